From an optimization exercise on the open Yosys and OpenROAD flow, aimed at small area, a short achievable clock period and few clock cycles per item; shortcuts taken in it are not production practice. Where RTL was checked, it was by simulation tests only, not by an equivalence proof against the original. The runs stand in the order in which they began. Some may have run side by side, so a run need not build on the results above it, and the first need not be the original design. Some runs may be left out. An edit can pass the tests and still lose a function that they never use. The RTL of runs 2 to 9, 11, 15, 17, 18 and 20 to 22 was laid out without a check of its function. Power is estimated from default activity; no workload was simulated.

File: flow/design.v
`timescale 1ns/10ps
`default_nettype none
package lc4_pkg;
   typedef logic [15:0] word_t;
   typedef logic [2:0]  reg_idx_t;
   typedef logic [2:0]  nzp_t;
   localparam word_t RESET_PC = 16'h8200;
   typedef enum logic [3:0] {
      OP_NOP     = 4'b0000,    
      OP_ARITH   = 4'b0001,
      OP_LOGIC   = 4'b0101,
      OP_LDR     = 4'b0110,
      OP_STR     = 4'b0111,
      OP_CONST   = 4'b1001,
      OP_HICONST = 4'b1101
   } opcode_e;
   typedef enum logic [3:0] {
      ALU_ADD       = 4'd0,
      ALU_MUL       = 4'd1,
      ALU_SUB       = 4'd2,
      ALU_AND       = 4'd3,
      ALU_NOT       = 4'd4,
      ALU_OR        = 4'd5,
      ALU_XOR       = 4'd6,
      ALU_PASS_IMM9 = 4'd7,
      ALU_HICONST   = 4'd8,
      ALU_ADDR6     = 4'd9    
   } alu_op_e;
   typedef enum logic [1:0] {
      STALL_NONE     = 2'd0,
      STALL_FLUSH    = 2'd2,    
      STALL_LOAD_USE = 2'd3
   } stall_e;
   localparam logic [1:0] BYP_REG = 2'd0;
   localparam logic [1:0] BYP_MX  = 2'd1;
   localparam logic [1:0] BYP_WX  = 2'd2;
   typedef struct packed {
      reg_idx_t r1sel;
      logic     r1re;
      reg_idx_t r2sel;
      logic     r2re;
      reg_idx_t wsel;
      logic     regfile_we;
      logic     nzp_we;
      logic     is_load;
      logic     is_store;
      alu_op_e  alu_op;
   } ctrl_t;
   typedef struct packed {
      word_t  pc;
      word_t  insn;
      stall_e stall;
      ctrl_t  ctrl;
   } stage_t;
   typedef struct packed {
      stall_e   stall;
      word_t    pc;
      word_t    insn;
      logic     regfile_we;
      reg_idx_t wsel;
      word_t    wdata;
      logic     nzp_we;
      nzp_t     nzp_bits;
      logic     dmem_we;
      word_t    dmem_addr;
      word_t    dmem_data;
   } trace_t;
endpackage
`default_nettype wire
`timescale 1ns/10ps
`default_nettype none
module lc4_decoder (
   input  wire  lc4_pkg::word_t i_insn,
   output lc4_pkg::ctrl_t       o_ctrl
);
   lc4_pkg::opcode_e op;
   lc4_pkg::ctrl_t   c;
   always_comb begin
      op = lc4_pkg::opcode_e'(i_insn[15:12]);
      c       = '0;
      c.r1sel = i_insn[8:6];
      c.r2sel = i_insn[2:0];
      c.wsel  = i_insn[11:9];
      case (op)
         lc4_pkg::OP_ARITH: begin
            if (i_insn[5:3] != 3'b011) begin
               c.r1re       = 1'b1;
               c.r2re       = !i_insn[5];
               c.regfile_we = 1'b1;
               c.nzp_we     = 1'b1;
               case (i_insn[5:3])
                  3'b001:  c.alu_op = lc4_pkg::ALU_MUL;
                  3'b010:  c.alu_op = lc4_pkg::ALU_SUB;
                  default: c.alu_op = lc4_pkg::ALU_ADD;    
               endcase
            end
         end
         lc4_pkg::OP_LOGIC: begin
            c.r1re       = 1'b1;
            c.r2re       = !i_insn[5] && (i_insn[4:3] != 2'b01);
            c.regfile_we = 1'b1;
            c.nzp_we     = 1'b1;
            case (i_insn[5:3])
               3'b001:  c.alu_op = lc4_pkg::ALU_NOT;
               3'b010:  c.alu_op = lc4_pkg::ALU_OR;
               3'b011:  c.alu_op = lc4_pkg::ALU_XOR;
               default: c.alu_op = lc4_pkg::ALU_AND;
            endcase
         end
         lc4_pkg::OP_LDR: begin
            c.r1re       = 1'b1;
            c.regfile_we = 1'b1;
            c.nzp_we     = 1'b1;
            c.is_load    = 1'b1;
            c.alu_op     = lc4_pkg::ALU_ADDR6;
         end
         lc4_pkg::OP_STR: begin
            c.r1re     = 1'b1;
            c.r2sel    = i_insn[11:9];
            c.r2re     = 1'b1;
            c.is_store = 1'b1;
            c.alu_op   = lc4_pkg::ALU_ADDR6;
         end
         lc4_pkg::OP_CONST: begin
            c.regfile_we = 1'b1;
            c.nzp_we     = 1'b1;
            c.alu_op     = lc4_pkg::ALU_PASS_IMM9;
         end
         lc4_pkg::OP_HICONST: begin
            if (i_insn[8]) begin
               c.r1sel      = i_insn[11:9];
               c.r1re       = 1'b1;
               c.regfile_we = 1'b1;
               c.nzp_we     = 1'b1;
               c.alu_op     = lc4_pkg::ALU_HICONST;
            end
         end
         default: c = c;
      endcase
      o_ctrl = c;
   end
endmodule
`default_nettype wire
`timescale 1ns/10ps
`default_nettype none
module lc4_regfile (
   input  wire                    gwe,
   input  wire                    i_rst_n,
   input  wire  lc4_pkg::reg_idx_t i_rs,
   input  wire  lc4_pkg::reg_idx_t i_rt,
   input  wire  lc4_pkg::reg_idx_t i_rd,
   input  wire  lc4_pkg::word_t   i_wdata,
   input  wire                    i_rd_we,
   output lc4_pkg::word_t         o_rs_data,
   output lc4_pkg::word_t         o_rt_data
);
   lc4_pkg::word_t regs [8];
   always_ff @(posedge gwe or negedge i_rst_n) begin
      if (!i_rst_n) begin
         for (int i = 0; i < 8; i++) begin
            regs[i] <= '0;
         end
      end else if (i_rd_we) begin
         regs[i_rd] <= i_wdata;
      end
   end
   always_comb begin
      o_rs_data = regs[i_rs];
      o_rt_data = regs[i_rt];
      if (i_rd_we && i_rd == i_rs) begin
         o_rs_data = i_wdata;
      end
      if (i_rd_we && i_rd == i_rt) begin
         o_rt_data = i_wdata;
      end
   end
endmodule
`default_nettype wire
`timescale 1ns/10ps
`default_nettype none
module lc4_alu (
   input  wire  lc4_pkg::alu_op_e i_op,
   input  wire  lc4_pkg::word_t   i_insn,
   input  wire  lc4_pkg::word_t   i_rs_data,
   input  wire  lc4_pkg::word_t   i_rt_data,
   output lc4_pkg::word_t         o_result
);
   lc4_pkg::word_t imm5;
   lc4_pkg::word_t imm6;
   lc4_pkg::word_t imm9;
   lc4_pkg::word_t opnd_b;
   lc4_pkg::word_t prod;
   assign imm5 = {{11{i_insn[4]}}, i_insn[4:0]};
   assign imm6 = {{10{i_insn[5]}}, i_insn[5:0]};
   assign imm9 = {{7{i_insn[8]}}, i_insn[8:0]};
   assign opnd_b = i_insn[5] ? imm5 : i_rt_data;
   assign prod = i_rs_data * i_rt_data;
   always_comb begin
      case (i_op)
         lc4_pkg::ALU_ADD:       o_result = i_rs_data + opnd_b;
         lc4_pkg::ALU_MUL:       o_result = prod;
         lc4_pkg::ALU_SUB:       o_result = i_rs_data - i_rt_data;
         lc4_pkg::ALU_AND:       o_result = i_rs_data & opnd_b;
         lc4_pkg::ALU_NOT:       o_result = ~i_rs_data;
         lc4_pkg::ALU_OR:        o_result = i_rs_data | i_rt_data;
         lc4_pkg::ALU_XOR:       o_result = i_rs_data ^ i_rt_data;
         lc4_pkg::ALU_PASS_IMM9: o_result = imm9;
         lc4_pkg::ALU_HICONST:   o_result = {i_insn[7:0], i_rs_data[7:0]};
         lc4_pkg::ALU_ADDR6:     o_result = i_rs_data + imm6;
         default:                o_result = '0;
      endcase
   end
endmodule
`default_nettype wire
`timescale 1ns/10ps
`default_nettype none
module lc4_hazard (
   input  wire  lc4_pkg::ctrl_t i_ctrl_d,
   input  wire  lc4_pkg::ctrl_t i_ctrl_x,
   input  wire  lc4_pkg::ctrl_t i_ctrl_m,
   input  wire  lc4_pkg::ctrl_t i_ctrl_w,
   output logic [1:0]           o_rs_sel,
   output logic [1:0]           o_rt_sel,
   output logic                 o_stall
);
   logic rs_hit;
   logic rt_hit;
   assign o_rs_sel =
      (i_ctrl_x.r1re && i_ctrl_m.regfile_we && !i_ctrl_m.is_load &&
       i_ctrl_m.wsel == i_ctrl_x.r1sel) ? lc4_pkg::BYP_MX :
      (i_ctrl_x.r1re && i_ctrl_w.regfile_we &&
       i_ctrl_w.wsel == i_ctrl_x.r1sel) ? lc4_pkg::BYP_WX : lc4_pkg::BYP_REG;
   assign o_rt_sel =
      (i_ctrl_x.r2re && i_ctrl_m.regfile_we && !i_ctrl_m.is_load &&
       i_ctrl_m.wsel == i_ctrl_x.r2sel) ? lc4_pkg::BYP_MX :
      (i_ctrl_x.r2re && i_ctrl_w.regfile_we &&
       i_ctrl_w.wsel == i_ctrl_x.r2sel) ? lc4_pkg::BYP_WX : lc4_pkg::BYP_REG;
   assign rs_hit = i_ctrl_d.r1re && i_ctrl_d.r1sel == i_ctrl_x.wsel;
   assign rt_hit = i_ctrl_d.r2re && !i_ctrl_d.is_store && i_ctrl_d.r2sel == i_ctrl_x.wsel;
   assign o_stall = i_ctrl_x.is_load && i_ctrl_x.regfile_we && (rs_hit || rt_hit);
endmodule
`default_nettype wire
`timescale 1ns/10ps
`default_nettype none
module lc4_pipeline #(
   parameter logic [15:0] RESET_PC = 16'h8200
) (
   input  wire         gwe,
   input  wire         i_rst_n,
   output logic [15:0] o_cur_pc,
   input  wire  [15:0] i_cur_insn,
   output logic [15:0] o_dmem_addr,
   output logic        o_dmem_we,
   output logic [15:0] o_dmem_towrite,
   input  wire  [15:0] i_cur_dmem_data,
   output logic [1:0]  o_trace_stall,
   output logic [15:0] o_trace_pc,
   output logic [15:0] o_trace_insn,
   output logic        o_trace_regfile_we,
   output logic [2:0]  o_trace_wsel,
   output logic [15:0] o_trace_wdata,
   output logic        o_trace_nzp_we,
   output logic [2:0]  o_trace_nzp_bits,
   output logic        o_trace_dmem_we,
   output logic [15:0] o_trace_dmem_addr,
   output logic [15:0] o_trace_dmem_data
);
   localparam lc4_pkg::stage_t FLUSH_STAGE =
      {16'h0000, 16'h0000, lc4_pkg::STALL_FLUSH, 19'd0};
   lc4_pkg::word_t  pc_q;
   lc4_pkg::stage_t d_q, x_q, m_q, w_q;
   lc4_pkg::stage_t x_d;
   lc4_pkg::ctrl_t  ctrl_d;
   lc4_pkg::word_t  rs_data_d, rt_data_d;
   lc4_pkg::word_t  x_rs_q, x_rt_q, rs_x, rt_x, alu_x;
   lc4_pkg::word_t  m_alu_q, m_rt_q, store_data_m;
   lc4_pkg::word_t  w_alu_q, w_mem_q, w_addr_q, w_wdata;
   lc4_pkg::nzp_t   w_nzp;
   logic [1:0]      rs_sel, rt_sel;
   logic            hz_stall;
   assign o_cur_pc = pc_q;
   lc4_decoder u_decoder (.i_insn(d_q.insn), .o_ctrl(ctrl_d));
   lc4_regfile u_regfile (
      .gwe(gwe), .i_rst_n(i_rst_n),
      .i_rs(ctrl_d.r1sel), .i_rt(ctrl_d.r2sel),
      .i_rd(w_q.ctrl.wsel), .i_wdata(w_wdata), .i_rd_we(w_q.ctrl.regfile_we),
      .o_rs_data(rs_data_d), .o_rt_data(rt_data_d)
   );
   lc4_hazard u_hazard (
      .i_ctrl_d(ctrl_d), .i_ctrl_x(x_q.ctrl), .i_ctrl_m(m_q.ctrl), .i_ctrl_w(w_q.ctrl),
      .o_rs_sel(rs_sel), .o_rt_sel(rt_sel), .o_stall(hz_stall)
   );
   always_comb begin
      x_d = {d_q.pc, d_q.insn, d_q.stall, ctrl_d};
      if (hz_stall) begin
         x_d.stall = lc4_pkg::STALL_LOAD_USE;
         x_d.ctrl  = '0;
      end
   end
   always_ff @(posedge gwe or negedge i_rst_n) begin
      if (!i_rst_n) begin
         pc_q <= RESET_PC;
         d_q  <= FLUSH_STAGE;
         x_q  <= FLUSH_STAGE;
         m_q  <= FLUSH_STAGE;
         w_q  <= FLUSH_STAGE;
      end else begin
         if (!hz_stall) begin
            pc_q <= pc_q + 16'd1;
            d_q  <= {pc_q, i_cur_insn, lc4_pkg::STALL_NONE, 19'd0};
         end
         x_q <= x_d;
         m_q <= x_q;
         w_q <= m_q;
      end
   end
   assign rs_x = (rs_sel == lc4_pkg::BYP_MX) ? m_alu_q :
                 (rs_sel == lc4_pkg::BYP_WX) ? w_wdata : x_rs_q;
   assign rt_x = (rt_sel == lc4_pkg::BYP_MX) ? m_alu_q :
                 (rt_sel == lc4_pkg::BYP_WX) ? w_wdata : x_rt_q;
   lc4_alu u_alu (
      .i_op(x_q.ctrl.alu_op), .i_insn(x_q.insn),
      .i_rs_data(rs_x), .i_rt_data(rt_x), .o_result(alu_x)
   );
   assign store_data_m = (w_q.ctrl.regfile_we && m_q.ctrl.r2re &&
                          w_q.ctrl.wsel == m_q.ctrl.r2sel) ? w_wdata : m_rt_q;
   assign o_dmem_we      = m_q.ctrl.is_store;
   assign o_dmem_addr    = (m_q.ctrl.is_load || m_q.ctrl.is_store) ? m_alu_q : '0;
   assign o_dmem_towrite = m_q.ctrl.is_store ? store_data_m : '0;
   always_ff @(posedge gwe) begin
      x_rs_q   <= rs_data_d;
      x_rt_q   <= rt_data_d;
      m_alu_q  <= alu_x;
      m_rt_q   <= rt_x;
      w_alu_q  <= m_alu_q;
      w_addr_q <= o_dmem_addr;
      w_mem_q  <= m_q.ctrl.is_load ? i_cur_dmem_data : o_dmem_towrite;
   end
   assign w_wdata = w_q.ctrl.is_load ? w_mem_q : w_alu_q;
   assign w_nzp   = w_wdata[15] ? 3'b100 : (w_wdata == '0) ? 3'b010 : 3'b001;
   assign o_trace_stall      = w_q.stall;
   assign o_trace_pc         = w_q.pc;
   assign o_trace_insn       = w_q.insn;
   assign o_trace_regfile_we = w_q.ctrl.regfile_we;
   assign o_trace_wsel       = w_q.ctrl.wsel;
   assign o_trace_wdata      = w_wdata;
   assign o_trace_nzp_we     = w_q.ctrl.nzp_we;
   assign o_trace_nzp_bits   = w_nzp;
   assign o_trace_dmem_we    = w_q.ctrl.is_store;
   assign o_trace_dmem_addr  = w_addr_q;
   assign o_trace_dmem_data  = w_mem_q;
endmodule
`default_nettype wire
File: flow/run.sh
#!/bin/bash
# synth_recipe.tcl (not shown) runs the flow's synth.tcl, then flattens the netlist and writes it again
# the make line also repeats each setting of config.mk as NAME=value (left out here)
make -C /OpenROAD-flow-scripts/flow DESIGN_CONFIG=/design/flow/config.mk WORK_HOME=/design/flow/orfs CLKGATE_MAP_FILE= SYNTH_SCRIPT=/design/flow/synth_recipe.tcl finish
File: flow/config.mk
export PLATFORM = sky130hd
export DESIGN_NAME = lc4_pipeline
export DESIGN_NICKNAME = lc4_pipeline
export VERILOG_FILES = /design/flow/design.v
export SDC_FILE = /design/flow/constraint.sdc
export NUM_CORES = 4
export LEC_CHECK = 0
export CAP_MARGIN = 20
export CORE_MARGIN = 2
export CORE_UTILIZATION = 40
export SLEW_MARGIN = 20
File: flow/constraint.sdc
create_clock -name core_clock -period 7.0 [get_ports {gwe}]
set_input_delay 1.4000 -clock core_clock [delete_from_list [all_inputs] [get_ports {gwe}]]
set_output_delay 1.4000 -clock core_clock [all_outputs]
set_load 0.01 [all_outputs]
==> flow_summary.ini, run 1 <==
[run_status]
status = timing/DRC/antenna clean

[clock_network]
clock_path_buffers = 3
clockRootBuffer = clkbuf_16
cts_max_level = 2
holdBufCountCts = 0
clock_sinks = 425
clk_latency_ns = 0.60
cts_tree = built
clkTransAtPathRegs_ns = 0.07
cts_buffers = 49

[sta]
drv_slew = 0
period_share = 0.972
slew_headroom = 0.299
hold_violations = 0
worst_pin_slew_ns = 1.05
finalSetupViolations = 0
period_minus_slack_ns = 6.80
timing.fmax_mhz = 147
fin_skew_ns = 0.0225

[floorplan]
fp.coreArea_um2 = 56600
die_h_um = 244
die_x_um = 244
row_count = 87
io_pins = 174
initial_core_util = 0.406
dieArea_um2 = 59400

[grt]
grt_pass1_vias = 18900
grt_util_all_layers = 0.271
antenna_found_initial = 0
overflow = 0
grt_pass1_wl_mm = 121
grt_max_degree = 152

[cells_and_area]
final_nets = 2832
multi_input_area_um2 = 11800
drive_gt1_frac = 0.132
stdcell_count = 3426
design_area_um2 = 28000
area_delta_synth_final_pct = 22.0
regArea_um2 = 10100
utilization = 0.495
n_fill_cell = 5263

[power]
swShare = 0.453
p_clk_frac = 0.147
power_leakage_nw = 12.4
power.internal_mw = 9.72
switching_power_mw = 8.05
vdd_drop_max_uv = 1280
powerDensity_nw_per_um2 = 634
seqPwrFrac = 0.206
power_frac_comb = 0.646

[setup_path]
critPathKind = flop to flop
end_kind = flop
critPathLaunchType = flop
cp_max_fo = 6
cp_data_required_time_ns = 7.46
arrival_ns = 7.26

[synth]
ys_async_sr_fraction = 0.736
synth_nets = 2617
avgSynthCellArea_um2 = 9.53
yosysWarnings = 5
ys_seq_area_frac = 0.439
synth_area_um2 = 23000
synth_ff_type = dfrtp_1
ys_types = 82
synth_edf_count = 0
ys_ff_latch = 425
syn_inst = 2412

[worst_hold_path]
hp-class = flop to flop

[drt]
wl_met3_mm = 4.73
met1Wirelength_mm = 33.1
ant_nets = 0
top_layer = met4
dr_wl_met2_mm = 39.5
routedWlPerCell_um = 23.5
first_pass_iters = 5
drc = 0
routed_wl_mm = 80.6
vias = 18900
avgViaCountPerCell = 5.51
drt_iter0_markers = 1795

[placement]
placed_cells = 3316
gp_congestion = 0.961
dpl.hpwl_mm = 58.3
placed_cell_area_um2 = 26100
numPortBuffers = 173

[run]
cap_violations = 0
[cell usage after synthesis (all sizes together) (34+ instances only)]
cell type / number / area (um2)
a21oi: 154 / 774
nand2: 349 / 1310
buf: 34 / 191
nor2: 226 / 848
xnor2: 58 / 531
dfxtp: 112 / 2240
mux2: 52 / 586
dfrtp: 307 / 7680
inv: 182 / 683
clkbuf: 115 / 432
mux2i: 55 / 551
ha: 90 / 1130
fa: 81 / 1620
nand3: 47 / 235
o21ai: 159 / 822
[critical path, cell delays in order (launching register included)]
cell and delay [ns]:
dfrtp_2 0.45, xor2_2 0.22, nor4_4 0.27, buf_4 0.19, buf_12 0.13, buf_4 0.10, mux2i_1 0.32, o21ai_2 0.14
buf_4 0.20, inv_2 0.11, nor2_1 0.07, fa_1 0.50, inv_1 0.05, fa_1 0.47, fa_1 0.50, fa_1 0.54
inv_1 0.05, fa_1 0.48, inv_1 0.07, fa_1 0.48, inv_1 0.05, ha_1 0.34, o21ai_0 0.25, a21oi_2 0.08
o41ai_2 0.22, buf_4 0.16, xnor2_2 0.11, o221ai_2 0.10
[repair_timing]
item	4_1_cts	5_1_grt
hold endpoints to repair	0	0
gates resized for setup	0	23
setup buffers	0	15
setup endpoints to repair	0	2
[routing by layer]
metal / up-vias / GRT usage
li1: 8632 / -
met1: 9365 / 0.350
met2: 700 / 0.460
met3: 167 / 0.0355
met4: 0 / 0.106
met5: - / 0
[worst paths after layout]
check                           slack, ns     from                   end  depth (start not counted)
worst max register to register       0.20  w_q[10]           m_alu_q[15]                         27
worst max-delay path                 0.20  w_q[10]           m_alu_q[15]                         27
min in group asynchronous            0.86  i_rst_n              pc_q[11]                          1
max in group asynchronous            4.87  i_rst_n  u_regfile.regs[4][7]                          2
worst min register to register       0.34  x_q[45]               m_q[45]                          0
worst min-delay path                 0.34  x_q[45]               m_q[45]                          0
[registers in the layout, indices dropped and copies added (netlist names), 33 cells and up]
signal / flops
d_q: 33
m_q: 44
u_regfile.regs: 128
w_q: 40
x_q: 52
[layout by cell type (no fill, tap or decap), types with 28 or more instances in the layout]
cell,count
fa_1,80
ha_1,90
mux2_2,52
a21oi_1,151
nand2_1,348
dfrtp_1,306
nor2_1,224
dfxtp_1,112
nand3_1,47
o21ai_0,145
o22ai_1,30
inv_1,173
xor2_1,28
xnor2_1,53
clkbuf_16,50
clkdlybuf4s50_1,172
buf_4,132
mux2i_1,51
[stage by stage]
stage | setup TNS, ns | worst slack (ns) | hold slack [ns] | power [mW]
finish | 0 | 0.196 | 0.344 | 17.8
CTS | 0 | 0.165 | 0.346 | 17.6
detailed placement | 0 | 0.186 | 0.335 | 14.8
floorplan | 0 | 0.0768 | 0.331 | 10.8
global placement | 0 | 0.201 | 0.332 | 14.6
global route | -0.0255 | -0.0255 | 0.345 | 19.2
[power groups by stage]
stage | registers (mW) | clock network, mW | logic [mW]
CTS | 3.66 | 2.68 | 11.2
global placement | 3.68 | 0 | 11.0
detailed placement | 3.70 | 0 | 11.1
global route | 3.73 | 2.79 | 12.6
floorplan | 3.50 | 0 | 7.34
finish | 3.67 | 2.62 | 11.5
[final cells by class]
| cell class | count | area share |
|---|---|---|
| clock inverters | 21 | 0.00933 |
| well taps | 756 | 0.0337 |
| clock buffers | 71 | 0.0499 |
| repair buffers | 313 | 0.103 |
| inverters | 185 | 0.0249 |
| diodes | 2 | 0.000179 |
| multi-input cells | 1653 | 0.420 |
| flip-flops and latches | 425 | 0.360 |
[cell families after synthesis]
logic type,synth area share
buf+inv,0.0573
simple gates,0.138
compound gates,0.148
flops,0.439
fa+ha+maj,0.120
mux,0.0602
xor+xnor,0.0381
Testbench counts, summed over its fixed seeds: cycles 16,483, items 16,000.
==> run 2: changes to the inputs <==
==> flow/design.v (replaced) <==
`timescale 1ns/10ps
`default_nettype none
package lc4_pkg;
   typedef logic [15:0] word_t;
   typedef logic [2:0]  reg_idx_t;
   localparam word_t RESET_PC = 16'h8200;
   function automatic logic writes_rd(input logic [15:0] insn);
      case (insn[15:12])
         4'b0001: writes_rd = (insn[5:3] != 3'b011);
         4'b0101: writes_rd = 1'b1;
         4'b0110: writes_rd = 1'b1;
         4'b1001: writes_rd = 1'b1;
         4'b1101: writes_rd = insn[8];
         default: writes_rd = 1'b0;
      endcase
   endfunction
   function automatic logic is_load(input logic [15:0] insn);
      is_load = (insn[15:12] == 4'b0110);
   endfunction
   function automatic logic is_store(input logic [15:0] insn);
      is_store = (insn[15:12] == 4'b0111);
   endfunction
   function automatic logic is_mul(input logic [15:0] insn);
      is_mul = (insn[15:12] == 4'b0001) && (insn[5:3] == 3'b001);
   endfunction
endpackage
`default_nettype wire
`timescale 1ns/10ps
`default_nettype none
module lc4_decoder (
   input  wire  [15:0] i_insn,
   output logic [2:0]  o_rt
);
   assign o_rt = (i_insn[15:12] == 4'b0111 || i_insn[15:12] == 4'b1101) ?
                 i_insn[11:9] : i_insn[2:0];
endmodule
`default_nettype wire
`timescale 1ns/10ps
`default_nettype none
module lc4_regfile (
   input  wire         gwe,
   input  wire         i_clr,
   input  wire  [2:0]  i_rs,
   input  wire  [2:0]  i_rt,
   input  wire  [2:0]  i_rd,
   input  wire  [15:0] i_wdata,
   input  wire         i_rd_we,
   output logic [15:0] o_rs_data,
   output logic [15:0] o_rt_data
);
   logic [15:0] regs [8];
   always_ff @(posedge gwe) begin
      for (int i = 0; i < 8; i++) begin
         if (i_clr || (i_rd_we && i_rd == 3'(i))) begin
            regs[i] <= i_clr ? 16'd0 : i_wdata;
         end
      end
   end
   assign o_rs_data = regs[i_rs];
   assign o_rt_data = regs[i_rt];
endmodule
`default_nettype wire
`timescale 1ns/10ps
`default_nettype none
module lc4_alu (
   input  wire  [15:0] i_insn,
   input  wire  [15:0] i_a,         
   input  wire  [15:0] i_b,         
   input  wire  [15:0] i_c,         
   input  wire         i_mul_lat,   
   input  wire         i_mul_add,   
   output logic [15:0] o_result
);
   logic [3:0]  op;
   logic [15:0] imm5, imm6, imm9, bsel, sum, lres;
   logic        cin;
   assign op   = i_insn[15:12];
   assign imm5 = {{11{i_insn[4]}}, i_insn[4:0]};
   assign imm6 = {{10{i_insn[5]}}, i_insn[5:0]};
   assign imm9 = {{7{i_insn[8]}}, i_insn[8:0]};
   always_comb begin
      cin  = 1'b0;
      bsel = i_b;
      if (i_mul_add) begin
         bsel = i_c;
      end else if (i_mul_lat) begin
         bsel = 16'd0;
      end else if (op[2]) begin
         bsel = imm6;                       
      end else if (i_insn[5]) begin
         bsel = imm5;                       
      end else if (i_insn[4]) begin
         bsel = ~i_b;                       
         cin  = 1'b1;
      end
   end
   assign sum = i_a + bsel + {15'd0, cin};
   always_comb begin
      case (i_insn[5:3])
         3'b000:  lres = i_a & i_b;
         3'b001:  lres = ~i_a;
         3'b010:  lres = i_a | i_b;
         3'b011:  lres = i_a ^ i_b;
         default: lres = i_a & imm5;
      endcase
   end
   always_comb begin
      case (op)
         4'b0101: o_result = lres;
         4'b1001: o_result = imm9;
         4'b1101: o_result = {i_insn[7:0], i_b[7:0]};
         default: o_result = sum;           
      endcase
   end
endmodule
module lc4_mul_csa (
   input  wire  [15:0] i_x,
   input  wire  [15:0] i_y,
   output logic [15:0] o_s,
   output logic [15:0] o_c
);
   logic [15:0] pp [16];
   logic [15:0] l1 [11];
   logic [15:0] l2 [8];
   logic [15:0] l3 [6];
   logic [15:0] l4 [4];
   logic [15:0] l5 [3];
   always_comb begin
      for (int j = 0; j < 16; j++) begin
         pp[j] = (i_x << j) & {16{i_y[j]}};
      end
   end
   function automatic logic [15:0] s3(input logic [15:0] a, input logic [15:0] b,
                                      input logic [15:0] c);
      s3 = a ^ b ^ c;
   endfunction
   function automatic logic [15:0] c3(input logic [15:0] a, input logic [15:0] b,
                                      input logic [15:0] c);
      c3 = ((a & b) | (a & c) | (b & c)) << 1;
   endfunction
   always_comb begin
      for (int k = 0; k < 5; k++) begin
         l1[2*k]   = s3(pp[3*k], pp[3*k+1], pp[3*k+2]);
         l1[2*k+1] = c3(pp[3*k], pp[3*k+1], pp[3*k+2]);
      end
      l1[10] = pp[15];
      for (int k = 0; k < 3; k++) begin
         l2[2*k]   = s3(l1[3*k], l1[3*k+1], l1[3*k+2]);
         l2[2*k+1] = c3(l1[3*k], l1[3*k+1], l1[3*k+2]);
      end
      l2[6] = l1[9];
      l2[7] = l1[10];
      for (int k = 0; k < 2; k++) begin
         l3[2*k]   = s3(l2[3*k], l2[3*k+1], l2[3*k+2]);
         l3[2*k+1] = c3(l2[3*k], l2[3*k+1], l2[3*k+2]);
      end
      l3[4] = l2[6];
      l3[5] = l2[7];
      for (int k = 0; k < 2; k++) begin
         l4[2*k]   = s3(l3[3*k], l3[3*k+1], l3[3*k+2]);
         l4[2*k+1] = c3(l3[3*k], l3[3*k+1], l3[3*k+2]);
      end
      l5[0] = s3(l4[0], l4[1], l4[2]);
      l5[1] = c3(l4[0], l4[1], l4[2]);
      l5[2] = l4[3];
      o_s = s3(l5[0], l5[1], l5[2]);
      o_c = c3(l5[0], l5[1], l5[2]);
   end
endmodule
`default_nettype wire
`timescale 1ns/10ps
`default_nettype none
module lc4_hazard (
   input  wire  [2:0]  i_src,         
   input  wire  [15:0] i_reg_data,    
   input  wire         i_m_we,        
   input  wire         i_m_ld,        
   input  wire  [2:0]  i_m_rd,
   input  wire  [15:0] i_m_res,       
   input  wire  [15:0] i_dmem_data,   
   output logic [15:0] o_data
);
   logic hit;
   assign hit = i_m_we && (i_m_rd == i_src);
   assign o_data = !hit ? i_reg_data : (i_m_ld ? i_dmem_data : i_m_res);
endmodule
`default_nettype wire
`timescale 1ns/10ps
`default_nettype none
module lc4_pipeline #(
   parameter logic [15:0] RESET_PC = 16'h8200
) (
   input  wire         gwe,
   input  wire         i_rst_n,
   output logic [15:0] o_cur_pc,
   input  wire  [15:0] i_cur_insn,
   output logic [15:0] o_dmem_addr,
   output logic        o_dmem_we,
   output logic [15:0] o_dmem_towrite,
   input  wire  [15:0] i_cur_dmem_data,
   output logic [1:0]  o_trace_stall,
   output logic [15:0] o_trace_pc,
   output logic [15:0] o_trace_insn,
   output logic        o_trace_regfile_we,
   output logic [2:0]  o_trace_wsel,
   output logic [15:0] o_trace_wdata,
   output logic        o_trace_nzp_we,
   output logic [2:0]  o_trace_nzp_bits,
   output logic        o_trace_dmem_we,
   output logic [15:0] o_trace_dmem_addr,
   output logic [15:0] o_trace_dmem_data
);
   logic [15:0] pc_q;                     
   logic        clr_q;                    
   logic        xv_q;                     
   logic [15:0] x_insn_q;
   logic [2:0]  x_rt_q;                   
   logic [1:0]  mul_q;                    
   logic        mv_q;                     
   logic [15:0] m_insn_q, m_res_q, m_sd_q;
   logic        cv_q;                     
   logic        seen_q;                   
   logic        adv_q;                    
   logic [15:0] c_insn_q, c_val_q, c_addr_q;
   logic        x_mul, x_go, m_we, m_ld;
   logic [15:0] rs_reg, rt_reg, rs_x, rt_x, alu_x, mul_s, mul_c, m_wdata;
   logic [2:0]  x_rt_d;
   assign x_mul = lc4_pkg::is_mul(x_insn_q);
   assign x_go  = !(xv_q && x_mul && mul_q != 2'd2);
   lc4_decoder u_predecode (.i_insn(i_cur_insn), .o_rt(x_rt_d));
   assign m_we    = mv_q && lc4_pkg::writes_rd(m_insn_q);
   assign m_ld    = lc4_pkg::is_load(m_insn_q);
   assign m_wdata = m_ld ? i_cur_dmem_data : m_res_q;
   lc4_regfile u_regfile (
      .gwe(gwe), .i_clr(clr_q),
      .i_rs(x_insn_q[8:6]), .i_rt(x_rt_q),
      .i_rd(m_insn_q[11:9]), .i_wdata(m_wdata), .i_rd_we(m_we),
      .o_rs_data(rs_reg), .o_rt_data(rt_reg)
   );
   lc4_hazard u_byp_rs (
      .i_src(x_insn_q[8:6]), .i_reg_data(rs_reg),
      .i_m_we(m_we || mul_q == 2'd2), .i_m_ld(m_ld && mul_q != 2'd2),
      .i_m_rd(mul_q == 2'd2 ? x_insn_q[8:6] : m_insn_q[11:9]),
      .i_m_res(m_res_q), .i_dmem_data(i_cur_dmem_data), .o_data(rs_x)
   );
   lc4_hazard u_byp_rt (
      .i_src(x_rt_q), .i_reg_data(rt_reg),
      .i_m_we(m_we), .i_m_ld(m_ld), .i_m_rd(m_insn_q[11:9]),
      .i_m_res(m_res_q), .i_dmem_data(i_cur_dmem_data), .o_data(rt_x)
   );
   lc4_alu u_alu (
      .i_insn(x_insn_q), .i_a(rs_x), .i_b(rt_x), .i_c(m_sd_q),
      .i_mul_lat(x_mul && mul_q == 2'd0), .i_mul_add(x_mul && mul_q == 2'd2),
      .o_result(alu_x)
   );
   lc4_mul_csa u_mul (.i_x(m_res_q), .i_y(m_sd_q), .o_s(mul_s), .o_c(mul_c));
   always_ff @(posedge gwe or negedge i_rst_n) begin
      if (!i_rst_n) begin
         pc_q   <= RESET_PC;
         clr_q  <= 1'b1;
         xv_q   <= 1'b0;
         mul_q  <= 2'd0;
         mv_q   <= 1'b0;
         cv_q   <= 1'b0;
         seen_q <= 1'b0;
         adv_q  <= 1'b0;
      end else begin
         clr_q  <= 1'b0;
         if (x_go) begin
            pc_q <= pc_q + 16'd1;
            xv_q <= 1'b1;
         end
         mul_q  <= (xv_q && x_mul && !x_go) ? mul_q + 2'd1 : 2'd0;
         mv_q   <= xv_q && x_go;
         cv_q   <= mv_q;
         seen_q <= seen_q || cv_q;
         adv_q  <= x_go;
      end
   end
   always_ff @(posedge gwe) begin
      if (x_go) begin
         x_insn_q <= i_cur_insn;
         x_rt_q   <= x_rt_d;
      end
      m_insn_q <= x_insn_q;
      m_res_q  <= (mul_q == 2'd1) ? mul_s : alu_x;
      m_sd_q   <= (mul_q == 2'd1) ? mul_c : rt_x;
      c_insn_q <= m_insn_q;
      c_addr_q <= m_res_q;
      c_val_q  <= lc4_pkg::is_store(m_insn_q) ? m_sd_q : m_wdata;
   end
   assign o_cur_pc       = pc_q;
   assign o_dmem_addr    = m_res_q;
   assign o_dmem_we      = mv_q && lc4_pkg::is_store(m_insn_q);
   assign o_dmem_towrite = m_sd_q;
   logic c_we, c_mem;
   assign c_we  = lc4_pkg::writes_rd(c_insn_q);
   assign c_mem = lc4_pkg::is_load(c_insn_q) || lc4_pkg::is_store(c_insn_q);
   assign o_trace_stall      = {!cv_q, !cv_q && seen_q};
   assign o_trace_pc         = pc_q - 16'd2 - {15'd0, adv_q};
   assign o_trace_insn       = c_insn_q;
   assign o_trace_regfile_we = c_we;
   assign o_trace_wsel       = c_insn_q[11:9];
   assign o_trace_wdata      = c_val_q;
   assign o_trace_nzp_we     = c_we;
   assign o_trace_nzp_bits   = c_val_q[15] ? 3'b100 : (c_val_q == 16'd0) ? 3'b010 : 3'b001;
   assign o_trace_dmem_we    = lc4_pkg::is_store(c_insn_q);
   assign o_trace_dmem_addr  = c_mem ? c_addr_q : 16'd0;
   assign o_trace_dmem_data  = c_mem ? c_val_q : 16'd0;
endmodule
`default_nettype wire
==> flow_summary.ini, run 2 <==
[synth]
avgSynthCellArea_um2 = 10.1
ys_ff_latch = 267
netlist.area_leader.share = 0.249
ys_seq_area_frac = 0.392
ys_async_sr_fraction = 0.0899
synthAdderAreaFrac = 0.145
synth.area.top_cells = edfxtp_1, dfxtp_1, fa_1
muxShareOfSynthArea = 0.0834
synth_area_leader_cell = edfxtp_1
yosys.area_share.xor_xnor = 0.0385
synth_nets = 1940
synth_ff_type = edfxtp_1
yosysWarnings = 11
synth_area_um2 = 17700
synth_comb_area_leader = simple AND/OR/NAND/NOR gates
synth_edf_count = 147
ys_types = 80
synth-compound-area-share = 0.134
ys_top_cells_by_count = edfxtp_1, and2_1, nor2_1, inv_1, nand2_1
synth_most_common_cell = edfxtp_1
synth-simple-area-share = 0.151
syn_inst = 1752

[setup_path]
end_kind = flop
rr_worst_depth = 18
critPathLaunchType = flop
r2r-end = m_res_q[15]
critPathKind = flop to flop
ff2ff_setup_slack_ns = 1.87
cp_data_required_time_ns = 7.50
rr_startpoint = x_rt_q[0]
cp_max_fo = 47
arrival_ns = 5.62

[floorplan]
row_count = 77
initial_core_util = 0.403
dieArea_um2 = 46000
die_x_um = 215
io_pins = 174
die_h_um = 215
fp.coreArea_um2 = 43900

[placement]
gp_congestion = 0.943
placed_cells = 2445
numPortBuffers = 173
dpl.hpwl_mm = 42.7

[sta]
timing.setup.tns_ns = 0
timing.fmax_mhz = 195
drv_slew = 0
hold_violations = 0
period_share = 0.733
period_minus_slack_ns = 5.13
finalSetupViolations = 0
worst_pin_slew_ns = 1.12
slew_headroom = 0.252
rsz0062_at_grt = no
fin_skew_ns = 0.0450

[clock_network]
cts_setup_buffers = 0
cts_buffers = 30
clock_sinks = 267
clock_path_buffers = 3
cts_tree = built
holdBufCountCts = 0
cts_max_level = 1
clk_latency_ns = 0.59
cts_resized = 0
clkTransAtPathRegs_ns = 0.06
clockRootBuffer = clkbuf_16

[drt]
avgViaCountPerCell = 5.76
routedWlPerCell_um = 23.9
vias = 14400
drt_iter0_markers = 1323
first_pass_iters = 5
ant_nets = 0
routed_wl_mm = 59.8
drc = 0

[cells_and_area]
area_delta_synth_final_pct = 19.1
stdcell_count = 2502
final_nets = 2073
utilization = 0.481
final_cell_mix = clkdlybuf4s50_1, edfxtp_1, and2_1
layout_commonest_cell = clkdlybuf4s50_1
drive_gt1_frac = 0.0828
top_register = u_regfile.regs
largest_reg_flops = 128

[grt]
grt_pass1_vias = 14400
antenna_found_initial = 2
grt_pass1_wl_mm = 90.2
grt_max_degree = 49
grt_util_all_layers = 0.256
overflow = 0

[power]
seqPwrFrac = 0.237
powerDensity_nw_per_um2 = 502
power_leakage_nw = 8.66
power.internal_mw = 6.04
p_clk_frac = 0.160
power_frac_comb = 0.603
vdd_drop_max_uv = 515
switching_power_mw = 4.57
swShare = 0.431

[worst_hold_path]
min_delay_path_depth = 0
hp-start = m_insn_q[6]
hp-class = flop to flop
min_delay_worst_endpoint = c_insn_q[6]

[run_status]
status = timing/DRC/antenna clean

[run]
cap_violations = 0
[run 2: cell count changes after synthesis, sizes merged, moves of 72 or more]
| cell | delta |
|---|---|
| and2 | +134 |
| o21ai | -78 |
| nor2 | -91 |
| edfxtp | +147 |
| nand2 | -234 |
| a21oi | -72 |
| dfrtp | -286 |
[run 2: stage by stage]
stage / power, mW / instance area (um2) / worst slack [ns] / hold WS (ns)
floorplan: 6.66 / 17700 / 2.57 / 0.310
global placement: 8.93 / 20000 / 1.61 / 0.316
detailed placement: 8.90 / 20000 / 1.58 / 0.312
global route: 11.6 / 21100 / 1.61 / 0.334
finish: 10.6 / 21100 / 1.87 / 0.325
CTS: 10.7 / 21100 / 1.99 / 0.325
[run 2: power by group through the flow]
stage	logic, mW	clock network, mW	registers [mW]
after floorplan	4.33	0	2.32
after global placement	6.41	0	2.52
after detailed placement	6.36	0	2.53
after CTS	6.50	1.72	2.50
after global routing	7.29	1.79	2.55
final	6.40	1.70	2.51
[run 2: critical path, cell delays in order (launching register included)]
cell and delay (ns):
edfxtp_1 0.33, buf_4 0.53, or3_1 0.67, nor2_1 0.09, a41o_1 0.26, mux2_2 0.34
xnor2_1 0.15, nor2_1 0.06, a21oi_1 0.18, o21ai_0 0.11, ha_1 0.30, a21o_1 0.18
a211o_1 0.33, a21o_1 0.17, a31oi_1 0.41, o21ba_2 0.20, a21oi_1 0.06, or3_1 0.37
a311oi_1 0.27
[run 2: layer usage]
layer  up-vias  track usage  routed length (um)
met2       762        0.412               27000
met5         -            0                  12
met4         2       0.0755                1820
met3       119       0.0584                5710
li1       6384            -                   -
met1      7133        0.347               25300
[run 2: cell families (layout without fill, tap and decap cells)]
kind of cell,count (synthesis),count (layout)
AO/OA/AOI/OAI,349,349
XOR/XNOR,78,78
adder cells (fa/ha/maj),154,154
buffers and inverters,250,407
flip-flops,267,267
multiplexers,125,125
other,2,3
AND/OR/NAND/NOR,527,527
[run 2: final cells by class]
| type | count | area (um2) |
|---|---|---|
| multi-input cells | 1235 | 9790 |
| clock buffers | 44 | 972 |
| flip-flops and latches | 267 | 6940 |
| fillers | 4081 | 22800 |
| inverters | 139 | 522 |
| well taps | 592 | 741 |
| repair buffers | 212 | 2020 |
| clock inverters | 12 | 126 |
| diodes | 1 | 2.50 |
[run 2: how the worst max path moves through the flow]
| stage | startpoint | to | slack [ns] | cells past startpoint |
|---|---|---|---|---|
| 2_1_floorplan | i_cur_dmem_data[0] | m_res_q[15] | 2.57 | 15 |
| 3_3_place_gp | i_cur_dmem_data[0] | m_res_q[15] | 1.61 | 16 |
| 3_5_place_dp | i_cur_dmem_data[0] | m_res_q[15] | 1.58 | 16 |
| 4_1_cts | x_rt_q[0] | m_res_q[15] | 1.99 | 18 |
| 5_1_grt | x_rt_q[0] | m_res_q[15] | 1.61 | 16 |
| 6_report | x_rt_q[0] | m_res_q[15] | 1.87 | 18 |
==> run 3: changes to the inputs <==
--- a/flow/design.v
+++ b/flow/design.v
@@ -66,9 +66,7 @@
    input  wire  [15:0] i_insn,
    input  wire  [15:0] i_a,         
    input  wire  [15:0] i_b,         
-   input  wire  [15:0] i_c,         
    input  wire         i_mul_lat,   
-   input  wire         i_mul_add,   
    output logic [15:0] o_result
 );
    logic [3:0]  op;
@@ -81,9 +79,7 @@
    always_comb begin
       cin  = 1'b0;
       bsel = i_b;
-      if (i_mul_add) begin
-         bsel = i_c;
-      end else if (i_mul_lat) begin
+      if (i_mul_lat) begin
          bsel = 16'd0;
       end else if (op[2]) begin
          bsel = imm6;                       
@@ -215,22 +211,30 @@
    logic        xv_q;                     
    logic [15:0] x_insn_q;
    logic [2:0]  x_rt_q;                   
-   logic [1:0]  mul_q;                    
+   logic        mul_q;                    
+   logic        dep_q;                    
    logic        mv_q;                     
    logic [15:0] m_insn_q, m_res_q, m_sd_q;
    logic        cv_q;                     
    logic        seen_q;                   
    logic        adv_q;                    
    logic [15:0] c_insn_q, c_val_q, c_addr_q;
-   logic        x_mul, x_go, m_we, m_ld;
+   logic        x_mul, x_go, m_we, m_ld, m_mul, f_dep;
    logic [15:0] rs_reg, rt_reg, rs_x, rt_x, alu_x, mul_s, mul_c, m_wdata;
    logic [2:0]  x_rt_d;
+   logic [3:0]  f_op;
    assign x_mul = lc4_pkg::is_mul(x_insn_q);
-   assign x_go  = !(xv_q && x_mul && mul_q != 2'd2);
+   assign x_go  = !(xv_q && ((x_mul && !mul_q) || dep_q));
    lc4_decoder u_predecode (.i_insn(i_cur_insn), .o_rt(x_rt_d));
+   assign f_op  = i_cur_insn[15:12];
+   assign f_dep = x_mul && mul_q &&
+                  (((f_op == 4'b0001 || f_op == 4'b0101 || f_op[3:1] == 3'b011) &&
+                    i_cur_insn[8:6] == x_insn_q[11:9]) ||
+                   x_rt_d == x_insn_q[11:9]);
    assign m_we    = mv_q && lc4_pkg::writes_rd(m_insn_q);
    assign m_ld    = lc4_pkg::is_load(m_insn_q);
-   assign m_wdata = m_ld ? i_cur_dmem_data : m_res_q;
+   assign m_mul   = lc4_pkg::is_mul(m_insn_q);
+   assign m_wdata = m_ld ? i_cur_dmem_data : m_mul ? m_res_q + m_sd_q : m_res_q;
    lc4_regfile u_regfile (
       .gwe(gwe), .i_clr(clr_q),
       .i_rs(x_insn_q[8:6]), .i_rt(x_rt_q),
@@ -239,8 +243,7 @@
    );
    lc4_hazard u_byp_rs (
       .i_src(x_insn_q[8:6]), .i_reg_data(rs_reg),
-      .i_m_we(m_we || mul_q == 2'd2), .i_m_ld(m_ld && mul_q != 2'd2),
-      .i_m_rd(mul_q == 2'd2 ? x_insn_q[8:6] : m_insn_q[11:9]),
+      .i_m_we(m_we), .i_m_ld(m_ld), .i_m_rd(m_insn_q[11:9]),
       .i_m_res(m_res_q), .i_dmem_data(i_cur_dmem_data), .o_data(rs_x)
    );
    lc4_hazard u_byp_rt (
@@ -249,47 +252,44 @@
       .i_m_res(m_res_q), .i_dmem_data(i_cur_dmem_data), .o_data(rt_x)
    );
    lc4_alu u_alu (
-      .i_insn(x_insn_q), .i_a(rs_x), .i_b(rt_x), .i_c(m_sd_q),
-      .i_mul_lat(x_mul && mul_q == 2'd0), .i_mul_add(x_mul && mul_q == 2'd2),
-      .o_result(alu_x)
+      .i_insn(x_insn_q), .i_a(rs_x), .i_b(rt_x),
+      .i_mul_lat(x_mul && !mul_q), .o_result(alu_x)
    );
    lc4_mul_csa u_mul (.i_x(m_res_q), .i_y(m_sd_q), .o_s(mul_s), .o_c(mul_c));
    always_ff @(posedge gwe or negedge i_rst_n) begin
       if (!i_rst_n) begin
-         pc_q   <= RESET_PC;
+         pc_q   <= RESET_PC - 16'd1;
          clr_q  <= 1'b1;
          xv_q   <= 1'b0;
-         mul_q  <= 2'd0;
+         mul_q  <= 1'b0;
+         dep_q  <= 1'b0;
          mv_q   <= 1'b0;
          cv_q   <= 1'b0;
          seen_q <= 1'b0;
          adv_q  <= 1'b0;
       end else begin
          clr_q  <= 1'b0;
-         if (x_go) begin
-            pc_q <= pc_q + 16'd1;
-            xv_q <= 1'b1;
-         end
-         mul_q  <= (xv_q && x_mul && !x_go) ? mul_q + 2'd1 : 2'd0;
+         pc_q   <= o_cur_pc;
+         if (x_go) xv_q <= 1'b1;
+         mul_q  <= xv_q && x_mul && !mul_q && !dep_q;
+         dep_q  <= f_dep;
          mv_q   <= xv_q && x_go;
          cv_q   <= mv_q;
          seen_q <= seen_q || cv_q;
          adv_q  <= x_go;
       end
    end
+   assign o_cur_pc = pc_q + {15'd0, x_go};
    always_ff @(posedge gwe) begin
-      if (x_go) begin
-         x_insn_q <= i_cur_insn;
-         x_rt_q   <= x_rt_d;
-      end
+      x_insn_q <= i_cur_insn;
+      x_rt_q   <= x_rt_d;
       m_insn_q <= x_insn_q;
-      m_res_q  <= (mul_q == 2'd1) ? mul_s : alu_x;
-      m_sd_q   <= (mul_q == 2'd1) ? mul_c : rt_x;
+      m_res_q  <= mul_q ? mul_s : alu_x;
+      m_sd_q   <= mul_q ? mul_c : rt_x;
       c_insn_q <= m_insn_q;
       c_addr_q <= m_res_q;
       c_val_q  <= lc4_pkg::is_store(m_insn_q) ? m_sd_q : m_wdata;
    end
-   assign o_cur_pc       = pc_q;
    assign o_dmem_addr    = m_res_q;
    assign o_dmem_we      = mv_q && lc4_pkg::is_store(m_insn_q);
    assign o_dmem_towrite = m_sd_q;
@@ -297,7 +297,7 @@
    assign c_we  = lc4_pkg::writes_rd(c_insn_q);
    assign c_mem = lc4_pkg::is_load(c_insn_q) || lc4_pkg::is_store(c_insn_q);
    assign o_trace_stall      = {!cv_q, !cv_q && seen_q};
-   assign o_trace_pc         = pc_q - 16'd2 - {15'd0, adv_q};
+   assign o_trace_pc         = pc_q - 16'd1 - {15'd0, adv_q};
    assign o_trace_insn       = c_insn_q;
    assign o_trace_regfile_we = c_we;
    assign o_trace_wsel       = c_insn_q[11:9];
--- a/flow/config.mk
+++ b/flow/config.mk
@@ -7,5 +7,7 @@
 export LEC_CHECK = 0
 export CAP_MARGIN = 20
 export CORE_MARGIN = 2
-export CORE_UTILIZATION = 40
+export CORE_UTILIZATION = 60
+export CTS_BUF_LIST = sky130_fd_sc_hd__clkbuf_4 sky130_fd_sc_hd__clkbuf_8
+export SETUP_SLACK_MARGIN = 2.5
 export SLEW_MARGIN = 20
==> flow_summary.ini, run 3 <==
[grt]
grt_pass1_wl_mm = 91.4
grt_util_all_layers = 0.386
overflow = 0
grt_max_degree = 50
antenna_found_initial = 3
grt_pass1_vias = 15400

[drt]
routedWlPerCell_um = 25.0
drt_iter0_markers = 1822
vias = 15900
ant_nets = 0
first_pass_iters = 9
drc = 0
routed_wl_mm = 61.7
avgViaCountPerCell = 6.44

[synth]
synth_nets = 2046
synth_edf_count = 128
synth_ff_type = edfxtp_1
synth_area_leader_cell = edfxtp_1
ys_async_sr_fraction = 0.0899
ys_types = 87
yosysWarnings = 11
ys_seq_area_frac = 0.371
synth_most_common_cell = nor2_1
syn_inst = 1845
avgSynthCellArea_um2 = 9.87
synth.area.top_cells = edfxtp_1, dfxtp_1, fa_1
ys_ff_latch = 267
synth_area_um2 = 18200
netlist.area_leader.share = 0.211
ys_top_cells_by_count = nor2_1, and2_1, inv_1, nand2_1, edfxtp_1

[setup_path]
rr_startpoint = m_insn_q[14]
critPathKind = flop to flop
cp_data_required_time_ns = 7.51
ff2ff_setup_slack_ns = 2.37
r2r-end = m_res_q[15]
arrival_ns = 5.13
cp_max_fo = 7
critPathLaunchType = flop
rr_worst_depth = 18
end_kind = flop

[cells_and_area]
diodes = 0
layout_commonest_cell = clkdlybuf4s50_1
utilization = 0.750
final_nets = 2246
top_register = u_regfile.regs
largest_reg_flops = 128
final_cell_mix = clkdlybuf4s50_1, and2_1, nor2_1
drive_gt1_frac = 0.170
area_delta_synth_final_pct = 22.6
n_fill_cell = 2143

[power]
vdd_drop_max_uv = 849
power_frac_comb = 0.656
seqPwrFrac = 0.213
power.internal_mw = 6.35
swShare = 0.459
powerDensity_nw_per_um2 = 525
p_clk_frac = 0.131
switching_power_mw = 5.38
power_leakage_nw = 9.24

[placement]
dpl.hpwl_mm = 42.7
numPortBuffers = 173
gp_congestion = 0.976

[clock_network]
cts_max_level = 2
clk_latency_ns = 0.60
cts_tree = built
clockRootBuffer = clkbuf_8
clock_sinks = 267
clock_path_buffers = 3
clkTransAtPathRegs_ns = 0.06
cts_buffers = 45
holdBufCountCts = 0

[sta]
worst_pin_slew_ns = 1.07
finalSetupViolations = 0
timing.setup.tns_ns = 0
rsz0062_at_grt = yes
fin_skew_ns = 0.0246
period_share = 0.661
hold_violations = 0
drv_slew = 0
slew_headroom = 0.278
timing.fmax_mhz = 216
period_minus_slack_ns = 4.63

[floorplan]
dieArea_um2 = 31800
die_h_um = 178
initial_core_util = 0.611
fp.coreArea_um2 = 29800
row_count = 63
die_x_um = 178
io_pins = 174

[run_status]
status = timing/DRC/antenna clean

[worst_hold_path]
hp-class = flop to flop
min_delay_path_depth = 0
min_delay_worst_endpoint = c_insn_q[0]
hp-start = m_insn_q[0]

[run]
cap_violations = 0
[run 3: repair_timing]
action	4_1_cts	5_1_grt
resized for setup	96	90
setup buffers	17	27
setup endpoints to repair	27	20
pin swaps	10	31
cloned	5	1
[run 3: logic make-up after synthesis]
logic type	Yosys count	share of synthesized area
AO/OA/AOI/OAI	405	0.160
other	2	0.000412
XOR/XNOR	96	0.0470
multiplexers	86	0.0576
adder cells (fa/ha/maj)	167	0.150
flip-flops	267	0.371
buffers and inverters	252	0.0558
AND/OR/NAND/NOR	570	0.158
[run 3: worst max-delay path: stages (launching register included)]
cell and delay (ns):
dfxtp_4 0.35, or3b_4 0.40, o311a_1 0.31, buf_6 0.14, o211ai_4 0.29, clkbuf_16 0.23, mux2i_4 0.33, xnor2_1 0.16
nand2_1 0.07, a21oi_1 0.14, ha_1 0.31, a21oi_2 0.17, o22ai_2 0.11, o21a_2 0.24, a221o_1 0.34, o41ai_2 0.22
xor3_1 0.26, or2_2 0.28, a32oi_1 0.17
[run 3: cell type report]
class	count	area (um2)	share of cell area
clock buffer	60	788	0.0353
multi-input combinational	1327	10900	0.486
tap	390	488	0.0218
sequential	267	6800	0.304
clock inverter	24	210	0.00941
timing repair buffer	266	2670	0.119
inverter	138	522	0.0234
[run 3: per-stage QoR]
step | power, mW | worst slack, ns | instances | instance area [um2] | hold WS [ns]
2_1_floorplan | 6.98 | 2.57 | 1845 | 18200 | 0.310
3_3_place_gp | 9.51 | 1.62 | 2338 | 20300 | 0.310
3_5_place_dp | 9.66 | 1.57 | 2338 | 20300 | 0.314
4_1_cts | 11.5 | 2.42 | 2444 | 21800 | 0.325
5_1_grt | 12.5 | 2.19 | 2472 | 22300 | 0.335
6_report | 11.7 | 2.37 | 2472 | 22300 | 0.325
[run 3: how the worst max path moves through the flow]
stage	from	end	slack [ns]
final	m_insn_q[14]	m_res_q[15]	2.37
after global routing	m_res_q[0]	m_res_q[15]	2.19
after CTS	m_insn_q[14]	m_res_q[15]	2.42
after detailed placement	i_cur_dmem_data[2]	m_res_q[15]	1.57
after global placement	i_cur_dmem_data[2]	m_res_q[15]	1.62
after floorplan	m_insn_q[14]	m_res_q[15]	2.57
[run 3: metal layers]
layer	global-route usage	wire [um]
met1	0.497	22700
met2	0.622	28700
met3	0.0791	6860
met4	0.189	3430
met5	0	0
[run 3: power by group through the flow]
stage	registers [mW]	clock network, mW	logic (mW)
floorplan	2.33	0	4.66
finish	2.50	1.54	7.70
CTS	2.47	1.55	7.48
global placement	2.48	0	7.03
global route	2.53	1.62	8.38
detailed placement	2.49	0	7.17
==> run 4: changes to the inputs <==
==> flow/config.mk (replaced) <==
export PLATFORM = sky130hd
export DESIGN_NAME = lc4_pipeline
export DESIGN_NICKNAME = lc4_pipeline
export VERILOG_FILES = /design/flow/design.v
export SDC_FILE = /design/flow/constraint.sdc
export NUM_CORES = 4
export LEC_CHECK = 0
export ABC_CLOCK_PERIOD_IN_PS = 3500
export CAP_MARGIN = 20
export CORE_MARGIN = 2
export CORE_UTILIZATION = 40
export SETUP_SLACK_MARGIN = 3.5
export SLEW_MARGIN = 20
==> flow_summary.ini, run 4 <==
[drt]
drc = 0
avgViaCountPerCell = 5.80
first_pass_iters = 6
vias = 16100
ant_nets = 0
routedWlPerCell_um = 25.9
drt_iter0_markers = 1437
routed_wl_mm = 72.1

[sta]
worst_pin_slew_ns = 1.04
drv_slew = 0
period_minus_slack_ns = 4.53
rsz0062_at_grt = yes
hold_violations = 0
timing.fmax_mhz = 221
fin_skew_ns = 0.0136
finalSetupViolations = 0
timing.setup.tns_ns = 0
period_share = 0.648
slew_headroom = 0.306

[grt]
grt_util_all_layers = 0.296
grt_max_degree = 45
use_met2 = 0.490
use_met3 = 0.0485
grt_pass1_wl_mm = 104
antenna_found_initial = 0
overflow = 0
grt_pass1_vias = 16100
met1_usage = 0.382
grt_busiest_layer = met2

[setup_path]
end_kind = flop
arrival_ns = 5.05
critPathLaunchType = flop
cp_max_fo = 7
critPathKind = flop to flop
cp_data_required_time_ns = 7.52

[synth]
synth_most_common_cell = nor2_1
synth_area_leader_cell = edfxtp_1
ys_ff_latch = 267
ys_top_cells_by_count = nor2_1, and2_1, inv_1, nand2_1, edfxtp_1
yosysWarnings = 11
syn_inst = 1845
synth_edf_count = 128
synth_ff_type = edfxtp_1
avgSynthCellArea_um2 = 9.87
synth_nets = 2046
ys_types = 87
ys_async_sr_fraction = 0.0899
ys_seq_area_frac = 0.371
synth.area.top_cells = edfxtp_1, dfxtp_1, fa_1
netlist.area_leader.share = 0.211
synth_area_um2 = 18200

[floorplan]
initial_core_util = 0.403
die_x_um = 217
dieArea_um2 = 47300
row_count = 78
die_h_um = 217
io_pins = 174
fp.coreArea_um2 = 45200

[clock_network]
cts_buffers = 30
clockRootBuffer = clkbuf_16
clock_sinks = 267
cts_tree = built
clk_latency_ns = 0.60
cts_max_level = 1
clkTransAtPathRegs_ns = 0.06
clock_path_buffers = 3

[cells_and_area]
final_nets = 2359
final_cell_mix = buf_4, edfxtp_1, nor2_1
stdcell_count = 2781
area_delta_synth_final_pct = 35.3
largest_reg_flops = 128
drive_gt1_frac = 0.297
layout_commonest_cell = buf_4
top_register = u_regfile.regs
diodes = 0

[placement]
dpl.hpwl_mm = 47.4
placed_cells = 2539
numPortBuffers = 173
gp_congestion = 0.940

[run_status]
status = timing/DRC/antenna clean

[run]
cap_violations = 0

[worst_hold_path]
hp-class = flop to flop

[power]
powerDensity_nw_per_um2 = 536
power_leakage_nw = 10.2
vdd_drop_max_uv = 868
-- run 4: repair_timing --
item,CTS,global route
pin swaps,110,57
setup buffers,129,52
endpoints found under the setup margin,111,166
gates resized for setup,419,103
hold buffers,0,0
cloned,6,0
-- run 4: layout make-up --
cell class,instances,area [um2]
Timing Repair Buffer,393,3680
Multi-Input combinational cell,1328,11800
Clock buffer,35,791
Sequential cell,267,6900
Fill cell,3908,20500
Inverter,138,536
Tap cell,600,751
Clock inverter,20,215
-- run 4: path summary, 6_finish.rpt --
path	startpoint	endpoint	slack [ns]	cells past startpoint
hold / removal	m_insn_q[1]	c_insn_q[1]	0.33	0
min in group asynchronous	i_rst_n	pc_q[10]	1.18	2
max in group asynchronous	i_rst_n	pc_q[3]	5.52	2
setup / recovery	m_insn_q[14]	m_res_q[15]	2.47	18
hold reg to reg	m_insn_q[1]	c_insn_q[1]	0.33	0
setup reg to reg	m_insn_q[14]	m_res_q[15]	2.47	18
-- run 4: power breakdown --
| part | switching, mW | internal, mW | total (mW) |
|---|---|---|---|
| combinational | 4.73 | 4.30 | 9.04 |
| sequential | 0.462 | 2.08 | 2.55 |
| clock | 0.697 | 0.926 | 1.62 |
| total | 5.89 | 7.32 | 13.2 |
-- run 4: layer usage --
metal / routed length, um / up-vias / part of all wire
li1: - / 7176 / -
met1: 28800 / 8048 / 0.40
met2: 34400 / 728 / 0.48
met3: 5070 / 187 / 0.070
met4: 3810 / 0 / 0.053
met5: 0 / - / 0
-- run 4: kinds of logic after synthesis --
logic type | Yosys count | share of synthesized area
AO/OA/AOI/OAI | 405 | 0.160
XOR/XNOR | 96 | 0.0470
multiplexers | 86 | 0.0576
adder cells (fa/ha/maj) | 167 | 0.150
AND/OR/NAND/NOR | 570 | 0.158
other | 2 | 0.000412
flip-flops | 267 | 0.371
buffers and inverters | 252 | 0.0558
-- run 4: critical path, stage by stage (launching register included) --
cell      delay [ns]
dfxtp_4         0.35
or3b_4          0.39
o311a_4         0.42
buf_6           0.15
o211ai_1        0.25
buf_6           0.19
buf_4           0.14
o221ai_1        0.21
a21boi_4        0.24
inv_1           0.11
ha_1            0.28
a21oi_2         0.20
o21ai_2         0.09
and3_1          0.18
a221o_1         0.29
o41ai_2         0.26
xor3_1          0.27
or2_4           0.25
a32oi_1         0.17
-- run 4: metrics by stage --
stage / util / worst slack [ns] / hold WS (ns) / area (um2) / total power, mW
after global placement: 0.458 / 1.79 / 0.312 / 20700 / 9.88
after global routing: 0.546 / 2.33 / 0.332 / 24700 / 14.1
after CTS: 0.527 / 2.55 / 0.326 / 23800 / 13.0
after detailed placement: 0.458 / 1.66 / 0.312 / 20700 / 9.98
final: 0.546 / 2.47 / 0.327 / 24700 / 13.2
after floorplan: - / 2.76 / 0.310 / 18600 / 7.15
==> run 5: changes to the inputs <==
--- a/flow/design.v
+++ b/flow/design.v
@@ -167,18 +167,14 @@
 `timescale 1ns/10ps
 `default_nettype none
 module lc4_hazard (
-   input  wire  [2:0]  i_src,         
    input  wire  [15:0] i_reg_data,    
-   input  wire         i_m_we,        
-   input  wire         i_m_ld,        
-   input  wire  [2:0]  i_m_rd,
-   input  wire  [15:0] i_m_res,       
-   input  wire  [15:0] i_dmem_data,   
+   input  wire         i_sel_res,     
+   input  wire         i_sel_ld,      
+   input  wire  [15:0] i_m_res,
+   input  wire  [15:0] i_dmem_data,
    output logic [15:0] o_data
 );
-   logic hit;
-   assign hit = i_m_we && (i_m_rd == i_src);
-   assign o_data = !hit ? i_reg_data : (i_m_ld ? i_dmem_data : i_m_res);
+   assign o_data = i_sel_res ? i_m_res : i_sel_ld ? i_dmem_data : i_reg_data;
 endmodule
 `default_nettype wire
 `timescale 1ns/10ps
@@ -211,87 +207,102 @@
    logic        xv_q;                     
    logic [15:0] x_insn_q;
    logic [2:0]  x_rt_q;                   
+   logic        x_mul_q;                  
    logic        mul_q;                    
    logic        dep_q;                    
+   logic        brs_res_q, brs_ld_q;      
+   logic        brt_res_q, brt_ld_q;      
    logic        mv_q;                     
+   logic        m_we_q, m_ld_q, m_st_q, m_mul_q;
    logic [15:0] m_insn_q, m_res_q, m_sd_q;
    logic        cv_q;                     
    logic        seen_q;                   
    logic        adv_q;                    
    logic [15:0] c_insn_q, c_val_q, c_addr_q;
-   logic        x_mul, x_go, m_we, m_ld, m_mul, f_dep;
+   logic        x_go, x_we, x_ld, f_dep, f_rs_used, f_rs_hit, f_rt_hit;
    logic [15:0] rs_reg, rt_reg, rs_x, rt_x, alu_x, mul_s, mul_c, m_wdata;
    logic [2:0]  x_rt_d;
    logic [3:0]  f_op;
-   assign x_mul = lc4_pkg::is_mul(x_insn_q);
-   assign x_go  = !(xv_q && ((x_mul && !mul_q) || dep_q));
+   assign x_go  = !(xv_q && ((x_mul_q && !mul_q) || dep_q));
    lc4_decoder u_predecode (.i_insn(i_cur_insn), .o_rt(x_rt_d));
-   assign f_op  = i_cur_insn[15:12];
-   assign f_dep = x_mul && mul_q &&
-                  (((f_op == 4'b0001 || f_op == 4'b0101 || f_op[3:1] == 3'b011) &&
-                    i_cur_insn[8:6] == x_insn_q[11:9]) ||
-                   x_rt_d == x_insn_q[11:9]);
-   assign m_we    = mv_q && lc4_pkg::writes_rd(m_insn_q);
-   assign m_ld    = lc4_pkg::is_load(m_insn_q);
-   assign m_mul   = lc4_pkg::is_mul(m_insn_q);
-   assign m_wdata = m_ld ? i_cur_dmem_data : m_mul ? m_res_q + m_sd_q : m_res_q;
+   assign x_we = xv_q && x_go && lc4_pkg::writes_rd(x_insn_q);
+   assign x_ld = lc4_pkg::is_load(x_insn_q);
+   assign f_op      = i_cur_insn[15:12];
+   assign f_rs_used = (f_op == 4'b0001 || f_op == 4'b0101 || f_op[3:1] == 3'b011);
+   assign f_rs_hit  = x_we && i_cur_insn[8:6] == x_insn_q[11:9];
+   assign f_rt_hit  = x_we && x_rt_d == x_insn_q[11:9];
+   assign f_dep     = x_mul_q && mul_q && ((f_rs_used && f_rs_hit) || f_rt_hit);
+   assign m_wdata = m_ld_q ? i_cur_dmem_data : m_mul_q ? m_res_q + m_sd_q : m_res_q;
    lc4_regfile u_regfile (
       .gwe(gwe), .i_clr(clr_q),
       .i_rs(x_insn_q[8:6]), .i_rt(x_rt_q),
-      .i_rd(m_insn_q[11:9]), .i_wdata(m_wdata), .i_rd_we(m_we),
+      .i_rd(m_insn_q[11:9]), .i_wdata(m_wdata), .i_rd_we(m_we_q),
       .o_rs_data(rs_reg), .o_rt_data(rt_reg)
    );
    lc4_hazard u_byp_rs (
-      .i_src(x_insn_q[8:6]), .i_reg_data(rs_reg),
-      .i_m_we(m_we), .i_m_ld(m_ld), .i_m_rd(m_insn_q[11:9]),
+      .i_reg_data(rs_reg), .i_sel_res(brs_res_q), .i_sel_ld(brs_ld_q),
       .i_m_res(m_res_q), .i_dmem_data(i_cur_dmem_data), .o_data(rs_x)
    );
    lc4_hazard u_byp_rt (
-      .i_src(x_rt_q), .i_reg_data(rt_reg),
-      .i_m_we(m_we), .i_m_ld(m_ld), .i_m_rd(m_insn_q[11:9]),
+      .i_reg_data(rt_reg), .i_sel_res(brt_res_q), .i_sel_ld(brt_ld_q),
       .i_m_res(m_res_q), .i_dmem_data(i_cur_dmem_data), .o_data(rt_x)
    );
    lc4_alu u_alu (
       .i_insn(x_insn_q), .i_a(rs_x), .i_b(rt_x),
-      .i_mul_lat(x_mul && !mul_q), .o_result(alu_x)
+      .i_mul_lat(x_mul_q && !mul_q), .o_result(alu_x)
    );
    lc4_mul_csa u_mul (.i_x(m_res_q), .i_y(m_sd_q), .o_s(mul_s), .o_c(mul_c));
    always_ff @(posedge gwe or negedge i_rst_n) begin
       if (!i_rst_n) begin
-         pc_q   <= RESET_PC - 16'd1;
-         clr_q  <= 1'b1;
-         xv_q   <= 1'b0;
-         mul_q  <= 1'b0;
-         dep_q  <= 1'b0;
-         mv_q   <= 1'b0;
-         cv_q   <= 1'b0;
-         seen_q <= 1'b0;
-         adv_q  <= 1'b0;
+         pc_q      <= RESET_PC - 16'd1;
+         clr_q     <= 1'b1;
+         xv_q      <= 1'b0;
+         mul_q     <= 1'b0;
+         dep_q     <= 1'b0;
+         brs_res_q <= 1'b0;
+         brs_ld_q  <= 1'b0;
+         brt_res_q <= 1'b0;
+         brt_ld_q  <= 1'b0;
+         mv_q      <= 1'b0;
+         m_we_q    <= 1'b0;
+         m_st_q    <= 1'b0;
+         cv_q      <= 1'b0;
+         seen_q    <= 1'b0;
+         adv_q     <= 1'b0;
       end else begin
-         clr_q  <= 1'b0;
-         pc_q   <= o_cur_pc;
+         clr_q     <= 1'b0;
+         pc_q      <= o_cur_pc;
          if (x_go) xv_q <= 1'b1;
-         mul_q  <= xv_q && x_mul && !mul_q && !dep_q;
-         dep_q  <= f_dep;
-         mv_q   <= xv_q && x_go;
-         cv_q   <= mv_q;
-         seen_q <= seen_q || cv_q;
-         adv_q  <= x_go;
+         mul_q     <= xv_q && x_mul_q && !mul_q && !dep_q;
+         dep_q     <= f_dep;
+         brs_res_q <= f_rs_hit && !x_ld;
+         brs_ld_q  <= f_rs_hit && x_ld;
+         brt_res_q <= f_rt_hit && !x_ld;
+         brt_ld_q  <= f_rt_hit && x_ld;
+         mv_q      <= xv_q && x_go;
+         m_we_q    <= x_we;
+         m_st_q    <= xv_q && x_go && lc4_pkg::is_store(x_insn_q);
+         cv_q      <= mv_q;
+         seen_q    <= seen_q || cv_q;
+         adv_q     <= x_go;
       end
    end
    assign o_cur_pc = pc_q + {15'd0, x_go};
    always_ff @(posedge gwe) begin
       x_insn_q <= i_cur_insn;
       x_rt_q   <= x_rt_d;
+      x_mul_q  <= lc4_pkg::is_mul(i_cur_insn);
       m_insn_q <= x_insn_q;
+      m_ld_q   <= x_ld;
+      m_mul_q  <= x_mul_q;
       m_res_q  <= mul_q ? mul_s : alu_x;
       m_sd_q   <= mul_q ? mul_c : rt_x;
       c_insn_q <= m_insn_q;
       c_addr_q <= m_res_q;
-      c_val_q  <= lc4_pkg::is_store(m_insn_q) ? m_sd_q : m_wdata;
+      c_val_q  <= m_st_q ? m_sd_q : m_wdata;
    end
    assign o_dmem_addr    = m_res_q;
-   assign o_dmem_we      = mv_q && lc4_pkg::is_store(m_insn_q);
+   assign o_dmem_we      = m_st_q;
    assign o_dmem_towrite = m_sd_q;
    logic c_we, c_mem;
    assign c_we  = lc4_pkg::writes_rd(c_insn_q);
==> flow_summary.ini, run 5 <==
[floorplan]
die_x_um = 218
fp.coreArea_um2 = 45400
io_pins = 174
row_count = 78
die_h_um = 218
dieArea_um2 = 47700
initial_core_util = 0.405

[clock_network]
clock_path_buffers = 3
clk_latency_ns = 0.55
cts_tree = built
cts_max_level = 2
clockRootBuffer = clkbuf_16
clkTransAtPathRegs_ns = 0.06
cts_buffers = 34
clock_sinks = 276

[synth]
muxShareOfSynthArea = 0.0574
synth_most_common_cell = nand2_1
synth-compound-area-share = 0.160
synth_ff_type = edfxtp_1
yosysWarnings = 11
synthAdderAreaFrac = 0.149
ys_seq_area_frac = 0.379
yosys.area_share.xor_xnor = 0.0419
synth_area_leader_cell = edfxtp_1
ys_types = 89
avgSynthCellArea_um2 = 9.84
synth_edf_count = 128
syn_inst = 1868
ys_async_sr_fraction = 0.109
ys_top_cells_by_count = nand2_1, inv_1, and2_1, edfxtp_1, dfxtp_1
synth_nets = 2069
synth-simple-area-share = 0.153
netlist.area_leader.share = 0.209
synth_comb_area_leader = compound AO/OA/AOI/OAI gates
ys_ff_latch = 276
synth_area_um2 = 18400
synth.area.top_cells = edfxtp_1, dfxtp_1, fa_1

[run]
cap_violations = 0

[setup_path]
rr_worst_depth = 14
end_kind = flop
critPathLaunchType = flop
cp_max_fo = 11
critPathKind = flop to flop
arrival_ns = 4.80
cp_data_required_time_ns = 7.41

[drt]
vias = 16300
routed_wl_mm = 71.3
first_pass_iters = 5
ant_nets = 0
avgViaCountPerCell = 5.88
routedWlPerCell_um = 25.7
drt_iter0_markers = 1680
drc = 0

[cells_and_area]
top_register = u_regfile.regs
final_cell_mix = nand2_1, buf_4, edfxtp_1
final_nets = 2351
multi_input_area_um2 = 11400
layout_commonest_cell = nand2_1
largest_reg_flops = 128
area_delta_synth_final_pct = 32.3
stdcell_count = 2775
diodes = 0
n_fill_cell = 4051
regArea_um2 = 7080
drive_gt1_frac = 0.254

[sta]
fin_ws_ns = 2.61
slew_headroom = 0.317
period_share = 0.627
period_minus_slack_ns = 4.39
finalSetupViolations = 0
timing.fmax_mhz = 228
hold_violations = 0
drv_slew = 0
timing.setup.tns_ns = 0
rsz0062_at_grt = yes
fin_skew_ns = 0.0123
worst_pin_slew_ns = 1.03

[grt]
grt_util_all_layers = 0.293
antenna_found_initial = 1
grt_pass1_vias = 16100
overflow = 0
grt_max_degree = 50
grt_pass1_wl_mm = 103

[placement]
gp_congestion = 0.927
dpl.hpwl_mm = 46.3
preCtsSetupSlack_ns = 1.92
numPortBuffers = 173
placed_cells = 2558

[power]
powerDensity_nw_per_um2 = 576
vdd_drop_max_uv = 1030
finalPower_mw = 14.0
power_leakage_nw = 10.2

[run_status]
status = timing/DRC/antenna clean

[worst_hold_path]
min_delay_path_depth = 0
hp-class = flop to flop
## run 5: changes by cell type in the layout (fill, tap and decap cells not counted), sizes merged, moves of 12 or more
| cell | previous run | this run |
|---|---|---|
| nor2 | 141 | 118 |
| buf | 243 | 206 |
| nand2 | 132 | 144 |
| a22o | 9 | 21 |
| o21ai | 75 | 101 |
| a21oi | 77 | 103 |
| dlygate4sd2 | 23 | 41 |
| a31oi | 20 | 7 |
| clkdlybuf4s50 | 121 | 105 |
## run 5: layout make-up
class,count,share of cell area
Clock buffer,46,0.0395
Clock inverter,15,0.00556
Timing Repair Buffer,358,0.139
Sequential cell,276,0.291
Tap cell,600,0.0309
Inverter,149,0.0237
Multi-Input combinational cell,1331,0.470
## run 5: what timing repair did
item                                    in CTS  in global routing
pin swaps                                   80                 58
endpoints found under the setup margin     113                102
gates cloned                                 3                  0
setup buffers                              120                 33
gates resized for setup                    365                 91
hold buffers                                 0                  0
## run 5: cells by family after synthesis
| logic type | after synthesis |
|---|---|
| multiplexers | 86 |
| flip-flops | 276 |
| AO/OA/AOI/OAI | 429 |
| XOR/XNOR | 88 |
| adder cells (fa/ha/maj) | 167 |
| other | 2 |
| AND/OR/NAND/NOR | 559 |
| buffers and inverters | 261 |
## run 5: per-stage QoR
stage                     cell area, um2  hold slack [ns]  utilization
after global placement             20700            0.311        0.456
after CTS                          23700            0.325        0.521
after global routing               24300            0.332        0.536
after detailed placement           20700            0.312        0.456
final                              24300            0.325        0.536
after floorplan                    18600            0.310            -
## run 5: critical path, stage by stage (launching register included)
cell,delay (ns)
dfxtp_4,0.42
and2_1,0.18
fa_1,0.50
inv_2,0.05
fa_1,0.56
fa_1,0.44
fa_1,0.51
fa_2,0.37
xor2_2,0.17
xnor2_2,0.22
xnor2_2,0.16
xnor2_1,0.12
xnor2_1,0.28
xnor2_2,0.19
a32oi_1,0.08
## run 5: worst paths after layout
| check | from | to | slack, ns |
|---|---|---|---|
| worst min register to register | m_insn_q[3] | c_insn_q[3] | 0.32 |
| worst max-delay path | m_res_q[11] | m_res_q[15] | 2.61 |
| min in group asynchronous | i_rst_n | brs_res_q | 1.25 |
| worst max register to register | m_res_q[11] | m_res_q[15] | 2.61 |
| max in group asynchronous | i_rst_n | pc_q[15] | 5.41 |
| worst min-delay path | m_insn_q[3] | c_insn_q[3] | 0.32 |
## run 5: report_power, final
part           leakage (nW)  total (mW)  internal (mW)  switching, mW
Combinational          6.97        9.73           4.67           5.06
Sequential             2.67        2.52           2.14          0.385
Clock                 0.540        1.75           1.04          0.707
Total                  10.2        14.0           7.85           6.15
## run 5: layer usage
layer,share of wire,GRT usage
met1,0.41,0.386
met2,0.47,0.466
met3,0.071,0.0426
met4,0.055,0.154
met5,0,0
==> run 6: changes to the inputs <==
--- a/flow/design.v
+++ b/flow/design.v
@@ -115,17 +115,12 @@
    output logic [15:0] o_s,
    output logic [15:0] o_c
 );
-   logic [15:0] pp [16];
-   logic [15:0] l1 [11];
-   logic [15:0] l2 [8];
-   logic [15:0] l3 [6];
-   logic [15:0] l4 [4];
-   logic [15:0] l5 [3];
-   always_comb begin
-      for (int j = 0; j < 16; j++) begin
-         pp[j] = (i_x << j) & {16{i_y[j]}};
-      end
-   end
+   logic [16:0] y;
+   logic [15:0] pp [9];
+   logic [15:0] l1 [6];
+   logic [15:0] l2 [4];
+   logic [15:0] l3 [3];
+   assign y = {i_y, 1'b0};
    function automatic logic [15:0] s3(input logic [15:0] a, input logic [15:0] b,
                                       input logic [15:0] c);
       s3 = a ^ b ^ c;
@@ -135,32 +130,30 @@
       c3 = ((a & b) | (a & c) | (b & c)) << 1;
    endfunction
    always_comb begin
-      for (int k = 0; k < 5; k++) begin
+      logic one, two, neg;
+      logic [15:0] m;
+      pp[8] = '0;
+      for (int i = 0; i < 8; i++) begin
+         one = y[2*i+1] ^ y[2*i];
+         two = (y[2*i+2] && !y[2*i+1] && !y[2*i]) || (!y[2*i+2] && y[2*i+1] && y[2*i]);
+         neg = y[2*i+2];
+         m   = one ? i_x : two ? {i_x[14:0], 1'b0} : 16'd0;
+         pp[i] = (m ^ {16{neg}}) << (2*i);
+         pp[8][2*i] = neg;
+      end
+      for (int k = 0; k < 3; k++) begin
          l1[2*k]   = s3(pp[3*k], pp[3*k+1], pp[3*k+2]);
          l1[2*k+1] = c3(pp[3*k], pp[3*k+1], pp[3*k+2]);
       end
-      l1[10] = pp[15];
-      for (int k = 0; k < 3; k++) begin
+      for (int k = 0; k < 2; k++) begin
          l2[2*k]   = s3(l1[3*k], l1[3*k+1], l1[3*k+2]);
          l2[2*k+1] = c3(l1[3*k], l1[3*k+1], l1[3*k+2]);
       end
-      l2[6] = l1[9];
-      l2[7] = l1[10];
-      for (int k = 0; k < 2; k++) begin
-         l3[2*k]   = s3(l2[3*k], l2[3*k+1], l2[3*k+2]);
-         l3[2*k+1] = c3(l2[3*k], l2[3*k+1], l2[3*k+2]);
-      end
-      l3[4] = l2[6];
-      l3[5] = l2[7];
-      for (int k = 0; k < 2; k++) begin
-         l4[2*k]   = s3(l3[3*k], l3[3*k+1], l3[3*k+2]);
-         l4[2*k+1] = c3(l3[3*k], l3[3*k+1], l3[3*k+2]);
-      end
-      l5[0] = s3(l4[0], l4[1], l4[2]);
-      l5[1] = c3(l4[0], l4[1], l4[2]);
-      l5[2] = l4[3];
-      o_s = s3(l5[0], l5[1], l5[2]);
-      o_c = c3(l5[0], l5[1], l5[2]);
+      l3[0] = s3(l2[0], l2[1], l2[2]);
+      l3[1] = c3(l2[0], l2[1], l2[2]);
+      l3[2] = l2[3];
+      o_s = s3(l3[0], l3[1], l3[2]);
+      o_c = c3(l3[0], l3[1], l3[2]);
    end
 endmodule
 `default_nettype wire
@@ -203,6 +196,7 @@
    output logic [15:0] o_trace_dmem_data
 );
    logic [15:0] pc_q;                     
+   logic        go_q;                     
    logic        clr_q;                    
    logic        xv_q;                     
    logic [15:0] x_insn_q;
@@ -219,11 +213,11 @@
    logic        seen_q;                   
    logic        adv_q;                    
    logic [15:0] c_insn_q, c_val_q, c_addr_q;
-   logic        x_go, x_we, x_ld, f_dep, f_rs_used, f_rs_hit, f_rt_hit;
+   logic        x_go, go_d, mul_d, x_we, x_ld, f_dep, f_rs_used, f_rs_hit, f_rt_hit;
    logic [15:0] rs_reg, rt_reg, rs_x, rt_x, alu_x, mul_s, mul_c, m_wdata;
    logic [2:0]  x_rt_d;
    logic [3:0]  f_op;
-   assign x_go  = !(xv_q && ((x_mul_q && !mul_q) || dep_q));
+   assign x_go  = go_q;
    lc4_decoder u_predecode (.i_insn(i_cur_insn), .o_rt(x_rt_d));
    assign x_we = xv_q && x_go && lc4_pkg::writes_rd(x_insn_q);
    assign x_ld = lc4_pkg::is_load(x_insn_q);
@@ -254,7 +248,8 @@
    lc4_mul_csa u_mul (.i_x(m_res_q), .i_y(m_sd_q), .o_s(mul_s), .o_c(mul_c));
    always_ff @(posedge gwe or negedge i_rst_n) begin
       if (!i_rst_n) begin
-         pc_q      <= RESET_PC - 16'd1;
+         pc_q      <= RESET_PC;
+         go_q      <= 1'b1;
          clr_q     <= 1'b1;
          xv_q      <= 1'b0;
          mul_q     <= 1'b0;
@@ -271,9 +266,10 @@
          adv_q     <= 1'b0;
       end else begin
          clr_q     <= 1'b0;
-         pc_q      <= o_cur_pc;
-         if (x_go) xv_q <= 1'b1;
-         mul_q     <= xv_q && x_mul_q && !mul_q && !dep_q;
+         pc_q      <= pc_q + {15'd0, go_d};
+         go_q      <= go_d;
+         xv_q      <= 1'b1;
+         mul_q     <= mul_d;
          dep_q     <= f_dep;
          brs_res_q <= f_rs_hit && !x_ld;
          brs_ld_q  <= f_rs_hit && x_ld;
@@ -287,7 +283,9 @@
          adv_q     <= x_go;
       end
    end
-   assign o_cur_pc = pc_q + {15'd0, x_go};
+   assign mul_d    = xv_q && x_mul_q && !mul_q && !dep_q;
+   assign go_d     = !((lc4_pkg::is_mul(i_cur_insn) && !mul_d) || f_dep);
+   assign o_cur_pc = pc_q;
    always_ff @(posedge gwe) begin
       x_insn_q <= i_cur_insn;
       x_rt_q   <= x_rt_d;
@@ -308,7 +306,7 @@
    assign c_we  = lc4_pkg::writes_rd(c_insn_q);
    assign c_mem = lc4_pkg::is_load(c_insn_q) || lc4_pkg::is_store(c_insn_q);
    assign o_trace_stall      = {!cv_q, !cv_q && seen_q};
-   assign o_trace_pc         = pc_q - 16'd1 - {15'd0, adv_q};
+   assign o_trace_pc         = pc_q - 16'd1 - {15'd0, adv_q} - {15'd0, go_q};
    assign o_trace_insn       = c_insn_q;
    assign o_trace_regfile_we = c_we;
    assign o_trace_wsel       = c_insn_q[11:9];
--- a/flow/config.mk
+++ b/flow/config.mk
@@ -8,6 +8,6 @@
 export ABC_CLOCK_PERIOD_IN_PS = 3500
 export CAP_MARGIN = 20
 export CORE_MARGIN = 2
-export CORE_UTILIZATION = 40
+export CORE_UTILIZATION = 50
 export SETUP_SLACK_MARGIN = 3.5
 export SLEW_MARGIN = 20
==> flow_summary.ini, run 6 <==
[run_status]
status = timing/DRC/antenna clean

[floorplan]
fp.coreArea_um2 = 36400
die_x_um = 196
io_pins = 174
dieArea_um2 = 38400
initial_core_util = 0.506
die_h_um = 196
row_count = 70

[clock_network]
clockRootBuffer = clkbuf_16
cts_buffers = 31
clock_path_buffers = 3
clk_latency_ns = 0.59
holdBufCountCts = 0
clkTransAtPathRegs_ns = 0.06
clock_sinks = 277
cts_max_level = 1
cts_tree = built

[worst_hold_path]
hp-class = flop to flop

[synth]
synth_nets = 2119
synth_comb_area_leader = compound AO/OA/AOI/OAI gates
ys_top_cells_by_count = nand2_1, nor2_1, edfxtp_1, dfxtp_1, clkbuf_1
syn_inst = 1970
ys_seq_area_frac = 0.379
synth_area_um2 = 18400
yosys.area_share.xor_xnor = 0.0468
synthAdderAreaFrac = 0.0951
yosysWarnings = 9
ys_types = 90
netlist.area_leader.share = 0.208
muxShareOfSynthArea = 0.0798
ys_ff_latch = 277
synth.area.top_cells = edfxtp_1, dfxtp_1, ha_1
synth-compound-area-share = 0.194
avgSynthCellArea_um2 = 9.36
synth_ff_type = edfxtp_1
synth-simple-area-share = 0.149
synth_most_common_cell = nand2_1
synth_area_leader_cell = edfxtp_1
synth_edf_count = 128
ys_async_sr_fraction = 0.112

[cells_and_area]
diodes = 0
final_cell_mix = nand2_1, buf_4, nor2_1
n_fill_cell = 2914
drive_gt1_frac = 0.250
area_delta_synth_final_pct = 31.5
top_register = u_regfile.regs
largest_reg_flops = 128
layout_commonest_cell = nand2_1
final_nets = 2362

[setup_path]
cp_max_fo = 3
critPathLaunchType = flop
slowest_stage = dfrtp_1
arrival_ns = 2.92
path_cells = inv_2 -> ha_4 -> inv_2 -> ha_4 -> fa_2 -> or3_4 -> nor3_4 -> nand2_2 -> buf_4 -> buf_4 -> buf_6 -> nand2_2 -> buf_6
end_kind = output pin
critPathKind = flop to output pin
cp_data_required_time_ns = 5.60
max_stage_delay_ns = 0.37

[sta]
hold_violations = 0
timing.setup.tns_ns = 0
period_share = 0.618
drv_slew = 0
finalSetupViolations = 0
period_minus_slack_ns = 4.32
slew_headroom = 0.312
fin_ws_ns = 2.68
worst_pin_slew_ns = 1.02
fin_skew_ns = 0.0250
rsz0062_at_grt = yes
timing.fmax_mhz = 231

[drt]
vias = 17200
avgViaCountPerCell = 6.37
routed_wl_mm = 70.5
first_pass_iters = 5
routedWlPerCell_um = 26.1
drc = 0
drt_iter0_markers = 1793
ant_nets = 0

[grt]
grt_util_all_layers = 0.358
grt_pass1_vias = 16500
grt_max_degree = 51
overflow = 0
antenna_found_initial = 2
grt_pass1_wl_mm = 103

[power]
switching_power_mw = 5.10
vdd_drop_max_uv = 733
power_frac_comb = 0.624
p_clk_frac = 0.149
seqPwrFrac = 0.226
finalPower_mw = 11.6
power.internal_mw = 6.46
power_leakage_nw = 10.0
swShare = 0.441
powerDensity_nw_per_um2 = 477

[placement]
gp_congestion = 1.01
preCtsSetupSlack_ns = 2.10
dpl.hpwl_mm = 47.5
numPortBuffers = 173

[run]
cap_violations = 0
run 6: changes by cell type after synthesis, moves of 24 or more:
cell,delta
fa_1,-44
inv_1,-49
nor2_1,+31
clkbuf_1,+37
nand2_1,+65
mux2i_1,+24
and2_1,-85
run 6: final timing paths:
path | depth (start not counted) | start | slack [ns] | end
hold / removal | 0 | m_insn_q[14] | 0.32 | c_insn_q[14]
setup reg to reg | 17 | x_rt_q[1] | 2.89 | m_res_q[15]
setup / recovery | 13 | pc_q[0] | 2.68 | o_trace_pc[10]
max in group asynchronous | 2 | i_rst_n | 5.43 | go_q
hold reg to reg | 0 | m_insn_q[14] | 0.32 | c_insn_q[14]
min in group asynchronous | 2 | i_rst_n | 1.23 | pc_q[14]
run 6: per-stage QoR:
step	utilization	hold slack, ns	std cells	cell area (um2)
finish	0.665	0.322	2705	24200
global route	0.665	0.325	2705	24200
CTS	0.642	0.324	2656	23400
detailed placement	0.566	0.312	2507	20600
global placement	0.566	0.311	2506	20600
floorplan	-	0.310	1970	18600
run 6: cells by family (layout without fill, tap and decap cells):
family                     after synthesis  after routing
DFF                                    277            277
AOI/OAI and AO/OA                      524            524
buffers and inverters                  252            518
and+or+nand+nor                        585            586
xor gates and xnor gates                97             97
muxes                                  118            118
adders and majority gates              115            115
other                                    2              2
run 6: layout make-up:
| cell class | count | area, um2 | share of cell area |
|---|---|---|---|
| Clock buffer | 39 | 900 | 0.0371 |
| Clock inverter | 18 | 189 | 0.00779 |
| Inverter | 99 | 384 | 0.0158 |
| Multi-Input combinational cell | 1442 | 11600 | 0.480 |
| Sequential cell | 277 | 7080 | 0.292 |
| Tap cell | 468 | 586 | 0.0242 |
| Timing Repair Buffer | 362 | 3480 | 0.144 |
run 6: power groups by stage:
stage | sequential, mW | combinational (mW) | clock, mW
6_report | 2.62 | 7.22 | 1.73
4_1_cts | 2.59 | 6.75 | 1.74
5_1_grt | 2.66 | 7.79 | 1.81
3_3_place_gp | 2.58 | 6.21 | 0
2_1_floorplan | 2.40 | 4.11 | 0
3_5_place_dp | 2.59 | 6.27 | 0
run 6: critical path, delay by kind of cell, from the launching register on:
family	cells	cell delay (ns)
adder cells (fa/ha/maj)	3	0.76
AND/OR/NAND/NOR	4	0.67
buffers and inverters	6	0.56
flip-flops	1	0.37
run 6: timing repair:
action,in CTS,in global routing
pin swaps,61,87
endpoints found under the setup margin,145,107
gates resized for setup,344,130
cloned,7,1
setup buffers,85,48
run 6: routing by layer:
metal | up-vias | GRT usage | part of all wire
met5 | - | 0 | 0
met4 | 0 | 0.203 | 0.066
met3 | 253 | 0.0545 | 0.078
li1 | 7618 | - | -
met1 | 8388 | 0.458 | 0.39
met2 | 972 | 0.582 | 0.47
==> run 7: changes to the inputs <==
==> flow/flow/run.sh (new file) <==
#!/bin/bash
# Standard layout, with each port buffered by the smallest buffer cell
set -euo pipefail
export BUFFER_PORTS_ARGS="-buffer_cell sky130_fd_sc_hd__buf_1"
bash standard.sh > standard.log 2>&1
==> flow/standard.sh (new file) <==
#!/bin/bash
# synth_recipe.tcl (not shown) runs the flow's synth.tcl, then flattens the netlist and writes it again
# the make line also repeats each setting of config.mk as NAME=value (left out here)
make -C /OpenROAD-flow-scripts/flow DESIGN_CONFIG=/design/flow/config.mk WORK_HOME=/design/flow/orfs CLKGATE_MAP_FILE= SYNTH_SCRIPT=/design/flow/synth_recipe.tcl "${@:-finish}"
removed: flow/run.sh
==> flow_summary.ini, run 7 <==
[drt]
vias = 16900
routed_wl_mm = 66.8
drc = 0
first_pass_iters = 5
routedWlPerCell_um = 24.9
ant_nets = 0
drt_iter0_markers = 1585
avgViaCountPerCell = 6.29

[floorplan]
io_pins = 174
row_count = 70
die_h_um = 196
initial_core_util = 0.506
die_x_um = 196
fp.coreArea_um2 = 36400
dieArea_um2 = 38400

[sta]
fin_ws_ns = 2.53
period_share = 0.639
fin_skew_ns = 0.0209
timing.fmax_mhz = 223
slew_headroom = 0.255
drv_slew = 0
finalSetupViolations = 0
worst_pin_slew_ns = 1.12
hold_violations = 0
period_minus_slack_ns = 4.47
hold_ws_ns = 0.325
timing.setup.tns_ns = 0
rsz0062_at_grt = yes

[synth]
ys_async_sr_fraction = 0.112
yosysWarnings = 9
synth_ff_type = edfxtp_1
ys_top_cells_by_count = nand2_1, nor2_1, edfxtp_1, dfxtp_1, clkbuf_1
ys_ff_latch = 277
synth_nets = 2119
synth_most_common_cell = nand2_1
avgSynthCellArea_um2 = 9.36
synth_area_um2 = 18400
synth_edf_count = 128
ys_types = 90
synth.area.top_cells = edfxtp_1, dfxtp_1, ha_1
ys_seq_area_frac = 0.379
netlist.area_leader.share = 0.208
synth_area_leader_cell = edfxtp_1
syn_inst = 1970

[setup_path]
worst-path-buf-inv = 3
end_kind = output pin
worstSetupStartpoint = pc_q[0]
endpoint = o_trace_pc[14]
rr_worst_depth = 16
ff2ff_setup_slack_ns = 2.91
r2r-end = m_res_q[15]
slowest_stage = dfrtp_1
cp_max_fo = 3
path_cells = inv_2 -> ha_4 -> inv_2 -> ha_4 -> fa_2 -> or3_4 -> nor3_4 -> nand2_2 -> nor4_4 -> xor2_1 -> buf_2
cp_data_required_time_ns = 5.60
critPathKind = flop to output pin
max_stage_delay_ns = 0.36
critPathLaunchType = flop
rr_startpoint = x_rt_q[0]
crit_cells = 11
arrival_ns = 3.07
path_delay_family = simple AND/OR/NAND/NOR gates

[grt]
grt_pass1_vias = 15700
grt_util_all_layers = 0.334
antenna_found_initial = 3
overflow = 0
grt_max_degree = 51
grt_pass1_wl_mm = 97.3

[placement]
placed_cell_area_um2 = 19500
gp_congestion = 0.963
preCtsSetupSlack_ns = 1.95
placed_cells = 2501
dpl.hpwl_mm = 45.4
numPortBuffers = 173

[cells_and_area]
stdcell_count = 2680
utilization = 0.630
top_register = u_regfile.regs
final_cell_mix = nand2_1, buf_1, nor2_1
final_nets = 2333
area_delta_synth_final_pct = 24.4
layout_commonest_cell = nand2_1
largest_reg_flops = 128
drive_gt1_frac = 0.227
design_area_um2 = 22900

[clock_network]
clkTransAtPathRegs_ns = 0.06
clock_sinks = 277
cts_buffers = 31
clock_path_buffers = 3
cts_max_level = 1
cts_tree = built
holdBufCountCts = 0
clk_latency_ns = 0.60
clockRootBuffer = clkbuf_16

[run_status]
status = timing/DRC/antenna clean

[worst_hold_path]
hp-class = flop to flop

[power]
vdd_drop_max_uv = 732
finalPower_mw = 11.7
powerDensity_nw_per_um2 = 511
power_leakage_nw = 9.21

[run]
cap_violations = 0
[run 7: layout make-up]
class,count,area (um2)
fillers,3021,13500
multi-input cells,1442,11600
flip-flops and latches,277,7060
repair buffers,333,2200
clock buffers,40,861
well taps,468,586
inverters,99,384
clock inverters,18,246
diodes,3,7.51
[run 7: logic make-up after synthesis]
family	Yosys count	synth area share
simple gates	585	0.149
mux	118	0.0798
buf+inv	252	0.0566
fa+ha+maj	115	0.0951
flops	277	0.379
compound gates	524	0.194
other cells	2	0.000407
xor+xnor	97	0.0468
[run 7: timing repair]
action / CTS / global route
gates cloned: 1 / 3
pin swaps: 48 / 45
resized for setup: 191 / 138
setup buffers: 64 / 50
endpoints found under the setup margin: 114 / 123
[run 7: power breakdown]
part	total, mW	internal, mW	switching, mW
Sequential	2.57	2.11	0.458
Combinational	7.38	3.14	4.23
Clock	1.77	1.06	0.707
[run 7: routing by layer]
layer  up-vias  share of wire  track usage
li1       7549              -            -
met1      8271           0.40        0.446
met2       864           0.47        0.552
met3       177          0.073       0.0390
met4         0          0.050        0.145
met5         -              0            0
[run 7: how the worst min path moves through the flow]
stage	cells after the start	slack, ns	to	start
2_1_floorplan	0	0.31	c_insn_q[0]	m_insn_q[0]
3_3_place_gp	0	0.31	c_insn_q[4]	m_insn_q[4]
3_5_place_dp	0	0.31	c_insn_q[0]	m_insn_q[0]
4_1_cts	0	0.33	c_insn_q[15]	m_insn_q[15]
5_1_grt	0	0.33	c_insn_q[12]	m_insn_q[12]
6_report	0	0.33	c_insn_q[15]	m_insn_q[15]
[run 7: worst reg2reg max path, delay by kind of cell (launching register included)]
family / cells / cell delay (ns)
DFF: 1 / 0.44
muxes: 2 / 0.37
xor gates and xnor gates: 1 / 0.24
adders and majority gates: 1 / 0.26
AOI/OAI and AO/OA: 7 / 1.54
and+or+nand+nor: 4 / 1.01
buffers and inverters: 1 / 0.14
==> run 8: changes to the inputs <==
--- a/flow/design.v
+++ b/flow/design.v
@@ -23,6 +23,14 @@
    function automatic logic is_mul(input logic [15:0] insn);
       is_mul = (insn[15:12] == 4'b0001) && (insn[5:3] == 3'b001);
    endfunction
+   function automatic logic [15:0] csa_s(input logic [15:0] a, input logic [15:0] b,
+                                         input logic [15:0] c);
+      csa_s = a ^ b ^ c;
+   endfunction
+   function automatic logic [15:0] csa_c(input logic [15:0] a, input logic [15:0] b,
+                                         input logic [15:0] c);
+      csa_c = ((a & b) | (a & c) | (b & c)) << 1;
+   endfunction
 endpackage
 `default_nettype wire
 `timescale 1ns/10ps
@@ -112,23 +120,15 @@
 module lc4_mul_csa (
    input  wire  [15:0] i_x,
    input  wire  [15:0] i_y,
-   output logic [15:0] o_s,
-   output logic [15:0] o_c
+   output logic [15:0] o_w0,
+   output logic [15:0] o_w1,
+   output logic [15:0] o_w2,
+   output logic [15:0] o_w3
 );
    logic [16:0] y;
    logic [15:0] pp [9];
    logic [15:0] l1 [6];
-   logic [15:0] l2 [4];
-   logic [15:0] l3 [3];
    assign y = {i_y, 1'b0};
-   function automatic logic [15:0] s3(input logic [15:0] a, input logic [15:0] b,
-                                      input logic [15:0] c);
-      s3 = a ^ b ^ c;
-   endfunction
-   function automatic logic [15:0] c3(input logic [15:0] a, input logic [15:0] b,
-                                      input logic [15:0] c);
-      c3 = ((a & b) | (a & c) | (b & c)) << 1;
-   endfunction
    always_comb begin
       logic one, two, neg;
       logic [15:0] m;
@@ -142,18 +142,13 @@
          pp[8][2*i] = neg;
       end
       for (int k = 0; k < 3; k++) begin
-         l1[2*k]   = s3(pp[3*k], pp[3*k+1], pp[3*k+2]);
-         l1[2*k+1] = c3(pp[3*k], pp[3*k+1], pp[3*k+2]);
-      end
-      for (int k = 0; k < 2; k++) begin
-         l2[2*k]   = s3(l1[3*k], l1[3*k+1], l1[3*k+2]);
-         l2[2*k+1] = c3(l1[3*k], l1[3*k+1], l1[3*k+2]);
+         l1[2*k]   = lc4_pkg::csa_s(pp[3*k], pp[3*k+1], pp[3*k+2]);
+         l1[2*k+1] = lc4_pkg::csa_c(pp[3*k], pp[3*k+1], pp[3*k+2]);
       end
-      l3[0] = s3(l2[0], l2[1], l2[2]);
-      l3[1] = c3(l2[0], l2[1], l2[2]);
-      l3[2] = l2[3];
-      o_s = s3(l3[0], l3[1], l3[2]);
-      o_c = c3(l3[0], l3[1], l3[2]);
+      o_w0 = lc4_pkg::csa_s(l1[0], l1[1], l1[2]);
+      o_w1 = lc4_pkg::csa_c(l1[0], l1[1], l1[2]);
+      o_w2 = lc4_pkg::csa_s(l1[3], l1[4], l1[5]);
+      o_w3 = lc4_pkg::csa_c(l1[3], l1[4], l1[5]);
    end
 endmodule
 `default_nettype wire
@@ -211,10 +206,11 @@
    logic [15:0] m_insn_q, m_res_q, m_sd_q;
    logic        cv_q;                     
    logic        seen_q;                   
-   logic        adv_q;                    
    logic [15:0] c_insn_q, c_val_q, c_addr_q;
+   logic [15:0] tpc_q;                    
    logic        x_go, go_d, mul_d, x_we, x_ld, f_dep, f_rs_used, f_rs_hit, f_rt_hit;
-   logic [15:0] rs_reg, rt_reg, rs_x, rt_x, alu_x, mul_s, mul_c, m_wdata;
+   logic [15:0] rs_reg, rt_reg, rs_x, rt_x, alu_x, mul_w0, mul_w1, mul_w2, mul_w3;
+   logic [15:0] m_prod, m_wdata;
    logic [2:0]  x_rt_d;
    logic [3:0]  f_op;
    assign x_go  = go_q;
@@ -226,7 +222,9 @@
    assign f_rs_hit  = x_we && i_cur_insn[8:6] == x_insn_q[11:9];
    assign f_rt_hit  = x_we && x_rt_d == x_insn_q[11:9];
    assign f_dep     = x_mul_q && mul_q && ((f_rs_used && f_rs_hit) || f_rt_hit);
-   assign m_wdata = m_ld_q ? i_cur_dmem_data : m_mul_q ? m_res_q + m_sd_q : m_res_q;
+   assign m_prod  = lc4_pkg::csa_s(m_res_q, m_sd_q, c_addr_q) +
+                    lc4_pkg::csa_c(m_res_q, m_sd_q, c_addr_q) + c_val_q;
+   assign m_wdata = m_ld_q ? i_cur_dmem_data : m_mul_q ? m_prod : m_res_q;
    lc4_regfile u_regfile (
       .gwe(gwe), .i_clr(clr_q),
       .i_rs(x_insn_q[8:6]), .i_rt(x_rt_q),
@@ -245,7 +243,8 @@
       .i_insn(x_insn_q), .i_a(rs_x), .i_b(rt_x),
       .i_mul_lat(x_mul_q && !mul_q), .o_result(alu_x)
    );
-   lc4_mul_csa u_mul (.i_x(m_res_q), .i_y(m_sd_q), .o_s(mul_s), .o_c(mul_c));
+   lc4_mul_csa u_mul (.i_x(m_res_q), .i_y(m_sd_q),
+                      .o_w0(mul_w0), .o_w1(mul_w1), .o_w2(mul_w2), .o_w3(mul_w3));
    always_ff @(posedge gwe or negedge i_rst_n) begin
       if (!i_rst_n) begin
          pc_q      <= RESET_PC;
@@ -263,7 +262,6 @@
          m_st_q    <= 1'b0;
          cv_q      <= 1'b0;
          seen_q    <= 1'b0;
-         adv_q     <= 1'b0;
       end else begin
          clr_q     <= 1'b0;
          pc_q      <= pc_q + {15'd0, go_d};
@@ -280,7 +278,6 @@
          m_st_q    <= xv_q && x_go && lc4_pkg::is_store(x_insn_q);
          cv_q      <= mv_q;
          seen_q    <= seen_q || cv_q;
-         adv_q     <= x_go;
       end
    end
    assign mul_d    = xv_q && x_mul_q && !mul_q && !dep_q;
@@ -293,11 +290,12 @@
       m_insn_q <= x_insn_q;
       m_ld_q   <= x_ld;
       m_mul_q  <= x_mul_q;
-      m_res_q  <= mul_q ? mul_s : alu_x;
-      m_sd_q   <= mul_q ? mul_c : rt_x;
+      m_res_q  <= mul_q ? mul_w0 : alu_x;
+      m_sd_q   <= mul_q ? mul_w1 : rt_x;
       c_insn_q <= m_insn_q;
-      c_addr_q <= m_res_q;
-      c_val_q  <= m_st_q ? m_sd_q : m_wdata;
+      c_addr_q <= mul_q ? mul_w2 : m_res_q;
+      c_val_q  <= mul_q ? mul_w3 : m_st_q ? m_sd_q : m_wdata;
+      tpc_q    <= pc_q - 16'd1 - {15'd0, go_q};
    end
    assign o_dmem_addr    = m_res_q;
    assign o_dmem_we      = m_st_q;
@@ -306,7 +304,7 @@
    assign c_we  = lc4_pkg::writes_rd(c_insn_q);
    assign c_mem = lc4_pkg::is_load(c_insn_q) || lc4_pkg::is_store(c_insn_q);
    assign o_trace_stall      = {!cv_q, !cv_q && seen_q};
-   assign o_trace_pc         = pc_q - 16'd1 - {15'd0, adv_q} - {15'd0, go_q};
+   assign o_trace_pc         = tpc_q;
    assign o_trace_insn       = c_insn_q;
    assign o_trace_regfile_we = c_we;
    assign o_trace_wsel       = c_insn_q[11:9];
==> flow/run.sh (new file) <==
#!/bin/bash
# synth_recipe.tcl (not shown) runs the flow's synth.tcl, then flattens the netlist and writes it again
# the make line also repeats each setting of config.mk as NAME=value (left out here)
make -C /OpenROAD-flow-scripts/flow DESIGN_CONFIG=/design/flow/config.mk WORK_HOME=/design/flow/orfs CLKGATE_MAP_FILE= SYNTH_SCRIPT=/design/flow/synth_recipe.tcl finish
removed: flow/flow/run.sh
removed: flow/standard.sh
==> flow_summary.ini, run 8 <==
[power]
vdd_drop_max_uv = 600
swShare = 0.460
power.internal_mw = 7.32
p_clk_frac = 0.131
switching_power_mw = 6.24
powerDensity_nw_per_um2 = 547
power_frac_comb = 0.667
power_leakage_nw = 9.90
seqPwrFrac = 0.202

[setup_path]
max_stage_delay_ns = 0.55
critPathKind = flop to flop
slowest_stage = fa_1
path_delay_family = adder cells
end_kind = flop
cp_data_required_time_ns = 7.25
cp_max_fo = 8
arrival_ns = 4.47
critPathLaunchType = flop
path_cells = fa_1 -> inv_1 -> fa_1 -> inv_2 -> ha_4 -> fa_2 -> a211oi_2 -> o21ai_2 -> a221o_1 -> buf_6 -> a21oi_4 -> a211oi_4 -> mux2_4 -> a21oi_4 -> nor2_4
worst-path-buf-inv = 3

[grt]
grt_max_degree = 45
grt_pass1_vias = 16400
antenna_found_initial = 1
grt_util_all_layers = 0.367
overflow = 0
grt_pass1_wl_mm = 106

[floorplan]
fp.coreArea_um2 = 37500
io_pins = 174
row_count = 71
die_h_um = 198
die_x_um = 198
dieArea_um2 = 39400
initial_core_util = 0.505

[synth]
synth_area_um2 = 18900
ys_seq_area_frac = 0.385
ys_async_sr_fraction = 0.103
synth_edf_count = 128
synth_most_common_cell = nor2_1
yosysWarnings = 7
syn_inst = 2006
synth_ff_type = dfxtp_1
ys_ff_latch = 292
ys_types = 85
ys_top_cells_by_count = nor2_1, nand2_1, dfxtp_1, a21oi_1, edfxtp_1
netlist.area_leader.share = 0.203
synth_area_leader_cell = edfxtp_1
synth.area.top_cells = edfxtp_1, dfxtp_1, fa_1
synth_nets = 2159
avgSynthCellArea_um2 = 9.43

[drt]
ant_nets = 0
routed_wl_mm = 74.6
avgViaCountPerCell = 6.40
drt_iter0_markers = 1896
routedWlPerCell_um = 26.8
vias = 17800
drc = 0
first_pass_iters = 6

[sta]
period_share = 0.603
worst_pin_slew_ns = 1.10
drv_slew = 0
period_minus_slack_ns = 4.22
timing.setup.tns_ns = 0
fin_skew_ns = 0.0348
timing.fmax_mhz = 237
slew_headroom = 0.261
hold_violations = 0
rsz0062_at_grt = yes
finalSetupViolations = 0

[placement]
dpl.hpwl_mm = 49.8
numPortBuffers = 173
gp_congestion = 0.942

[cells_and_area]
n_fill_cell = 3060
final_cell_mix = nor2_1, clkdlybuf4s50_1, nand2_1
drive_gt1_frac = 0.233
regArea_um2 = 7370
utilization = 0.661
largest_reg_flops = 128
final_nets = 2395
multi_input_area_um2 = 11800
area_delta_synth_final_pct = 31.0
layout_commonest_cell = nor2_1
top_register = u_regfile.regs

[run_status]
status = timing/DRC/antenna clean

[worst_hold_path]
hp-class = flop to flop

[clock_network]
cts_max_level = 2
holdBufCountCts = 0
clkTransAtPathRegs_ns = 0.06
clock_path_buffers = 3
cts_buffers = 35
cts_tree = built
clockRootBuffer = clkbuf_16
clock_sinks = 292
clk_latency_ns = 0.57

[run]
cap_violations = 0
## run 8: worst paths after layout
path / start / depth (start not counted) / to / slack (ns)
max in group asynchronous: i_rst_n / 2 / clr_q / 5.40
min in group asynchronous: i_rst_n / 2 / brt_ld_q / 1.25
hold reg to reg: m_insn_q[15] / 0 / c_insn_q[15] / 0.32
setup reg to reg: c_addr_q[1] / 15 / u_regfile.regs[2][15] / 2.78
hold / removal: m_insn_q[15] / 0 / c_insn_q[15] / 0.32
setup / recovery: c_addr_q[1] / 15 / u_regfile.regs[2][15] / 2.78
## run 8: layout make-up
class | count | area share
multi-input combinational | 1476 | 0.477
clock inverter | 18 | 0.00555
timing repair inverter | 1 | 0.000303
sequential | 292 | 0.297
inverter | 82 | 0.0137
clock buffer | 45 | 0.0389
timing repair buffer | 354 | 0.142
tap | 511 | 0.0258
antenna | 1 | 0.000101
## run 8: worst reg2reg max path, cell delays in order (launching register included)
cell	delay (ns)
dfxtp_4	0.36
fa_1	0.55
inv_1	0.06
fa_1	0.49
inv_2	0.05
ha_4	0.16
fa_2	0.38
a211oi_2	0.27
o21ai_2	0.11
a221o_1	0.40
buf_6	0.16
a21oi_4	0.15
a211oi_4	0.10
mux2_4	0.34
a21oi_4	0.26
nor2_4	0.10
## run 8: timing repair
item                       4_1_cts  5_1_grt
gates resized for setup        175      153
pin swaps                       83       83
setup buffers                   84       45
gates cloned                     4        6
setup endpoints to repair      190      158
## run 8: cells by family (layout without fill, tap and decap cells)
logic type	after synthesis	count (layout)	share of synthesized area
flops	292	292	0.385
mux	107	107	0.0676
xor+xnor	91	91	0.0421
fa+ha+maj	119	119	0.102
buf+inv	239	500	0.0527
simple gates	595	596	0.144
compound gates	561	561	0.206
other cells	2	3	0.000397
## run 8: routing by layer
metal  global-route usage  up-vias  wire length, um
li1                     -     7771                -
met1                0.467     8669            28200
met2                0.583     1103            34000
met4                0.222        0             5020
met3               0.0675      248             7350
met5                    0        -                0
## run 8: power groups by stage
stage / clock [mW] / sequential, mW / combinational [mW]
floorplan: 0 / 2.58 / 4.29
global placement: 0 / 2.75 / 6.57
detailed placement: 0 / 2.76 / 6.59
CTS: 1.80 / 2.69 / 7.59
global route: 1.87 / 2.76 / 9.48
finish: 1.78 / 2.73 / 9.04
## run 8: stage by stage
step | area, um2 | setup slack, ns | total power, mW | hold slack (ns) | cells
3_3_place_gp | 21100 | 2.09 | 9.32 | 0.310 | 2577
6_report | 24800 | 2.78 | 13.6 | 0.316 | 2780
5_1_grt | 24800 | 2.76 | 14.1 | 0.321 | 2780
3_5_place_dp | 21100 | 2.09 | 9.35 | 0.312 | 2577
4_1_cts | 23600 | 2.92 | 12.1 | 0.323 | 2728
2_1_floorplan | 19100 | 3.11 | 6.87 | 0.310 | 2006
==> run 9: changes to the inputs <==
--- a/flow/design.v
+++ b/flow/design.v
@@ -222,8 +222,10 @@
    assign f_rs_hit  = x_we && i_cur_insn[8:6] == x_insn_q[11:9];
    assign f_rt_hit  = x_we && x_rt_d == x_insn_q[11:9];
    assign f_dep     = x_mul_q && mul_q && ((f_rs_used && f_rs_hit) || f_rt_hit);
-   assign m_prod  = lc4_pkg::csa_s(m_res_q, m_sd_q, c_addr_q) +
-                    lc4_pkg::csa_c(m_res_q, m_sd_q, c_addr_q) + c_val_q;
+   logic [15:0] m_s1, m_c1;
+   assign m_s1    = lc4_pkg::csa_s(m_res_q, m_sd_q, c_addr_q);
+   assign m_c1    = lc4_pkg::csa_c(m_res_q, m_sd_q, c_addr_q);
+   assign m_prod  = lc4_pkg::csa_s(m_s1, m_c1, c_val_q) + lc4_pkg::csa_c(m_s1, m_c1, c_val_q);
    assign m_wdata = m_ld_q ? i_cur_dmem_data : m_mul_q ? m_prod : m_res_q;
    lc4_regfile u_regfile (
       .gwe(gwe), .i_clr(clr_q),
==> flow/flow/run.sh (new file) <==
#!/bin/bash
# Standard layout, with each port buffered by the smallest buffer cell
set -euo pipefail
export BUFFER_PORTS_ARGS="-buffer_cell sky130_fd_sc_hd__buf_1"
bash standard.sh > standard.log 2>&1
==> flow/standard.sh (new file) <==
#!/bin/bash
# synth_recipe.tcl (not shown) runs the flow's synth.tcl, then flattens the netlist and writes it again
# the make line also repeats each setting of config.mk as NAME=value (left out here)
make -C /OpenROAD-flow-scripts/flow DESIGN_CONFIG=/design/flow/config.mk WORK_HOME=/design/flow/orfs CLKGATE_MAP_FILE= SYNTH_SCRIPT=/design/flow/synth_recipe.tcl "${@:-finish}"
removed: flow/run.sh
==> flow_summary.ini, run 9 <==
[synth]
synth_ff_type = dfxtp_1
synthAdderAreaFrac = 0.102
synth_edf_count = 128
muxShareOfSynthArea = 0.0808
yosysWarnings = 7
ys_types = 81
synth_area_leader_cell = edfxtp_1
ys_async_sr_fraction = 0.103
netlist.area_leader.share = 0.203
avgSynthCellArea_um2 = 9.46
synth-compound-area-share = 0.188
synth-simple-area-share = 0.150
ys_seq_area_frac = 0.384
synth.area.top_cells = edfxtp_1, dfxtp_1, fa_1
synth_nets = 2155
ys_top_cells_by_count = nor2_1, nand2_1, dfxtp_1, edfxtp_1, a21oi_1
synth_comb_area_leader = compound AO/OA/AOI/OAI gates
synth_area_um2 = 18900
ys_ff_latch = 292
synth_most_common_cell = nor2_1
yosys.area_share.xor_xnor = 0.0423
syn_inst = 2002

[clock_network]
clock_sinks = 292
cts_max_level = 1
cts_buffers = 31
clk_latency_ns = 0.60
cts_tree = built
clock_path_buffers = 3
clkTransAtPathRegs_ns = 0.06
clockRootBuffer = clkbuf_16

[drt]
drc = 0
routed_wl_mm = 72.5
ant_nets = 0
vias = 17600
first_pass_iters = 6
routedWlPerCell_um = 26.4
drt_iter0_markers = 2099
avgViaCountPerCell = 6.40

[sta]
worst_pin_slew_ns = 1.06
period_share = 0.558
rsz0062_at_grt = yes
timing.setup.tns_ns = 0
period_minus_slack_ns = 3.90
drv_slew = 0
slew_headroom = 0.291
hold_violations = 0
fin_skew_ns = 0.0148
finalSetupViolations = 0
timing.fmax_mhz = 256

[grt]
grt_max_degree = 70
antenna_found_initial = 1
grt_pass1_vias = 16200
overflow = 0
grt_util_all_layers = 0.358
grt_pass1_wl_mm = 105

[run]
cap_violations = 0

[setup_path]
rr_worst_depth = 19
cp_max_fo = 19
path_cells = buf_4 -> buf_12 -> mux2i_1 -> a221oi_1 -> a21oi_1 -> or3_4 -> a22o_4 -> mux2i_1 -> o21a_1 -> nor2_2 -> ha_4 -> and3_1 -> a21oi_2 -> nand3_2 -> nand4_1 -> nand3b_1 -> a21oi_2 -> xnor2_1 -> o311a_1
end_kind = flop
worst-path-buf-inv = 2
critPathKind = flop to flop
arrival_ns = 4.39
slowest_stage = dfxtp_4
r2r-end = m_res_q[12]
cp_data_required_time_ns = 7.49
path_delay_family = compound AO/OA/AOI/OAI gates
rr_startpoint = x_rt_q[1]
ff2ff_setup_slack_ns = 3.10
max_stage_delay_ns = 0.39
critPathLaunchType = flop

[placement]
gp_congestion = 0.981
placed_cell_area_um2 = 20100
dpl.hpwl_mm = 48.4
numPortBuffers = 173

[cells_and_area]
area_delta_synth_final_pct = 23.4
drive_gt1_frac = 0.209
design_area_um2 = 23400
final_cell_mix = nor2_1, buf_1, nand2_1
final_nets = 2365
top_register = u_regfile.regs
n_fill_cell = 3160
largest_reg_flops = 128
layout_commonest_cell = nor2_1

[floorplan]
fp.coreArea_um2 = 37500
io_pins = 174
dieArea_um2 = 39500
die_h_um = 199
initial_core_util = 0.505
die_x_um = 199
row_count = 71

[worst_hold_path]
min_delay_path_depth = 0
hp-class = flop to flop
hp-start = m_insn_q[5]
min_delay_worst_endpoint = c_insn_q[5]

[run_status]
status = timing/DRC/antenna clean

[power]
finalPower_mw = 12.2
power_leakage_nw = 9.30
powerDensity_nw_per_um2 = 521
vdd_drop_max_uv = 427
run 9: layer usage:
layer | up-vias | routed length [um] | global-route usage
met5 | - | 0 | 0
met1 | 8545 | 27300 | 0.450
li1 | 7679 | - | -
met3 | 295 | 6570 | 0.0658
met2 | 1087 | 32800 | 0.565
met4 | 0 | 5820 | 0.237
run 9: logic make-up after synthesis:
logic type	after synthesis
other	2
flip-flops	292
multiplexers	127
AO/OA/AOI/OAI	520
XOR/XNOR	90
adder cells (fa/ha/maj)	119
buffers and inverters	243
AND/OR/NAND/NOR	609
run 9: worst max path at each step:
stage,startpoint,end,slack (ns),cells past startpoint
3_5_place_dp,x_rt_q[1],m_res_q[12],2.25,18
5_1_grt,x_rt_q[1],m_res_q[14],2.96,20
4_1_cts,m_res_q[1],u_regfile.regs[6][15],3.18,13
2_1_floorplan,i_cur_dmem_data[0],m_res_q[12],3.18,16
3_3_place_gp,x_rt_q[1],m_res_q[12],2.40,18
6_report,x_rt_q[1],m_res_q[12],3.10,19
run 9: what timing repair did:
item / CTS / global route
gates cloned: 6 / 3
setup buffers: 65 / 41
setup endpoints to repair: 128 / 106
gates resized for setup: 138 / 113
hold buffers: 0 / 0
pin swaps: 41 / 64
run 9: stage by stage:
| stage | hold WS [ns] | setup WS, ns | std cells | util |
|---|---|---|---|---|
| final | 0.326 | 3.10 | 2749 | 0.624 |
| after global routing | 0.334 | 2.96 | 2748 | 0.624 |
| after CTS | 0.329 | 3.18 | 2704 | 0.600 |
| after detailed placement | 0.312 | 2.25 | 2575 | 0.537 |
| after global placement | 0.310 | 2.40 | 2575 | 0.537 |
| after floorplan | 0.310 | 3.18 | 2002 | - |
run 9: layout make-up:
type                    count  area (um2)  area share
multi-input cells        1467       11700       0.499
flip-flops and latches    292        7340       0.314
repair buffers            329        2280      0.0977
clock buffers              36         795      0.0340
well taps                 511         639      0.0273
inverters                  89         350      0.0150
clock inverters            22         302      0.0129
repair inverters            2        10.0    0.000428
diodes                      1        2.50    0.000107
run 9: power by group:
part,internal (mW),switching (mW),total (mW)
clock network,1.05,0.741,1.79
registers,2.22,0.422,2.64
logic,3.40,4.34,7.74
total,6.66,5.51,12.2
==> run 10: changes to the inputs <==
--- a/flow/design.v
+++ b/flow/design.v
@@ -64,8 +64,8 @@
          end
       end
    end
-   assign o_rs_data = regs[i_rs];
-   assign o_rt_data = regs[i_rt];
+   assign o_rs_data = (i_rd_we && i_rd == i_rs) ? i_wdata : regs[i_rs];
+   assign o_rt_data = (i_rd_we && i_rd == i_rt) ? i_wdata : regs[i_rt];
 endmodule
 `default_nettype wire
 `timescale 1ns/10ps
@@ -74,7 +74,6 @@
    input  wire  [15:0] i_insn,
    input  wire  [15:0] i_a,         
    input  wire  [15:0] i_b,         
-   input  wire         i_mul_lat,   
    output logic [15:0] o_result
 );
    logic [3:0]  op;
@@ -87,9 +86,7 @@
    always_comb begin
       cin  = 1'b0;
       bsel = i_b;
-      if (i_mul_lat) begin
-         bsel = 16'd0;
-      end else if (op[2]) begin
+      if (op[2]) begin
          bsel = imm6;                       
       end else if (i_insn[5]) begin
          bsel = imm5;                       
@@ -120,14 +117,14 @@
 module lc4_mul_csa (
    input  wire  [15:0] i_x,
    input  wire  [15:0] i_y,
-   output logic [15:0] o_w0,
-   output logic [15:0] o_w1,
-   output logic [15:0] o_w2,
-   output logic [15:0] o_w3
+   output logic [15:0] o_s,
+   output logic [15:0] o_c
 );
    logic [16:0] y;
    logic [15:0] pp [9];
    logic [15:0] l1 [6];
+   logic [15:0] l2 [4];
+   logic [15:0] l3 [3];
    assign y = {i_y, 1'b0};
    always_comb begin
       logic one, two, neg;
@@ -145,10 +142,15 @@
          l1[2*k]   = lc4_pkg::csa_s(pp[3*k], pp[3*k+1], pp[3*k+2]);
          l1[2*k+1] = lc4_pkg::csa_c(pp[3*k], pp[3*k+1], pp[3*k+2]);
       end
-      o_w0 = lc4_pkg::csa_s(l1[0], l1[1], l1[2]);
-      o_w1 = lc4_pkg::csa_c(l1[0], l1[1], l1[2]);
-      o_w2 = lc4_pkg::csa_s(l1[3], l1[4], l1[5]);
-      o_w3 = lc4_pkg::csa_c(l1[3], l1[4], l1[5]);
+      for (int k = 0; k < 2; k++) begin
+         l2[2*k]   = lc4_pkg::csa_s(l1[3*k], l1[3*k+1], l1[3*k+2]);
+         l2[2*k+1] = lc4_pkg::csa_c(l1[3*k], l1[3*k+1], l1[3*k+2]);
+      end
+      l3[0] = lc4_pkg::csa_s(l2[0], l2[1], l2[2]);
+      l3[1] = lc4_pkg::csa_c(l2[0], l2[1], l2[2]);
+      l3[2] = l2[3];
+      o_s = lc4_pkg::csa_s(l3[0], l3[1], l3[2]);
+      o_c = lc4_pkg::csa_c(l3[0], l3[1], l3[2]);
    end
 endmodule
 `default_nettype wire
@@ -195,9 +197,8 @@
    logic        clr_q;                    
    logic        xv_q;                     
    logic [15:0] x_insn_q;
-   logic [2:0]  x_rt_q;                   
+   logic [15:0] x_a_q, x_b_q;             
    logic        x_mul_q;                  
-   logic        mul_q;                    
    logic        dep_q;                    
    logic        brs_res_q, brs_ld_q;      
    logic        brt_res_q, brt_ld_q;      
@@ -208,52 +209,51 @@
    logic        seen_q;                   
    logic [15:0] c_insn_q, c_val_q, c_addr_q;
    logic [15:0] tpc_q;                    
-   logic        x_go, go_d, mul_d, x_we, x_ld, f_dep, f_rs_used, f_rs_hit, f_rt_hit;
-   logic [15:0] rs_reg, rt_reg, rs_x, rt_x, alu_x, mul_w0, mul_w1, mul_w2, mul_w3;
-   logic [15:0] m_prod, m_wdata;
-   logic [2:0]  x_rt_d;
+   logic [2:0]  f_rt;
    logic [3:0]  f_op;
-   assign x_go  = go_q;
-   lc4_decoder u_predecode (.i_insn(i_cur_insn), .o_rt(x_rt_d));
+   logic [15:0] f_a, f_b, m_wdata;
+   logic        x_go, go_d, x_we, x_ld, f_mul, f_rs_used, f_rt_used, f_rs_hit, f_rt_hit, f_dep;
+   lc4_decoder u_predecode (.i_insn(i_cur_insn), .o_rt(f_rt));
+   lc4_regfile u_regfile (
+      .gwe(gwe), .i_clr(clr_q),
+      .i_rs(i_cur_insn[8:6]), .i_rt(f_rt),
+      .i_rd(m_insn_q[11:9]), .i_wdata(m_wdata), .i_rd_we(m_we_q),
+      .o_rs_data(f_a), .o_rt_data(f_b)
+   );
+   assign x_go = go_q;
    assign x_we = xv_q && x_go && lc4_pkg::writes_rd(x_insn_q);
    assign x_ld = lc4_pkg::is_load(x_insn_q);
    assign f_op      = i_cur_insn[15:12];
+   assign f_mul     = lc4_pkg::is_mul(i_cur_insn);
    assign f_rs_used = (f_op == 4'b0001 || f_op == 4'b0101 || f_op[3:1] == 3'b011);
+   assign f_rt_used = (f_op == 4'b0111 || f_op == 4'b1101 ||
+                       ((f_op == 4'b0001 || f_op == 4'b0101) && !i_cur_insn[5]));
    assign f_rs_hit  = x_we && i_cur_insn[8:6] == x_insn_q[11:9];
-   assign f_rt_hit  = x_we && x_rt_d == x_insn_q[11:9];
-   assign f_dep     = x_mul_q && mul_q && ((f_rs_used && f_rs_hit) || f_rt_hit);
-   logic [15:0] m_s1, m_c1;
-   assign m_s1    = lc4_pkg::csa_s(m_res_q, m_sd_q, c_addr_q);
-   assign m_c1    = lc4_pkg::csa_c(m_res_q, m_sd_q, c_addr_q);
-   assign m_prod  = lc4_pkg::csa_s(m_s1, m_c1, c_val_q) + lc4_pkg::csa_c(m_s1, m_c1, c_val_q);
-   assign m_wdata = m_ld_q ? i_cur_dmem_data : m_mul_q ? m_prod : m_res_q;
-   lc4_regfile u_regfile (
-      .gwe(gwe), .i_clr(clr_q),
-      .i_rs(x_insn_q[8:6]), .i_rt(x_rt_q),
-      .i_rd(m_insn_q[11:9]), .i_wdata(m_wdata), .i_rd_we(m_we_q),
-      .o_rs_data(rs_reg), .o_rt_data(rt_reg)
-   );
+   assign f_rt_hit  = x_we && f_rt == x_insn_q[11:9];
+   assign f_dep     = (x_mul_q || f_mul) && ((f_rs_used && f_rs_hit) || (f_rt_used && f_rt_hit));
+   assign go_d      = !f_dep;
+   assign o_cur_pc = pc_q;
+   logic [15:0] a_x, b_x, alu_x, mul_s, mul_c;
    lc4_hazard u_byp_rs (
-      .i_reg_data(rs_reg), .i_sel_res(brs_res_q), .i_sel_ld(brs_ld_q),
-      .i_m_res(m_res_q), .i_dmem_data(i_cur_dmem_data), .o_data(rs_x)
+      .i_reg_data(x_a_q), .i_sel_res(brs_res_q), .i_sel_ld(brs_ld_q),
+      .i_m_res(m_res_q), .i_dmem_data(i_cur_dmem_data), .o_data(a_x)
    );
    lc4_hazard u_byp_rt (
-      .i_reg_data(rt_reg), .i_sel_res(brt_res_q), .i_sel_ld(brt_ld_q),
-      .i_m_res(m_res_q), .i_dmem_data(i_cur_dmem_data), .o_data(rt_x)
+      .i_reg_data(x_b_q), .i_sel_res(brt_res_q), .i_sel_ld(brt_ld_q),
+      .i_m_res(m_res_q), .i_dmem_data(i_cur_dmem_data), .o_data(b_x)
    );
-   lc4_alu u_alu (
-      .i_insn(x_insn_q), .i_a(rs_x), .i_b(rt_x),
-      .i_mul_lat(x_mul_q && !mul_q), .o_result(alu_x)
-   );
-   lc4_mul_csa u_mul (.i_x(m_res_q), .i_y(m_sd_q),
-                      .o_w0(mul_w0), .o_w1(mul_w1), .o_w2(mul_w2), .o_w3(mul_w3));
+   lc4_alu u_alu (.i_insn(x_insn_q), .i_a(a_x), .i_b(b_x), .o_result(alu_x));
+   lc4_mul_csa u_mul (.i_x(x_a_q), .i_y(x_b_q), .o_s(mul_s), .o_c(mul_c));
+   assign m_wdata = m_ld_q ? i_cur_dmem_data : m_mul_q ? m_res_q + m_sd_q : m_res_q;
+   assign o_dmem_addr    = m_res_q;
+   assign o_dmem_we      = m_st_q;
+   assign o_dmem_towrite = m_sd_q;
    always_ff @(posedge gwe or negedge i_rst_n) begin
       if (!i_rst_n) begin
          pc_q      <= RESET_PC;
          go_q      <= 1'b1;
          clr_q     <= 1'b1;
          xv_q      <= 1'b0;
-         mul_q     <= 1'b0;
          dep_q     <= 1'b0;
          brs_res_q <= 1'b0;
          brs_ld_q  <= 1'b0;
@@ -265,11 +265,10 @@
          cv_q      <= 1'b0;
          seen_q    <= 1'b0;
       end else begin
-         clr_q     <= 1'b0;
          pc_q      <= pc_q + {15'd0, go_d};
          go_q      <= go_d;
+         clr_q     <= 1'b0;
          xv_q      <= 1'b1;
-         mul_q     <= mul_d;
          dep_q     <= f_dep;
          brs_res_q <= f_rs_hit && !x_ld;
          brs_ld_q  <= f_rs_hit && x_ld;
@@ -282,26 +281,21 @@
          seen_q    <= seen_q || cv_q;
       end
    end
-   assign mul_d    = xv_q && x_mul_q && !mul_q && !dep_q;
-   assign go_d     = !((lc4_pkg::is_mul(i_cur_insn) && !mul_d) || f_dep);
-   assign o_cur_pc = pc_q;
    always_ff @(posedge gwe) begin
       x_insn_q <= i_cur_insn;
-      x_rt_q   <= x_rt_d;
-      x_mul_q  <= lc4_pkg::is_mul(i_cur_insn);
+      x_a_q    <= f_a;
+      x_b_q    <= f_b;
+      x_mul_q  <= f_mul;
       m_insn_q <= x_insn_q;
       m_ld_q   <= x_ld;
       m_mul_q  <= x_mul_q;
-      m_res_q  <= mul_q ? mul_w0 : alu_x;
-      m_sd_q   <= mul_q ? mul_w1 : rt_x;
+      m_res_q  <= x_mul_q ? mul_s : alu_x;
+      m_sd_q   <= x_mul_q ? mul_c : b_x;
       c_insn_q <= m_insn_q;
-      c_addr_q <= mul_q ? mul_w2 : m_res_q;
-      c_val_q  <= mul_q ? mul_w3 : m_st_q ? m_sd_q : m_wdata;
+      c_addr_q <= m_res_q;
+      c_val_q  <= m_st_q ? m_sd_q : m_wdata;
       tpc_q    <= pc_q - 16'd1 - {15'd0, go_q};
    end
-   assign o_dmem_addr    = m_res_q;
-   assign o_dmem_we      = m_st_q;
-   assign o_dmem_towrite = m_sd_q;
    logic c_we, c_mem;
    assign c_we  = lc4_pkg::writes_rd(c_insn_q);
    assign c_mem = lc4_pkg::is_load(c_insn_q) || lc4_pkg::is_store(c_insn_q);
==> flow_summary.ini, run 10 <==
[synth]
ys_async_sr_fraction = 0.0878
ys_types = 91
yosysWarnings = 9
ys_seq_area_frac = 0.387
synth_nets = 2407
ys_ff_latch = 319
synth_area_um2 = 20200
avgSynthCellArea_um2 = 8.94
synth.area.top_cells = edfxtp_1, dfxtp_1, o21ai_0
ys_top_cells_by_count = nand2_1, nor2_1, o21ai_0, a21oi_1, dfxtp_1
synth_area_leader_cell = edfxtp_1
netlist.area_leader.share = 0.190
syn_inst = 2260
synth_ff_type = dfxtp_1
synth_edf_count = 128
synth_most_common_cell = nand2_1

[sta]
timing.fmax_mhz = 266
period_minus_slack_ns = 3.76
slew_headroom = 0.290
fin_ws_ns = 3.24
rsz0062_at_grt = yes
drv_slew = 0
fin_skew_ns = 0.0263
timing.setup.tns_ns = 0
hold_violations = 0
finalSetupViolations = 0
period_share = 0.537
worst_pin_slew_ns = 1.06

[setup_path]
endpoint = m_res_q[12]
critPathKind = input port to flop
arrival_ns = 4.20
cp_data_required_time_ns = 7.44
rr_startpoint = x_b_q[9]
path_cells = buf_6 -> mux2i_1 -> nor2_1 -> a21oi_2 -> xnor2_1 -> a21oi_1 -> fa_2 -> inv_2 -> fa_2 -> nor2b_2 -> o31a_1 -> o211ai_1 -> a21oi_2 -> nor3_4 -> o21ba_2 -> o21ai_1 -> a22o_1
critPathLaunchType = input port
slowest_stage = fa_2
rr_worst_depth = 12
ff2ff_setup_slack_ns = 3.34
worstSetupStartpoint = i_cur_dmem_data[0]
max_stage_delay_ns = 0.38
r2r-end = m_sd_q[14]
cp_max_fo = 3
end_kind = flop

[grt]
grt_util_all_layers = 0.321
grt_pass1_vias = 16600
grt_max_degree = 57
antenna_found_initial = 4
overflow = 0
grt_pass1_wl_mm = 102

[power]
power_leakage_nw = 9.09
power.internal_mw = 5.91
swShare = 0.441
power_frac_comb = 0.527
seqPwrFrac = 0.284
switching_power_mw = 4.66
p_clk_frac = 0.189
powerDensity_nw_per_um2 = 452
vdd_drop_max_uv = 341

[floorplan]
row_count = 73
die_h_um = 205
die_x_um = 205
initial_core_util = 0.507
fp.coreArea_um2 = 39800
io_pins = 174
dieArea_um2 = 42000

[drt]
drc = 0
routed_wl_mm = 68.3
vias = 17900
first_pass_iters = 6
routedWlPerCell_um = 23.3
drt_iter0_markers = 1598
avgViaCountPerCell = 6.08
ant_nets = 0

[clock_network]
cts_max_level = 2
clock_path_buffers = 3
clockRootBuffer = clkbuf_16
clock_sinks = 319
cts_buffers = 37
holdBufCountCts = 0
cts_tree = built
clk_latency_ns = 0.57
clkTransAtPathRegs_ns = 0.06

[cells_and_area]
drive_gt1_frac = 0.138
final_cell_mix = nand2_1, nor2_1, o21ai_0
layout_commonest_cell = nand2_1
largest_reg_flops = 128
final_nets = 2528
area_delta_synth_final_pct = 15.7
top_register = u_regfile.regs

[placement]
dpl.hpwl_mm = 47.1
numPortBuffers = 173
gp_congestion = 0.952
preCtsSetupSlack_ns = 2.25

[run]
cap_violations = 0

[worst_hold_path]
hp-class = flop to flop

[run_status]
status = timing/DRC/antenna clean
run 10: power by group through the flow:
stage | Sequential (mW) | Clock [mW] | Combinational, mW
2_1_floorplan | 2.72 | 0 | 3.53
3_3_place_gp | 3.00 | 0 | 5.15
3_5_place_dp | 3.01 | 0 | 5.23
4_1_cts | 2.98 | 2.02 | 5.36
5_1_grt | 3.04 | 2.09 | 6.07
6_report | 3.00 | 1.99 | 5.57
run 10: repair_timing:
action	4_1_cts	5_1_grt
cloned	1	2
pin swaps	21	21
setup buffers	22	30
endpoints found under the setup margin	73	53
gates resized for setup	83	72
run 10: final cells by class:
type                    count  area (um2)
fillers                  3620       16500
clock buffers              55        1100
well taps                 525         657
inverters                 104         405
repair buffers            264        1550
flip-flops and latches    319        7870
multi-input cells        1655       11600
diodes                      1        2.50
clock inverters            12         150
run 10: logic make-up after synthesis:
kind of cell,share of synthesized area
mux,0.0779
other cells,0.000372
fa+ha+maj,0.0917
compound gates,0.194
flops,0.387
xor+xnor,0.0440
buf+inv,0.0568
simple gates,0.149
run 10: worst max-delay path: cells and delay by family:
family                     cells  cell delay (ns)
buffers and inverters          2             0.17
adders and majority gates      2             0.59
xor gates and xnor gates       1             0.15
muxes                          1             0.12
and+or+nand+nor                3             0.31
AOI/OAI and AO/OA              8             1.46
run 10: metal layers:
layer / wire (um) / GRT usage / vias to the layer above
li1: - / - / 8326
met1: 29200 / 0.444 / 8610
met2: 31600 / 0.516 / 782
met3: 5090 / 0.0415 / 132
met4: 2420 / 0.118 / 2
met5: 11 / 0 / -
run 10: how the worst min path moves through the flow:
stage                  from      endpoint  cells after the start
4_1_cts         m_insn_q[3]   c_insn_q[3]                      0
5_1_grt         m_insn_q[3]   c_insn_q[3]                      0
2_1_floorplan   m_insn_q[0]   c_insn_q[0]                      0
6_report        m_insn_q[3]   c_insn_q[3]                      0
3_3_place_gp    m_insn_q[1]   c_insn_q[1]                      0
3_5_place_dp   m_insn_q[14]  c_insn_q[14]                      0
run 10: metrics by stage:
| stage | total power, mW | area [um2] | std cells | hold WS [ns] | util |
|---|---|---|---|---|---|
| floorplan | 6.25 | 20300 | 2260 | 0.310 | - |
| global placement | 8.14 | 21100 | 2812 | 0.312 | 0.530 |
| detailed placement | 8.23 | 21100 | 2812 | 0.312 | 0.530 |
| CTS | 10.4 | 22800 | 2902 | 0.327 | 0.573 |
| global route | 11.2 | 23400 | 2935 | 0.329 | 0.587 |
| finish | 10.6 | 23400 | 2935 | 0.326 | 0.587 |
Testbench counts for the RTL of run 10, summed over its fixed seeds: cycles 16,466, items 16,000.
==> run 11: changes to the inputs <==
--- a/flow/design.v
+++ b/flow/design.v
@@ -200,8 +200,9 @@
    logic [15:0] x_a_q, x_b_q;             
    logic        x_mul_q;                  
    logic        dep_q;                    
-   logic        brs_res_q, brs_ld_q;      
-   logic        brt_res_q, brt_ld_q;      
+   logic        brs_res_q;                
+   logic        brt_res_q;                
+   logic        brt_ld_q;                 
    logic        mv_q;                     
    logic        m_we_q, m_ld_q, m_st_q, m_mul_q;
    logic [15:0] m_insn_q, m_res_q, m_sd_q;
@@ -212,7 +213,8 @@
    logic [2:0]  f_rt;
    logic [3:0]  f_op;
    logic [15:0] f_a, f_b, m_wdata;
-   logic        x_go, go_d, x_we, x_ld, f_mul, f_rs_used, f_rt_used, f_rs_hit, f_rt_hit, f_dep;
+   logic        x_go, go_d, x_we, x_ld, f_mul, f_st, f_rs_used, f_rt_used, f_rs_hit, f_rt_hit;
+   logic        f_dep;
    lc4_decoder u_predecode (.i_insn(i_cur_insn), .o_rt(f_rt));
    lc4_regfile u_regfile (
       .gwe(gwe), .i_clr(clr_q),
@@ -225,23 +227,23 @@
    assign x_ld = lc4_pkg::is_load(x_insn_q);
    assign f_op      = i_cur_insn[15:12];
    assign f_mul     = lc4_pkg::is_mul(i_cur_insn);
+   assign f_st      = lc4_pkg::is_store(i_cur_insn);
    assign f_rs_used = (f_op == 4'b0001 || f_op == 4'b0101 || f_op[3:1] == 3'b011);
    assign f_rt_used = (f_op == 4'b0111 || f_op == 4'b1101 ||
                        ((f_op == 4'b0001 || f_op == 4'b0101) && !i_cur_insn[5]));
    assign f_rs_hit  = x_we && i_cur_insn[8:6] == x_insn_q[11:9];
    assign f_rt_hit  = x_we && f_rt == x_insn_q[11:9];
-   assign f_dep     = (x_mul_q || f_mul) && ((f_rs_used && f_rs_hit) || (f_rt_used && f_rt_hit));
+   assign f_dep     = (f_rs_used && f_rs_hit && (x_mul_q || f_mul || x_ld)) ||
+                      (f_rt_used && f_rt_hit && (x_mul_q || f_mul || (x_ld && !f_st)));
    assign go_d      = !f_dep;
    assign o_cur_pc = pc_q;
-   logic [15:0] a_x, b_x, alu_x, mul_s, mul_c;
-   lc4_hazard u_byp_rs (
-      .i_reg_data(x_a_q), .i_sel_res(brs_res_q), .i_sel_ld(brs_ld_q),
-      .i_m_res(m_res_q), .i_dmem_data(i_cur_dmem_data), .o_data(a_x)
-   );
+   logic [15:0] a_x, b_x, sd_x, alu_x, mul_s, mul_c;
+   assign a_x = brs_res_q ? m_res_q : x_a_q;
    lc4_hazard u_byp_rt (
-      .i_reg_data(x_b_q), .i_sel_res(brt_res_q), .i_sel_ld(brt_ld_q),
+      .i_reg_data(x_b_q), .i_sel_res(brt_res_q), .i_sel_ld(1'b0),
       .i_m_res(m_res_q), .i_dmem_data(i_cur_dmem_data), .o_data(b_x)
    );
+   assign sd_x = brt_ld_q ? i_cur_dmem_data : b_x;
    lc4_alu u_alu (.i_insn(x_insn_q), .i_a(a_x), .i_b(b_x), .o_result(alu_x));
    lc4_mul_csa u_mul (.i_x(x_a_q), .i_y(x_b_q), .o_s(mul_s), .o_c(mul_c));
    assign m_wdata = m_ld_q ? i_cur_dmem_data : m_mul_q ? m_res_q + m_sd_q : m_res_q;
@@ -256,7 +258,6 @@
          xv_q      <= 1'b0;
          dep_q     <= 1'b0;
          brs_res_q <= 1'b0;
-         brs_ld_q  <= 1'b0;
          brt_res_q <= 1'b0;
          brt_ld_q  <= 1'b0;
          mv_q      <= 1'b0;
@@ -271,7 +272,6 @@
          xv_q      <= 1'b1;
          dep_q     <= f_dep;
          brs_res_q <= f_rs_hit && !x_ld;
-         brs_ld_q  <= f_rs_hit && x_ld;
          brt_res_q <= f_rt_hit && !x_ld;
          brt_ld_q  <= f_rt_hit && x_ld;
          mv_q      <= xv_q && x_go;
@@ -290,7 +290,7 @@
       m_ld_q   <= x_ld;
       m_mul_q  <= x_mul_q;
       m_res_q  <= x_mul_q ? mul_s : alu_x;
-      m_sd_q   <= x_mul_q ? mul_c : b_x;
+      m_sd_q   <= x_mul_q ? mul_c : sd_x;
       c_insn_q <= m_insn_q;
       c_addr_q <= m_res_q;
       c_val_q  <= m_st_q ? m_sd_q : m_wdata;
==> flow_summary.ini, run 11 <==
[run_status]
status = timing/DRC/antenna clean

[cells_and_area]
layout_commonest_cell = nand2_1
n_fill_cell = 3502
multi_input_area_um2 = 11800
top_register = u_regfile.regs
largest_reg_flops = 128
diodes = 0
final_nets = 2552
regArea_um2 = 7850
area_delta_synth_final_pct = 18.9
drive_gt1_frac = 0.155
final_cell_mix = nand2_1, o21ai_0, buf_1

[drt]
routedWlPerCell_um = 24.2
met1Wirelength_mm = 29.2
dr_wl_met2_mm = 32.5
drt_iter0_markers = 1896
drc = 0
wl_met3_mm = 6.91
vias = 18300
routed_wl_mm = 71.6
top_layer = met4
first_pass_iters = 12
avgViaCountPerCell = 6.18
ant_nets = 0

[clock_network]
cts_tree = built
cts_buffers = 37
clock_path_buffers = 3
clockRootBuffer = clkbuf_16
holdBufCountCts = 0
cts_max_level = 2
clk_latency_ns = 0.57
clkTransAtPathRegs_ns = 0.06
clock_sinks = 318

[synth]
ys_ff_latch = 318
ys_seq_area_frac = 0.384
synth_area_leader_cell = edfxtp_1
netlist.area_leader.share = 0.190
synth_most_common_cell = nand2_1
avgSynthCellArea_um2 = 8.99
synth_area_um2 = 20300
synth_edf_count = 128
syn_inst = 2256
ys_top_cells_by_count = nand2_1, o21ai_0, dfxtp_1, nor2_1, a21oi_1
ys_types = 79
synth.area.top_cells = edfxtp_1, dfxtp_1, o21ai_0
ys_async_sr_fraction = 0.0849
synth_nets = 2403
yosysWarnings = 9
synth_ff_type = dfxtp_1

[worst_hold_path]
hp-class = flop to flop

[sta]
worst_pin_slew_ns = 1.20
fin_skew_ns = 0.0329
timing.fmax_mhz = 253
fin_ws_ns = 3.06
hold_violations = 0
period_minus_slack_ns = 3.94
timing.setup.tns_ns = 0
period_share = 0.564
rsz0062_at_grt = yes
drv_slew = 0
slew_headroom = 0.197
finalSetupViolations = 0
hold_ws_ns = 0.325

[setup_path]
cpMostUsedCell = fa_1
worst-path-buf-inv = 2
end_kind = flop
max_stage_delay_ns = 0.58
path_cells = buf_6 -> nor2_1 -> nor3_1 -> o21ai_1 -> fa_1 -> inv_2 -> fa_1 -> fa_2 -> fa_1 -> nand2b_4 -> nand4b_1 -> mux2_4 -> o211ai_1
path_delay_family = adder cells
cp_max_fo = 22
critPathKind = flop to flop
slowest_stage = fa_1
critPathLaunchType = flop
arrival_ns = 4.44
cp_data_required_time_ns = 7.50

[floorplan]
fp.coreArea_um2 = 39900
row_count = 73
io_pins = 174
die_x_um = 205
initial_core_util = 0.508
dieArea_um2 = 42200
die_h_um = 205

[placement]
preCtsSetupSlack_ns = 2.03
gp_congestion = 0.965
dpl.hpwl_mm = 45.4
numPortBuffers = 173

[grt]
grt_util_all_layers = 0.334
overflow = 0
grt_pass1_wl_mm = 105
antenna_found_initial = 2
grt_max_degree = 52
grt_pass1_vias = 17100

[power]
vdd_drop_max_uv = 509
powerDensity_nw_per_um2 = 452
power_leakage_nw = 9.63

[run]
cap_violations = 0
[run 11: metrics by stage]
step           instance area, um2  cells  total power, mW   util
6_report                    24100   2958             10.9  0.604
3_5_place_dp                21200   2811             8.06  0.531
4_1_cts                     23800   2942             10.7  0.596
5_1_grt                     24100   2958             11.5  0.604
3_3_place_gp                21200   2810             7.97  0.531
2_1_floorplan               20400   2256             6.25      -
[run 11: timing repair]
| action | in CTS | in global routing |
|---|---|---|
| pin swaps | 37 | 24 |
| endpoints found under the hold margin | 0 | 0 |
| cloned | 17 | 1 |
| setup endpoints to repair | 69 | 83 |
| gates resized for setup | 141 | 59 |
| setup buffers | 47 | 15 |
[run 11: worst paths after layout]
path                                 to  cells past startpoint         start  slack (ns)
max                         m_res_q[14]                     13      x_a_q[5]        3.06
min                        c_insn_q[14]                      0  m_insn_q[14]        0.33
max reg2reg                 m_res_q[14]                     13      x_a_q[5]        3.06
min reg2reg                c_insn_q[14]                      0  m_insn_q[14]        0.33
max in group asynchronous        seen_q                      1       i_rst_n        5.68
min in group asynchronous       pc_q[5]                      1       i_rst_n        0.87
[run 11: final cells by class]
cell class,instances,share of cell area
Tap cell,525,0.0272
Clock inverter,17,0.00669
Multi-Input combinational cell,1640,0.488
Sequential cell,318,0.326
Clock buffer,50,0.0426
Inverter,115,0.0182
Timing Repair Buffer,293,0.0914
[run 11: power by group]
part	leakage [nW]	internal [mW]	switching, mW
registers	3.01	2.42	0.531
logic	6.04	2.72	3.31
clock network	0.581	1.11	0.804
[run 11: logic make-up after synthesis]
group | count (synthesis) | share of synthesized area
AO/OA/AOI/OAI | 611 | 0.181
XOR/XNOR | 101 | 0.0436
adder cells (fa/ha/maj) | 149 | 0.103
buffers and inverters | 300 | 0.0603
flip-flops | 318 | 0.384
multiplexers | 129 | 0.0838
other | 2 | 0.000370
AND/OR/NAND/NOR | 646 | 0.144
[run 11: routing by layer]
metal | GRT usage | up-vias
li1 | - | 8331
met1 | 0.457 | 8844
met2 | 0.525 | 928
met3 | 0.0567 | 168
met4 | 0.141 | 0
met5 | 0 | -
==> run 12: changes to the inputs <==
--- a/flow/design.v
+++ b/flow/design.v
@@ -200,9 +200,8 @@
    logic [15:0] x_a_q, x_b_q;             
    logic        x_mul_q;                  
    logic        dep_q;                    
-   logic        brs_res_q;                
-   logic        brt_res_q;                
-   logic        brt_ld_q;                 
+   logic        brs_res_q, brs_ld_q;      
+   logic        brt_res_q, brt_ld_q;      
    logic        mv_q;                     
    logic        m_we_q, m_ld_q, m_st_q, m_mul_q;
    logic [15:0] m_insn_q, m_res_q, m_sd_q;
@@ -213,8 +212,7 @@
    logic [2:0]  f_rt;
    logic [3:0]  f_op;
    logic [15:0] f_a, f_b, m_wdata;
-   logic        x_go, go_d, x_we, x_ld, f_mul, f_st, f_rs_used, f_rt_used, f_rs_hit, f_rt_hit;
-   logic        f_dep;
+   logic        x_go, go_d, x_we, x_ld, f_mul, f_rs_used, f_rt_used, f_rs_hit, f_rt_hit, f_dep;
    lc4_decoder u_predecode (.i_insn(i_cur_insn), .o_rt(f_rt));
    lc4_regfile u_regfile (
       .gwe(gwe), .i_clr(clr_q),
@@ -227,23 +225,25 @@
    assign x_ld = lc4_pkg::is_load(x_insn_q);
    assign f_op      = i_cur_insn[15:12];
    assign f_mul     = lc4_pkg::is_mul(i_cur_insn);
-   assign f_st      = lc4_pkg::is_store(i_cur_insn);
    assign f_rs_used = (f_op == 4'b0001 || f_op == 4'b0101 || f_op[3:1] == 3'b011);
    assign f_rt_used = (f_op == 4'b0111 || f_op == 4'b1101 ||
                        ((f_op == 4'b0001 || f_op == 4'b0101) && !i_cur_insn[5]));
    assign f_rs_hit  = x_we && i_cur_insn[8:6] == x_insn_q[11:9];
    assign f_rt_hit  = x_we && f_rt == x_insn_q[11:9];
-   assign f_dep     = (f_rs_used && f_rs_hit && (x_mul_q || f_mul || x_ld)) ||
-                      (f_rt_used && f_rt_hit && (x_mul_q || f_mul || (x_ld && !f_st)));
+   assign f_dep     = (x_mul_q || f_mul) && ((f_rs_used && f_rs_hit) || (f_rt_used && f_rt_hit));
    assign go_d      = !f_dep;
+   logic [15:0] pc_inc;
+   assign pc_inc   = pc_q + 16'd1;
    assign o_cur_pc = pc_q;
-   logic [15:0] a_x, b_x, sd_x, alu_x, mul_s, mul_c;
-   assign a_x = brs_res_q ? m_res_q : x_a_q;
+   logic [15:0] a_x, b_x, alu_x, mul_s, mul_c;
+   lc4_hazard u_byp_rs (
+      .i_reg_data(x_a_q), .i_sel_res(brs_res_q), .i_sel_ld(brs_ld_q),
+      .i_m_res(m_res_q), .i_dmem_data(i_cur_dmem_data), .o_data(a_x)
+   );
    lc4_hazard u_byp_rt (
-      .i_reg_data(x_b_q), .i_sel_res(brt_res_q), .i_sel_ld(1'b0),
+      .i_reg_data(x_b_q), .i_sel_res(brt_res_q), .i_sel_ld(brt_ld_q),
       .i_m_res(m_res_q), .i_dmem_data(i_cur_dmem_data), .o_data(b_x)
    );
-   assign sd_x = brt_ld_q ? i_cur_dmem_data : b_x;
    lc4_alu u_alu (.i_insn(x_insn_q), .i_a(a_x), .i_b(b_x), .o_result(alu_x));
    lc4_mul_csa u_mul (.i_x(x_a_q), .i_y(x_b_q), .o_s(mul_s), .o_c(mul_c));
    assign m_wdata = m_ld_q ? i_cur_dmem_data : m_mul_q ? m_res_q + m_sd_q : m_res_q;
@@ -258,6 +258,7 @@
          xv_q      <= 1'b0;
          dep_q     <= 1'b0;
          brs_res_q <= 1'b0;
+         brs_ld_q  <= 1'b0;
          brt_res_q <= 1'b0;
          brt_ld_q  <= 1'b0;
          mv_q      <= 1'b0;
@@ -266,12 +267,13 @@
          cv_q      <= 1'b0;
          seen_q    <= 1'b0;
       end else begin
-         pc_q      <= pc_q + {15'd0, go_d};
+         pc_q      <= go_d ? pc_inc : pc_q;
          go_q      <= go_d;
          clr_q     <= 1'b0;
          xv_q      <= 1'b1;
          dep_q     <= f_dep;
          brs_res_q <= f_rs_hit && !x_ld;
+         brs_ld_q  <= f_rs_hit && x_ld;
          brt_res_q <= f_rt_hit && !x_ld;
          brt_ld_q  <= f_rt_hit && x_ld;
          mv_q      <= xv_q && x_go;
@@ -290,7 +292,7 @@
       m_ld_q   <= x_ld;
       m_mul_q  <= x_mul_q;
       m_res_q  <= x_mul_q ? mul_s : alu_x;
-      m_sd_q   <= x_mul_q ? mul_c : sd_x;
+      m_sd_q   <= x_mul_q ? mul_c : b_x;
       c_insn_q <= m_insn_q;
       c_addr_q <= m_res_q;
       c_val_q  <= m_st_q ? m_sd_q : m_wdata;
==> flow_summary.ini, run 12 <==
[run_status]
status = timing/DRC/antenna clean

[synth]
synth-simple-area-share = 0.165
ys_ff_latch = 319
syn_inst = 2353
muxShareOfSynthArea = 0.0731
synth_comb_area_leader = compound AO/OA/AOI/OAI gates
synth_ff_type = dfxtp_1
synth_nets = 2499
yosys.area_share.xor_xnor = 0.0410
avgSynthCellArea_um2 = 8.74
synth.area.top_cells = edfxtp_1, dfxtp_1, nand2_1
synth_area_leader_cell = edfxtp_1
synth-compound-area-share = 0.183
ys_async_sr_fraction = 0.0878
ys_top_cells_by_count = nand2_1, o21ai_0, nor2_1, a21oi_1, dfxtp_1
ys_types = 84
synthAdderAreaFrac = 0.0972
netlist.area_leader.share = 0.187
yosysWarnings = 9
synth_edf_count = 128
synth_most_common_cell = nand2_1
ys_seq_area_frac = 0.380
synth_area_um2 = 20600

[sta]
period_minus_slack_ns = 3.85
period_share = 0.550
timing.fmax_mhz = 260
timing.setup.tns_ns = 0
hold_violations = 0
slew_headroom = 0.250
worst_pin_slew_ns = 1.11
hold_ws_ns = 0.325
rsz0062_at_grt = yes
fin_skew_ns = 0.0169
finalSetupViolations = 0
drv_slew = 0

[power]
powerDensity_nw_per_um2 = 436
swShare = 0.431
power.internal_mw = 5.88
p_clk_frac = 0.198
power_frac_comb = 0.515
seqPwrFrac = 0.286
finalPower_mw = 10.3
power_leakage_nw = 9.34
switching_power_mw = 4.45
vdd_drop_max_uv = 327

[clock_network]
clkTransAtPathRegs_ns = 0.06
holdBufCountCts = 0
clock_sinks = 319
clockRootBuffer = clkbuf_16
cts_buffers = 38
clock_path_buffers = 3
cts_max_level = 2
cts_tree = built
clk_latency_ns = 0.57

[drt]
ant_nets = 0
routed_wl_mm = 69.9
first_pass_iters = 6
routedWlPerCell_um = 23.2
drc = 0
avgViaCountPerCell = 6.13
vias = 18500
drt_iter0_markers = 2096

[setup_path]
end_kind = flop
r2r-end = m_res_q[15]
cp_data_required_time_ns = 7.44
critPathLaunchType = input port
ff2ff_setup_slack_ns = 3.24
slowest_stage = fa_2
crit_cells = 17
rr_worst_depth = 13
worst-path-buf-inv = 3
rr_startpoint = x_a_q[6]
max_stage_delay_ns = 0.34
arrival_ns = 4.29
path_delay_family = compound AO/OA/AOI/OAI gates
critPathKind = input port to flop
cpMostUsedCell = fa_2
path_cells = buf_6 -> mux2_4 -> mux2i_4 -> xor2_1 -> a21oi_1 -> fa_2 -> inv_2 -> fa_2 -> nor2b_2 -> o31a_1 -> o211ai_1 -> a21oi_2 -> nor3_2 -> buf_4 -> nor3b_2 -> o21ai_1 -> a22o_1
cp_max_fo = 3

[cells_and_area]
final_nets = 2596
largest_reg_flops = 128
drive_gt1_frac = 0.126
design_area_um2 = 23700
utilization = 0.581
final_cell_mix = nand2_1, o21ai_0, nor2_1
area_delta_synth_final_pct = 15.1
diodes = 0
layout_commonest_cell = nand2_1
top_register = u_regfile.regs

[floorplan]
fp.coreArea_um2 = 40700
die_x_um = 207
row_count = 74
io_pins = 174
die_h_um = 207
dieArea_um2 = 42800
initial_core_util = 0.505

[placement]
gp_congestion = 0.973
numPortBuffers = 173
placed_cell_area_um2 = 21400
dpl.hpwl_mm = 46.5

[worst_hold_path]
min_delay_worst_endpoint = c_insn_q[0]
min_delay_path_depth = 0
hp-class = flop to flop
hp-start = m_insn_q[0]

[grt]
antenna_found_initial = 1
grt_max_degree = 58
grt_util_all_layers = 0.322
overflow = 0
grt_pass1_wl_mm = 104
grt_pass1_vias = 17200

[run]
cap_violations = 0
[run 12: worst reg2reg max path, cell delays in order (launching register included)]
cell	delay [ns]
dfxtp_2	0.67
a21oi_1	0.09
nor3_1	0.15
o21ai_0	0.15
fa_1	0.53
inv_1	0.05
fa_1	0.49
fa_1	0.39
xnor2_1	0.17
xnor2_1	0.15
xnor2_1	0.16
xnor2_1	0.15
xnor3_1	0.41
a21oi_1	0.14
[run 12: cell families after synthesis]
group,count (synthesis)
AO/OA/AOI/OAI,623
XOR/XNOR,93
adder cells (fa/ha/maj),141
buffers and inverters,306
flip-flops,319
multiplexers,125
other,2
AND/OR/NAND/NOR,744
[run 12: how the worst max path moves through the flow]
stage	startpoint	end	slack [ns]
global route	i_cur_dmem_data[0]	m_res_q[14]	3.01
detailed placement	i_cur_dmem_data[2]	m_res_q[15]	2.29
finish	i_cur_dmem_data[0]	m_res_q[12]	3.15
global placement	i_cur_dmem_data[2]	m_res_q[15]	2.38
floorplan	i_cur_dmem_data[0]	m_res_q[8]	2.93
CTS	x_b_q[5]	m_res_q[15]	3.20
[run 12: cell type report]
type                            instances  area [um2]
Clock buffer                           58        1160
Tap cell                              532         666
Inverter                              108         410
Sequential cell                       319        7880
Multi-Input combinational cell       1728       11900
Fill cell                            3691       17100
Clock inverter                         12         155
Timing Repair Buffer                  255        1550
[run 12: what timing repair did]
action,4_1_cts,5_1_grt
setup buffers,21,15
gates resized for setup,103,60
pin swaps,25,9
setup endpoints to repair,69,67
gates cloned,3,2
[run 12: through the flow]
| stage | instances | setup WS (ns) |
|---|---|---|
| floorplan | 2353 | 2.93 |
| global placement | 2901 | 2.38 |
| detailed placement | 2901 | 2.29 |
| CTS | 2995 | 3.20 |
| global route | 3012 | 3.01 |
| finish | 3012 | 3.15 |
[run 12: power groups by stage]
stage          logic (mW)  registers [mW]  clock network, mW
3_5_place_dp         4.87            3.00                  0
4_1_cts              5.16            2.94               2.07
5_1_grt              5.80            2.99               2.15
3_3_place_gp         4.82            2.98                  0
6_report             5.32            2.96               2.05
2_1_floorplan        3.33            2.71                  0
[run 12: per-layer routing]
metal,vias up,part of all wire,track usage
li1,8557,-,-
met1,8902,0.41,0.444
met2,870,0.46,0.507
met3,148,0.094,0.0567
met4,0,0.038,0.123
met5,-,0,0
Testbench counts for the RTL of run 12, summed over its fixed seeds: cycles 16,466, items 16,000.
==> run 13: changes to the inputs <==
==> flow/flow/run.sh (replaced) <==
#!/bin/bash
# Standard layout, with each port buffered by the smallest buffer cell, and with adders and
# compressors left to abc as plain gates rather than full/half adder cells
set -euo pipefail
export BUFFER_PORTS_ARGS="-buffer_cell sky130_fd_sc_hd__buf_1"
export ADDER_MAP_FILE=
bash standard.sh > standard.log 2>&1
==> flow_summary.ini, run 13 <==
[power]
vdd_drop_max_uv = 338
powerDensity_nw_per_um2 = 479
finalPower_mw = 11.2
power_leakage_nw = 8.62

[floorplan]
initial_core_util = 0.507
row_count = 73
dieArea_um2 = 41900
die_x_um = 205
die_h_um = 205
io_pins = 174
fp.coreArea_um2 = 39700

[drt]
vias = 18400
ant_nets = 0
routedWlPerCell_um = 23.6
avgViaCountPerCell = 6.29
routed_wl_mm = 68.9
first_pass_iters = 7
drt_iter0_markers = 2090
drc = 0

[synth]
synth_area_leader_cell = edfxtp_1
syn_inst = 2250
ys_types = 90
ys_ff_latch = 319
avgSynthCellArea_um2 = 8.96
synth_comb_area_leader = compound AO/OA/AOI/OAI gates
yosysWarnings = 9
ys_async_sr_fraction = 0.0878
synth-simple-area-share = 0.151
synth_most_common_cell = nand2_1
synth-compound-area-share = 0.212
ys_top_cells_by_count = nand2_1, dfxtp_1, o21ai_0, a21oi_1, nor2_1
netlist.area_leader.share = 0.191
synth_edf_count = 128
synth_area_um2 = 20200
yosys.area_share.xor_xnor = 0.0961
synth_ff_type = dfxtp_1
synth.area.top_cells = edfxtp_1, dfxtp_1, xnor2_1
muxShareOfSynthArea = 0.0786
synthAdderAreaFrac = 0.0259
ys_seq_area_frac = 0.387
synth_nets = 2284

[sta]
timing.setup.tns_ns = 0
fin_ws_ns = 3.49
hold_violations = 0
period_minus_slack_ns = 3.51
worst_pin_slew_ns = 1.09
slew_headroom = 0.271
fin_skew_ns = 0.0125
timing.fmax_mhz = 285
rsz0062_at_grt = yes
drv_slew = 0
finalSetupViolations = 0
period_share = 0.502

[worst_hold_path]
min_delay_worst_endpoint = c_insn_q[3]
hp-start = m_insn_q[3]
min_delay_path_depth = 0
hp-class = flop to flop

[run_status]
status = timing/DRC/antenna clean

[run]
cap_violations = 0

[clock_network]
clockRootBuffer = clkbuf_16
clock_path_buffers = 3
cts_max_level = 2
clkTransAtPathRegs_ns = 0.07
holdBufCountCts = 0
cts_tree = built
clk_latency_ns = 0.54
clock_sinks = 319
cts_buffers = 35

[setup_path]
rr_worst_depth = 12
cp_max_fo = 3
slowest_stage = maj3_2
end_kind = flop
rr_startpoint = x_insn_q[5]
ff2ff_setup_slack_ns = 3.49
max_stage_delay_ns = 0.33
path_cells = buf_1 -> mux2_2 -> o211ai_1 -> xnor2_1 -> nand2_1 -> maj3_2 -> a31o_2 -> o41ai_4 -> a21oi_2 -> maj3_2 -> or3_1 -> a32oi_1
critPathKind = input port to flop
r2r-end = m_res_q[10]
cp_data_required_time_ns = 7.46
arrival_ns = 3.97
critPathLaunchType = input port
cpMostUsedCell = maj3_2

[cells_and_area]
n_fill_cell = 3555
layout_commonest_cell = nand2_1
top_register = u_regfile.regs
area_delta_synth_final_pct = 16.4
final_nets = 2404
drive_gt1_frac = 0.155
final_cell_mix = nand2_1, buf_1, o21ai_0
largest_reg_flops = 128

[placement]
numPortBuffers = 173
dpl.hpwl_mm = 46.3
gp_congestion = 0.970
preCtsSetupSlack_ns = 2.34

[grt]
grt_pass1_vias = 16600
grt_util_all_layers = 0.317
grt_max_degree = 56
grt_pass1_wl_mm = 101
antenna_found_initial = 2
overflow = 0
==> run 13: power breakdown <==
group          switching (mW)  internal [mW]
registers               0.518           2.42
clock network           0.775           1.06
logic                    3.75           2.72
==> run 13: worst max-delay path by stage <==
stage | from | endpoint | slack [ns]
3_5_place_dp | i_cur_insn[15] | x_b_q[15] | 2.34
2_1_floorplan | i_cur_dmem_data[2] | m_res_q[10] | 3.04
3_3_place_gp | i_cur_insn[15] | x_b_q[15] | 2.43
6_report | i_cur_dmem_data[4] | m_res_q[10] | 3.49
4_1_cts | i_cur_dmem_data[2] | m_res_q[10] | 3.29
5_1_grt | brt_res_q | m_res_q[15] | 3.36
==> run 13: through the flow <==
stage / hold slack (ns) / utilization / cell area [um2] / cells
final: 0.324 / 0.591 / 23500 / 2923
after global routing: 0.330 / 0.591 / 23500 / 2922
after CTS: 0.321 / 0.573 / 22800 / 2889
after detailed placement: 0.313 / 0.534 / 21200 / 2808
after global placement: 0.311 / 0.533 / 21200 / 2807
after floorplan: 0.310 / - / 20300 / 2250
==> run 13: cell type report <==
cell class,instances,area (um2),share of cell area
Antenna cell,1,2.50,0.000107
Clock buffer,48,976,0.0416
Inverter,51,213,0.00906
Tap cell,525,657,0.0280
Clock inverter,16,173,0.00736
Timing Repair Buffer,270,1540,0.0656
Sequential cell,319,7860,0.335
Multi-Input combinational cell,1693,12000,0.513
==> run 13: per-layer routing <==
| metal | GRT usage | vias to the layer above | share of wire | wire length [um] |
|---|---|---|---|---|
| met5 | 0 | - | 0 | 0 |
| met4 | 0.136 | 0 | 0.044 | 3020 |
| met3 | 0.0547 | 200 | 0.090 | 6170 |
| met2 | 0.504 | 934 | 0.45 | 31100 |
| met1 | 0.425 | 8818 | 0.41 | 28600 |
| li1 | - | 8432 | - | - |
==> run 13: cells by family after synthesis <==
kind of cell / count (synthesis)
AO/OA/AOI/OAI: 652
XOR/XNOR: 213
adder cells (fa/ha/maj): 52
buffers and inverters: 239
flip-flops: 319
multiplexers: 121
other: 2
AND/OR/NAND/NOR: 652
==> run 13: worst max-delay path: cells and delay by family <==
| kind | cells | cell delay [ns] |
|---|---|---|
| adders and majority gates | 2 | 0.65 |
| xor gates and xnor gates | 1 | 0.20 |
| and+or+nand+nor | 2 | 0.44 |
| AOI/OAI and AO/OA | 5 | 0.84 |
| muxes | 1 | 0.30 |
| buffers and inverters | 1 | 0.12 |
==> run 13: timing repair <==
action	in CTS	in global routing
pin swaps	22	40
setup endpoints to repair	146	86
setup buffers	16	31
gates resized for setup	82	108
cloned	1	2
==> run 14: changes to the inputs <==
--- a/flow/design.v
+++ b/flow/design.v
@@ -206,6 +206,7 @@
    logic        m_we_q, m_ld_q, m_st_q, m_mul_q;
    logic [15:0] m_insn_q, m_res_q, m_sd_q;
    logic        cv_q;                     
+   logic        c_we_q, c_mem_q, c_st_q;   
    logic        seen_q;                   
    logic [15:0] c_insn_q, c_val_q, c_addr_q;
    logic [15:0] tpc_q;                    
@@ -294,23 +295,23 @@
       m_res_q  <= x_mul_q ? mul_s : alu_x;
       m_sd_q   <= x_mul_q ? mul_c : b_x;
       c_insn_q <= m_insn_q;
+      c_we_q   <= lc4_pkg::writes_rd(m_insn_q);
+      c_mem_q  <= m_ld_q || lc4_pkg::is_store(m_insn_q);
+      c_st_q   <= lc4_pkg::is_store(m_insn_q);
       c_addr_q <= m_res_q;
       c_val_q  <= m_st_q ? m_sd_q : m_wdata;
       tpc_q    <= pc_q - 16'd1 - {15'd0, go_q};
    end
-   logic c_we, c_mem;
-   assign c_we  = lc4_pkg::writes_rd(c_insn_q);
-   assign c_mem = lc4_pkg::is_load(c_insn_q) || lc4_pkg::is_store(c_insn_q);
    assign o_trace_stall      = {!cv_q, !cv_q && seen_q};
    assign o_trace_pc         = tpc_q;
    assign o_trace_insn       = c_insn_q;
-   assign o_trace_regfile_we = c_we;
+   assign o_trace_regfile_we = c_we_q;
    assign o_trace_wsel       = c_insn_q[11:9];
    assign o_trace_wdata      = c_val_q;
-   assign o_trace_nzp_we     = c_we;
+   assign o_trace_nzp_we     = c_we_q;
    assign o_trace_nzp_bits   = c_val_q[15] ? 3'b100 : (c_val_q == 16'd0) ? 3'b010 : 3'b001;
-   assign o_trace_dmem_we    = lc4_pkg::is_store(c_insn_q);
-   assign o_trace_dmem_addr  = c_mem ? c_addr_q : 16'd0;
-   assign o_trace_dmem_data  = c_mem ? c_val_q : 16'd0;
+   assign o_trace_dmem_we    = c_st_q;
+   assign o_trace_dmem_addr  = c_mem_q ? c_addr_q : 16'd0;
+   assign o_trace_dmem_data  = c_mem_q ? c_val_q : 16'd0;
 endmodule
 `default_nettype wire
--- a/flow/config.mk
+++ b/flow/config.mk
@@ -9,5 +9,7 @@
 export CAP_MARGIN = 20
 export CORE_MARGIN = 2
 export CORE_UTILIZATION = 50
+export CTS_CLUSTER_DIAMETER = 100
+export CTS_CLUSTER_SIZE = 22
 export SETUP_SLACK_MARGIN = 3.5
 export SLEW_MARGIN = 20
==> flow_summary.ini, run 14 <==
[setup_path]
cp_data_required_time_ns = 7.51
rr_startpoint = brt_ld_q
endpoint = m_res_q[14]
critPathLaunchType = input port
r2r-end = m_res_q[14]
slowest_stage = or4b_4
rr_worst_depth = 11
path_cells = buf_8 -> mux2_4 -> o2111ai_2 -> or4b_4 -> maj3_2 -> and4_4 -> o211ai_2 -> nand3_4 -> a311oi_4 -> nand2_1 -> nor3_1 -> o32a_1
path_delay_family = simple AND/OR/NAND/NOR gates
worst-path-buf-inv = 1
ff2ff_setup_slack_ns = 3.58
critPathKind = input port to flop
crit_cells = 12
max_stage_delay_ns = 0.49
cp_max_fo = 4
worstSetupStartpoint = i_cur_dmem_data[4]
end_kind = flop
arrival_ns = 4.02

[run]
cap_violations = 0

[clock_network]
clk_latency_ns = 0.56
cts_tree = built
cts_buffers = 19
clockRootBuffer = clkbuf_16
cts_max_level = 1
clock_sinks = 322
clkTransAtPathRegs_ns = 0.10
clock_path_buffers = 3

[cells_and_area]
n_fill_cell = 3659
top_register = u_regfile.regs
final_cell_mix = nand2_1, buf_1, nor2_1
diodes = 0
drive_gt1_frac = 0.134
regArea_um2 = 7920
area_delta_synth_final_pct = 11.8
utilization = 0.567
multi_input_area_um2 = 11800
layout_commonest_cell = nand2_1
final_nets = 2335
largest_reg_flops = 128

[power]
switching_power_mw = 4.81
power.internal_mw = 5.49
vdd_drop_max_uv = 347
finalPower_mw = 10.3
seqPwrFrac = 0.289
powerDensity_nw_per_um2 = 456
swShare = 0.467
power_frac_comb = 0.594
power_leakage_nw = 8.21
p_clk_frac = 0.118

[floorplan]
die_h_um = 205
die_x_um = 205
initial_core_util = 0.507
io_pins = 174
fp.coreArea_um2 = 39800
dieArea_um2 = 42000
row_count = 73

[sta]
rsz0062_at_grt = yes
slew_headroom = 0.285
worst_pin_slew_ns = 1.07
timing.fmax_mhz = 285
timing.setup.tns_ns = 0
fin_skew_ns = 0.0241
drv_slew = 0
hold_violations = 0
period_share = 0.501
finalSetupViolations = 0
period_minus_slack_ns = 3.51

[worst_hold_path]
hp-class = flop to flop

[synth]
synth_area_um2 = 20200
netlist.area_leader.share = 0.190
ys_top_cells_by_count = nand2_1, dfxtp_1, nor2_1, a21oi_1, o21ai_0
yosysWarnings = 9
synth_edf_count = 128
syn_inst = 2215
avgSynthCellArea_um2 = 9.11
ys_types = 95
ys_seq_area_frac = 0.390
ys_ff_latch = 322
synth_most_common_cell = nand2_1
synth.area.top_cells = edfxtp_1, dfxtp_1, xnor2_1
synth_area_leader_cell = edfxtp_1
ys_async_sr_fraction = 0.0870
synth_ff_type = dfxtp_1
synth_nets = 2249

[grt]
grt_pass1_wl_mm = 102
grt_max_degree = 56
grt_busiest_layer = met2
grt_util_all_layers = 0.319
use_met3 = 0.0577
met1_usage = 0.429
overflow = 0
antenna_found_initial = 1
grt_pass1_vias = 16500
use_met2 = 0.515

[drt]
ant_nets = 0
routedWlPerCell_um = 24.2
drt_iter0_markers = 1802
first_pass_iters = 6
vias = 18000
avgViaCountPerCell = 6.33
routed_wl_mm = 68.7
drc = 0

[placement]
gp_congestion = 0.937
dpl.hpwl_mm = 47.4
numPortBuffers = 173

[run_status]
status = timing/DRC/antenna clean
[run 14: changes by cell type after synthesis, moves of 11 or more]
cell	before	now
o21ai_0	163	134
buf_2	36	49
nand2_1	239	226
xnor2_1	143	131
buf_1	36	25
nand3_1	50	39
[run 14: per-stage QoR]
stage,area (um2),instances,setup slack (ns),hold WS [ns]
CTS,22100,2825,3.47,0.334
global placement,21100,2769,2.18,0.313
global route,22600,2839,3.43,0.339
finish,22600,2839,3.49,0.332
floorplan,20200,2215,3.17,0.310
detailed placement,21100,2769,2.10,0.315
[run 14: worst register-to-register path, cell delays in order (launching register included)]
cell	delay (ns)
dfrtp_2	0.75
mux2_4	0.38
o2111ai_2	0.17
or4b_4	0.49
maj3_2	0.32
and4_4	0.17
o211ai_2	0.09
nand3_4	0.16
a311oi_4	0.34
nand2_1	0.10
nor3_1	0.21
o32a_1	0.18
[run 14: power by group through the flow]
stage / sequential, mW / combinational (mW) / clock (mW)
final: 2.97 / 6.11 / 1.21
after global routing: 3.01 / 6.55 / 1.28
after CTS: 2.94 / 5.83 / 1.23
after detailed placement: 2.97 / 5.61 / 0
after global placement: 2.96 / 5.49 / 0
after floorplan: 2.75 / 4.15 / 0
[run 14: layer usage]
layer	wire length, um	vias up
met2	31800	887
met1	28400	8710
met4	2680	0
li1	-	8207
met3	5900	169
met5	0	-
[run 14: final cells by class]
class                   instances  area share
clock buffers                  28      0.0226
clock inverters                 6     0.00338
inverters                      45     0.00793
multi-input cells            1663       0.525
flip-flops and latches        322       0.351
well taps                     525      0.0291
repair buffers                249      0.0610
repair inverters                1    0.000333
[run 14: worst min-delay path by stage]
stage | startpoint | endpoint | cells after the start
after floorplan | m_insn_q[0] | c_insn_q[0] | 0
after global placement | m_insn_q[6] | c_insn_q[6] | 0
after detailed placement | m_insn_q[1] | c_insn_q[1] | 0
after CTS | m_insn_q[2] | c_insn_q[2] | 0
after global routing | m_insn_q[2] | c_insn_q[2] | 0
final | m_insn_q[2] | c_insn_q[2] | 0
[run 14: repair_timing]
action,in CTS,in global routing
pin swaps,9,19
gates resized for setup,78,91
gates cloned,3,0
setup endpoints to repair,135,110
setup buffers,19,13
hold buffers,0,0
[run 14: cell families (layout without fill, tap and decap cells)]
| group | Yosys count | in the layout | share of synthesized area |
|---|---|---|---|
| other cells | 2 | 2 | 0.000372 |
| simple gates | 660 | 660 | 0.158 |
| buf+inv | 231 | 329 | 0.0497 |
| xor+xnor | 211 | 211 | 0.0951 |
| flops | 322 | 322 | 0.390 |
| fa+ha+maj | 48 | 48 | 0.0241 |
| compound gates | 619 | 619 | 0.204 |
| mux | 122 | 123 | 0.0787 |
Testbench counts for the RTL of run 14, summed over its fixed seeds: cycles 16,466, items 16,000.
==> run 15: changes to the inputs <==
--- a/flow/design.v
+++ b/flow/design.v
@@ -37,10 +37,27 @@
 `default_nettype none
 module lc4_decoder (
    input  wire  [15:0] i_insn,
-   output logic [2:0]  o_rt
+   output logic [2:0]  o_rt,
+   output logic [10:0] o_ctl
 );
-   assign o_rt = (i_insn[15:12] == 4'b0111 || i_insn[15:12] == 4'b1101) ?
-                 i_insn[11:9] : i_insn[2:0];
+   logic [3:0] op;
+   logic       arith, logic_op, mem, b_inv, b_imm5, b_imm6;
+   assign op       = i_insn[15:12];
+   assign arith    = (op == 4'b0001);
+   assign logic_op = (op == 4'b0101);
+   assign mem      = (op[3:1] == 3'b011);
+   assign o_rt = (op == 4'b0111 || op == 4'b1101) ? i_insn[11:9] : i_insn[2:0];
+   assign b_inv  = arith && i_insn[5:3] == 3'b010;
+   assign b_imm5 = (arith || logic_op) && i_insn[5];
+   assign b_imm6 = mem;
+   assign o_ctl = {!(b_inv || b_imm5 || b_imm6), b_inv, b_imm5, b_imm6,
+                   arith || mem,
+                   logic_op && (i_insn[5] || i_insn[4:3] == 2'b00),
+                   logic_op && i_insn[5:3] == 3'b001,
+                   logic_op && i_insn[5:3] == 3'b010,
+                   logic_op && i_insn[5:3] == 3'b011,
+                   op == 4'b1001,
+                   op == 4'b1101};
 endmodule
 `default_nettype wire
 `timescale 1ns/10ps
@@ -74,45 +91,26 @@
    input  wire  [15:0] i_insn,
    input  wire  [15:0] i_a,         
    input  wire  [15:0] i_b,         
+   input  wire  [10:0] i_ctl,       
    output logic [15:0] o_result
 );
-   logic [3:0]  op;
-   logic [15:0] imm5, imm6, imm9, bsel, sum, lres;
-   logic        cin;
-   assign op   = i_insn[15:12];
+   logic [15:0] imm5, imm6, imm9, bsel, sum;
+   logic        b_reg, b_inv, b_imm5, b_imm6;
+   logic        r_sum, r_and, r_not, r_or, r_xor, r_imm9, r_hic;
+   assign {b_reg, b_inv, b_imm5, b_imm6, r_sum, r_and, r_not, r_or, r_xor, r_imm9, r_hic} = i_ctl;
    assign imm5 = {{11{i_insn[4]}}, i_insn[4:0]};
    assign imm6 = {{10{i_insn[5]}}, i_insn[5:0]};
    assign imm9 = {{7{i_insn[8]}}, i_insn[8:0]};
-   always_comb begin
-      cin  = 1'b0;
-      bsel = i_b;
-      if (op[2]) begin
-         bsel = imm6;                       
-      end else if (i_insn[5]) begin
-         bsel = imm5;                       
-      end else if (i_insn[4]) begin
-         bsel = ~i_b;                       
-         cin  = 1'b1;
-      end
-   end
-   assign sum = i_a + bsel + {15'd0, cin};
-   always_comb begin
-      case (i_insn[5:3])
-         3'b000:  lres = i_a & i_b;
-         3'b001:  lres = ~i_a;
-         3'b010:  lres = i_a | i_b;
-         3'b011:  lres = i_a ^ i_b;
-         default: lres = i_a & imm5;
-      endcase
-   end
-   always_comb begin
-      case (op)
-         4'b0101: o_result = lres;
-         4'b1001: o_result = imm9;
-         4'b1101: o_result = {i_insn[7:0], i_b[7:0]};
-         default: o_result = sum;           
-      endcase
-   end
+   assign bsel = ({16{b_reg}} & i_b) | ({16{b_inv}} & ~i_b) |
+                 ({16{b_imm5}} & imm5) | ({16{b_imm6}} & imm6);
+   assign sum  = i_a + bsel + {15'd0, b_inv};
+   assign o_result = ({16{r_sum}}  & sum) |
+                     ({16{r_and}}  & (i_a & bsel)) |
+                     ({16{r_not}}  & ~i_a) |
+                     ({16{r_or}}   & (i_a | i_b)) |
+                     ({16{r_xor}}  & (i_a ^ i_b)) |
+                     ({16{r_imm9}} & imm9) |
+                     ({16{r_hic}}  & {i_insn[7:0], i_b[7:0]});
 endmodule
 module lc4_mul_csa (
    input  wire  [15:0] i_x,
@@ -199,6 +197,7 @@
    logic [15:0] x_insn_q;
    logic [15:0] x_a_q, x_b_q;             
    logic        x_mul_q;                  
+   logic [10:0] x_ctl_q;                  
    logic        dep_q;                    
    logic        brs_res_q, brs_ld_q;      
    logic        brt_res_q, brt_ld_q;      
@@ -211,10 +210,11 @@
    logic [15:0] c_insn_q, c_val_q, c_addr_q;
    logic [15:0] tpc_q;                    
    logic [2:0]  f_rt;
+   logic [10:0] f_ctl;
    logic [3:0]  f_op;
    logic [15:0] f_a, f_b, m_wdata;
    logic        x_go, go_d, x_we, x_ld, f_mul, f_rs_used, f_rt_used, f_rs_hit, f_rt_hit, f_dep;
-   lc4_decoder u_predecode (.i_insn(i_cur_insn), .o_rt(f_rt));
+   lc4_decoder u_predecode (.i_insn(i_cur_insn), .o_rt(f_rt), .o_ctl(f_ctl));
    lc4_regfile u_regfile (
       .gwe(gwe), .i_clr(clr_q),
       .i_rs(i_cur_insn[8:6]), .i_rt(f_rt),
@@ -245,7 +245,7 @@
       .i_reg_data(x_b_q), .i_sel_res(brt_res_q), .i_sel_ld(brt_ld_q),
       .i_m_res(m_res_q), .i_dmem_data(i_cur_dmem_data), .o_data(b_x)
    );
-   lc4_alu u_alu (.i_insn(x_insn_q), .i_a(a_x), .i_b(b_x), .o_result(alu_x));
+   lc4_alu u_alu (.i_insn(x_insn_q), .i_a(a_x), .i_b(b_x), .i_ctl(x_ctl_q), .o_result(alu_x));
    lc4_mul_csa u_mul (.i_x(x_a_q), .i_y(x_b_q), .o_s(mul_s), .o_c(mul_c));
    assign m_wdata = m_ld_q ? i_cur_dmem_data : m_mul_q ? m_res_q + m_sd_q : m_res_q;
    assign o_dmem_addr    = m_res_q;
@@ -289,6 +289,7 @@
       x_a_q    <= f_a;
       x_b_q    <= f_b;
       x_mul_q  <= f_mul;
+      x_ctl_q  <= f_ctl;
       m_insn_q <= x_insn_q;
       m_ld_q   <= x_ld;
       m_mul_q  <= x_mul_q;
==> flow_summary.ini, run 15 <==
[setup_path]
ff2ff_setup_slack_ns = 3.49
r2r-end = m_res_q[7]
end_kind = flop
worst-path-buf-inv = 1
cp_max_fo = 4
path_cells = buf_1 -> mux2_4 -> mux2i_4 -> mux2i_4 -> xnor2_2 -> nand4_1 -> o311ai_2 -> nand2_2 -> a211oi_2 -> mux2i_1 -> a32oi_1
rr_startpoint = x_ctl_q[10]
max_stage_delay_ns = 0.37
crit_cells = 11
slowest_stage = o311ai_2
cpMostUsedCell = mux2i_4
critPathKind = input port to flop
arrival_ns = 3.93
path_delay_family = multiplexers
rr_worst_depth = 10
cp_data_required_time_ns = 7.40
critPathLaunchType = input port

[drt]
first_pass_iters = 6
vias = 17700
avgViaCountPerCell = 6.26
routedWlPerCell_um = 23.9
routed_wl_mm = 67.7
drt_iter0_markers = 1808
drc = 0
ant_nets = 0

[placement]
gp_congestion = 0.965
numPortBuffers = 173
dpl.hpwl_mm = 47.0

[sta]
fin_skew_ns = 0.0249
period_minus_slack_ns = 3.54
hold_violations = 0
worst_pin_slew_ns = 1.08
period_share = 0.505
finalSetupViolations = 0
slew_headroom = 0.280
drv_slew = 0
rsz0062_at_grt = yes
timing.setup.tns_ns = 0
timing.fmax_mhz = 283

[cells_and_area]
top_register = u_regfile.regs
multi_input_area_um2 = 11800
final_nets = 2320
largest_reg_flops = 128
diodes = 0
area_delta_synth_final_pct = 9.46
layout_commonest_cell = nand2_1
final_cell_mix = nand2_1, nor2_1, buf_1
regArea_um2 = 8130
drive_gt1_frac = 0.118
n_fill_cell = 3710

[clock_network]
cts_max_level = 1
clkTransAtPathRegs_ns = 0.09
clock_sinks = 333
clk_latency_ns = 0.56
holdBufCountCts = 0
cts_tree = built
clockRootBuffer = clkbuf_16
clock_path_buffers = 3
cts_buffers = 20

[power]
swShare = 0.427
powerDensity_nw_per_um2 = 375
power.internal_mw = 4.85
seqPwrFrac = 0.317
power_leakage_nw = 8.26
p_clk_frac = 0.146
finalPower_mw = 8.47
switching_power_mw = 3.62
vdd_drop_max_uv = 270
power_frac_comb = 0.537

[synth]
ys_async_sr_fraction = 0.0841
synth_nets = 2239
yosysWarnings = 8
synth_edf_count = 128
avgSynthCellArea_um2 = 9.35
synth_ff_type = dfxtp_1
synth_area_leader_cell = edfxtp_1
syn_inst = 2205
synth_most_common_cell = nand2_1
ys_top_cells_by_count = nand2_1, dfxtp_1, nor2_1, a21oi_1, o21ai_0
synth_area_um2 = 20600
ys_ff_latch = 333
ys_seq_area_frac = 0.392
synth.area.top_cells = edfxtp_1, dfxtp_1, xnor2_1
ys_types = 104
netlist.area_leader.share = 0.186

[run_status]
status = timing/DRC/antenna clean

[worst_hold_path]
min_delay_worst_endpoint = c_insn_q[6]
min_delay_path_depth = 0
hp-start = m_insn_q[6]
hp-class = flop to flop

[grt]
grt_pass1_vias = 16200
grt_max_degree = 53
grt_pass1_wl_mm = 101
antenna_found_initial = 2
overflow = 0
grt_util_all_layers = 0.303

[floorplan]
die_x_um = 207
row_count = 74
die_h_um = 207
dieArea_um2 = 42900
io_pins = 174
fp.coreArea_um2 = 40700
initial_core_util = 0.506

[run]
cap_violations = 0
[run 15: cell types whose count changed after synthesis, sizes merged, moves of 9 or more]
cell and change:
clkbuf -22, nand2 -19, xor2 -18, a211oi +17, o221ai -15, nor2 +13
and3 -11, dfxtp +11, mux2i +11, o21a +11, nand3 +10, a311oi +9
nor2b -9
[run 15: how the worst max path moves through the flow]
stage                             startpoint     endpoint  slack, ns
after floorplan           i_cur_dmem_data[0]  m_res_q[13]       3.29
after global placement        i_cur_insn[15]     x_b_q[3]       2.50
after detailed placement      i_cur_insn[15]     x_b_q[5]       2.42
after CTS                           x_b_q[1]   m_sd_q[14]       3.51
after global routing      i_cur_dmem_data[0]  m_res_q[13]       3.39
final                     i_cur_dmem_data[6]  m_res_q[15]       3.46
[run 15: final cells by class]
type	count	area share
clock buffer	30	0.0238
inverter	51	0.00859
tap	532	0.0295
multi-input combinational	1651	0.523
clock inverter	6	0.00316
sequential	333	0.360
timing repair buffer	229	0.0514
[run 15: through the flow]
stage	utilization	setup slack (ns)	hold slack, ns	instances	cell area, um2
after CTS	0.547	3.51	0.333	2821	22300
after global routing	0.554	3.39	0.332	2832	22600
after global placement	0.527	2.50	0.312	2779	21500
final	0.554	3.46	0.332	2832	22600
after detailed placement	0.527	2.42	0.312	2779	21500
after floorplan	-	3.29	0.310	2205	20700
[run 15: power by group through the flow]
stage	Combinational, mW	Clock, mW	Sequential, mW
CTS	4.48	1.26	2.66
detailed placement	4.41	0	2.70
finish	4.55	1.24	2.68
global placement	4.35	0	2.70
global route	4.87	1.33	2.71
floorplan	3.42	0	2.55
[run 15: what timing repair did]
item | in CTS | in global routing
endpoints found under the setup margin | 63 | 66
cloned | 1 | 0
pin swaps | 8 | 13
setup buffers | 5 | 11
gates resized for setup | 38 | 57
[run 15: logic make-up (layout without fill, tap and decap cells)]
group | count (synthesis) | after routing | synth area share
other cells | 2 | 2 | 0.000364
buf+inv | 222 | 316 | 0.0510
simple gates | 647 | 647 | 0.150
xor+xnor | 198 | 198 | 0.0952
flops | 333 | 333 | 0.392
fa+ha+maj | 53 | 53 | 0.0264
mux | 136 | 137 | 0.0876
compound gates | 614 | 614 | 0.197
[run 15: layer usage]
layer  track usage  vias up  share of wire  routed length [um]
met5             0        -        0.00055                  37
met4         0.105        2          0.039                2640
met3        0.0628      136           0.10                6760
met2         0.471      900           0.45               30300
met1         0.420     8524           0.41               28000
li1              -     8158              -                   -
==> run 16: changes to the inputs <==
==> flow/design.v: back to that of run 14 <==
--- a/flow/config.mk
+++ b/flow/config.mk
@@ -5,11 +5,11 @@
 export SDC_FILE = /design/flow/constraint.sdc
 export NUM_CORES = 4
 export LEC_CHECK = 0
-export ABC_CLOCK_PERIOD_IN_PS = 3500
+export ABC_CLOCK_PERIOD_IN_PS = 2800
 export CAP_MARGIN = 20
 export CORE_MARGIN = 2
 export CORE_UTILIZATION = 50
 export CTS_CLUSTER_DIAMETER = 100
 export CTS_CLUSTER_SIZE = 22
-export SETUP_SLACK_MARGIN = 3.5
+export SETUP_SLACK_MARGIN = 3.8
 export SLEW_MARGIN = 20
==> flow_summary.ini, run 16 <==
[run_status]
status = timing/DRC/antenna clean

[cells_and_area]
final_nets = 2363
layout_commonest_cell = nand2_1
drive_gt1_frac = 0.169
utilization = 0.587
n_fill_cell = 3527
area_delta_synth_final_pct = 15.8
final_cell_mix = nand2_1, buf_1, nor2_1
top_register = u_regfile.regs
largest_reg_flops = 128

[clock_network]
cts_tree = built
cts_buffers = 19
clkTransAtPathRegs_ns = 0.09
clockRootBuffer = clkbuf_16
clock_path_buffers = 3
cts_max_level = 1
clock_sinks = 322
clk_latency_ns = 0.56

[placement]
gp_congestion = 0.929
dpl.hpwl_mm = 47.5
numPortBuffers = 173

[sta]
timing.setup.tns_ns = 0
fin_skew_ns = 0.0199
worst_pin_slew_ns = 1.22
period_minus_slack_ns = 3.52
rsz0062_at_grt = yes
timing.fmax_mhz = 284
period_share = 0.503
finalSetupViolations = 0
slew_headroom = 0.183
drv_slew = 0
hold_violations = 0

[synth]
ys_seq_area_frac = 0.390
avgSynthCellArea_um2 = 9.11
synth_edf_count = 128
syn_inst = 2215
synth_area_leader_cell = edfxtp_1
yosysWarnings = 9
ys_async_sr_fraction = 0.0870
synth_ff_type = dfxtp_1
synth.area.top_cells = edfxtp_1, dfxtp_1, xnor2_1
ys_types = 95
synth_most_common_cell = nand2_1
ys_top_cells_by_count = nand2_1, dfxtp_1, nor2_1, a21oi_1, o21ai_0
synth_area_um2 = 20200
netlist.area_leader.share = 0.190
synth_nets = 2249
ys_ff_latch = 322

[grt]
grt_max_degree = 56
grt_pass1_wl_mm = 105
grt_pass1_vias = 16900
antenna_found_initial = 1
overflow = 0
grt_util_all_layers = 0.330

[setup_path]
arrival_ns = 3.92
worstSetupStartpoint = i_cur_dmem_data[4]
critPathKind = input port to flop
cp_data_required_time_ns = 7.40
cp_max_fo = 4
critPathLaunchType = input port
rr_startpoint = brt_ld_q
end_kind = flop

[drt]
avgViaCountPerCell = 6.36
drt_iter0_markers = 2256
ant_nets = 0
first_pass_iters = 7
drc = 0
vias = 18300
routed_wl_mm = 71.4
routedWlPerCell_um = 24.9

[run]
cap_violations = 0

[floorplan]
dieArea_um2 = 42000
row_count = 73
die_h_um = 205
die_x_um = 205
fp.coreArea_um2 = 39800
initial_core_util = 0.507
io_pins = 174

[worst_hold_path]
hp-start = m_insn_q[7]
hp-class = flop to flop

[power]
vdd_drop_max_uv = 310
powerDensity_nw_per_um2 = 443
power_leakage_nw = 8.62
==> run 16: cell types whose count changed after synthesis, sizes merged, moves of 9 or more <==
cell,before,now
clkbuf,75,97
nand2,207,226
xor2,57,75
a211oi,33,16
o221ai,13,28
nor2,177,164
and3,6,17
dfxtp,177,166
mux2i,88,77
o21a,28,17
nand3,50,40
a311oi,14,5
nor2b,16,25
==> run 16: kinds of logic after synthesis <==
logic type	share of synthesized area
AOI/OAI and AO/OA	0.204
buffers and inverters	0.0497
and+or+nand+nor	0.158
DFF	0.390
other	0.000372
xor gates and xnor gates	0.0951
adders and majority gates	0.0241
muxes	0.0787
==> run 16: area by class of cell <==
type / count / area (um2) / share of cell area
inverter: 45 / 184 / 0.00787
timing repair inverter: 2 / 12.5 / 0.000535
clock inverter: 5 / 51.3 / 0.00219
sequential: 322 / 7940 / 0.339
multi-input combinational: 1662 / 12200 / 0.521
clock buffer: 29 / 513 / 0.0219
tap: 525 / 657 / 0.0281
antenna: 1 / 2.50 / 0.000107
timing repair buffer: 277 / 1850 / 0.0791
==> run 16: power breakdown <==
part           switching (mW)  total [mW]  internal, mW  leakage (nW)
Clock                   0.660        1.18         0.523         0.270
Combinational            3.48        6.16          2.68          5.29
Sequential              0.576        3.01          2.44          3.05
==> run 16: worst max-delay path, cell delays in order <==
cell       delay [ns]
buf_8            0.10
mux2_4           0.27
o2111ai_2        0.18
or4b_4           0.49
maj3_2           0.33
and4_4           0.17
o211ai_2         0.09
nand3_4          0.16
a311oi_4         0.34
xor2_1           0.13
a21oi_2          0.20
a21oi_1          0.06
==> run 16: routing by layer <==
metal / up-vias / track usage / routed length (um)
met5: - / 0 / 0
met4: 0 / 0.110 / 2420
met3: 165 / 0.0581 / 6730
met2: 989 / 0.526 / 32900
met1: 8825 / 0.453 / 29400
li1: 8272 / - / -
==> run 16: final timing paths <==
kind                                     to  cells past startpoint  slack (ns)
worst max register to register  m_res_q[13]                     11        3.58
min in group asynchronous          pc_q[10]                      1        0.88
max in group asynchronous          brt_ld_q                      1        5.64
worst min register to register  c_insn_q[7]                      0        0.33
worst min-delay path            c_insn_q[7]                      0        0.33
worst max-delay path            m_res_q[13]                     12        3.48
==> run 16: per-stage QoR <==
| step | hold WS (ns) | cells | worst slack (ns) | total power, mW | area (um2) |
|---|---|---|---|---|---|
| 2_1_floorplan | 0.310 | 2215 | 3.17 | 6.92 | 20400 |
| 3_3_place_gp | 0.312 | 2767 | 2.14 | 8.28 | 21100 |
| 3_5_place_dp | 0.313 | 2767 | 2.05 | 8.36 | 21100 |
| 4_1_cts | 0.334 | 2848 | 3.45 | 9.91 | 22700 |
| 5_1_grt | 0.343 | 2867 | 3.43 | 11.0 | 23400 |
| 6_report | 0.333 | 2868 | 3.48 | 10.4 | 23400 |
==> run 16: what timing repair did <==
action,CTS,global route
setup endpoints to repair,182,134
setup buffers,42,16
gates cloned,5,3
hold buffers,0,0
gates resized for setup,154,125
pin swaps,38,23
endpoints found under the hold margin,0,0
Testbench counts for the RTL of run 16, summed over its fixed seeds: cycles 16,466, items 16,000.
==> run 17: changes to the inputs <==
--- a/flow/design.v
+++ b/flow/design.v
@@ -37,10 +37,27 @@
 `default_nettype none
 module lc4_decoder (
    input  wire  [15:0] i_insn,
-   output logic [2:0]  o_rt
+   output logic [2:0]  o_rt,
+   output logic [10:0] o_ctl
 );
-   assign o_rt = (i_insn[15:12] == 4'b0111 || i_insn[15:12] == 4'b1101) ?
-                 i_insn[11:9] : i_insn[2:0];
+   logic [3:0] op;
+   logic       arith, logic_op, mem, b_inv, b_imm5, b_imm6;
+   assign op       = i_insn[15:12];
+   assign arith    = (op == 4'b0001);
+   assign logic_op = (op == 4'b0101);
+   assign mem      = (op[3:1] == 3'b011);
+   assign o_rt = (op == 4'b0111 || op == 4'b1101) ? i_insn[11:9] : i_insn[2:0];
+   assign b_inv  = arith && i_insn[5:3] == 3'b010;
+   assign b_imm5 = (arith || logic_op) && i_insn[5];
+   assign b_imm6 = mem;
+   assign o_ctl = {!(b_inv || b_imm5 || b_imm6), b_inv, b_imm5, b_imm6,
+                   arith || mem,
+                   logic_op && (i_insn[5] || i_insn[4:3] == 2'b00),
+                   logic_op && i_insn[5:3] == 3'b001,
+                   logic_op && i_insn[5:3] == 3'b010,
+                   logic_op && i_insn[5:3] == 3'b011,
+                   op == 4'b1001,
+                   op == 4'b1101};
 endmodule
 `default_nettype wire
 `timescale 1ns/10ps
@@ -74,45 +91,26 @@
    input  wire  [15:0] i_insn,
    input  wire  [15:0] i_a,         
    input  wire  [15:0] i_b,         
+   input  wire  [10:0] i_ctl,       
    output logic [15:0] o_result
 );
-   logic [3:0]  op;
-   logic [15:0] imm5, imm6, imm9, bsel, sum, lres;
-   logic        cin;
-   assign op   = i_insn[15:12];
+   logic [15:0] imm5, imm6, imm9, bsel, sum;
+   logic        b_reg, b_inv, b_imm5, b_imm6;
+   logic        r_sum, r_and, r_not, r_or, r_xor, r_imm9, r_hic;
+   assign {b_reg, b_inv, b_imm5, b_imm6, r_sum, r_and, r_not, r_or, r_xor, r_imm9, r_hic} = i_ctl;
    assign imm5 = {{11{i_insn[4]}}, i_insn[4:0]};
    assign imm6 = {{10{i_insn[5]}}, i_insn[5:0]};
    assign imm9 = {{7{i_insn[8]}}, i_insn[8:0]};
-   always_comb begin
-      cin  = 1'b0;
-      bsel = i_b;
-      if (op[2]) begin
-         bsel = imm6;                       
-      end else if (i_insn[5]) begin
-         bsel = imm5;                       
-      end else if (i_insn[4]) begin
-         bsel = ~i_b;                       
-         cin  = 1'b1;
-      end
-   end
-   assign sum = i_a + bsel + {15'd0, cin};
-   always_comb begin
-      case (i_insn[5:3])
-         3'b000:  lres = i_a & i_b;
-         3'b001:  lres = ~i_a;
-         3'b010:  lres = i_a | i_b;
-         3'b011:  lres = i_a ^ i_b;
-         default: lres = i_a & imm5;
-      endcase
-   end
-   always_comb begin
-      case (op)
-         4'b0101: o_result = lres;
-         4'b1001: o_result = imm9;
-         4'b1101: o_result = {i_insn[7:0], i_b[7:0]};
-         default: o_result = sum;           
-      endcase
-   end
+   assign bsel = ({16{b_reg}} & i_b) | ({16{b_inv}} & ~i_b) |
+                 ({16{b_imm5}} & imm5) | ({16{b_imm6}} & imm6);
+   assign sum  = i_a + bsel + {15'd0, b_inv};
+   assign o_result = ({16{r_sum}}  & sum) |
+                     ({16{r_and}}  & (i_a & bsel)) |
+                     ({16{r_not}}  & ~i_a) |
+                     ({16{r_or}}   & (i_a | i_b)) |
+                     ({16{r_xor}}  & (i_a ^ i_b)) |
+                     ({16{r_imm9}} & imm9) |
+                     ({16{r_hic}}  & {i_insn[7:0], i_b[7:0]});
 endmodule
 module lc4_mul_csa (
    input  wire  [15:0] i_x,
@@ -199,6 +197,8 @@
    logic [15:0] x_insn_q;
    logic [15:0] x_a_q, x_b_q;             
    logic        x_mul_q;                  
+   logic        x_wr_q, x_ldi_q, x_sti_q;  
+   logic [10:0] x_ctl_q;                  
    logic        dep_q;                    
    logic        brs_res_q, brs_ld_q;      
    logic        brt_res_q, brt_ld_q;      
@@ -211,10 +211,11 @@
    logic [15:0] c_insn_q, c_val_q, c_addr_q;
    logic [15:0] tpc_q;                    
    logic [2:0]  f_rt;
+   logic [10:0] f_ctl;
    logic [3:0]  f_op;
    logic [15:0] f_a, f_b, m_wdata;
-   logic        x_go, go_d, x_we, x_ld, f_mul, f_rs_used, f_rt_used, f_rs_hit, f_rt_hit, f_dep;
-   lc4_decoder u_predecode (.i_insn(i_cur_insn), .o_rt(f_rt));
+   logic        x_go, go_d, x_we, x_ld, f_mul, f_st, f_rs_used, f_rt_used, f_rs_hit, f_rt_hit, f_dep;
+   lc4_decoder u_predecode (.i_insn(i_cur_insn), .o_rt(f_rt), .o_ctl(f_ctl));
    lc4_regfile u_regfile (
       .gwe(gwe), .i_clr(clr_q),
       .i_rs(i_cur_insn[8:6]), .i_rt(f_rt),
@@ -222,10 +223,11 @@
       .o_rs_data(f_a), .o_rt_data(f_b)
    );
    assign x_go = go_q;
-   assign x_we = xv_q && x_go && lc4_pkg::writes_rd(x_insn_q);
-   assign x_ld = lc4_pkg::is_load(x_insn_q);
+   assign x_we = xv_q && x_go && x_wr_q;
+   assign x_ld = x_ldi_q;
    assign f_op      = i_cur_insn[15:12];
    assign f_mul     = lc4_pkg::is_mul(i_cur_insn);
+   assign f_st      = lc4_pkg::is_store(i_cur_insn);
    assign f_rs_used = (f_op == 4'b0001 || f_op == 4'b0101 || f_op[3:1] == 3'b011);
    assign f_rt_used = (f_op == 4'b0111 || f_op == 4'b1101 ||
                        ((f_op == 4'b0001 || f_op == 4'b0101) && !i_cur_insn[5]));
@@ -245,7 +247,7 @@
       .i_reg_data(x_b_q), .i_sel_res(brt_res_q), .i_sel_ld(brt_ld_q),
       .i_m_res(m_res_q), .i_dmem_data(i_cur_dmem_data), .o_data(b_x)
    );
-   lc4_alu u_alu (.i_insn(x_insn_q), .i_a(a_x), .i_b(b_x), .o_result(alu_x));
+   lc4_alu u_alu (.i_insn(x_insn_q), .i_a(a_x), .i_b(b_x), .i_ctl(x_ctl_q), .o_result(alu_x));
    lc4_mul_csa u_mul (.i_x(x_a_q), .i_y(x_b_q), .o_s(mul_s), .o_c(mul_c));
    assign m_wdata = m_ld_q ? i_cur_dmem_data : m_mul_q ? m_res_q + m_sd_q : m_res_q;
    assign o_dmem_addr    = m_res_q;
@@ -279,7 +281,7 @@
          brt_ld_q  <= f_rt_hit && x_ld;
          mv_q      <= xv_q && x_go;
          m_we_q    <= x_we;
-         m_st_q    <= xv_q && x_go && lc4_pkg::is_store(x_insn_q);
+         m_st_q    <= xv_q && x_go && x_sti_q;
          cv_q      <= mv_q;
          seen_q    <= seen_q || cv_q;
       end
@@ -289,6 +291,10 @@
       x_a_q    <= f_a;
       x_b_q    <= f_b;
       x_mul_q  <= f_mul;
+      x_wr_q   <= lc4_pkg::writes_rd(i_cur_insn);
+      x_ldi_q  <= lc4_pkg::is_load(i_cur_insn);
+      x_sti_q  <= f_st;
+      x_ctl_q  <= f_ctl;
       m_insn_q <= x_insn_q;
       m_ld_q   <= x_ld;
       m_mul_q  <= x_mul_q;
--- a/flow/config.mk
+++ b/flow/config.mk
@@ -5,11 +5,11 @@
 export SDC_FILE = /design/flow/constraint.sdc
 export NUM_CORES = 4
 export LEC_CHECK = 0
-export ABC_CLOCK_PERIOD_IN_PS = 2800
+export ABC_CLOCK_PERIOD_IN_PS = 3500
 export CAP_MARGIN = 20
 export CORE_MARGIN = 2
 export CORE_UTILIZATION = 50
 export CTS_CLUSTER_DIAMETER = 100
 export CTS_CLUSTER_SIZE = 22
-export SETUP_SLACK_MARGIN = 3.8
+export SETUP_SLACK_MARGIN = 3.5
 export SLEW_MARGIN = 20
==> flow_summary.ini, run 17 <==
[run_status]
status = timing/DRC/antenna clean

[synth]
synth_edf_count = 128
synth_nets = 2197
synth_area_leader_cell = edfxtp_1
synth_most_common_cell = nand2_1
synth_area_um2 = 20300
ys_top_cells_by_count = nand2_1, dfxtp_1, a21oi_1, nor2_1, edfxtp_1
syn_inst = 2163
yosysWarnings = 8
netlist.area_leader.share = 0.190
ys_ff_latch = 336
synth_ff_type = dfxtp_1
ys_types = 94
ys_async_sr_fraction = 0.0833
synth.area.top_cells = edfxtp_1, dfxtp_1, xnor2_1
ys_seq_area_frac = 0.402
avgSynthCellArea_um2 = 9.37

[placement]
preCtsSetupSlack_ns = 2.45
numPortBuffers = 173
gp_congestion = 0.893
dpl.hpwl_mm = 44.7
placed_cells = 2722

[setup_path]
cp_max_fo = 4
cp_data_required_time_ns = 7.41
path_cells = buf_6 -> mux2_4 -> mux2i_4 -> mux2i_1 -> a21o_1 -> a31oi_4 -> a221o_2 -> a211oi_4 -> a211oi_2 -> or3_1 -> a31oi_1 -> a21oi_1
slowest_stage = a221o_2
r2r-end = m_res_q[15]
critPathKind = input port to flop
rr_startpoint = brs_ld_q
rr_worst_depth = 11
arrival_ns = 4.03
ff2ff_setup_slack_ns = 3.45
max_stage_delay_ns = 0.47
worst-path-buf-inv = 1
path_delay_family = compound AO/OA/AOI/OAI gates
critPathLaunchType = input port
end_kind = flop

[sta]
fin_skew_ns = 0.0358
timing.setup.tns_ns = 0
rsz0062_at_grt = yes
finalSetupViolations = 0
fin_ws_ns = 3.38
period_minus_slack_ns = 3.62
hold_violations = 0
timing.fmax_mhz = 276
period_share = 0.517
drv_slew = 0
worst_pin_slew_ns = 1.06
slew_headroom = 0.297

[clock_network]
cts_max_level = 1
clock_path_buffers = 3
clkTransAtPathRegs_ns = 0.09
clk_latency_ns = 0.56
holdBufCountCts = 0
cts_tree = built
cts_buffers = 20
clock_sinks = 336
clockRootBuffer = clkbuf_16

[grt]
overflow = 0
grt_max_degree = 49
grt_pass1_wl_mm = 97.9
grt_pass1_vias = 16000
antenna_found_initial = 2
grt_util_all_layers = 0.305

[cells_and_area]
final_nets = 2309
area_delta_synth_final_pct = 13.5
top_register = u_regfile.regs
largest_reg_flops = 128
final_cell_mix = nand2_1, a21oi_1, dfxtp_1
stdcell_count = 2814
drive_gt1_frac = 0.150
layout_commonest_cell = nand2_1

[floorplan]
die_x_um = 205
fp.coreArea_um2 = 39800
dieArea_um2 = 42100
row_count = 73
die_h_um = 205
initial_core_util = 0.509
io_pins = 174

[drt]
vias = 17500
ant_nets = 0
drc = 0
routedWlPerCell_um = 23.5
first_pass_iters = 6
routed_wl_mm = 66.1
avgViaCountPerCell = 6.20
drt_iter0_markers = 1662

[worst_hold_path]
min_delay_path_depth = 0
hp-start = m_insn_q[6]
hp-class = flop to flop
min_delay_worst_endpoint = c_insn_q[6]

[power]
power_leakage_nw = 8.38
powerDensity_nw_per_um2 = 382
finalPower_mw = 8.78
vdd_drop_max_uv = 397

[run]
cap_violations = 0
==> run 17: cell type report <==
cell class	instances	area, um2
Clock inverter	6	87.6
Tap cell	525	657
Fill cell	3611	16800
Sequential cell	336	8190
Antenna cell	1	2.50
Inverter	38	148
Timing Repair Buffer	262	1600
Clock buffer	29	534
Multi-Input combinational cell	1617	11800
==> run 17: logic make-up after synthesis <==
family	after synthesis	share of synthesized area
other	2	0.000371
buffers and inverters	210	0.0458
AO/OA/AOI/OAI	593	0.190
AND/OR/NAND/NOR	630	0.147
adder cells (fa/ha/maj)	49	0.0244
XOR/XNOR	203	0.0938
flip-flops	336	0.402
multiplexers	140	0.0966
==> run 17: report_power, final <==
group          internal [mW]  switching (mW)
clock                  0.586           0.676
combinational           2.08            2.78
sequential              2.31           0.356
total                   4.97            3.81
==> run 17: stage by stage <==
stage                     utilization  cell area, um2  hold WS (ns)
after floorplan                     -           20400         0.310
after global placement          0.531           21200         0.313
after detailed placement        0.531           21200         0.312
after CTS                       0.562           22400         0.332
after global routing            0.577           23000         0.341
final                           0.577           23000         0.324
==> run 17: layer usage <==
layer / GRT usage / share of wire
met1: 0.429 / 0.42
met4: 0.0863 / 0.031
met5: 0 / 0.00020
met2: 0.495 / 0.47
met3: 0.0372 / 0.083
==> run 17: worst max-delay path by stage <==
stage                     cells past startpoint           startpoint           to
after floorplan                              10  i_cur_dmem_data[11]  m_res_q[15]
after global placement                        9       i_cur_insn[15]     x_b_q[3]
after detailed placement                      9       i_cur_insn[15]     x_b_q[3]
after CTS                                    12   i_cur_dmem_data[5]  m_res_q[15]
after global routing                         12   i_cur_dmem_data[3]  m_res_q[15]
final                                        12   i_cur_dmem_data[2]  m_res_q[15]
==> run 17: what timing repair did <==
action	4_1_cts	5_1_grt
pin swaps	18	32
endpoints found under the setup margin	118	112
setup buffers	24	28
cloned	1	3
resized for setup	92	81
==> run 18: changes to the inputs <==
--- a/flow/config.mk
+++ b/flow/config.mk
@@ -5,7 +5,7 @@
 export SDC_FILE = /design/flow/constraint.sdc
 export NUM_CORES = 4
 export LEC_CHECK = 0
-export ABC_CLOCK_PERIOD_IN_PS = 3500
+export ABC_AREA = 1
 export CAP_MARGIN = 20
 export CORE_MARGIN = 2
 export CORE_UTILIZATION = 50
==> flow_summary.ini, run 18 <==
[synth]
synth_ff_type = dfxtp_1
synth.area.top_cells = edfxtp_1, dfxtp_1, nand2_1
ys_seq_area_frac = 0.409
syn_inst = 2858
yosysWarnings = 8
synth_area_um2 = 19900
synth_nets = 2892
ys_top_cells_by_count = nand2_1, inv_1, nand3_1, o21ai_0, nor2_1
avgSynthCellArea_um2 = 6.97
ys_ff_latch = 336
ys_types = 61
netlist.area_leader.share = 0.193
ys_async_sr_fraction = 0.0833
synth_edf_count = 128
synth_most_common_cell = nand2_1
synth_area_leader_cell = edfxtp_1

[drt]
drc = 0
ant_nets = 0
drt_iter0_markers = 2173
vias = 20400
first_pass_iters = 9
routed_wl_mm = 72.3
routedWlPerCell_um = 20.4
avgViaCountPerCell = 5.77

[clock_network]
cts_buffers = 20
cts_tree = built
clk_latency_ns = 0.55
clkTransAtPathRegs_ns = 0.08
cts_max_level = 1
clockRootBuffer = clkbuf_16
clock_sinks = 336
clock_path_buffers = 3
holdBufCountCts = 0

[power]
power_leakage_nw = 10.2
powerDensity_nw_per_um2 = 328
vdd_drop_max_uv = 192
finalPower_mw = 7.18

[cells_and_area]
area_delta_synth_final_pct = 9.98
final_nets = 3036
largest_reg_flops = 128
final_cell_mix = nand2_1, inv_1, nand3_1
layout_commonest_cell = nand2_1
regArea_um2 = 8160
drive_gt1_frac = 0.0537
multi_input_area_um2 = 9990
n_fill_cell = 3856
top_register = u_regfile.regs

[setup_path]
critPathKind = input port to flop
crit_cells = 13
arrival_ns = 3.81
path_delay_family = simple AND/OR/NAND/NOR gates
r2r-end = c_val_q[12]
worst-path-buf-inv = 2
cp_data_required_time_ns = 7.41
rr_worst_depth = 13
critPathLaunchType = input port
ff2ff_setup_slack_ns = 3.66
rr_startpoint = m_res_q[7]
cpMostUsedCell = nand2_1
worstSetupStartpoint = i_cur_insn[14]
end_kind = flop
path_cells = buf_1 -> nand2_1 -> nor2_2 -> nand2_1 -> nand2_2 -> nand2_1 -> o21a_2 -> nand3_1 -> clkinvlp_4 -> a221oi_1 -> nand4_1 -> nand2_1 -> o21ai_0
slowest_stage = a221oi_1
max_stage_delay_ns = 0.43
endpoint = x_b_q[10]
cp_max_fo = 14

[sta]
slew_headroom = 0.338
rsz0062_at_grt = yes
period_minus_slack_ns = 3.40
period_share = 0.486
finalSetupViolations = 0
timing.fmax_mhz = 294
worst_pin_slew_ns = 0.983
hold_violations = 0
fin_skew_ns = 0.0241
drv_slew = 0
timing.setup.tns_ns = 0

[floorplan]
die_h_um = 204
die_x_um = 204
dieArea_um2 = 41500
initial_core_util = 0.504
row_count = 73
io_pins = 174
fp.coreArea_um2 = 39500

[grt]
grt_pass1_wl_mm = 108
antenna_found_initial = 1
grt_max_degree = 34
grt_util_all_layers = 0.342
grt_pass1_vias = 18500
overflow = 0

[run_status]
status = timing/DRC/antenna clean

[placement]
numPortBuffers = 173
dpl.hpwl_mm = 53.7
gp_congestion = 0.969

[worst_hold_path]
hp-class = flop to flop

[run]
cap_violations = 0
[run 18: changes by cell type in the layout (fill, tap and decap cells not counted), moves of 42 or more]
cell / before / now
nand2_1: 204 / 923
xnor2_1: 123 / 10
inv_1: 36 / 346
o21ai_0: 125 / 190
nand3_1: 42 / 247
and2_1: 55 / 8
maj3_1: 42 / 0
mux2i_1: 62 / 0
a21oi_1: 167 / 100
[run 18: power breakdown]
| group | internal (mW) | leakage (nW) | switching, mW |
|---|---|---|---|
| combinational | 1.07 | 6.78 | 2.21 |
| sequential | 2.31 | 3.17 | 0.340 |
| clock | 0.580 | 0.296 | 0.663 |
| total | 3.96 | 10.2 | 3.22 |
[run 18: cells by family (layout without fill, tap and decap cells)]
group | after synthesis | in the layout | share of synthesized area
AOI/OAI and AO/OA | 513 | 513 | 0.158
xor gates and xnor gates | 82 | 82 | 0.0361
buffers and inverters | 471 | 628 | 0.0935
DFF | 336 | 336 | 0.409
other | 2 | 3 | 0.000377
and+or+nand+nor | 1454 | 1454 | 0.303
[run 18: cell type report]
type                       instances  area share
tap                              525      0.0300
timing repair inverter             1    0.000343
timing repair buffer             226      0.0486
clock buffer                      31      0.0262
multi-input combinational       2051       0.456
antenna                            1    0.000114
clock inverter                     4     0.00206
inverter                         366      0.0643
sequential                       336       0.373
[run 18: layer usage]
metal,global-route usage,vias to the layer above,wire length (um)
li1,-,9697,-
met1,0.469,9434,30100
met2,0.548,1105,32000
met3,0.0374,213,6750
met4,0.148,0,3460
met5,0,-,0
[run 18: repair_timing]
item / in CTS / in global routing
resized for setup: 4 / 43
setup endpoints to repair: 26 / 63
setup buffers: 0 / 16
cloned: 0 / 1
[run 18: how the worst min path moves through the flow]
stage	to	cells after the start	slack (ns)	startpoint
floorplan	c_insn_q[0]	0	0.31	m_insn_q[0]
global route	c_insn_q[0]	0	0.34	m_insn_q[0]
detailed placement	m_insn_q[12]	0	0.31	x_insn_q[12]
finish	c_insn_q[0]	0	0.33	m_insn_q[0]
CTS	c_insn_q[2]	0	0.33	m_insn_q[2]
global placement	m_insn_q[14]	0	0.31	x_insn_q[14]
[run 18: worst register-to-register path: stages, from the launching register on]
cell     delay (ns)
dfxtp_1        0.60
nand2_1        0.13
inv_1          0.09
nor2_1         0.06
a21oi_1        0.23
o21ai_0        0.13
a21oi_1        0.29
o21ai_0        0.23
a21o_1         0.21
a21oi_1        0.11
o21ai_0        0.12
nand2_1        0.09
o21ai_0        0.35
o21ai_1        0.55
[run 18: metrics by stage]
| step | setup WS (ns) | util | cell area (um2) | cells | hold slack (ns) |
|---|---|---|---|---|---|
| final | 3.60 | 0.554 | 21900 | 3541 | 0.328 |
| after floorplan | 3.83 | - | 19900 | 2858 | 0.310 |
| after global routing | 3.40 | 0.554 | 21900 | 3541 | 0.335 |
| after detailed placement | 2.93 | 0.532 | 21000 | 3488 | 0.312 |
| after global placement | 2.99 | 0.532 | 21000 | 3488 | 0.310 |
| after CTS | 3.51 | 0.547 | 21600 | 3523 | 0.331 |
==> run 19: changes to the inputs <==
==> flow/design.v: back to that of run 14 <==
==> flow_summary.ini, run 19 <==
[power]
powerDensity_nw_per_um2 = 379
power_leakage_nw = 10.5
seqPwrFrac = 0.345
power.internal_mw = 4.26
swShare = 0.489
p_clk_frac = 0.149
switching_power_mw = 4.08
power_frac_comb = 0.506
vdd_drop_max_uv = 233

[synth]
synth_edf_count = 128
synth_most_common_cell = nand2_1
synth_ff_type = dfxtp_1
ys_types = 64
syn_inst = 2947
ys_ff_latch = 322
avgSynthCellArea_um2 = 6.82
ys_async_sr_fraction = 0.0870
yosysWarnings = 9
netlist.area_leader.share = 0.191
ys_seq_area_frac = 0.392
ys_top_cells_by_count = nand2_1, inv_1, nand3_1, dfxtp_1, o21ai_0
synth_area_um2 = 20100
synth.area.top_cells = edfxtp_1, nand2_1, dfxtp_1
synth_nets = 2981
synth_area_leader_cell = edfxtp_1

[sta]
drv_slew = 0
finalSetupViolations = 0
slew_headroom = 0.329
fin_skew_ns = 0.0516
period_share = 0.478
hold_ws_ns = 0.328
worst_pin_slew_ns = 0.996
hold_violations = 0
timing.fmax_mhz = 299
rsz0062_at_grt = yes
period_minus_slack_ns = 3.34
timing.setup.tns_ns = 0

[cells_and_area]
top_register = u_regfile.regs
largest_reg_flops = 128
layout_commonest_cell = nand2_1
final_cell_mix = nand2_1, inv_1, nand3_1
final_nets = 3115
design_area_um2 = 22000
n_fill_cell = 3904
utilization = 0.553
drive_gt1_frac = 0.0540
area_delta_synth_final_pct = 9.46

[floorplan]
die_h_um = 204
fp.coreArea_um2 = 39700
initial_core_util = 0.506
dieArea_um2 = 41800
row_count = 73
io_pins = 174
die_x_um = 204

[grt]
grt_util_all_layers = 0.356
grt_max_degree = 34
antenna_found_initial = 0
grt_pass1_wl_mm = 114
overflow = 0
grt_pass1_vias = 19400

[setup_path]
end_kind = flop
cp_max_fo = 8
critPathLaunchType = flop
cp_data_required_time_ns = 7.36
ff2ff_setup_slack_ns = 3.66
arrival_ns = 3.70
r2r-end = u_regfile.regs[1][10]
rr_startpoint = m_res_q[0]
critPathKind = flop to flop
rr_worst_depth = 13

[clock_network]
clkTransAtPathRegs_ns = 0.09
clockRootBuffer = clkbuf_16
clock_path_buffers = 3
clock_sinks = 322
cts_max_level = 1
cts_tree = built
clk_latency_ns = 0.57
holdBufCountCts = 0
cts_buffers = 20

[placement]
gp_congestion = 0.997
placed_cell_area_um2 = 21100
dpl.hpwl_mm = 56.5
numPortBuffers = 173

[drt]
vias = 21000
drc = 0
drt_iter0_markers = 2211
first_pass_iters = 6
ant_nets = 0
routedWlPerCell_um = 20.8
routed_wl_mm = 75.2
avgViaCountPerCell = 5.81

[run]
cap_violations = 0

[worst_hold_path]
min_delay_worst_endpoint = c_insn_q[1]
hp-start = m_insn_q[1]
min_delay_path_depth = 0
hp-class = flop to flop

[run_status]
status = timing/DRC/antenna clean
-- run 19: cell count changes after synthesis, sizes merged, moves of 17 or more --
cell,change
o21ai,-17
nand2,+103
nand3,+44
nor2,-21
xor2,-17
a21oi,-21
-- run 19: final cells by class --
| cell class | count | area [um2] | area share |
|---|---|---|---|
| Clock inverter | 5 | 91.3 | 0.00415 |
| Antenna cell | 1 | 2.50 | 0.000114 |
| Timing Repair Buffer | 216 | 1020 | 0.0463 |
| Sequential cell | 322 | 7880 | 0.358 |
| Multi-Input combinational cell | 2151 | 10400 | 0.472 |
| Inverter | 370 | 1420 | 0.0644 |
| Tap cell | 525 | 657 | 0.0299 |
| Clock buffer | 30 | 538 | 0.0245 |
-- run 19: power by group through the flow --
stage / registers, mW / clock network (mW) / logic [mW]
after CTS: 2.85 / 1.25 / 4.12
after global routing: 2.90 / 1.32 / 4.80
after floorplan: 2.67 / 0 / 3.09
final: 2.88 / 1.24 / 4.22
after global placement: 2.89 / 0 / 4.02
after detailed placement: 2.89 / 0 / 4.10
-- run 19: repair_timing --
item                                    4_1_cts  5_1_grt
gates resized for setup                       3       31
setup buffers                                 0       10
pin swaps                                     0        0
endpoints found under the setup margin       12       76
-- run 19: critical path, cell delays in order (launching register included) --
cell and delay (ns):
dfxtp_1 0.54, nand2_1 0.15, o21ai_0 0.32, nand2_1 0.13
nand2_1 0.12, nand2_1 0.11, nand2_1 0.12, nand3_1 0.08
nand2_1 0.21, a21oi_1 0.16, xor2_1 0.18, o21ai_0 0.20
o21ai_0 0.40, nor2_2 0.41
-- run 19: worst max path at each step --
stage | end | from | slack [ns] | depth (start not counted)
floorplan | x_b_q[12] | i_cur_insn[15] | 3.81 | 15
global placement | x_b_q[2] | i_cur_insn[13] | 3.06 | 16
detailed placement | x_b_q[2] | i_cur_insn[13] | 3.00 | 16
CTS | m_res_q[9] | brs_res_q | 3.51 | 15
global route | m_res_q[7] | x_insn_q[5] | 3.45 | 15
finish | u_regfile.regs[1][10] | m_res_q[0] | 3.66 | 13
-- run 19: routing by layer --
metal | GRT usage | up-vias | wire length, um
li1 | - | 10000 | -
met1 | 0.495 | 9694 | 31400
met2 | 0.542 | 1133 | 32400
met3 | 0.0609 | 196 | 7890
met4 | 0.157 | 0 | 3490
met5 | 0 | - | 0
-- run 19: kinds of logic after synthesis --
logic type                count (synthesis)  synth area share
DFF                                     322             0.392
buffers and inverters                   474            0.0949
AOI/OAI and AO/OA                       486             0.151
and+or+nand+nor                        1602             0.335
xor gates and xnor gates                 61            0.0270
other                                     2          0.000374
-- run 19: stage by stage --
step	cells	total power, mW	worst slack [ns]
floorplan	2947	5.77	3.81
global placement	3573	6.90	3.06
detailed placement	3573	6.99	3.00
CTS	3608	8.22	3.51
global route	3619	9.02	3.45
finish	3620	8.34	3.66
Testbench counts for the RTL of run 19, summed over its fixed seeds: cycles 16,466, items 16,000.
==> run 20: changes to the inputs <==
==> flow/design.v: back to that of run 17 <==
--- a/flow/config.mk
+++ b/flow/config.mk
@@ -11,5 +11,5 @@
 export CORE_UTILIZATION = 50
 export CTS_CLUSTER_DIAMETER = 100
 export CTS_CLUSTER_SIZE = 22
-export SETUP_SLACK_MARGIN = 3.5
+export SETUP_SLACK_MARGIN = 3.8
 export SLEW_MARGIN = 20
==> flow_summary.ini, run 20 <==
[floorplan]
io_pins = 174
fp.coreArea_um2 = 39500
die_x_um = 204
initial_core_util = 0.504
die_h_um = 204
row_count = 73
dieArea_um2 = 41500

[cells_and_area]
layout_commonest_cell = nand2_1
largest_reg_flops = 128
n_fill_cell = 3806
final_nets = 3076
final_cell_mix = nand2_1, inv_1, nand3_1
drive_gt1_frac = 0.0913
top_register = u_regfile.regs
area_delta_synth_final_pct = 13.6

[synth]
synth_area_leader_cell = edfxtp_1
synth_nets = 2892
synth_most_common_cell = nand2_1
avgSynthCellArea_um2 = 6.97
synth_ff_type = dfxtp_1
synth_area_um2 = 19900
ys_seq_area_frac = 0.409
synth.area.top_cells = edfxtp_1, dfxtp_1, nand2_1
syn_inst = 2858
netlist.area_leader.share = 0.193
ys_ff_latch = 336
ys_types = 61
synth_edf_count = 128
ys_async_sr_fraction = 0.0833
yosysWarnings = 8
ys_top_cells_by_count = nand2_1, inv_1, nand3_1, o21ai_0, nor2_1

[worst_hold_path]
min_delay_path_depth = 0
hp-class = flop to flop
hp-start = m_insn_q[0]
min_delay_worst_endpoint = c_insn_q[0]

[grt]
grt_pass1_wl_mm = 108
grt_pass1_vias = 18500
grt_max_degree = 34
grt_busiest_layer = met2
grt_util_all_layers = 0.344
met1_usage = 0.472
use_met3 = 0.0384
overflow = 0
antenna_found_initial = 2
use_met2 = 0.550

[setup_path]
slowest_stage = dfxtp_1
end_kind = flop
rr_worst_depth = 15
cp_max_fo = 10
critPathLaunchType = flop
ff2ff_setup_slack_ns = 3.88
rr_startpoint = x_a_q[2]
cp_data_required_time_ns = 7.44
max_stage_delay_ns = 0.74
arrival_ns = 3.56
cpMostUsedCell = nand2_1
path_cells = inv_1 -> a21oi_1 -> o21ai_0 -> and2_1 -> xor2_2 -> nor2_1 -> nor2_2 -> nand2_2 -> nand2_1 -> nand2_1 -> or2_0 -> nand3_1 -> nand2_1 -> nand2_1 -> nand2_1
critPathKind = flop to flop
r2r-end = m_res_q[5]

[sta]
finalSetupViolations = 0
rsz0062_at_grt = yes
fin_skew_ns = 0.0259
timing.fmax_mhz = 321
drv_slew = 0
slew_headroom = 0.446
period_minus_slack_ns = 3.12
worst_pin_slew_ns = 0.823
hold_violations = 0
timing.setup.tns_ns = 0
hold_ws_ns = 0.328
period_share = 0.445

[power]
vdd_drop_max_uv = 183
power_leakage_nw = 10.5
powerDensity_nw_per_um2 = 323
finalPower_mw = 7.31

[clock_network]
cts_buffers = 20
clkTransAtPathRegs_ns = 0.09
clockRootBuffer = clkbuf_16
holdBufCountCts = 0
cts_max_level = 1
cts_tree = built
clk_latency_ns = 0.55
clock_sinks = 336
clock_path_buffers = 3

[run]
cap_violations = 0

[placement]
numPortBuffers = 173
dpl.hpwl_mm = 53.7
gp_congestion = 0.969

[drt]
routedWlPerCell_um = 20.5
ant_nets = 0
routed_wl_mm = 73.4
drc = 0
first_pass_iters = 7
avgViaCountPerCell = 5.75
drt_iter0_markers = 2054
vias = 20600

[run_status]
status = timing/DRC/antenna clean
## run 20: cell count changes after synthesis, moves of 13 or more
cell	previous run	this run
xor2_1	54	72
nand2_1	1015	926
nand3_1	296	251
o221ai_1	18	5
o21ai_0	164	204
dfxtp_1	166	180
nand2_2	18	5
o21ai_1	37	18
nor2_1	163	182
a21oi_1	79	100
o211ai_1	23	38
## run 20: what timing repair did
item | CTS | global route
gates cloned | 1 | 2
pin swaps | 2 | 16
setup buffers | 14 | 40
endpoints found under the setup margin | 98 | 117
resized for setup | 35 | 136
## run 20: metrics by stage
stage | area (um2) | setup WS (ns) | instances | util
2_1_floorplan | 19900 | 3.83 | 2858 | -
3_3_place_gp | 21000 | 2.99 | 3488 | 0.532
3_5_place_dp | 21000 | 2.93 | 3488 | 0.532
4_1_cts | 21900 | 3.66 | 3538 | 0.554
5_1_grt | 22600 | 3.76 | 3581 | 0.572
6_report | 22600 | 3.88 | 3581 | 0.572
## run 20: layer usage
| metal | vias to the layer above | routed length [um] |
|---|---|---|
| met5 | - | 0 |
| met4 | 0 | 3490 |
| met3 | 201 | 6920 |
| met2 | 1078 | 32700 |
| met1 | 9529 | 30400 |
| li1 | 9784 | - |
## run 20: logic make-up after synthesis
kind of cell	after synthesis	synth area share
AO/OA/AOI/OAI	513	0.158
AND/OR/NAND/NOR	1454	0.303
buffers and inverters	471	0.0935
other	2	0.000377
flip-flops	336	0.409
XOR/XNOR	82	0.0361
## run 20: how the worst max path moves through the flow
stage                                   from           to  slack, ns  cells past startpoint
after floorplan               i_cur_insn[12]     pc_q[10]       3.83                     15
after global placement        i_cur_insn[12]     x_b_q[2]       2.99                     13
after detailed placement       i_cur_insn[8]     x_a_q[7]       2.93                      9
after CTS                         m_res_q[0]  c_val_q[12]       3.66                     13
after global routing      i_cur_dmem_data[8]  m_res_q[15]       3.76                     19
final                               x_a_q[2]   m_res_q[5]       3.88                     15
## run 20: layout make-up
cell class,instances,area [um2],area share
clock buffer,31,573,0.0253
timing repair buffer,264,1420,0.0629
multi-input combinational,2052,10300,0.455
timing repair inverter,2,12.5,0.000553
inverter,366,1440,0.0634
antenna,1,2.50,0.000111
tap,525,657,0.0290
sequential,336,8180,0.362
clock inverter,4,45.0,0.00199
## run 20: report_power, final
| part | switching [mW] | total, mW | internal (mW) |
|---|---|---|---|
| logic | 2.26 | 3.40 | 1.14 |
| clock network | 0.672 | 1.25 | 0.580 |
| registers | 0.349 | 2.66 | 2.31 |
## run 20: worst max-delay path, delay by kind of cell (launching register included)
| family | cells | cell delay, ns |
|---|---|---|
| simple gates | 11 | 1.27 |
| flops | 1 | 0.74 |
| compound gates | 2 | 0.43 |
| buf+inv | 1 | 0.35 |
| xor+xnor | 1 | 0.22 |
==> run 21: changes to the inputs <==
--- a/flow/config.mk
+++ b/flow/config.mk
@@ -8,8 +8,8 @@
 export ABC_AREA = 1
 export CAP_MARGIN = 20
 export CORE_MARGIN = 2
-export CORE_UTILIZATION = 50
+export CORE_UTILIZATION = 58
 export CTS_CLUSTER_DIAMETER = 100
 export CTS_CLUSTER_SIZE = 22
-export SETUP_SLACK_MARGIN = 3.8
+export SETUP_SLACK_MARGIN = 3.5
 export SLEW_MARGIN = 20
==> flow_summary.ini, run 21 <==
[run_status]
status = timing/DRC/antenna clean

[placement]
preCtsSetupSlack_ns = 2.61
numPortBuffers = 173
dpl.hpwl_mm = 51.4
gp_congestion = 0.982

[clock_network]
clock_path_buffers = 3
holdBufCountCts = 0
clk_latency_ns = 0.57
cts_buffers = 21
cts_tree = built
clock_sinks = 336
clkTransAtPathRegs_ns = 0.09
cts_max_level = 1
clockRootBuffer = clkbuf_16

[synth]
ys_seq_area_frac = 0.409
syn_inst = 2858
synth_most_common_cell = nand2_1
synth.area.top_cells = edfxtp_1, dfxtp_1, nand2_1
yosysWarnings = 8
netlist.area_leader.share = 0.193
ys_async_sr_fraction = 0.0833
ys_top_cells_by_count = nand2_1, inv_1, nand3_1, o21ai_0, nor2_1
synth_ff_type = dfxtp_1
ys_types = 61
avgSynthCellArea_um2 = 6.97
synth_edf_count = 128
synth_area_leader_cell = edfxtp_1
ys_ff_latch = 336
synth_area_um2 = 19900
synth_nets = 2892

[drt]
first_pass_iters = 7
routed_wl_mm = 69.5
top_layer = met4
met1Wirelength_mm = 27.8
drc = 0
routedWlPerCell_um = 20.1
avgViaCountPerCell = 5.94
drt_iter0_markers = 2241
dr_wl_met2_mm = 30.2
ant_nets = 0
wl_met3_mm = 7.98
vias = 20500

[cells_and_area]
final_cell_mix = nand2_1, inv_1, nand3_1
multi_input_area_um2 = 10000
diodes = 0
top_register = u_regfile.regs
layout_commonest_cell = nand2_1
drive_gt1_frac = 0.0509
area_delta_synth_final_pct = 9.30
regArea_um2 = 8170
largest_reg_flops = 128
n_fill_cell = 3028
final_nets = 3027

[floorplan]
die_h_um = 189
io_pins = 174
row_count = 67
fp.coreArea_um2 = 33700
initial_core_util = 0.591
dieArea_um2 = 35800
die_x_um = 189

[grt]
antenna_found_initial = 0
grt_util_all_layers = 0.379
overflow = 0
grt_max_degree = 34
grt_pass1_vias = 18600
grt_pass1_wl_mm = 105

[sta]
rsz0062_at_grt = yes
timing.setup.tns_ns = 0
drv_slew = 0
period_share = 0.482
slew_headroom = 0.256
timing.fmax_mhz = 296
fin_ws_ns = 3.63
hold_violations = 0
fin_skew_ns = 0.0284
period_minus_slack_ns = 3.37
worst_pin_slew_ns = 1.10
finalSetupViolations = 0

[setup_path]
arrival_ns = 3.83
end_kind = flop
critPathLaunchType = flop
cp_data_required_time_ns = 7.46
cp_max_fo = 11
critPathKind = flop to flop

[power]
vdd_drop_max_uv = 345
power_leakage_nw = 10.2
powerDensity_nw_per_um2 = 331

[worst_hold_path]
hp-class = flop to flop

[run]
cap_violations = 0
run 21: cell counts after synthesis:
Identical to the previous run, type by type.
run 21: worst max-delay path: stages, from the launching register on:
cell,delay (ns)
dfxtp_1,0.78
clkinv_1,0.57
nand2_1,0.25
o211ai_1,0.10
o21ai_0,0.16
nor2_1,0.09
o21ai_1,0.22
nand2_1,0.13
nand2_1,0.16
nand2_1,0.07
nand2_1,0.22
nand2_1,0.12
nand2_1,0.07
nand2_1,0.04
nand3_1,0.09
nand2_1,0.08
nand2_1,0.06
nand2_1,0.05
run 21: what timing repair did:
action,4_1_cts,5_1_grt
cloned,0,1
setup endpoints to repair,31,88
setup buffers,0,11
pin swaps,0,1
gates resized for setup,4,40
run 21: layout make-up:
class	instances	share of cell area
Clock buffer	31	0.0259
Clock inverter	7	0.00351
Inverter	366	0.0641
Multi-Input combinational cell	2052	0.460
Sequential cell	336	0.375
Tap cell	448	0.0257
Timing Repair Buffer	216	0.0453
run 21: cells by family after synthesis:
| logic type | count (synthesis) | share of synthesized area |
|---|---|---|
| AND/OR/NAND/NOR | 1454 | 0.303 |
| AO/OA/AOI/OAI | 513 | 0.158 |
| buffers and inverters | 471 | 0.0935 |
| flip-flops | 336 | 0.409 |
| XOR/XNOR | 82 | 0.0361 |
| other | 2 | 0.000377 |
run 21: final timing paths:
path / from / to / slack (ns) / depth (start not counted)
max in group asynchronous: i_rst_n / brs_res_q / 5.61 / 1
setup / recovery: x_a_q[0] / m_res_q[15] / 3.63 / 17
hold reg to reg: m_insn_q[6] / c_insn_q[6] / 0.31 / 0
setup reg to reg: x_a_q[0] / m_res_q[15] / 3.63 / 17
min in group asynchronous: i_rst_n / brt_res_q / 0.88 / 1
hold / removal: m_insn_q[6] / c_insn_q[6] / 0.31 / 0
run 21: where the power goes:
| group | total (mW) | switching, mW | internal [mW] | leakage (nW) |
|---|---|---|---|---|
| logic | 3.26 | 2.20 | 1.06 | 6.76 |
| clock network | 1.29 | 0.707 | 0.584 | 0.307 |
| registers | 2.65 | 0.338 | 2.31 | 3.17 |
run 21: metal layers:
metal | track usage | up-vias
met5 | 0 | -
met3 | 0.0704 | 201
met2 | 0.588 | 1298
met4 | 0.173 | 0
met1 | 0.515 | 9358
li1 | - | 9678
run 21: stage by stage:
| stage | area [um2] | instances | power, mW | utilization | hold WS (ns) |
|---|---|---|---|---|---|
| finish | 21800 | 3456 | 7.20 | 0.646 | 0.307 |
| global placement | 20900 | 3406 | 5.72 | 0.620 | 0.310 |
| floorplan | 19900 | 2858 | 4.97 | - | 0.310 |
| CTS | 21500 | 3444 | 7.10 | 0.639 | 0.327 |
| global route | 21800 | 3456 | 7.71 | 0.646 | 0.323 |
| detailed placement | 20900 | 3406 | 5.82 | 0.620 | 0.312 |
==> run 22: changes to the inputs <==
--- a/flow/config.mk
+++ b/flow/config.mk
@@ -8,8 +8,8 @@
 export ABC_AREA = 1
 export CAP_MARGIN = 20
 export CORE_MARGIN = 2
-export CORE_UTILIZATION = 58
+export CORE_UTILIZATION = 50
 export CTS_CLUSTER_DIAMETER = 100
 export CTS_CLUSTER_SIZE = 22
-export SETUP_SLACK_MARGIN = 3.5
+export SETUP_SLACK_MARGIN = 4.2
 export SLEW_MARGIN = 20
==> flow_summary.ini, run 22 <==
[sta]
fin_skew_ns = 0.0327
slew_headroom = 0.306
period_share = 0.460
fin_ws_ns = 3.78
period_minus_slack_ns = 3.22
hold_violations = 0
drv_slew = 0
timing.fmax_mhz = 310
finalSetupViolations = 0
hold_ws_ns = 0.332
timing.setup.tns_ns = 0
rsz0062_at_grt = yes
worst_pin_slew_ns = 1.04

[cells_and_area]
stdcell_count = 3723
layout_commonest_cell = nand2_1
final_nets = 3218
top_register = u_regfile.regs
largest_reg_flops = 128
drive_gt1_frac = 0.266
design_area_um2 = 26300
diodes = 0
area_delta_synth_final_pct = 32.1
final_cell_mix = nand2_1, inv_1, nand3_1

[floorplan]
dieArea_um2 = 41500
row_count = 73
initial_core_util = 0.504
io_pins = 174
die_x_um = 204
fp.coreArea_um2 = 39500
die_h_um = 204

[synth]
synth_edf_count = 128
yosysWarnings = 8
synth_ff_type = dfxtp_1
synth_nets = 2892
syn_inst = 2858
synth_area_um2 = 19900
netlist.area_leader.share = 0.193
ys_top_cells_by_count = nand2_1, inv_1, nand3_1, o21ai_0, nor2_1
ys_seq_area_frac = 0.409
ys_async_sr_fraction = 0.0833
synth_most_common_cell = nand2_1
ys_types = 61
synth.area.top_cells = edfxtp_1, dfxtp_1, nand2_1
avgSynthCellArea_um2 = 6.97
synth_area_leader_cell = edfxtp_1
ys_ff_latch = 336

[setup_path]
worstSetupStartpoint = c_val_q[14]
cp_data_required_time_ns = 5.60
arrival_ns = 1.82
critPathLaunchType = flop
critPathKind = flop to output pin
cp_max_fo = 2
rr_startpoint = brt_res_q
end_kind = output pin

[grt]
grt_util_all_layers = 0.364
antenna_found_initial = 0
grt_pass1_wl_mm = 115
grt_max_degree = 35
grt_pass1_vias = 19200
overflow = 0

[clock_network]
cts_buffers = 21
holdBufCountCts = 0
clk_latency_ns = 0.57
clock_path_buffers = 3
clockRootBuffer = clkbuf_16
clkTransAtPathRegs_ns = 0.08
clock_sinks = 336
cts_max_level = 1
cts_tree = built

[drt]
drc = 0
routed_wl_mm = 81.8
ant_nets = 0
routedWlPerCell_um = 22.0
vias = 21900
avgViaCountPerCell = 5.89
drt_iter0_markers = 2428
first_pass_iters = 6

[placement]
numPortBuffers = 173
preCtsSetupSlack_ns = 2.90
dpl.hpwl_mm = 54.2
gp_congestion = 0.970
placed_cell_area_um2 = 21200
placed_cells = 3482

[power]
powerDensity_nw_per_um2 = 309
power_leakage_nw = 12.2
vdd_drop_max_uv = 277

[worst_hold_path]
hp-class = flop to flop
hp-start = x_insn_q[12]

[run]
cap_violations = 0

[run_status]
status = timing/DRC/antenna clean
==> run 22: cell counts after synthesis <==
No cell type changed its count.
==> run 22: per-layer routing <==
metal  track usage  share of wire  routed length, um
met3        0.0551           0.11               8710
met1         0.495           0.39              31900
met5             0              0                  0
met2         0.576           0.44              36400
met4         0.155          0.059               4820
==> run 22: worst paths after layout <==
check	endpoint	depth (start not counted)	slack [ns]
max	o_trace_nzp_bits[0]	5	3.78
min	m_insn_q[12]	0	0.33
max reg2reg	m_res_q[14]	19	4.15
min reg2reg	m_insn_q[12]	0	0.33
max in group asynchronous	m_st_q	1	5.59
min in group asynchronous	brt_res_q	1	0.87
==> run 22: critical path, stage by stage (launching register included) <==
cell and delay, ns:
dfxtp_2 0.34, nor4_4 0.43, nand2_2 0.18, nor2_2 0.13
nor2_1 0.05, buf_1 0.12
==> run 22: area by class of cell <==
class	count	area, um2
inverters	366	1510
clock inverters	6	75.1
well taps	525	657
flip-flops and latches	336	8250
multi-input cells	2054	12100
repair buffers	403	3190
clock buffers	31	563
repair inverters	2	12.5
fillers	3413	13200
==> run 22: cells by family (layout without fill, tap and decap cells) <==
| group | after synthesis | in the layout | share of synthesized area |
|---|---|---|---|
| buffers and inverters | 471 | 808 | 0.0935 |
| other | 2 | 2 | 0.000377 |
| flip-flops | 336 | 336 | 0.409 |
| AND/OR/NAND/NOR | 1454 | 1454 | 0.303 |
| XOR/XNOR | 82 | 82 | 0.0361 |
| AO/OA/AOI/OAI | 513 | 516 | 0.158 |
==> run 22: report_power, final <==
part	internal, mW	leakage (nW)	switching, mW
Clock	0.586	0.308	0.728
Sequential	2.32	3.17	0.369
Combinational	1.49	8.72	2.64
==> run 22: timing repair <==
item | in CTS | in global routing
setup buffers | 87 | 99
hold endpoints to repair | 0 | 0
endpoints found under the setup margin | 197 | 206
gates cloned | 10 | 8
resized for setup | 306 | 532
pin swaps | 48 | 180
==> run 22: stage by stage <==
stage / util / power (mW)
final: 0.665 / 8.14
after detailed placement: 0.536 / 5.90
after global routing: 0.665 / 8.68
after CTS: 0.597 / 7.44
after global placement: 0.536 / 5.83
after floorplan: - / 5.01
==> run 23: changes to the inputs <==
--- a/flow/design.v
+++ b/flow/design.v
@@ -234,7 +234,7 @@
    assign f_rs_hit  = x_we && i_cur_insn[8:6] == x_insn_q[11:9];
    assign f_rt_hit  = x_we && f_rt == x_insn_q[11:9];
    assign f_dep     = (x_mul_q || f_mul) && ((f_rs_used && f_rs_hit) || (f_rt_used && f_rt_hit));
-   assign go_d      = !f_dep;
+   assign go_d      = !f_dep && !clr_q;
    logic [15:0] pc_inc;
    assign pc_inc   = pc_q + 16'd1;
    assign o_cur_pc = pc_q;
--- a/flow/config.mk
+++ b/flow/config.mk
@@ -11,5 +11,5 @@
 export CORE_UTILIZATION = 50
 export CTS_CLUSTER_DIAMETER = 100
 export CTS_CLUSTER_SIZE = 22
-export SETUP_SLACK_MARGIN = 4.2
+export SETUP_SLACK_MARGIN = 3.8
 export SLEW_MARGIN = 20
==> flow_summary.ini, run 23 <==
[drt]
drt_iter0_markers = 1948
avgViaCountPerCell = 5.72
routed_wl_mm = 71.8
vias = 20200
drc = 0
routedWlPerCell_um = 20.3
ant_nets = 0
first_pass_iters = 5

[synth]
ys_top_cells_by_count = nand2_1, inv_1, nand3_1, dfxtp_1, nor2_1
synth_most_common_cell = nand2_1
synth-simple-area-share = 0.310
yosysWarnings = 8
ys_async_sr_fraction = 0.0833
ys_ff_latch = 336
netlist.area_leader.share = 0.192
synth_edf_count = 128
ys_types = 69
muxShareOfSynthArea = 0.000499
synth_area_um2 = 20100
syn_inst = 2835
synth_nets = 2869
synth_area_leader_cell = edfxtp_1
yosys.area_share.xor_xnor = 0.0331
synthAdderAreaFrac = 0
synth-compound-area-share = 0.155
avgSynthCellArea_um2 = 7.08
ys_seq_area_frac = 0.406
synth_ff_type = dfxtp_1
synth.area.top_cells = edfxtp_1, dfxtp_1, nand2_1
synth_comb_area_leader = simple AND/OR/NAND/NOR gates

[grt]
overflow = 0
grt_pass1_vias = 18500
grt_pass1_wl_mm = 107
grt_util_all_layers = 0.338
use_met2 = 0.549
antenna_found_initial = 0
grt_busiest_layer = met2
use_met3 = 0.0571
met1_usage = 0.458
grt_max_degree = 34

[cells_and_area]
layout_commonest_cell = nand2_1
n_fill_cell = 3931
diodes = 0
drive_gt1_frac = 0.0937
largest_reg_flops = 128
final_cell_mix = nand2_1, inv_1, nand3_1
regArea_um2 = 8180
multi_input_area_um2 = 10300
top_register = u_regfile.regs
final_nets = 3029
area_delta_synth_final_pct = 11.5

[floorplan]
row_count = 73
fp.coreArea_um2 = 39600
die_h_um = 204
initial_core_util = 0.506
dieArea_um2 = 41800
io_pins = 174
die_x_um = 204

[setup_path]
cpMostUsedCell = nand2_1
rr_startpoint = m_res_q[0]
worst-path-buf-inv = 2
cp_data_required_time_ns = 7.44
path_cells = buf_1 -> nand2_1 -> nand3_1 -> o21ai_2 -> o21ai_0 -> nor2_1 -> o21ai_2 -> nand2_1 -> nand2_1 -> nand2_1 -> nand2_2 -> nand2_1 -> nand2_1 -> nand2_1 -> nand3_1 -> nand2_1 -> nand2_1 -> inv_1
rr_worst_depth = 15
slowest_stage = o21ai_2
critPathKind = input port to flop
r2r-end = u_regfile.regs[6][12]
arrival_ns = 3.60
ff2ff_setup_slack_ns = 3.95
critPathLaunchType = input port
max_stage_delay_ns = 0.26
cp_max_fo = 6
path_delay_family = simple AND/OR/NAND/NOR gates
end_kind = flop

[placement]
dpl.hpwl_mm = 53.6
gp_congestion = 0.967
preCtsSetupSlack_ns = 2.89
numPortBuffers = 173

[sta]
timing.setup.tns_ns = 0
hold_violations = 0
worst_pin_slew_ns = 1.05
period_share = 0.451
rsz0062_at_grt = yes
hold_ws_ns = 0.332
timing.fmax_mhz = 317
finalSetupViolations = 0
fin_ws_ns = 3.85
slew_headroom = 0.292
fin_skew_ns = 0.0317
drv_slew = 0
period_minus_slack_ns = 3.15

[worst_hold_path]
min_delay_path_depth = 0
hp-class = flop to flop
hp-start = m_insn_q[7]
min_delay_worst_endpoint = c_insn_q[7]

[clock_network]
clock_sinks = 336
cts_tree = built
clock_path_buffers = 3
cts_buffers = 21
clkTransAtPathRegs_ns = 0.09
holdBufCountCts = 0
cts_max_level = 1
clockRootBuffer = clkbuf_16
clk_latency_ns = 0.56

[power]
power_leakage_nw = 10.4
powerDensity_nw_per_um2 = 316
finalPower_mw = 7.06
vdd_drop_max_uv = 225

[run_status]
status = timing/DRC/antenna clean

[run]
cap_violations = 0
[run 23: changes by cell type in the layout (fill, tap and decap cells not counted), moves of 17 or more]
cell | before | now
nand2_2 | 107 | 25
inv_1 | 288 | 337
buf_6 | 65 | 1
inv_2 | 47 | 14
nand3_1 | 185 | 243
o21ai_1 | 56 | 32
nand3_2 | 56 | 13
nand2_4 | 43 | 6
dfxtp_1 | 142 | 166
o21ai_4 | 19 | 2
nor2_1 | 130 | 158
buf_1 | 117 | 160
buf_4 | 169 | 56
nand2_1 | 779 | 895
[run 23: per-stage QoR]
| step | instance area [um2] | cells | util |
|---|---|---|---|
| 2_1_floorplan | 20100 | 2835 | - |
| 3_5_place_dp | 21100 | 3472 | 0.533 |
| 5_1_grt | 22400 | 3535 | 0.564 |
| 6_report | 22400 | 3535 | 0.564 |
| 3_3_place_gp | 21100 | 3472 | 0.533 |
| 4_1_cts | 22000 | 3519 | 0.556 |
[run 23: power breakdown]
part           internal, mW  switching (mW)  leakage, nW
Combinational          1.03            2.12         6.91
Sequential             2.30           0.320         3.16
Clock                 0.596           0.704        0.314
[run 23: logic make-up (layout without fill, tap and decap cells)]
group,count (synthesis),count (layout)
compound gates,490,490
xor+xnor,75,75
buf+inv,465,640
flops,336,336
mux,1,1
other cells,2,2
simple gates,1466,1466
[run 23: layout make-up]
type | instances | area share
well taps | 525 | 0.0294
repair inverters | 3 | 0.00101
clock buffers | 32 | 0.0258
repair buffers | 232 | 0.0506
flip-flops and latches | 336 | 0.366
inverters | 367 | 0.0638
multi-input cells | 2034 | 0.460
clock inverters | 6 | 0.00330
[run 23: how the worst max path moves through the flow]
stage / slack, ns / depth (start not counted) / endpoint / startpoint
after detailed placement: 2.89 / 14 / x_b_q[7] / i_cur_insn[12]
after CTS: 3.77 / 18 / m_res_q[14] / brt_ld_q
after global placement: 2.63 / 14 / x_b_q[7] / i_cur_insn[12]
final: 3.85 / 18 / m_res_q[14] / i_cur_dmem_data[0]
after global routing: 3.66 / 22 / m_res_q[14] / i_cur_dmem_data[5]
after floorplan: 3.84 / 16 / pc_q[3] / i_cur_insn[12]
[run 23: routing by layer]
| metal | wire, um | up-vias |
|---|---|---|
| met1 | 30100 | 9483 |
| met2 | 32800 | 906 |
| li1 | - | 9703 |
| met4 | 2260 | 0 |
| met5 | 0 | - |
| met3 | 6590 | 129 |
[run 23: what timing repair did]
action                                  CTS  global route
endpoints found under the setup margin  104           111
resized for setup                        51            85
endpoints found under the hold margin     0             0
pin swaps                                 3             7
cloned                                    3             0
setup buffers                             6            16
Testbench counts for the RTL of run 23, summed over its fixed seeds: cycles 16,474, items 16,000.
==> run 24: changes to the inputs <==
--- a/flow/config.mk
+++ b/flow/config.mk
@@ -11,5 +11,5 @@
 export CORE_UTILIZATION = 50
 export CTS_CLUSTER_DIAMETER = 100
 export CTS_CLUSTER_SIZE = 22
-export SETUP_SLACK_MARGIN = 3.8
+export SETUP_SLACK_MARGIN = 3.95
 export SLEW_MARGIN = 20
==> flow_summary.ini, run 24 <==
[run_status]
status = timing/DRC/antenna clean

[cells_and_area]
drive_gt1_frac = 0.144
multi_input_area_um2 = 10800
regArea_um2 = 8210
largest_reg_flops = 128
n_fill_cell = 3751
diodes = 0
final_nets = 3085
final_cell_mix = nand2_1, inv_1, nand3_1
layout_commonest_cell = nand2_1
top_register = u_regfile.regs
area_delta_synth_final_pct = 16.6

[grt]
grt_max_degree = 34
antenna_found_initial = 0
grt_pass1_wl_mm = 107
grt_util_all_layers = 0.337
grt_pass1_vias = 18500
overflow = 0

[sta]
drv_slew = 0
hold_violations = 0
slew_headroom = 0.398
fin_ws_ns = 3.94
finalSetupViolations = 0
period_minus_slack_ns = 3.06
worst_pin_slew_ns = 0.894
timing.setup.tns_ns = 0
fin_skew_ns = 0.0494
timing.fmax_mhz = 327
period_share = 0.437
rsz0062_at_grt = yes

[placement]
dpl.hpwl_mm = 53.7
preCtsSetupSlack_ns = 2.83
numPortBuffers = 173
gp_congestion = 0.974

[setup_path]
r2r-end = u_regfile.regs[6][11]
slowest_stage = dfxtp_2
critPathKind = flop to output pin
ff2ff_setup_slack_ns = 4.02
rr_startpoint = m_sd_q[5]
arrival_ns = 1.66
cp_data_required_time_ns = 5.60
worst-path-buf-inv = 1
rr_worst_depth = 14
path_delay_family = simple AND/OR/NAND/NOR gates
path_cells = nor4_4 -> nand2_1 -> nor2_4 -> nor2_1 -> buf_2
end_kind = output pin
max_stage_delay_ns = 0.39
cp_max_fo = 3
critPathLaunchType = flop

[worst_hold_path]
hp-start = m_insn_q[1]
min_delay_worst_endpoint = c_insn_q[1]
hp-class = flop to flop
min_delay_path_depth = 0

[clock_network]
holdBufCountCts = 0
clock_sinks = 336
cts_max_level = 1
clock_path_buffers = 3
cts_tree = built
clkTransAtPathRegs_ns = 0.10
clockRootBuffer = clkbuf_16
cts_buffers = 20
clk_latency_ns = 0.58

[synth]
synth_edf_count = 128
ys_seq_area_frac = 0.406
synth_most_common_cell = nand2_1
synth.area.top_cells = edfxtp_1, dfxtp_1, nand2_1
synth_area_leader_cell = edfxtp_1
synth_nets = 2869
syn_inst = 2835
ys_async_sr_fraction = 0.0833
synth_area_um2 = 20100
ys_ff_latch = 336
ys_types = 69
avgSynthCellArea_um2 = 7.08
ys_top_cells_by_count = nand2_1, inv_1, nand3_1, dfxtp_1, nor2_1
yosysWarnings = 8
netlist.area_leader.share = 0.192
synth_ff_type = dfxtp_1

[drt]
drt_iter0_markers = 1894
ant_nets = 0
routedWlPerCell_um = 20.3
routed_wl_mm = 72.9
avgViaCountPerCell = 5.73
drc = 0
first_pass_iters = 6
vias = 20500

[floorplan]
dieArea_um2 = 41800
die_x_um = 204
row_count = 73
initial_core_util = 0.506
io_pins = 174
fp.coreArea_um2 = 39600
die_h_um = 204

[power]
power_leakage_nw = 10.8
vdd_drop_max_uv = 222
powerDensity_nw_per_um2 = 308

[run]
cap_violations = 0
[run 24: cell counts after synthesis]
Identical to the previous run, type by type.
[run 24: worst max path at each step]
stage	cells after the start	to	start
2_1_floorplan	15	x_b_q[8]	i_cur_insn[12]
3_3_place_gp	14	x_b_q[7]	i_cur_insn[12]
3_5_place_dp	15	x_b_q[15]	i_cur_insn[12]
6_report	5	o_trace_nzp_bits[0]	c_val_q[13]
5_1_grt	21	m_res_q[15]	i_cur_dmem_data[6]
4_1_cts	23	m_res_q[13]	i_cur_dmem_data[8]
[run 24: through the flow]
step / util / cells / power (mW) / hold WS, ns / area, um2
floorplan: - / 2835 / 4.85 / 0.310 / 20100
CTS: 0.559 / 3525 / 6.97 / 0.329 / 22200
finish: 0.590 / 3589 / 7.21 / 0.329 / 23400
global route: 0.590 / 3589 / 7.74 / 0.340 / 23400
global placement: 0.533 / 3469 / 5.61 / 0.310 / 21100
detailed placement: 0.533 / 3470 / 5.68 / 0.312 / 21100
[run 24: area by class of cell]
type                    count  share of cell area
multi-input cells        2034               0.461
flip-flops and latches    336               0.351
repair buffers            290              0.0707
inverters                 367              0.0620
well taps                 525              0.0281
clock buffers              31              0.0236
clock inverters             4             0.00310
repair inverters            2            0.000642
[run 24: layer usage]
layer  track usage  vias to the layer above  part of all wire
met5             0                        -                 0
met2         0.532                      985              0.45
met3        0.0534                      172             0.096
li1              -                     9819                 -
met1         0.464                     9572              0.41
met4         0.134                        0             0.044
[run 24: where the power goes]
part | internal [mW] | switching [mW]
Clock | 0.567 | 0.695
Sequential | 2.30 | 0.333
Combinational | 1.12 | 2.20
[run 24: cells by family after synthesis]
group / share of synthesized area
DFF: 0.406
other: 0.000374
xor gates and xnor gates: 0.0331
buffers and inverters: 0.0944
muxes: 0.000499
and+or+nand+nor: 0.310
AOI/OAI and AO/OA: 0.155
[run 24: worst register-to-register path, delay by kind of cell, from the launching register on]
| family | cells | cell delay [ns] |
|---|---|---|
| buffers and inverters | 1 | 0.29 |
| and+or+nand+nor | 7 | 0.87 |
| DFF | 1 | 0.52 |
| AOI/OAI and AO/OA | 6 | 1.06 |
[run 24: timing repair]
item,in CTS,in global routing
cloned,2,1
pin swaps,8,45
gates resized for setup,92,214
setup buffers,18,63
setup endpoints to repair,134,134

==> afterwards: timing with drivers on the ports <==
Ports are ideal in the flow. The routed layouts listed here were re-timed in OpenROAD. Step 1 (the two cells are an assumption about what drives the block):
set clk [get_ports {gwe}]
set_driving_cell -lib_cell sky130_fd_sc_hd__clkbuf_16 $clk
set_driving_cell -lib_cell sky130_fd_sc_hd__buf_2 [delete_from_list [all_inputs] $clk]
Step 2 also shifts input and output timing later by t, the mid clock arrival at the registers, as if the neighbouring blocks saw the same clock. a / b / c = ideal / step 1 / step 2; a / b = the first two.
run | t, ns | setup WS [ns] | hold WS [ns] | worst register clock-pin slew, ns | worst data-port slew with drivers (ns)
run 1 | 0.645 | 0.196 / 0.196 / 0.196 | 0.344 / 0.344 / 0.344 | 0.07 / 0.07 | 0.06
run 2 | 0.617 | 1.872 / 1.872 / 1.481 | 0.325 / 0.325 / 0.325 | 0.06 / 0.06 | 0.08
run 3 | 0.637 | 2.375 / 2.375 / 1.869 | 0.325 / 0.325 / 0.325 | 0.07 / 0.07 | 0.05
run 4 | 0.647 | 2.467 / 2.467 / 1.877 | 0.327 / 0.327 / 0.327 | 0.07 / 0.07 | 0.04
run 5 | 0.599 | 2.609 / 2.609 / 2.150 | 0.325 / 0.325 / 0.325 | 0.06 / 0.06 | 0.07
run 6 | 0.634 | 2.675 / 2.618 / 2.293 | 0.322 / 0.322 / 0.322 | 0.07 / 0.07 | 0.06
run 7 | 0.645 | 2.525 / 2.473 / 2.509 | 0.325 / 0.325 / 0.325 | 0.07 / 0.07 | 0.10
run 8 | 0.611 | 2.779 / 2.779 / 2.461 | 0.316 / 0.316 / 0.316 | 0.07 / 0.07 | 0.09
run 9 | 0.648 | 3.095 / 3.095 / 2.555 | 0.326 / 0.326 / 0.326 | 0.07 / 0.07 | 0.05
run 10 | 0.609 | 3.240 / 3.249 / 2.639 | 0.326 / 0.326 / 0.326 | 0.07 / 0.07 | 0.09
run 11 | 0.611 | 3.055 / 3.055 / 2.708 | 0.325 / 0.325 / 0.325 | 0.07 / 0.07 | 0.05
run 12 | 0.611 | 3.153 / 3.175 / 2.563 | 0.325 / 0.325 / 0.325 | 0.07 / 0.07 | 0.06
run 13 | 0.589 | 3.487 / 3.489 / 2.915 | 0.324 / 0.324 / 0.324 | 0.07 / 0.07 | 0.10
run 14 | 0.607 | 3.493 / 3.503 / 2.896 | 0.332 / 0.332 / 0.332 | 0.10 / 0.10 | 0.07
run 15 | 0.601 | 3.463 / 3.486 / 2.886 | 0.332 / 0.332 / 0.332 | 0.10 / 0.10 | 0.06
run 16 | 0.605 | 3.479 / 3.488 / 2.883 | 0.333 / 0.333 / 0.333 | 0.10 / 0.10 | 0.07
run 17 | 0.601 | 3.381 / 3.387 / 2.786 | 0.324 / 0.324 / 0.324 | 0.10 / 0.10 | 0.10
run 18 | 0.590 | 3.601 / 3.615 / 3.025 | 0.328 / 0.328 / 0.328 | 0.10 / 0.10 | 0.08
run 19 | 0.605 | 3.657 / 3.640 / 3.104 | 0.328 / 0.328 / 0.328 | 0.10 / 0.10 | 0.07
run 20 | 0.595 | 3.882 / 3.844 / 3.322 | 0.328 / 0.328 / 0.328 | 0.10 / 0.10 | 0.08
run 21 | 0.611 | 3.626 / 3.626 / 3.075 | 0.307 / 0.307 / 0.307 | 0.10 / 0.10 | 0.07
run 22 | 0.617 | 3.779 / 3.720 / 3.527 | 0.332 / 0.332 / 0.332 | 0.10 / 0.10 | 0.08
run 23 | 0.603 | 3.846 / 3.829 / 3.275 | 0.332 / 0.332 / 0.332 | 0.10 / 0.10 | 0.07
run 24 | 0.615 | 3.944 / 3.888 / 3.381 | 0.329 / 0.329 / 0.329 | 0.10 / 0.10 | 0.08
After both steps setup and hold are still met in every run listed. The setup slack of run 10, which loses most, moves by +0.009 ns with the drivers and by -0.601 ns with both steps.
